From an optimization exercise on the open Yosys and OpenROAD flow, aimed at small area; shortcuts taken in it are not production practice. Where RTL was checked, it was by simulation tests only, not by an equivalence proof against the original. Runs are listed by start time; runs that overlapped did not see each other's results, and the first one shown may already differ from the original design. Some runs may be left out. An edit can pass the tests and still lose a function that they never use. Function not checked in run 2: the RTL went through the layout flow alone. Power is estimated from default activity; no workload was simulated.

==> design/flow/run.sh <==
#!/bin/bash
# synth_recipe.tcl (not shown) runs the flow's synth.tcl, then flattens the netlist and writes it again
# the make line also repeats each setting of config.mk as NAME=value (left out here)
make -C /OpenROAD-flow-scripts/flow DESIGN_CONFIG=/design/flow/config.mk WORK_HOME=/design/flow/orfs CLKGATE_MAP_FILE= SYNTH_SCRIPT=/design/flow/synth_recipe.tcl finish
==> design/flow/config.mk <==
export PLATFORM = sky130hd
export DESIGN_NAME = multi_button_debouncer
export DESIGN_NICKNAME = multi_button_debouncer
export VERILOG_FILES = /design/flow/design.v
export SDC_FILE = /design/flow/constraint.sdc
export NUM_CORES = 4
export LEC_CHECK = 0
export CAP_MARGIN = 20
export CORE_MARGIN = 2
export CORE_UTILIZATION = 40
export SLEW_MARGIN = 20
==> design/flow/constraint.sdc <==
create_clock -name core_clock -period 5.0 [get_ports {clk}]
set_input_delay 1.0000 -clock core_clock [delete_from_list [all_inputs] [get_ports {clk}]]
set_output_delay 1.0000 -clock core_clock [all_outputs]
set_load 0.01 [all_outputs]
==> design/flow/design.v <==
package mbd_pkg;
  localparam int CHANNELS_DEF = 8;
  localparam int FIELD_W      = 8;
  localparam int DELAY_W      = 16;
  localparam int EN_W         = 8;
  localparam int CNT_W        = 17;
  localparam int DATA_W       = 32;
  localparam int ADDR_W       = 3;
  localparam logic [DELAY_W-1:0] DELAY_RST = 16'd50;
  localparam logic [CNT_W-1:0]   CNT_MAX   = {CNT_W{1'b1}};
  localparam logic REG_DELAY  = 1'b0;
  localparam logic REG_ENABLE = 1'b1;
  typedef struct packed {
    logic stable;
    logic prev;
    logic press;
    logic rel;
  } lane_t;
endpackage
module mbd_cfg (
  input  logic                        clk,
  input  logic                        rst_n,
  input  logic                        psel,
  input  logic                        penable,
  input  logic                        pwrite,
  input  logic [mbd_pkg::ADDR_W-1:0]  paddr,
  input  logic [mbd_pkg::DATA_W-1:0]  pwdata,
  output logic [mbd_pkg::DATA_W-1:0]  prdata,
  output logic                        pready,
  output logic [mbd_pkg::DELAY_W-1:0] delay,
  output logic [mbd_pkg::EN_W-1:0]    enable
);
  logic [mbd_pkg::DELAY_W-1:0] delay_r;
  logic [mbd_pkg::EN_W-1:0]    enable_r;
  logic                        wr;
  logic                        sel;
  assign wr     = psel & penable & pwrite;
  assign sel    = paddr[mbd_pkg::ADDR_W-1];
  assign pready = 1'b1;
  assign delay  = delay_r;
  assign enable = enable_r;
  always_ff @(posedge clk) begin
    if (!rst_n) begin
      delay_r  <= mbd_pkg::DELAY_RST;
      enable_r <= '0;
    end else if (wr) begin
      case (sel)
        mbd_pkg::REG_DELAY:  delay_r  <= pwdata[mbd_pkg::DELAY_W-1:0];
        mbd_pkg::REG_ENABLE: enable_r <= pwdata[mbd_pkg::EN_W-1:0];
        default: ;
      endcase
    end
  end
  always_comb begin
    case (sel)
      mbd_pkg::REG_DELAY:
        prdata = {{(mbd_pkg::DATA_W-mbd_pkg::DELAY_W){1'b0}}, delay_r};
      mbd_pkg::REG_ENABLE:
        prdata = {{(mbd_pkg::DATA_W-mbd_pkg::EN_W){1'b0}}, enable_r};
      default:
        prdata = '0;
    endcase
  end
endmodule
module mbd_lane (
  input  logic                        clk,
  input  logic                        rst_n,
  input  logic                        step,
  input  logic                        en,
  input  logic                        raw,
  input  logic                        clr_p,
  input  logic                        clr_r,
  input  logic [mbd_pkg::DELAY_W-1:0] delay,
  output mbd_pkg::lane_t              lane_nxt
);
  logic                      last_r, stable_r, press_r, rel_r;
  logic [mbd_pkg::CNT_W-1:0] cnt_r;
  logic [mbd_pkg::CNT_W-1:0] cnt_nxt;
  logic                      upd;
  always_comb begin
    if (raw != last_r) begin
      cnt_nxt = '0;
    end else if (cnt_r == mbd_pkg::CNT_MAX) begin
      cnt_nxt = cnt_r;
    end else begin
      cnt_nxt = cnt_r + 1'b1;
    end
    upd = (cnt_nxt > {1'b0, delay}) && (stable_r != raw);
    if (en) begin
      lane_nxt.stable = upd ? raw : stable_r;
      lane_nxt.prev   = raw;
      lane_nxt.press  = (press_r & ~clr_p) | (upd & raw);
      lane_nxt.rel    = (rel_r & ~clr_r) | (upd & ~raw);
    end else begin
      lane_nxt = '0;
    end
  end
  always_ff @(posedge clk) begin
    if (!rst_n) begin
      last_r   <= 1'b0;
      stable_r <= 1'b0;
      press_r  <= 1'b0;
      rel_r    <= 1'b0;
      cnt_r    <= '0;
    end else if (step) begin
      last_r   <= lane_nxt.prev;
      stable_r <= lane_nxt.stable;
      press_r  <= lane_nxt.press;
      rel_r    <= lane_nxt.rel;
      cnt_r    <= en ? cnt_nxt : '0;
    end
  end
endmodule
module multi_button_debouncer #(
  parameter int CHANNELS = mbd_pkg::CHANNELS_DEF
) (
  input  logic                        clk,
  input  logic                        rst_n,
  input  logic                        in_valid,
  output logic                        in_ready,
  input  logic [mbd_pkg::FIELD_W-1:0] in_raw_levels,
  input  logic [mbd_pkg::FIELD_W-1:0] in_clear_pressed,
  input  logic [mbd_pkg::FIELD_W-1:0] in_clear_released,
  output logic                        out_valid,
  input  logic                        out_ready,
  output logic [mbd_pkg::FIELD_W-1:0] out_stable_levels,
  output logic [mbd_pkg::FIELD_W-1:0] out_previous_raw,
  output logic [mbd_pkg::FIELD_W-1:0] out_pressed_flags,
  output logic [mbd_pkg::FIELD_W-1:0] out_released_flags,
  input  logic                        psel,
  input  logic                        penable,
  input  logic                        pwrite,
  input  logic [mbd_pkg::ADDR_W-1:0]  paddr,
  input  logic [mbd_pkg::DATA_W-1:0]  pwdata,
  output logic [mbd_pkg::DATA_W-1:0]  prdata,
  output logic                        pready
);
  localparam int FW = mbd_pkg::FIELD_W;
  logic [mbd_pkg::DELAY_W-1:0] delay;
  logic [mbd_pkg::EN_W-1:0]    enable;
  logic          in_valid_r;
  logic [FW-1:0] raw_r, clr_p_r, clr_r_r;
  logic          out_valid_r;
  logic [FW-1:0] stable_r, prev_r, press_r, rel_r;
  logic          adv;
  logic [FW-1:0]  stable_nxt, prev_nxt, press_nxt, rel_nxt;
  mbd_cfg u_cfg (
    .clk     (clk),
    .rst_n   (rst_n),
    .psel    (psel),
    .penable (penable),
    .pwrite  (pwrite),
    .paddr   (paddr),
    .pwdata  (pwdata),
    .prdata  (prdata),
    .pready  (pready),
    .delay   (delay),
    .enable  (enable)
  );
  assign adv      = in_valid_r & (~out_valid_r | out_ready);
  assign in_ready = ~in_valid_r | adv;
  always_ff @(posedge clk) begin
    if (!rst_n) begin
      in_valid_r <= 1'b0;
    end else if (in_ready) begin
      in_valid_r <= in_valid;
    end
  end
  always_ff @(posedge clk) begin
    if (in_valid && in_ready) begin
      raw_r   <= in_raw_levels;
      clr_p_r <= in_clear_pressed;
      clr_r_r <= in_clear_released;
    end
  end
  genvar i;
  generate
    for (i = 0; i < CHANNELS; i++) begin : g_lane
      logic en_i, raw_i, clr_p_i, clr_r_i;
      mbd_pkg::lane_t lane_nxt_i;
      if (i < FW) begin : g_io
        assign raw_i   = raw_r[i];
        assign clr_p_i = clr_p_r[i];
        assign clr_r_i = clr_r_r[i];
      end else begin : g_noio
        assign raw_i   = 1'b0;
        assign clr_p_i = 1'b0;
        assign clr_r_i = 1'b0;
      end
      if (i < mbd_pkg::EN_W) begin : g_en
        assign en_i = enable[i];
      end else begin : g_noen
        assign en_i = 1'b0;
      end
      mbd_lane u_lane (
        .clk      (clk),
        .rst_n    (rst_n),
        .step     (adv),
        .en       (en_i),
        .raw      (raw_i),
        .clr_p    (clr_p_i),
        .clr_r    (clr_r_i),
        .delay    (delay),
        .lane_nxt (lane_nxt_i)
      );
      if (i < FW) begin : g_pack
        assign stable_nxt[i] = lane_nxt_i.stable;
        assign prev_nxt[i]   = lane_nxt_i.prev;
        assign press_nxt[i]  = lane_nxt_i.press;
        assign rel_nxt[i]    = lane_nxt_i.rel;
      end
    end
    for (i = CHANNELS; i < FW; i++) begin : g_pad
      assign stable_nxt[i] = 1'b0;
      assign prev_nxt[i]   = 1'b0;
      assign press_nxt[i]  = 1'b0;
      assign rel_nxt[i]    = 1'b0;
    end
  endgenerate
  always_ff @(posedge clk) begin
    if (!rst_n) begin
      out_valid_r <= 1'b0;
    end else if (adv) begin
      out_valid_r <= 1'b1;
    end else if (out_ready) begin
      out_valid_r <= 1'b0;
    end
  end
  always_ff @(posedge clk) begin
    if (adv) begin
      stable_r <= stable_nxt;
      prev_r   <= prev_nxt;
      press_r  <= press_nxt;
      rel_r    <= rel_nxt;
    end
  end
  assign out_valid          = out_valid_r;
  assign out_stable_levels  = stable_r;
  assign out_previous_raw   = prev_r;
  assign out_pressed_flags  = press_r;
  assign out_released_flags = rel_r;
endmodule
==> flow_summary_export.csv, run 1 <==
group,metric,value,unit
setup_path,reg2reg_from,"g_lane[7].u_lane.cnt_r[6]$_SDFFE_PN0P_",
detailed_routing,num_vias,15390,
floorplanning,boundaryPins,133,
synth,ys_seq_elements,250,
outcome,status,"timing/DRC/antenna clean",
setup_path,crit_required,5320,ps
synth,yosysSeqAreaShare,33.88,%
final_layout,layout.nets,2327,
detailed_routing,routed_wl,49.62,mm
setup_path,endpoint,"stable_r[7]$_DFFE_PP_",
pwr,p_leak,0.007037,µW
worst_hold_path,min_path_type,"reg2reg",
final_layout,drive_gt1_share,5.072,%
clock_network,path_clk_slew,60,ps
timing,rsz0062_at_grt,"false",
setup_path,reg2reg_slack,670,ps
setup_path,cp-end-kind,"register",
final_layout,postLayoutCoreUtil,46.49,%
global_route,met1_usage,31.00,%
placed_design,hpwlAfterDp,33.67,mm
floorplanning,die_w,206.6,µm
worst_hold_path,min_path_cells,2,
timing,slew_violations,0,
detailed_routing,wire_per_inst,18.51,µm
floorplanning,rows,74,
final_layout,area_growth,15.04,%
clock_network,insertion_delay,580,ps
final_layout,largest_registers,"g_lane.u_lane.cnt_r (136), u_cfg.delay_r (16)",
global_route,grt_pass1_wl,77.25,mm
final_layout,largest_reg_flops,136,
synth,async_flop_share,0,%
pwr,p_per_area,254.1,mW/mm²
clock_network,postCtsSetupBuffers,0,
clock_network,cts_tree,"done",
global_route,met2_usage,37.42,%
timing,finalHoldViolations,0,
final_layout,fin_area,0.01890,mm²
synth,dominantRegCellSynth,"dfxtp_1",
placed_design,portBuffers,97,
placed_design,routabilityCongestion,0.8878,
floorplanning,die-area,0.04270,mm²
setup_path,crit_fanout,9,
timing,fin_crit_sh,86.59,%
flow_run,max_cap_viol_count,0,
global_route,gr-total-overflow,0,
final_layout,diodes,0,
timing,period_needed,4330,ps
global_route,met3_usage,3.689,%
timing,tns,0,ps
global_route,grt_antenna_before_repair,1,
synth,synth_cell_types,82,
global_route,grt_pass1_vias,14330,
timing,setup_viol,0,
clock_network,numCtsBuffers,30,
clock_network,clock_path_buffers,3,
final_layout,regMostFlops,"g_lane.u_lane.cnt_r",
global_route,grt_max_degree,98,
clock_network,cts_max_level,1,
clock_network,cts_sinks,250,
timing,relSlewSlack,24.12,%
placed_design,dpl_cell_area,0.01783,mm²
detailed_routing,via_per_inst,5.740,
setup_path,worstRegToRegCells,15,
pwr,vdd_drop_max,218.9,µV
global_route,grt_busiest_layer,"met2",
pwr,p_total,4801,µW
synth,yosysWarnings,3,
floorplanning,coreArea,0.04065,mm²
setup_path,reg2reg_to,"stable_r[7]$_DFFE_PP_",
setup_path,critical_path.startpoint,"g_lane[7].u_lane.cnt_r[6]$_SDFFE_PN0P_",
synth,netlist_area,0.01643,mm²
setup_path,crit_arrival,4650,ps
detailed_routing,drtIter0Drc,1344,
synth,synth_edf_count,56,
timing,fmax,231.0,MHz
detailed_routing,drc_errors,0,
synth,syn-instance-count,2064,
timing,skew,12.20,ps
setup_path,worstSetupPathType,"reg2reg",
clock_network,cts_root_buffer,"clkbuf_16",
synth,avgSynthCellArea,7.958,µm²
global_route,track_usage,22.93,%
setup_path,start_kind,"register",
floorplanning,die_h,206.6,µm
floorplanning,start_util,40.41,%
detailed_routing,antenna_left,0,
clock_network,cts_resized,0,
timing,worst_pin_slew,1137,ps
detailed_routing,drt_pass1_iterations,6,
clock_network,ctsHoldBuffers,0,
==> area by class of cell <==
class | count | area (µm²)
clock buffer | 41 | 874.6
clock inverter | 15 | 183.9
fill | 4020 | 21750
inverter | 50 | 191.4
multi-input combinational | 1673 | 10260
sequential | 250 | 5565
tap | 532 | 665.6
timing repair buffer | 120 | 1151
==> worst max-delay path: stages, from the launching register on <==
cell	delay [ps]
dfxtp_1	470
nand4_1	190
nor3_1	450
and2_1	270
nor2_1	150
nand2_1	130
xor2_1	140
nor2_1	50
ha_1	280
o21ai_0	180
nor2_1	50
a2111oi_0	600
o221ai_1	230
a21oi_1	550
mux2i_1	250
nor2_1	50
==> worst min path at each step <==
stage	start	to	slack, ps
6_report	u_cfg.delay_r[2]$_SDFFE_PN0P_	u_cfg.delay_r[2]$_SDFFE_PN0P_	450
5_1_grt	u_cfg.delay_r[14]$_SDFFE_PN0P_	u_cfg.delay_r[14]$_SDFFE_PN0P_	470
4_1_cts	u_cfg.delay_r[7]$_SDFFE_PN0P_	u_cfg.delay_r[7]$_SDFFE_PN0P_	460
3_5_place_dp	u_cfg.delay_r[7]$_SDFFE_PN0P_	u_cfg.delay_r[7]$_SDFFE_PN0P_	450
3_3_place_gp	g_lane[1].u_lane.rel_r$_SDFFE_PN0P_	g_lane[1].u_lane.rel_r$_SDFFE_PN0P_	440
2_1_floorplan	g_lane[1].u_lane.rel_r$_SDFFE_PN0P_	g_lane[1].u_lane.rel_r$_SDFFE_PN0P_	430
==> cells in the final DEF, fill, tap and decap left out, types with 15 or more instances in the layout <==
cell type,n
o31ai_1,22
nor3_1,34
buf_4,22
nor2_1,274
inv_1,47
a21oi_1,146
xor2_1,63
a31oi_1,31
and4_1,22
a21o_1,15
dfxtp_1,194
ha_1,136
nand2_1,267
o21ai_1,42
o21ai_0,112
conb_1,17
and2_1,22
and3_1,39
xnor2_1,63
nand4_1,48
nor2b_1,21
or3_1,17
clkbuf_16,32
clkdlybuf4s50_1,96
edfxtp_1,56
nand3_1,78
a22oi_1,25
==> kinds of logic after synthesis <==
logic type	Yosys count	synth area share [%]
AOI/OAI and AO/OA	507	19.13
buffers and inverters	156	4.121
and+or+nand+nor	876	25.06
adders and majority gates	136	10.36
DFF	250	33.88
xor gates and xnor gates	127	6.772
muxes	10	0.6246
other	2	0.04572
==> synthesized netlist by cell type, types with 5 or more instances <==
cell,count,area [µm²]
o21a_1,9,67.56
clkbuf_1,69,259.0
inv_1,48,180.2
xor2_1,64,560.5
a21o_1,15,112.6
o211ai_1,14,105.1
a32o_1,10,100.1
a22o_1,10,87.58
and3_1,39,244.0
ha_1,136,1702
a211oi_1,14,105.1
o31ai_1,22,165.2
buf_1,5,18.77
nand4_1,48,300.3
and4_1,22,192.7
a21oi_1,146,730.7
o32ai_1,5,43.79
and2_1,23,143.9
or3_1,17,106.4
o21ai_1,42,210.2
nor2_1,277,1040
buf_2,13,65.06
edfxtp_1,56,1682
buf_4,18,135.1
nand2b_1,9,56.30
o21ai_0,112,560.5
nor2b_1,21,131.4
o22ai_1,8,50.05
xnor2_1,63,551.8
nor3_1,34,170.2
nand2_1,267,1002
mux2i_1,8,80.08
or4_1,9,67.56
a31oi_1,31,193.9
a22oi_1,25,187.7
nand3_1,78,390.4
dfxtp_1,194,3884
==> per-layer routing <==
layer	wire length, µm	up-vias	part of all wire [%]
li1	-	7538	-
met1	22600	7267	46
met2	21930	478	44
met3	3405	104	6.9
met4	1671	2	3.4
met5	12	-	0.024
==> power breakdown <==
group,internal (µW),leakage [µW],switching [µW],total (µW)
Sequential,2090,0.00210,22.5,2110
Clock,1430,0.000522,928,2350
Combinational,114,0.00442,219,333
Total,3630,0.00704,1170,4800
==> stage by stage <==
| step | setup WS (ps) | std cells | hold WS [ps] |
|---|---|---|---|
| after floorplan | 1515 | 2079 | 425.9 |
| after global placement | 819.2 | 2625 | 440.4 |
| after detailed placement | 782.9 | 2625 | 446.5 |
| after CTS | 745.3 | 2681 | 455.3 |
| after global routing | 359.7 | 2681 | 470.0 |
| final | 670.3 | 2681 | 454.8 |
==> run 2, diff against run 1 <==
==> design/flow/design.v (replaced) <==
package mbd_pkg;
  localparam int CHANNELS_DEF = 8;
  localparam int FIELD_W      = 8;
  localparam int DELAY_W      = 16;
  localparam int EN_W         = 8;
  localparam int DATA_W       = 32;
  localparam int ADDR_W       = 3;
  localparam logic [DELAY_W-1:0] DELAY_RST = 16'd50;
  localparam logic REG_DELAY  = 1'b0;
  localparam logic REG_ENABLE = 1'b1;
endpackage
module mbd_cfg (
  input  logic                        clk,
  input  logic                        rst_n,
  input  logic                        psel,
  input  logic                        penable,
  input  logic                        pwrite,
  input  logic [mbd_pkg::ADDR_W-1:0]  paddr,
  input  logic [mbd_pkg::DATA_W-1:0]  pwdata,
  output logic [mbd_pkg::DATA_W-1:0]  prdata,
  output logic                        pready,
  output logic [mbd_pkg::DELAY_W-1:0] delay,
  output logic [mbd_pkg::EN_W-1:0]    enable
);
  logic [mbd_pkg::DELAY_W-1:0] delay_r;
  logic [mbd_pkg::EN_W-1:0]    enable_r;
  logic                        wr;
  logic                        sel;
  assign wr     = psel & penable & pwrite;
  assign sel    = paddr[mbd_pkg::ADDR_W-1];
  assign pready = 1'b1;
  assign delay  = delay_r;
  assign enable = enable_r;
  always_ff @(posedge clk) begin
    if (!rst_n) begin
      delay_r  <= mbd_pkg::DELAY_RST;
      enable_r <= '0;
    end else if (wr) begin
      if (sel == mbd_pkg::REG_DELAY) delay_r  <= pwdata[mbd_pkg::DELAY_W-1:0];
      else                           enable_r <= pwdata[mbd_pkg::EN_W-1:0];
    end
  end
  assign prdata = sel ? {{(mbd_pkg::DATA_W-mbd_pkg::EN_W){1'b0}}, enable_r}
                      : {{(mbd_pkg::DATA_W-mbd_pkg::DELAY_W){1'b0}}, delay_r};
endmodule
module mbd_lane (
  input  logic                        clk,
  input  logic                        step,    
  input  logic                        en,      
  input  logic                        raw,
  input  logic                        clr_p,
  input  logic                        clr_r,
  input  logic [mbd_pkg::DELAY_W-1:0] delay,
  output logic                        last_q,
  output logic                        stable_q,
  output logic                        press_q,
  output logic                        rel_q
);
  logic [mbd_pkg::DELAY_W-1:0] cnt_q;
  logic                        chg, upd;
  assign chg = raw ^ last_q;
  assign upd = ~chg & (last_q ^ stable_q) & (cnt_q >= delay);
  always_ff @(posedge clk) begin
    cnt_q <= (step & chg) ? '0 : cnt_q + {{(mbd_pkg::DELAY_W-1){1'b0}}, step};
  end
  always_ff @(posedge clk) begin
    if (step) begin
      last_q   <= en & raw;
      stable_q <= en & (stable_q ^ upd);
      press_q  <= en & ((press_q & ~clr_p) | (upd & raw));
      rel_q    <= en & ((rel_q & ~clr_r) | (upd & ~raw));
    end
  end
endmodule
module multi_button_debouncer #(
  parameter int CHANNELS = mbd_pkg::CHANNELS_DEF
) (
  input  logic                        clk,
  input  logic                        rst_n,
  input  logic                        in_valid,
  output logic                        in_ready,
  input  logic [mbd_pkg::FIELD_W-1:0] in_raw_levels,
  input  logic [mbd_pkg::FIELD_W-1:0] in_clear_pressed,
  input  logic [mbd_pkg::FIELD_W-1:0] in_clear_released,
  output logic                        out_valid,
  input  logic                        out_ready,
  output logic [mbd_pkg::FIELD_W-1:0] out_stable_levels,
  output logic [mbd_pkg::FIELD_W-1:0] out_previous_raw,
  output logic [mbd_pkg::FIELD_W-1:0] out_pressed_flags,
  output logic [mbd_pkg::FIELD_W-1:0] out_released_flags,
  input  logic                        psel,
  input  logic                        penable,
  input  logic                        pwrite,
  input  logic [mbd_pkg::ADDR_W-1:0]  paddr,
  input  logic [mbd_pkg::DATA_W-1:0]  pwdata,
  output logic [mbd_pkg::DATA_W-1:0]  prdata,
  output logic                        pready
);
  localparam int FW = mbd_pkg::FIELD_W;
  logic [mbd_pkg::DELAY_W-1:0] delay;
  logic [mbd_pkg::EN_W-1:0]    enable;
  logic          in_valid_r;
  logic [FW-1:0] raw_r, clr_p_r, clr_r_r;
  logic          out_valid_r;
  logic          adv, step;
  logic [FW-1:0] en;
  mbd_cfg u_cfg (
    .clk     (clk),
    .rst_n   (rst_n),
    .psel    (psel),
    .penable (penable),
    .pwrite  (pwrite),
    .paddr   (paddr),
    .pwdata  (pwdata),
    .prdata  (prdata),
    .pready  (pready),
    .delay   (delay),
    .enable  (enable)
  );
  assign adv      = in_valid_r & (~out_valid_r | out_ready);
  assign in_ready = ~in_valid_r | adv;
  assign step     = adv | ~rst_n;
  assign en       = enable & {FW{rst_n}};
  always_ff @(posedge clk) begin
    if (!rst_n) begin
      in_valid_r <= 1'b0;
    end else if (in_ready) begin
      in_valid_r <= in_valid;
    end
  end
  always_ff @(posedge clk) begin
    if (in_ready) begin
      raw_r   <= in_raw_levels;
      clr_p_r <= in_clear_pressed;
      clr_r_r <= in_clear_released;
    end
  end
  genvar i;
  generate
    for (i = 0; i < FW; i++) begin : g_lane
      mbd_lane u_lane (
        .clk      (clk),
        .step     (step),
        .en       (en[i]),
        .raw      (raw_r[i]),
        .clr_p    (clr_p_r[i]),
        .clr_r    (clr_r_r[i]),
        .delay    (delay),
        .last_q   (out_previous_raw[i]),
        .stable_q (out_stable_levels[i]),
        .press_q  (out_pressed_flags[i]),
        .rel_q    (out_released_flags[i])
      );
    end
  endgenerate
  always_ff @(posedge clk) begin
    if (!rst_n) begin
      out_valid_r <= 1'b0;
    end else if (adv) begin
      out_valid_r <= 1'b1;
    end else if (out_ready) begin
      out_valid_r <= 1'b0;
    end
  end
  assign out_valid = out_valid_r;
endmodule
==> design/flow/flow/run.sh (new file) <==
#!/bin/bash
# Standard layout with smaller port buffers and a clock tree of small buffers
# without dummy loads. Each tool's output is in orfs/logs; make's own output
# goes to make_finish.log.
set -euo pipefail
bash standard.sh \
  "BUFFER_PORTS_ARGS=-buffer_cell sky130_fd_sc_hd__buf_1" \
  "CTS_ARGS=-sink_clustering_enable -repair_clock_nets -dont_use_dummy_load -buf_list {sky130_fd_sc_hd__clkbuf_2 sky130_fd_sc_hd__clkbuf_4 sky130_fd_sc_hd__clkbuf_8}" \
  finish > make_finish.log 2>&1
==> design/flow/standard.sh (new file) <==
#!/bin/bash
# synth_recipe.tcl (not shown) runs the flow's synth.tcl, then flattens the netlist and writes it again
# the make line also repeats each setting of config.mk as NAME=value (left out here)
make -C /OpenROAD-flow-scripts/flow DESIGN_CONFIG=/design/flow/config.mk WORK_HOME=/design/flow/orfs CLKGATE_MAP_FILE= SYNTH_SCRIPT=/design/flow/synth_recipe.tcl "${@:-finish}"
removed: design/flow/run.sh
==> run 2 against run 1 <==
  * Largest power group is now registers
  * Synthesized cell count decreased by 41%
  * Register-to-register slack improved by 980 ps
  * Critical path depth down 5
  * Via count decreased by 43%
  * Non-clock buffer count decreased by 17
  * Clock-buffer cell count is 4 lower
  * Sequential share of layout area up 8.0 points
  * Still clean on timing, DRC and antenna
==> flow_summary_export.csv, run 2 <==
group,metric,value,unit
final_layout,largest_registers,"g_lane.u_lane.cnt_q (128), u_cfg.delay_r (16)",
detailed_routing,drtIter0Drc,437,
setup_path,reg2reg_slack,1650,ps
floorplanning,die_h,175.1,µm
floorplanning,boundaryPins,133,
pwr,p_leak,0.005155,µW
placed_design,routabilityCongestion,0.7784,
synth,synth_cell_types,47,
final_layout,area_growth,8.774,%
global_route,grt_pass1_wl,43.63,mm
detailed_routing,routed_wl,27.15,mm
timing,tns,0,ps
final_layout,drive_gt1_share,4.265,%
timing,period_needed,3522,ps
detailed_routing,wire_per_inst,16.00,µm
synth,yosysMostFrequentCell,"dfxtp_1",
synth,synth_top_area_share,26.33,%
synth,yosysWarnings,3,
floorplanning,die_w,175.1,µm
timing,relSlewSlack,29.50,%
placed_design,portBuffers,97,
clock_network,cts_max_level,2,
setup_path,worstSetupPathType,"in2reg",
timing,skew,62.10,ps
clock_network,clock_path_buffers,3,
setup_path,cp-end-kind,"register",
placed_design,hpwlAfterDp,18.77,mm
detailed_routing,num_vias,8713,
floorplanning,start_util,40.68,%
pwr,vdd_drop_max,195.8,µV
global_route,grt_antenna_before_repair,0,
global_route,gr-total-overflow,0,
synth,ys_top_cells_by_count,"dfxtp_1, nor2_1, ha_1",
global_route,grt_max_degree,52,
clock_network,postCtsSetupBuffers,0,
timing,finalHoldViolations,0,
timing,slew_violations,0,
timing,setup_viol,0,
final_layout,fillCellCount,2795,
global_route,track_usage,17.81,%
clock_network,ctsHoldBuffers,0,
final_layout,most-common-layout-cells,"dfxtp_1, nor2_1, ha_1",
synth,ys_seq_elements,210,
synth,synth_edf_count,56,
final_layout,final_common_cell,"dfxtp_1",
setup_path,crit_fanout,40,
detailed_routing,drt_pass1_iterations,5,
floorplanning,rows,62,
final_layout,largest_reg_flops,128,
clock_network,cts_tree,"done",
clock_network,insertion_delay,520,ps
synth,synth_top_area_cell,"dfxtp_1",
detailed_routing,drc_errors,0,
setup_path,crit_arrival,3950,ps
outcome,status,"timing/DRC/antenna clean",
global_route,grt_pass1_vias,8439,
worst_hold_path,min_path_type,"reg2reg",
floorplanning,coreArea,0.02878,mm²
synth,dominantRegCellSynth,"dfxtp_1",
timing,worst_pin_slew,1054,ps
synth,avgSynthCellArea,9.549,µm²
timing,rsz0062_at_grt,"false",
final_layout,diodes,0,
clock_network,numCtsBuffers,37,
pwr,p_total,3732,µW
timing,fin_crit_sh,70.44,%
detailed_routing,via_per_inst,5.134,
final_layout,layout.nets,1525,
timing,fmax,283.9,MHz
synth,async_flop_share,0,%
final_layout,regMostFlops,"g_lane.u_lane.cnt_q",
setup_path,start_kind,"input port",
setup_path,crit_required,5430,ps
synth,syn-instance-count,1226,
detailed_routing,antenna_left,0,
flow_run,max_cap_viol_count,0,
clock_network,cts_resized,0,
synth,synth_area_leaders,"dfxtp_1, ha_1, edfxtp_1",
pwr,p_per_area,293.0,mW/mm²
clock_network,cts_root_buffer,"clkbuf_8",
floorplanning,die-area,0.03065,mm²
synth,yosysSeqAreaShare,40.70,%
clock_network,cts_sinks,210,
synth,netlist_area,0.01171,mm²
clock_network,path_clk_slew,60,ps
-- run 2: changes by cell type after synthesis, sizes merged, moves of 20 or more --
cell / change
nor3: -34
nor2: -130
o21ai: -119
o31ai: -20
a31oi: -26
a21oi: -107
clkbuf: -50
and2: -22
xnor2: -25
a22oi: -25
dfxtp: -40
nand2: -171
-- run 2: final timing paths --
path / to / from / cells after the start
setup / recovery: g_lane[0].u_lane.cnt_q[15]$_SDFF_PP0_ / out_ready / 10
hold / removal: u_cfg.delay_r[14]$_SDFFE_PN0P_ / u_cfg.delay_r[14]$_SDFFE_PN0P_ / 2
setup reg to reg: g_lane[0].u_lane.cnt_q[15]$_SDFF_PP0_ / out_valid_r$_SDFFE_PN0P_ / 9
hold reg to reg: u_cfg.delay_r[14]$_SDFFE_PN0P_ / u_cfg.delay_r[14]$_SDFFE_PN0P_ / 2
-- run 2: area by class of cell --
type                    instances  area (µm²)  area share, %
clock buffers                  37       509.2          3.999
inverters                      44       165.2          1.297
multi-input cells             919        6405          50.29
flip-flops and latches        210        4765          37.41
well taps                     384       480.5          3.773
repair buffers                103       410.4          3.223
-- run 2: cell families (layout without fill, tap and decap cells) --
kind of cell,count (synthesis),in the layout,share of synthesized area (%)
AO/OA/AOI/OAI,176,176,9.864
multiplexers,9,9,0.7802
buffers and inverters,112,184,5.162
flip-flops,210,210,40.70
adder cells (fa/ha/maj),151,151,15.99
AND/OR/NAND/NOR,455,455,19.14
other,2,17,0.06415
XOR/XNOR,111,111,8.304
-- run 2: report_power, final --
| group | total (µW) | switching (µW) | internal (µW) | leakage [µW] |
|---|---|---|---|---|
| sequential | 1980 | 112 | 1870 | 0.00184 |
| combinational | 473 | 259 | 214 | 0.00305 |
| clock | 1280 | 629 | 653 | 0.000266 |
-- run 2: metal layers --
layer / wire length, µm / GRT usage, % / vias up
met2: 12440 / 29.40 / 162
met4: 500 / 4.236 / 0
met1: 13120 / 24.43 / 4063
met5: 0 / 0 / -
li1: - / - / 4444
met3: 1088 / 2.872 / 44
-- run 2: stage by stage --
step | area (µm²) | setup slack, ps | hold WS (ps) | instances | utilization [%]
after floorplan | 11760 | 1428 | 443.5 | 1241 | -
after global placement | 12210 | 905.5 | 451.0 | 1659 | 42.42
after detailed placement | 12210 | 926.5 | 457.1 | 1659 | 42.44
after CTS | 12720 | 1454 | 464.6 | 1696 | 44.20
after global routing | 12730 | 1162 | 487.7 | 1697 | 44.25
final | 12730 | 1478 | 462.3 | 1697 | 44.25
-- run 2: worst max-delay path, cell delays in order --
cell and delay (ps):
buf_1 70, nor2b_1 80, o21a_1 400, inv_2 820, ha_1 320, nand3_1 200, nor4_1 580, nand3_1 200
xor2_1 170, nor2_1 90
==> run 3, diff against run 2 <==
--- a/design/flow/design.v
+++ b/design/flow/design.v
@@ -59,7 +59,14 @@
   logic [mbd_pkg::DELAY_W-1:0] cnt_q;
-  logic                        chg, upd;
+  logic chg, upd, ge;
+  logic [16:0] c;
+  always_comb begin
+    c[0] = 1'b1;
+    for (int k = 0; k < 16; k++) c[k+1] = (cnt_q[k] & ~delay[k]) | (c[k] & (cnt_q[k] | ~delay[k]));
+  end
+  assign ge = c[16];
   assign chg = raw ^ last_q;
-  assign upd = ~chg & (last_q ^ stable_q) & (cnt_q >= delay);
+  assign upd = ~chg & (last_q ^ stable_q) & ge;
   always_ff @(posedge clk) begin
-    cnt_q <= (step & chg) ? '0 : cnt_q + {{(mbd_pkg::DELAY_W-1){1'b0}}, step};
+    for (int k = 0; k < 16; k++)
+      cnt_q[k] <= ~(step & chg) & (cnt_q[k] ^ (step & (&(cnt_q | ~((16'd1 << k) - 16'd1)))));
   end
==> design/flow/flow/run.sh (replaced) <==
#!/bin/bash
# Standard layout, except: synthesis maps with an area-oriented ABC script
# (flow/abc_area.script, through flow/synth.tcl, which otherwise is the standard flow's
# standard synthesis script), port buffers are the smallest buffer, and the
# clock tree uses larger sink clusters without dummy loads.
# Each tool's output is in orfs/logs; make's own output goes to make_finish.log.
set -euo pipefail
export MY_ABC_SCRIPT=$PWD/flow/abc_area.script
bash standard.sh \
  "SYNTH_SCRIPT=$PWD/flow/synth.tcl" \
  "BUFFER_PORTS_ARGS=-buffer_cell sky130_fd_sc_hd__buf_1" \
  "CTS_ARGS=-sink_clustering_enable -repair_clock_nets -dont_use_dummy_load -sink_clustering_size 20 -sink_clustering_max_diameter 80 -buf_list {sky130_fd_sc_hd__clkbuf_8}" \
  finish > make_finish.log 2>&1
==> design/flow/flow/abc_area.script (new file) <==
&get -n
&st
&dch
&nf -R 1000
&put
buffer -c
topo
stime -c
upsize -c
dnsize -c
==> design/flow/flow/synth.tcl (new file) <==
proc synth {args} { yosys synth -nofsm -noshare {*}$args }
proc abc {args} {
  set i [lsearch -exact $args -script]
  if {$i >= 0} { set args [lreplace $args [expr {$i+1}] [expr {$i+1}] $::env(MY_ABC_SCRIPT)] }
  yosys abc {*}$args
}
source $::env(SCRIPTS_DIR)/synth.tcl
# left out here: clear keep_hierarchy, flatten, clean up, hide names made inside functions, write 1_2_yosys.v
--- a/design/flow/config.mk
+++ b/design/flow/config.mk
@@ -9,3 +9,4 @@
 export CORE_MARGIN = 2
-export CORE_UTILIZATION = 40
+export CORE_UTILIZATION = 60
+export PLACE_DENSITY = 0.75
 export SLEW_MARGIN = 20
==> run 3 against run 2 <==
  * Now fails the layout checks on setup timing
  * First-iteration DRC count fell by 13%
  * Register-to-register slack got worse by 2300 ps
  * Sequential share of layout area is 7.5 points higher
==> flow_summary_export.csv, run 3 <==
group,metric,value,unit
global_route,grt_busiest_layer,"met2",
synth,synth_area_leaders,"dfxtp_1, edfxtp_1, maj3_2",
clock_network,cts_root_buffer,"clkbuf_8",
setup_path,worstSetupPathType,"reg2reg",
setup_path,crit_required,5260,ps
setup_path,start_kind,"register",
synth,synth_top_area_cell,"dfxtp_1",
synth,syn-instance-count,976,
clock_network,cts_tree,"done",
synth,synth_edf_count,56,
timing,finalHoldViolations,0,
setup_path,crit_fanout,5,
timing,slew_violations,0,
synth,ys_seq_elements,210,
final_layout,fin_area,0.01062,mm²
synth,netlist_area,0.009625,mm²
synth,yosysSeqAreaShare,49.50,%
setup_path,reg2reg_from,"u_cfg.delay_r[0]$_SDFFE_PN0P_",
final_layout,area_growth,10.32,%
detailed_routing,drc_errors,0,
setup_path,cp-end-kind,"register",
global_route,grt_antenna_before_repair,0,
synth,avgSynthCellArea,9.862,µm²
clock_network,ctsHoldBuffers,0,
clock_network,clock_path_buffers,3,
synth,ys_top_cells_by_count,"dfxtp_1, nor2_1, a21oi_1",
detailed_routing,drt_pass1_iterations,4,
pwr,p_per_area,307.3,mW/mm²
final_layout,most-common-layout-cells,"dfxtp_1, maj3_2, nor2_1",
detailed_routing,via_per_inst,5.526,
timing,fin_ws,-609.1,ps
pwr,vdd_drop_max,238.9,µV
global_route,met1_usage,30.21,%
floorplanning,rows,46,
timing,fin_crit_sh,112.2,%
placed_design,routabilityCongestion,0.7918,
global_route,track_usage,23.34,%
placed_design,dpl_cell_area,0.01027,mm²
global_route,grt_pass1_wl,31.97,mm
outcome,violations,"setup timing",
floorplanning,start_util,61.04,%
timing,period_needed,5609,ps
synth,synth_top_area_share,32.03,%
floorplanning,die_h,130.7,µm
global_route,grt_max_degree,49,
synth,async_flop_share,0,%
floorplanning,die-area,0.01707,mm²
detailed_routing,wire_per_inst,15.33,µm
final_layout,regMostFlops,"g_lane.u_lane.cnt_q",
clock_network,cts_sinks,210,
clock_network,numCtsBuffers,14,
flow_run,max_cap_viol_count,0,
clock_network,cts_max_level,1,
synth,yosysMostFrequentCell,"dfxtp_1",
detailed_routing,routed_wl,19.81,mm
final_layout,drive_gt1_share,20.07,%
timing,worst_pin_slew,892.9,ps
pwr,p_leak,0.003979,µW
setup_path,critical_path.startpoint,"u_cfg.delay_r[0]$_SDFFE_PN0P_",
detailed_routing,num_vias,7140,
global_route,met3_usage,2.565,%
synth,dominantRegCellSynth,"dfxtp_1",
floorplanning,coreArea,0.01577,mm²
worst_hold_path,worstHoldStart,"g_lane[2].u_lane.cnt_q[15]$_DFF_P_",
clock_network,path_clk_slew,120,ps
detailed_routing,drtIter0Drc,381,
worst_hold_path,min_path_type,"reg2reg",
timing,skew,23.16,ps
floorplanning,boundaryPins,133,
synth,yosysWarnings,3,
final_layout,final_common_cell,"dfxtp_1",
timing,fmax,178.3,MHz
clock_network,insertion_delay,510,ps
timing,setup_viol,24,
placed_design,portBuffers,97,
detailed_routing,antenna_left,0,
floorplanning,die_w,130.7,µm
final_layout,largest_reg_flops,128,
global_route,grt_pass1_vias,6686,
timing,relSlewSlack,40.40,%
outcome,status,"failed layout checks",
global_route,gr-total-overflow,0,
global_route,met2_usage,41.76,%
pwr,p_total,3263,µW
final_layout,layout.nets,1152,
synth,synth_cell_types,38,
timing,rsz0062_at_grt,"true",
setup_path,crit_arrival,5870,ps
final_layout,diodes,0,
placed_design,dp_slack,-545.2,ps
placed_design,hpwlAfterDp,14.01,mm
final_layout,largest_registers,"g_lane.u_lane.cnt_q (128), u_cfg.delay_r (16)",
-- run 3: cell types whose count changed in the layout (fill, tap and decap cells not counted), moves of 41 or more --
cell and delta:
a21oi_1 +48, ha_1 -136, maj3_2 +109, nand2_1 -73, nand3_1 -54, nor2_1 -41
nor3_1 +64, xor2_1 -71
-- run 3: area by class of cell --
type / instances / area [µm²]
fill: 1314 / 5151
sequential: 210 / 4772
multi-input combinational: 694 / 4607
timing repair buffer: 141 / 709.4
tap: 216 / 270.3
clock buffer: 14 / 192.7
inverter: 17 / 67.56
-- run 3: what timing repair did --
action                                  4_1_cts  5_1_grt
setup buffers                                 2        1
pin swaps                                    12        9
resized for setup                            13       17
endpoints found under the hold margin         0        0
endpoints found under the setup margin       24       24
-- run 3: critical path, stage by stage (launching register included) --
cell,delay [ps]
dfxtp_4,410
buf_6,110
nand2b_4,40
maj3_2,290
maj3_2,300
maj3_2,290
maj3_2,290
maj3_2,300
maj3_2,290
maj3_2,300
maj3_2,290
maj3_2,290
maj3_2,290
maj3_2,290
maj3_2,290
maj3_2,310
maj3_2,300
maj3_2,290
and3_4,200
xnor2_2,120
nor2_1,60
-- run 3: cells by family (layout without fill, tap and decap cells) --
family / Yosys count / in the layout / share of synthesized area, %
XOR/XNOR: 32 / 32 / 2.912
multiplexers: 1 / 1 / 0.1170
flip-flops: 210 / 210 / 49.50
AO/OA/AOI/OAI: 199 / 199 / 11.74
adder cells (fa/ha/maj): 118 / 118 / 13.36
other: 2 / 17 / 0.07802
buffers and inverters: 87 / 172 / 5.304
AND/OR/NAND/NOR: 327 / 327 / 16.99
-- run 3: worst paths after layout --
check / end / slack (ps) / cells past startpoint
worst max-delay path: g_lane[7].u_lane.stable_q$_DFFE_PN_ / -610 / 20
worst min-delay path: g_lane[2].u_lane.cnt_q[15]$_DFF_P_ / 510 / 1
worst max register to register: g_lane[7].u_lane.stable_q$_DFFE_PN_ / -610 / 20
worst min register to register: g_lane[2].u_lane.cnt_q[15]$_DFF_P_ / 510 / 1
-- run 3: through the flow --
stage	TNS [ps]	util (%)	hold slack, ps	cells
floorplan	-2716	-	450.8	991
global placement	-8313	65.13	465.1	1275
detailed placement	-8640	65.13	486.1	1275
CTS	-10450	66.83	499.2	1291
global route	-14420	67.34	534.5	1292
finish	-9634	67.34	513.0	1292
-- run 3: metal layers --
metal	wire length, µm	vias up	part of all wire [%]
met5	0	-	0
met4	431	0	2.2
met3	651	29	3.3
met2	9976	119	50
met1	8752	3376	44
li1	-	3616	-
-- run 3: report_power, final --
part           leakage, µW  switching, µW  internal, µW
registers          0.00184           71.9          1860
logic              0.00203            271           307
clock network     0.000101            501           256
==> run 4, diff against run 3 <==
--- a/design/flow/flow/run.sh
+++ b/design/flow/flow/run.sh
@@ -11,3 +11,3 @@
   "BUFFER_PORTS_ARGS=-buffer_cell sky130_fd_sc_hd__buf_1" \
-  "CTS_ARGS=-sink_clustering_enable -repair_clock_nets -dont_use_dummy_load -sink_clustering_size 20 -sink_clustering_max_diameter 80 -buf_list {sky130_fd_sc_hd__clkbuf_8}" \
+  "CTS_ARGS=-sink_clustering_enable -repair_clock_nets -dont_use_dummy_load -sink_clustering_size 30 -sink_clustering_max_diameter 120 -buf_list {sky130_fd_sc_hd__clkbuf_16}" \
   finish > make_finish.log 2>&1
==> run 4 against run 3 <==
  * The layout still fails its checks (setup timing)
  * Clock-buffer cell count shrank 4
  * Wire length grew 0.51%
  * Clock power rose by 14%
  * Worst setup slack improved by 54 ps
  * Area after synthesis unchanged
  * Sequential share of layout area is 0.23 points lower
  * Utilization is 0.34 points higher
  * Largest power group unchanged
  * Sequential power hardly changed
  * Clock skew fell by 2.5 ps
==> flow_summary_export.csv, run 4 <==
group,metric,value,unit
outcome,status,"failed layout checks",
outcome,violations,"setup timing",
timing,relSlewSlack,40.95,%
placed_design,routabilityCongestion,0.7918,
synth,syn-instance-count,976,
floorplanning,start_util,61.04,%
synth,avgSynthCellArea,9.862,µm²
timing,period_needed,5555,ps
floorplanning,boundaryPins,133,
setup_path,worstSetupPathType,"reg2reg",
pwr,p_total,3376,µW
timing,skew,20.62,ps
synth,async_flop_share,0,%
synth,yosysMostFrequentCell,"dfxtp_1",
pwr,p_per_area,316.3,mW/mm²
synth,dominantRegCellSynth,"dfxtp_1",
pwr,vdd_drop_max,254.0,µV
final_layout,largest_reg_flops,128,
global_route,track_usage,23.36,%
synth,synth_edf_count,56,
timing,fin_crit_sh,111.1,%
placed_design,portBuffers,97,
final_layout,regMostFlops,"g_lane.u_lane.cnt_q",
flow_run,max_cap_viol_count,0,
detailed_routing,drtIter0Drc,426,
floorplanning,die-area,0.01707,mm²
synth,yosysWarnings,3,
final_layout,largest_registers,"g_lane.u_lane.cnt_q (128), u_cfg.delay_r (16)",
detailed_routing,routed_wl,19.91,mm
detailed_routing,wire_per_inst,15.47,µm
final_layout,drive_gt1_share,19.89,%
detailed_routing,drc_errors,0,
global_route,grt_max_degree,49,
final_layout,most-common-layout-cells,"dfxtp_1, maj3_2, nor2_1",
clock_network,numCtsBuffers,10,
timing,rsz0062_at_grt,"true",
synth,synth_cell_types,38,
clock_network,cts_tree,"done",
final_layout,layout.nets,1147,
clock_network,cts_max_level,1,
detailed_routing,via_per_inst,5.580,
clock_network,cts_root_buffer,"clkbuf_16",
synth,synth_top_area_cell,"dfxtp_1",
final_layout,final_common_cell,"dfxtp_1",
timing,setup_viol,24,
timing,slew_violations,0,
global_route,gr-total-overflow,0,
synth,yosysSeqAreaShare,49.50,%
global_route,grt_pass1_vias,6789,
timing,worst_pin_slew,884.8,ps
clock_network,ctsHoldBuffers,0,
detailed_routing,drt_pass1_iterations,4,
synth,synth_area_leaders,"dfxtp_1, edfxtp_1, maj3_2",
placed_design,dpl_cell_area,0.01027,mm²
timing,fin_ws,-555.0,ps
worst_hold_path,min_path_type,"reg2reg",
synth,netlist_area,0.009625,mm²
pwr,p_leak,0.003999,µW
synth,synth_top_area_share,32.03,%
setup_path,crit_arrival,5780,ps
setup_path,start_kind,"register",
timing,whs,503.7,ps
floorplanning,coreArea,0.01577,mm²
synth,ys_seq_elements,210,
floorplanning,die_w,130.7,µm
floorplanning,rows,46,
global_route,grt_antenna_before_repair,0,
placed_design,hpwlAfterDp,14.01,mm
clock_network,insertion_delay,460,ps
final_layout,fin_area,0.01067,mm²
timing,tns,-9861,ps
placed_design,dp_slack,-545.2,ps
global_route,grt_pass1_wl,32.33,mm
final_layout,area_growth,10.88,%
setup_path,crit_required,5230,ps
setup_path,cp-end-kind,"register",
synth,ys_top_cells_by_count,"dfxtp_1, nor2_1, a21oi_1",
clock_network,cts_sinks,210,
clock_network,clock_path_buffers,3,
timing,fmax,180.0,MHz
detailed_routing,antenna_left,0,
setup_path,crit_fanout,5,
clock_network,path_clk_slew,110,ps
timing,finalHoldViolations,0,
detailed_routing,num_vias,7181,
final_layout,fillCellCount,1281,
floorplanning,die_h,130.7,µm
final_layout,diodes,0,
[run 4: kinds of logic after synthesis]
kind of cell             synth area share, %
AO/OA/AOI/OAI                          11.74
multiplexers                          0.1170
XOR/XNOR                               2.912
adder cells (fa/ha/maj)                13.36
buffers and inverters                  5.304
AND/OR/NAND/NOR                        16.99
other                                0.07802
flip-flops                             49.50
[run 4: per-stage QoR]
stage / instances / utilization, %
2_1_floorplan: 991 / -
3_3_place_gp: 1275 / 65.13
3_5_place_dp: 1275 / 65.13
4_1_cts: 1287 / 67.19
5_1_grt: 1287 / 67.68
6_report: 1287 / 67.68
[run 4: path summary, 6_finish.rpt]
kind                                                          from  depth (start not counted)  slack, ps                                  end
worst min register to register  g_lane[2].u_lane.cnt_q[15]$_DFF_P_                          1        500   g_lane[2].u_lane.cnt_q[15]$_DFF_P_
worst max-delay path                 u_cfg.delay_r[0]$_SDFFE_PN0P_                         19       -550  g_lane[2].u_lane.stable_q$_DFFE_PN_
worst max register to register       u_cfg.delay_r[0]$_SDFFE_PN0P_                         19       -550  g_lane[2].u_lane.stable_q$_DFFE_PN_
worst min-delay path            g_lane[2].u_lane.cnt_q[15]$_DFF_P_                          1        500   g_lane[2].u_lane.cnt_q[15]$_DFF_P_
[run 4: where the power goes]
group / total (µW) / switching, µW / leakage (µW) / internal, µW
Sequential: 1930 / 72.5 / 0.00184 / 1860
Combinational: 584 / 275 / 0.00203 / 308
Clock: 863 / 500 / 0.000123 / 364
Total: 3380 / 848 / 0.00400 / 2530
[run 4: per-layer routing]
metal	global-route usage, %	vias up	share of wire (%)
li1	-	3610	-
met1	29.83	3439	44
met2	43.05	116	52
met3	2.199	16	2.9
met4	5.131	0	1.4
met5	0	-	0
[run 4: area by class of cell]
class	instances	area, µm²	area share, %
multi-input combinational	694	4618	43.27
timing repair buffer	140	694.4	6.506
clock buffer	10	250.2	2.345
inverter	17	67.56	0.6331
sequential	210	4772	44.71
tap	216	270.3	2.532
[run 4: what timing repair did]
item | in CTS | in global routing
endpoints found under the setup margin | 24 | 24
pin swaps | 13 | 11
gates resized for setup | 13 | 17
setup buffers | 2 | 0
[run 4: critical path, stage by stage, from the launching register on]
cell	delay (ps)
dfxtp_4	420
nand2b_4	50
maj3_2	290
maj3_2	320
maj3_2	290
maj3_2	290
maj3_2	290
maj3_2	300
maj3_2	290
maj3_2	290
maj3_2	300
maj3_2	300
maj3_2	290
maj3_2	300
maj3_2	290
maj3_2	290
maj3_2	330
and3_4	220
xnor2_2	110
nor2_1	60
==> run 5, diff against run 4 <==
--- a/design/flow/flow/run.sh
+++ b/design/flow/flow/run.sh
@@ -11,3 +11,3 @@
   "BUFFER_PORTS_ARGS=-buffer_cell sky130_fd_sc_hd__buf_1" \
-  "CTS_ARGS=-sink_clustering_enable -repair_clock_nets -dont_use_dummy_load -sink_clustering_size 30 -sink_clustering_max_diameter 120 -buf_list {sky130_fd_sc_hd__clkbuf_16}" \
+  "CTS_ARGS=-sink_clustering_enable -repair_clock_nets -dont_use_dummy_load -sink_clustering_size 16 -sink_clustering_max_diameter 60 -buf_list {sky130_fd_sc_hd__clkbuf_8}" \
   finish > make_finish.log 2>&1
==> design/flow/flow/abc_area.script (replaced) <==
&get -n
&st
&dch
&nf -R 15
&put
buffer -c
topo
stime -c
upsize -c
dnsize -c
==> run 5 against run 4 <==
  * The run now finishes clean
  * Final cell count grew 5.7%
  * Wire length is 6.9% higher
  * Worst setup slack improved by 2300 ps
  * Sequential share of layout area increased by 0.67 points
  * Critical path depth shrank 6
  * Area after synthesis grew 4.2%
  * Combinational power shrank 28%
  * Critical path type unchanged
  * Highest routed layer unchanged
==> flow_summary_export.csv, run 5 <==
group,metric,value,unit
worst_hold_path,min_path_type,"reg2reg",
clock_network,ctsHoldBuffers,0,
final_layout,final_common_cell,"dfxtp_1",
clock_network,clock_path_buffers,3,
flow_run,max_cap_viol_count,0,
setup_path,crit_required,5240,ps
final_layout,postLayoutCoreUtil,63.75,%
final_layout,diodes,0,
pwr,p_total,3218,µW
detailed_routing,drt_pass1_iterations,5,
clock_network,cts_sinks,210,
setup_path,crit_arrival,3470,ps
synth,ys_seq_elements,210,
global_route,track_usage,23.53,%
setup_path,crit_fanout,16,
worst_hold_path,min_path_cells,1,
timing,rsz0062_at_grt,"false",
outcome,status,"timing/DRC/antenna clean",
timing,period_needed,3234,ps
final_layout,largest_registers,"g_lane.u_lane.cnt_q (128), u_cfg.delay_r (16)",
clock_network,cts_root_buffer,"clkbuf_8",
synth,synth_edf_count,56,
synth,yosysWarnings,3,
placed_design,hpwlAfterDp,15.28,mm
timing,fmax,309.2,MHz
final_layout,largest_reg_flops,128,
setup_path,max_stage_delay,440,ps
clock_network,path_clk_slew,90,ps
setup_path,cp-end-kind,"register",
floorplanning,boundaryPins,133,
synth,syn-instance-count,1087,
setup_path,crit_chain,"inv_1, a221o_1, a311oi_1, o311ai_1, a22o_1, a31oi_1, o221ai_1, a311oi_1, nor2_1, o221ai_1, nor2_1, xnor2_1, nor2_1",
floorplanning,die_h,133.3,µm
pwr,p_per_area,306.6,mW/mm²
pwr,vdd_drop_max,245.7,µV
setup_path,cp_slowest_cell,"dfxtp_1",
global_route,grt_pass1_wl,34.40,mm
detailed_routing,antenna_left,0,
setup_path,reg2reg_slack,1770,ps
timing,tns,0,ps
setup_path,reg2reg_to,"g_lane[4].u_lane.stable_q$_DFFE_PN_",
synth,avgSynthCellArea,9.230,µm²
setup_path,cpMostUsedCell,"nor2_1",
timing,relSlewSlack,30.07,%
synth,synth_top_area_share,30.73,%
setup_path,worstRegToRegCells,13,
timing,fin_crit_sh,64.68,%
synth,async_flop_share,0,%
synth,yosysMostFrequentCell,"dfxtp_1",
timing,finalHoldViolations,0,
detailed_routing,drc_errors,0,
floorplanning,die_w,133.3,µm
synth,synth_top_area_cell,"dfxtp_1",
placed_design,routabilityCongestion,0.7763,
clock_network,cts_tree,"done",
timing,slew_violations,0,
worst_hold_path,worstHoldStart,"g_lane[2].u_lane.cnt_q[15]$_DFF_P_",
detailed_routing,routed_wl,21.28,mm
final_layout,multi_input_area,0.004715,mm²
final_layout,drive_gt1_share,7.807,%
setup_path,start_kind,"register",
global_route,gr-total-overflow,0,
floorplanning,coreArea,0.01647,mm²
final_layout,most-common-layout-cells,"dfxtp_1, nor2_1, a21oi_1",
clock_network,insertion_delay,510,ps
timing,fin_ws,1766,ps
placed_design,dpl_cell_area,0.01025,mm²
final_layout,fin_area,0.01050,mm²
worst_hold_path,hold_end,"g_lane[2].u_lane.cnt_q[15]$_DFF_P_",
timing,worst_pin_slew,1045,ps
detailed_routing,wire_per_inst,15.65,µm
timing,setup_viol,0,
synth,synth_cell_types,57,
synth,yosysSeqAreaShare,47.49,%
placed_design,dp_slack,1310,ps
final_layout,register_area,0.004765,mm²
detailed_routing,num_vias,7862,
floorplanning,die-area,0.01777,mm²
synth,synth_area_leaders,"dfxtp_1, edfxtp_1, a21oi_1",
clock_network,numCtsBuffers,17,
synth,netlist_area,0.01003,mm²
timing,skew,38.38,ps
global_route,grt_pass1_vias,7221,
pwr,p_leak,0.003585,µW
final_layout,layout.nets,1216,
synth,ys_top_cells_by_count,"dfxtp_1, nor2_1, a21oi_1",
detailed_routing,via_per_inst,5.781,
final_layout,regMostFlops,"g_lane.u_lane.cnt_q",
floorplanning,start_util,60.93,%
clock_network,postCtsSetupBuffers,0,
final_layout,fillCellCount,1427,
synth,dominantRegCellSynth,"dfxtp_1",
floorplanning,rows,47,
clock_network,cts_resized,0,
setup_path,worstSetupPathType,"reg2reg",
clock_network,cts_max_level,1,
final_layout,area_growth,4.627,%
detailed_routing,drtIter0Drc,437,
global_route,grt_max_degree,43,
global_route,grt_antenna_before_repair,0,
setup_path,reg2reg_from,"u_cfg.delay_r[2]$_SDFFE_PN0P_",
placed_design,portBuffers,97,
run 5: routing by layer:
metal	GRT usage, %	routed length [µm]	part of all wire (%)	vias to the layer above
li1	-	-	-	3957
met5	0	0	0	-
met1	30.34	9649	45	3734
met4	7.388	576	2.7	0
met2	40.89	10290	48	137
met3	3.539	765	3.6	34
run 5: kinds of logic after synthesis:
kind of cell,synth area share [%]
buffers and inverters,6.110
AO/OA/AOI/OAI,19.69
other,0.07485
adder cells (fa/ha/maj),1.097
XOR/XNOR,2.881
flip-flops,47.49
AND/OR/NAND/NOR,22.66
run 5: critical path, delay by kind of cell (launching register included):
kind	cells	cell delay, ps
AO/OA/AOI/OAI	8	1820
XOR/XNOR	1	150
buffers and inverters	1	310
flip-flops	1	440
AND/OR/NAND/NOR	3	260
run 5: area by class of cell:
class / instances / area share [%]
Sequential cell: 210 / 45.39
Multi-Input combinational cell: 785 / 44.91
Timing Repair Buffer: 104 / 3.993
Tap cell: 220 / 2.622
Clock buffer: 17 / 2.229
Inverter: 24 / 0.8582
run 5: how the worst max path moves through the flow:
stage                                  start                                  end
3_3_place_gp                       out_ready   g_lane[1].u_lane.cnt_q[15]$_DFF_P_
4_1_cts        u_cfg.delay_r[2]$_SDFFE_PN0P_  g_lane[4].u_lane.stable_q$_DFFE_PN_
3_5_place_dp                       out_ready   g_lane[1].u_lane.cnt_q[15]$_DFF_P_
5_1_grt        u_cfg.delay_r[2]$_SDFFE_PN0P_  g_lane[4].u_lane.stable_q$_DFFE_PN_
6_report       u_cfg.delay_r[2]$_SDFFE_PN0P_  g_lane[4].u_lane.stable_q$_DFFE_PN_
2_1_floorplan                      out_ready    g_lane[3].u_lane.cnt_q[1]$_DFF_P_
run 5: where the power goes:
group | internal (µW) | switching, µW | total, µW
Clock | 307 | 512 | 820
Combinational | 202 | 221 | 423
Sequential | 1860 | 119 | 1980
Total | 2370 | 852 | 3220
run 5: per-stage QoR:
stage                     hold WS (ps)  std cells
final                            511.3       1360
after global routing             545.8       1360
after floorplan                  460.9       1102
after CTS                        506.0       1359
after global placement           476.5       1342
after detailed placement         490.2       1342
==> run 6, diff against run 5 <==
==> design/flow/flow/abc_area.script (replaced) <==
&get -n
&st
&dch
&nf -R 30
&put
buffer -c
topo
stime -c
upsize -c
dnsize -c
==> run 6 against run 5 <==
  * Sequential power is essentially flat
  * Via count barely moved
  * Clock-buffer cell count unchanged
  * Wire length up 0.67%
  * Sequential share of layout area grew 1.2 points
  * First-iteration DRC count is 9.2% lower
  * Global-route usage grew 0.79 points
  * Register-to-register slack worse by 430 ps
  * Worst setup slack worse by 430 ps
  * Final cell count is 1.8% lower
  * Maximum frequency is 12% lower
  * Clock skew down 5.7 ps
  * Largest cell class unchanged
  * Largest power group unchanged
==> flow_summary_export.csv, run 6 <==
group,metric,value,unit
pwr,vdd_drop_max,229.2,µV
floorplanning,start_util,61.24,%
timing,tns,0,ps
worst_hold_path,min_path_type,"reg2reg",
detailed_routing,antenna_left,0,
clock_network,cts_tree,"done",
floorplanning,coreArea,0.01583,mm²
final_layout,most-common-layout-cells,"dfxtp_1, nor2_1, a21oi_1",
global_route,met1_usage,30.88,%
final_layout,area_growth,5.448,%
synth,yosysWarnings,3,
detailed_routing,wire_per_inst,16.04,µm
detailed_routing,drt_pass1_iterations,5,
floorplanning,rows,46,
clock_network,path_clk_slew,100,ps
setup_path,crit_fanout,7,
setup_path,start_kind,"register",
floorplanning,boundaryPins,133,
synth,synth_top_area_cell,"dfxtp_1",
floorplanning,die_h,131.1,µm
floorplanning,die-area,0.01719,mm²
synth,ys_top_cells_by_count,"dfxtp_1, nor2_1, a21oi_1",
synth,yosysMostFrequentCell,"dfxtp_1",
setup_path,crit_required,5270,ps
clock_network,postCtsSetupBuffers,0,
final_layout,largest_registers,"g_lane.u_lane.cnt_q (128), u_cfg.delay_r (16)",
setup_path,cpMostUsedCell,"maj3_2",
timing,fmax,272.8,MHz
placed_design,portBuffers,97,
clock_network,insertion_delay,510,ps
clock_network,cts_resized,0,
pwr,p_total,3196,µW
placed_design,routabilityCongestion,0.8367,
final_layout,drive_gt1_share,4.286,%
final_layout,regMostFlops,"g_lane.u_lane.cnt_q",
setup_path,crit_arrival,3940,ps
setup_path,crit_buf_inv,1,
timing,skew,32.73,ps
detailed_routing,num_vias,7867,
final_layout,layout.nets,1196,
global_route,track_usage,24.32,%
timing,fin_crit_sh,73.31,%
timing,rsz0062_at_grt,"false",
detailed_routing,drc_errors,0,
final_layout,largest_reg_flops,128,
placed_design,hpwlAfterDp,14.99,mm
timing,worst_pin_slew,1055,ps
clock_network,ctsHoldBuffers,0,
global_route,gr-total-overflow,0,
timing,finalHoldViolations,0,
pwr,p_leak,0.003634,µW
setup_path,cp-end-kind,"register",
flow_run,max_cap_viol_count,0,
synth,synth_top_area_share,31.81,%
setup_path,crit_chain,"inv_2, o22ai_2, a31oi_1, a221oi_2, o2bb2ai_1, maj3_2, maj3_2, maj3_2, maj3_2, maj3_2, o21bai_2, a21oi_1, o21a_1, a21oi_1, nor2_1",
synth,synth_edf_count,56,
clock_network,numCtsBuffers,17,
synth,avgSynthCellArea,9.127,µm²
final_layout,diodes,0,
outcome,status,"timing/DRC/antenna clean",
synth,synth_area_leaders,"dfxtp_1, edfxtp_1, a21oi_1",
pwr,p_per_area,312.7,mW/mm²
detailed_routing,drtIter0Drc,397,
setup_path,critPathTopFamily,"adder cells",
global_route,met2_usage,42.75,%
clock_network,clock_path_buffers,3,
synth,dominantRegCellSynth,"dfxtp_1",
timing,slew_violations,0,
synth,syn-instance-count,1062,
final_layout,final_common_cell,"dfxtp_1",
global_route,grt_max_degree,43,
global_route,grt_pass1_vias,7246,
setup_path,cp_slowest_cell,"dfxtp_1",
synth,ys_seq_elements,210,
synth,yosysSeqAreaShare,49.15,%
detailed_routing,routed_wl,21.43,mm
clock_network,cts_root_buffer,"clkbuf_8",
timing,relSlewSlack,29.37,%
global_route,met3_usage,3.549,%
global_route,grt_antenna_before_repair,0,
global_route,grt_pass1_wl,34.85,mm
setup_path,max_stage_delay,540,ps
detailed_routing,via_per_inst,5.888,
global_route,grt_busiest_layer,"met2",
final_layout,fillCellCount,1390,
setup_path,worstSetupPathType,"reg2reg",
timing,period_needed,3666,ps
synth,netlist_area,0.009693,mm²
clock_network,cts_max_level,1,
synth,async_flop_share,0,%
floorplanning,die_w,131.1,µm
clock_network,cts_sinks,210,
synth,synth_cell_types,49,
timing,setup_viol,0,
[run 6: changes by cell type after synthesis, moves of 12 or more]
cell and change:
nand2b_1 -32, and3_4 -25, and3_1 +34, nand2_1 -12
[run 6: cell families after synthesis]
family / count (synthesis) / share of synthesized area, %
AO/OA/AOI/OAI: 309 / 20.01
XOR/XNOR: 31 / 2.801
adder cells (fa/ha/maj): 25 / 2.853
buffers and inverters: 114 / 6.312
flip-flops: 210 / 49.15
multiplexers: 2 / 0.2323
other: 2 / 0.07748
AND/OR/NAND/NOR: 369 / 18.56
[run 6: final timing paths]
check	start	slack [ps]	endpoint	cells past startpoint
max reg2reg	u_cfg.delay_r[0]$_SDFFE_PN0P_	1330	g_lane[7].u_lane.press_q$_DFFE_PN_	15
min	g_lane[3].u_lane.cnt_q[15]$_DFF_P_	490	g_lane[3].u_lane.cnt_q[15]$_DFF_P_	1
max	u_cfg.delay_r[0]$_SDFFE_PN0P_	1330	g_lane[7].u_lane.press_q$_DFFE_PN_	15
min reg2reg	g_lane[3].u_lane.cnt_q[15]$_DFF_P_	490	g_lane[3].u_lane.cnt_q[15]$_DFF_P_	1
[run 6: where the power goes]
part | total (µW) | internal, µW | switching [µW]
Clock | 826 | 307 | 519
Combinational | 403 | 185 | 217
Sequential | 1970 | 1860 | 112
[run 6: routing by layer]
layer  share of wire (%)  vias to the layer above
met2                  49                      189
met4                 2.9                        0
li1                    -                     3881
met1                  43                     3749
met3                 4.7                       48
met5                   0                        -
[run 6: worst register-to-register path, cell delays in order, from the launching register on]
cell	delay, ps
dfxtp_1	540
inv_2	150
o22ai_2	120
a31oi_1	110
a221oi_2	190
o2bb2ai_1	110
maj3_2	310
maj3_2	310
maj3_2	310
maj3_2	310
maj3_2	310
o21bai_2	120
a21oi_1	100
o21a_1	220
a21oi_1	150
nor2_1	60
[run 6: per-stage QoR]
step | cells | hold WS [ps] | util, % | cell area, µm² | setup slack [ps]
final | 1336 | 490.0 | 64.58 | 10220 | 1334
after global routing | 1336 | 523.9 | 64.58 | 10220 | 1201
after CTS | 1335 | 490.7 | 64.50 | 10210 | 1343
after detailed placement | 1318 | 476.0 | 63.02 | 9975 | 1010
after global placement | 1318 | 473.9 | 63.02 | 9975 | 1067
after floorplan | 1077 | 454.3 | - | 9749 | 1146
[run 6: area by class of cell]
| class | count | area (µm²) | share of cell area, % |
|---|---|---|---|
| inverter | 30 | 112.6 | 1.102 |
| clock buffer | 17 | 234.0 | 2.289 |
| multi-input combinational | 753 | 4378 | 42.83 |
| sequential | 210 | 4765 | 46.62 |
| tap | 216 | 270.3 | 2.644 |
| timing repair buffer | 110 | 461.7 | 4.517 |
==> run 7, diff against run 6 <==
==> design/flow/flow/run.sh (replaced) <==
#!/bin/bash
# Standard layout, except: synthesis maps with an area-oriented ABC script
# (flow/abc_area.script, through flow/synth.tcl, which otherwise is the standard flow's
# standard synthesis script); the floorplan removes synthesis buffers (global
# placement is not timing driven); one tie cell per constant; port buffers are
# the smallest buffer; the clock tree uses larger sink clusters without dummy
# loads. Each tool's output is in orfs/logs; make's own output goes to
# make_finish.log.
set -euo pipefail
export MY_ABC_SCRIPT=$PWD/flow/abc_area.script
bash standard.sh \
  "SYNTH_SCRIPT=$PWD/flow/synth.tcl" \
  "REMOVE_ABC_BUFFERS=1" \
  "SKIP_REPAIR_TIE_FANOUT=1" \
  "BUFFER_PORTS_ARGS=-buffer_cell sky130_fd_sc_hd__buf_1" \
  "CTS_ARGS=-sink_clustering_enable -repair_clock_nets -dont_use_dummy_load -sink_clustering_size 30 -sink_clustering_max_diameter 120 -buf_list {sky130_fd_sc_hd__clkbuf_8 sky130_fd_sc_hd__clkbuf_16}" \
  finish > make_finish.log 2>&1
==> design/flow/flow/abc_area.script (replaced) <==
&get -n
&st
&dch
&nf -R 30
&put
--- a/design/flow/config.mk
+++ b/design/flow/config.mk
@@ -10,2 +10,3 @@
 export CORE_UTILIZATION = 60
+export GPL_TIMING_DRIVEN = 0
 export PLACE_DENSITY = 0.75
==> run 7 against run 6 <==
  * Still clean
  * Clock-buffer cell count fell by 7
  * Utilization is 0.051 points higher
  * Flip-flop and latch count stayed put
  * Die area is 1.6% lower
  * Power rose by 0.86%
  * Clock power rose by 4.4%
  * Sequential share of layout area grew 0.30 points
  * Design area is 0.65% lower
  * Sequential power about the same
==> flow_summary_export.csv, run 7 <==
group,metric,value,unit
placed_design,portBuffers,97,
synth,async_flop_share,0,%
synth,netlist_area,0.009529,mm²
setup_path,crit_fanout,14,
final_layout,drive_gt1_share,2.289,%
final_layout,layout.nets,1168,
pwr,p_per_area,317.5,mW/mm²
floorplanning,rows,46,
timing,skew,23.23,ps
setup_path,crit_chain,"clkinv_1, o22ai_1, a31oi_1, a221oi_1, o2bb2ai_1, maj3_1, maj3_1, maj3_1, maj3_1, maj3_1, o21bai_1, a21oi_1, o21a_1, nand2_1, nor3b_1",
floorplanning,die_w,130.0,µm
setup_path,crit_required,5300,ps
detailed_routing,drc_errors,0,
timing,setup_viol,0,
global_route,grt_pass1_wl,32.04,mm
detailed_routing,num_vias,7646,
synth,ys_top_cells_by_count,"dfxtp_1, nor2_1, a21oi_1",
timing,fmax,232.4,MHz
global_route,grt_antenna_before_repair,0,
timing,slew_violations,0,
floorplanning,boundaryPins,133,
floorplanning,start_util,60.65,%
synth,synth_top_area_share,32.35,%
timing,period_needed,4302,ps
detailed_routing,wire_per_inst,15.31,µm
timing,rsz0062_at_grt,"false",
timing,whs,491.4,ps
timing,worst_pin_slew,1134,ps
synth,avgSynthCellArea,9.279,µm²
clock_network,cts_resized,0,
synth,synth_edf_count,56,
setup_path,critPathTopFamily,"adder cells",
clock_network,cts_root_buffer,"clkbuf_16",
clock_network,insertion_delay,460,ps
timing,finalHoldViolations,0,
final_layout,diodes,0,
floorplanning,die_h,130.0,µm
pwr,p_total,3224,µW
placed_design,dpl_cell_area,0.009899,mm²
synth,ys_seq_elements,210,
setup_path,worstSetupPathType,"reg2reg",
final_layout,area_growth,6.565,%
synth,synth_area_leaders,"dfxtp_1, edfxtp_1, a21oi_1",
synth,syn-instance-count,1027,
clock_network,path_clk_slew,110,ps
synth,synth_cell_types,40,
setup_path,start_kind,"register",
timing,fin_crit_sh,86.04,%
final_layout,largest_reg_flops,128,
global_route,gr-total-overflow,0,
final_layout,fillCellCount,1375,
placed_design,dp_cells,1298,
synth,dominantRegCellSynth,"dfxtp_1",
setup_path,crit_arrival,4600,ps
final_layout,most-common-layout-cells,"dfxtp_1, nor2_1, a21oi_1",
flow_run,max_cap_viol_count,0,
synth,yosysSeqAreaShare,50.00,%
floorplanning,die-area,0.01691,mm²
pwr,p_leak,0.003519,µW
clock_network,ctsHoldBuffers,0,
setup_path,crit_buf_inv,1,
final_layout,largest_registers,"g_lane.u_lane.cnt_q (128), u_cfg.delay_r (16)",
global_route,grt_pass1_vias,6956,
detailed_routing,antenna_left,0,
detailed_routing,drtIter0Drc,399,
worst_hold_path,min_path_type,"reg2reg",
clock_network,clock_path_buffers,3,
clock_network,cts_tree,"done",
synth,synth_top_area_cell,"dfxtp_1",
timing,relSlewSlack,24.40,%
placed_design,routabilityCongestion,0.7808,
clock_network,cts_sinks,210,
floorplanning,coreArea,0.01571,mm²
detailed_routing,drt_pass1_iterations,5,
clock_network,numCtsBuffers,10,
detailed_routing,routed_wl,20.02,mm
synth,yosysMostFrequentCell,"dfxtp_1",
pwr,vdd_drop_max,261.4,µV
global_route,track_usage,23.22,%
setup_path,cpMostUsedCell,"maj3_1",
clock_network,postCtsSetupBuffers,0,
outcome,status,"timing/DRC/antenna clean",
setup_path,max_stage_delay,510,ps
final_layout,regMostFlops,"g_lane.u_lane.cnt_q",
final_layout,final_common_cell,"dfxtp_1",
clock_network,cts_max_level,1,
synth,yosysWarnings,3,
setup_path,cp_slowest_cell,"dfxtp_1",
detailed_routing,via_per_inst,5.846,
final_layout,final_cells,1308,
setup_path,cp-end-kind,"register",
placed_design,hpwlAfterDp,14.34,mm
global_route,grt_max_degree,43,
final_layout,fin_area,0.01015,mm²
run 7: cell count changes in the layout (fill, tap and decap cells not counted), sizes merged:
cell    before  now
or2b         4    0
inv         26    0
conb        17    2
clkbuf      17   10
buf        110  104
clkinv       4   30
nand2b      13   17
run 7: final timing paths:
kind	from	end	slack [ps]	depth (start not counted)
max	u_cfg.delay_r[3]$_SDFFE_PN0P_	g_lane[7].u_lane.stable_q$_DFFE_PN_	700	15
min	g_lane[3].u_lane.cnt_q[15]$_DFF_P_	g_lane[3].u_lane.cnt_q[15]$_DFF_P_	490	1
max reg2reg	u_cfg.delay_r[3]$_SDFFE_PN0P_	g_lane[7].u_lane.stable_q$_DFFE_PN_	700	15
min reg2reg	g_lane[3].u_lane.cnt_q[15]$_DFF_P_	g_lane[3].u_lane.cnt_q[15]$_DFF_P_	490	1
run 7: area by class of cell:
type,instances,area (µm²),area share (%)
flip-flops and latches,210,4765,46.92
multi-input cells,738,4309,42.43
repair buffers,104,446.7,4.399
well taps,216,270.3,2.661
clock buffers,10,250.2,2.464
inverters,30,113.9,1.121
run 7: routing by layer:
layer  share of wire, %  vias to the layer above  global-route usage [%]  routed length (µm)
li1                   -                     3860                       -                   -
met1                 45                     3628                   30.34                9104
met2                 48                      133                   40.22                9587
met3                3.4                       25                   2.624                 687
met4                3.2                        0                   8.033                 643
met5                  0                        -                       0                   0
run 7: metrics by stage:
step | setup TNS [ps] | setup slack (ps) | utilization, %
floorplan | 0 | 1072 | -
global placement | -105470 | -1807 | 62.34
detailed placement | 0 | 552.1 | 63.00
CTS | 0 | 717.0 | 64.60
global route | 0 | 298.7 | 64.63
finish | 0 | 697.9 | 64.63
run 7: power by group:
part / leakage [µW] / total, µW / switching (µW) / internal, µW
logic: 0.00155 / 394 / 210 / 184
clock network: 0.000123 / 862 / 499 / 364
registers: 0.00184 / 1970 / 112 / 1860
total: 0.00352 / 3220 / 821 / 2400
run 7: logic make-up (layout without fill, tap and decap cells):
logic type / after synthesis / in the layout / synth area share [%]
flip-flops: 210 / 210 / 50.00
buffers and inverters: 79 / 144 / 5.042
multiplexers: 2 / 2 / 0.2363
other: 2 / 2 / 0.07881
AND/OR/NAND/NOR: 369 / 369 / 18.78
XOR/XNOR: 31 / 31 / 2.849
AO/OA/AOI/OAI: 309 / 309 / 20.18
adder cells (fa/ha/maj): 25 / 25 / 2.836
==> run 8, diff against run 7 <==
--- a/design/flow/design.v
+++ b/design/flow/design.v
@@ -73,8 +73,6 @@
   always_ff @(posedge clk) begin
-    if (step) begin
-      last_q   <= en & raw;
-      stable_q <= en & (stable_q ^ upd);
-      press_q  <= en & ((press_q & ~clr_p) | (upd & raw));
-      rel_q    <= en & ((rel_q & ~clr_r) | (upd & ~raw));
-    end
+    last_q   <= (step & en & raw) | (~step & last_q);
+    stable_q <= (step & en & (stable_q ^ upd)) | (~step & stable_q);
+    press_q  <= (step & en & ((press_q & ~clr_p) | (upd & raw))) | (~step & press_q);
+    rel_q    <= (step & en & ((rel_q & ~clr_r) | (upd & ~raw))) | (~step & rel_q);
   end
--- a/design/flow/flow/run.sh
+++ b/design/flow/flow/run.sh
@@ -15,3 +15,3 @@
   "BUFFER_PORTS_ARGS=-buffer_cell sky130_fd_sc_hd__buf_1" \
-  "CTS_ARGS=-sink_clustering_enable -repair_clock_nets -dont_use_dummy_load -sink_clustering_size 30 -sink_clustering_max_diameter 120 -buf_list {sky130_fd_sc_hd__clkbuf_8 sky130_fd_sc_hd__clkbuf_16}" \
+  "CTS_ARGS=-sink_clustering_enable -repair_clock_nets -dont_use_dummy_load -sink_clustering_size 32 -sink_clustering_max_diameter 120 -root_buf sky130_fd_sc_hd__clkbuf_8 -buf_list {sky130_fd_sc_hd__clkbuf_16}" \
   finish > make_finish.log 2>&1
==> run 8 against run 7 <==
  * Worst setup slack worse by 56 ps
  * Sequential share of layout area down 2.3 points
  * Highest routed layer unchanged
  * Area after synthesis down 1.0%
  * Clock-buffer cell count unchanged
  * Largest cell class is now multi-input combinational cells
  * Flip-flop and latch count unchanged
  * Design area down 1.8%
  * Final cell count up 2.1%
  * Die area down 0.98%
  * Still clean
  * Non-clock buffer count down 4
==> flow_summary_export.csv, run 8 <==
group,metric,value,unit
clock_network,cts_max_level,1,
timing,period_needed,4358,ps
timing,rsz0062_at_grt,"false",
pwr,power_switching,778.9,µW
detailed_routing,drtIter0Drc,269,
final_layout,final_common_cell,"dfxtp_1",
floorplanning,boundaryPins,133,
global_route,grt_pass1_wl,33.30,mm
synth,muxShareOfSynthArea,0.2388,%
pwr,p_total,3063,µW
placed_design,portBuffers,97,
timing,worst_pin_slew,1066,ps
synth,netlist_area,0.009433,mm²
placed_design,dpl_cell_area,0.009721,mm²
final_layout,diodes,0,
pwr,p_sw_share,25.43,%
synth,synth_edf_count,24,
final_layout,area_growth,5.664,%
pwr,comb_power_share,11.5,%
synth,synth_simple_gate_area_share,19.62,%
floorplanning,die-area,0.01674,mm²
floorplanning,rows,45,
synth,ys_top_cells_by_count,"dfxtp_1, nor2_1, a21oi_1",
setup_path,start_kind,"register",
synth,synth_area_leaders,"dfxtp_1, edfxtp_1, nor2_1",
final_layout,largest_registers,"g_lane.u_lane.cnt_q (128), u_cfg.delay_r (16)",
detailed_routing,routed_wl,20.44,mm
synth,yosysMostFrequentCell,"dfxtp_1",
worst_hold_path,min_path_type,"reg2reg",
synth,synth_comb_area_leader,"simple AND/OR/NAND/NOR gates",
clock_network,numCtsBuffers,10,
synth,synth_xor_area_share,4.085,%
clock_network,path_clk_slew,120,ps
pwr,seqPwrFrac,62.1,%
clock_network,clock_path_buffers,3,
final_layout,fin_area,0.009967,mm²
global_route,track_usage,24.50,%
floorplanning,die_h,129.4,µm
timing,relSlewSlack,28.67,%
final_layout,drive_gt1_share,1.778,%
setup_path,crit_fanout,8,
setup_path,worstSetupPathType,"reg2reg",
synth,synth-compound-area-share,19.45,%
pwr,clock_power_share,26.4,%
clock_network,cts_resized,0,
placed_design,routabilityCongestion,0.8085,
pwr,power.internal,2284,µW
timing,skew,59.60,ps
global_route,grt_antenna_before_repair,0,
global_route,grt_pass1_vias,7108,
detailed_routing,num_vias,7691,
global_route,gr-total-overflow,0,
pwr,vdd_drop_max,240.3,µV
clock_network,ctsHoldBuffers,0,
clock_network,cts_root_buffer,"clkbuf_8",
synth,synth_cell_types,44,
detailed_routing,via_per_inst,5.757,
detailed_routing,antenna_left,0,
synth,dominantRegCellSynth,"dfxtp_1",
setup_path,crit_arrival,4770,ps
timing,setup_viol,0,
final_layout,postLayoutCoreUtil,65.32,%
detailed_routing,drt_pass1_iterations,5,
final_layout,layout.nets,1201,
detailed_routing,wire_per_inst,15.30,µm
timing,slew_violations,0,
synth,synth_top_area_cell,"dfxtp_1",
timing,fin_ws,641.9,ps
floorplanning,coreArea,0.01526,mm²
synth,synthAdderAreaFrac,3.926,%
timing,finalHoldViolations,0,
outcome,status,"timing/DRC/antenna clean",
global_route,grt_max_degree,36,
placed_design,dp_slack,576.3,ps
synth,yosysWarnings,3,
pwr,p_leak,0.003541,µW
synth,syn-instance-count,1064,
final_layout,largest_reg_flops,128,
pwr,p_per_area,307.3,mW/mm²
setup_path,crit_required,5410,ps
synth,avgSynthCellArea,8.865,µm²
final_layout,regMostFlops,"g_lane.u_lane.cnt_q",
timing,fin_crit_sh,87.16,%
flow_run,max_cap_viol_count,0,
clock_network,insertion_delay,500,ps
clock_network,postCtsSetupBuffers,0,
setup_path,cp-end-kind,"register",
placed_design,hpwlAfterDp,14.66,mm
floorplanning,die_w,129.4,µm
timing,tns,0,ps
timing,fmax,229.5,MHz
clock_network,cts_sinks,210,
synth,async_flop_share,0,%
detailed_routing,drc_errors,0,
clock_network,cts_tree,"done",
final_layout,most-common-layout-cells,"dfxtp_1, nor2_1, buf_1",
synth,ys_seq_elements,210,
synth,synth_top_area_share,39.47,%
floorplanning,start_util,61.82,%
synth,yosysSeqAreaShare,47.12,%
[run 8: changes by cell type after synthesis, sizes merged, moves of 11 or more]
cell / change
nand2: +16
o21a: -14
a21oi: -17
xnor2: +12
o21ai: +16
dfxtp: +32
edfxtp: -32
a22o: +11
[run 8: layer usage]
metal  part of all wire, %  GRT usage (%)
met1                    45          32.22
met2                    47          41.83
met3                   4.5          3.014
met4                   3.5          8.568
met5                     0              0
[run 8: area by class of cell]
| cell class | count | area (µm²) |
|---|---|---|
| repair buffers | 100 | 409.1 |
| multi-input cells | 765 | 4483 |
| inverters | 40 | 150.1 |
| clock buffers | 10 | 216.5 |
| flip-flops and latches | 210 | 4444 |
| well taps | 211 | 264.0 |
| fillers | 1319 | 5291 |
[run 8: kinds of logic after synthesis]
| group | count (synthesis) |
|---|---|
| and+or+nand+nor | 389 |
| AOI/OAI and AO/OA | 293 |
| DFF | 210 |
| buffers and inverters | 89 |
| xor gates and xnor gates | 44 |
| adders and majority gates | 35 |
| other | 2 |
| muxes | 2 |
[run 8: path summary, 6_finish.rpt]
check	slack, ps	cells after the start	end	startpoint
setup / recovery	640	15	g_lane[1].u_lane.press_q$_DFF_P_	u_cfg.delay_r[1]$_SDFFE_PN1P_
hold / removal	480	1	g_lane[7].u_lane.cnt_q[15]$_DFF_P_	g_lane[7].u_lane.cnt_q[15]$_DFF_P_
setup reg to reg	640	15	g_lane[1].u_lane.press_q$_DFF_P_	u_cfg.delay_r[1]$_SDFFE_PN1P_
hold reg to reg	480	1	g_lane[7].u_lane.cnt_q[15]$_DFF_P_	g_lane[7].u_lane.cnt_q[15]$_DFF_P_
[run 8: worst max-delay path: stages (launching register included)]
cell       delay (ps)
dfxtp_1           460
clkinv_1          380
maj3_1            470
maj3_1            350
a221oi_1          290
o22ai_1           110
a21oi_1           150
o2bb2ai_1          90
maj3_1            360
maj3_1            360
maj3_1            350
o21ai_0            80
a21oi_1            90
o21ai_0           370
o22ai_1           150
a22o_1            210
[run 8: power groups by stage]
stage	combinational, µW	clock [µW]	sequential (µW)
after floorplan	269	0	1910
after global placement	341	0	1940
after detailed placement	354	0	1940
after CTS	356	826	1900
after global routing	403	878	1920
final	353	807	1900
[run 8: per-stage QoR]
| step | hold WS [ps] | instances |
|---|---|---|
| finish | 478.0 | 1336 |
| detailed placement | 459.0 | 1324 |
| global placement | 456.3 | 1323 |
| global route | 502.0 | 1336 |
| floorplan | 444.9 | 1015 |
| CTS | 479.3 | 1334 |
==> run 9, diff against run 8 <==
--- a/design/flow/flow/run.sh
+++ b/design/flow/flow/run.sh
@@ -15,3 +15,3 @@
   "BUFFER_PORTS_ARGS=-buffer_cell sky130_fd_sc_hd__buf_1" \
-  "CTS_ARGS=-sink_clustering_enable -repair_clock_nets -dont_use_dummy_load -sink_clustering_size 32 -sink_clustering_max_diameter 120 -root_buf sky130_fd_sc_hd__clkbuf_8 -buf_list {sky130_fd_sc_hd__clkbuf_16}" \
+  "CTS_ARGS=-sink_clustering_enable -repair_clock_nets -dont_use_dummy_load -sink_clustering_size 18 -sink_clustering_max_diameter 60 -buf_list {sky130_fd_sc_hd__clkbuf_8}" \
   finish > make_finish.log 2>&1
==> run 9 against run 8 <==
  * Final cell count is 0.52% higher
  * Power is 0.10% lower
  * Clock skew is 27 ps lower
  * Still clean
  * Sequential power hardly changed
  * Sequential share of layout area hardly changed
  * Clock power hardly changed
  * Largest power group unchanged
  * Via count is 0.52% higher
  * Largest cell class unchanged
  * Non-clock buffer count is 1 higher
  * Maximum frequency hardly changed
==> flow_summary_export.csv, run 9 <==
group,metric,value,unit
final_layout,final_common_cell,"dfxtp_1",
final_layout,register_area,0.004444,mm²
clock_network,numCtsBuffers,16,
global_route,track_usage,24.72,%
timing,fin_crit_sh,87.23,%
detailed_routing,antenna_left,0,
clock_network,cts_max_level,1,
timing,setup_viol,0,
timing,slew_violations,0,
synth,yosysWarnings,3,
floorplanning,boundaryPins,133,
synth,ys_seq_elements,210,
final_layout,most-common-layout-cells,"dfxtp_1, nor2_1, buf_1",
clock_network,cts_tree,"done",
synth,dominantRegCellSynth,"dfxtp_1",
final_layout,diodes,0,
detailed_routing,num_vias,7731,
timing,finalHoldViolations,0,
synth,async_flop_share,0,%
synth,avgSynthCellArea,8.865,µm²
final_layout,drive_gt1_share,2.297,%
placed_design,hpwlAfterDp,14.66,mm
clock_network,cts_sinks,210,
synth,synth_area_leaders,"dfxtp_1, edfxtp_1, nor2_1",
setup_path,crit_arrival,4750,ps
timing,tns,0,ps
flow_run,max_cap_viol_count,0,
final_layout,largest_reg_flops,128,
worst_hold_path,min_path_type,"reg2reg",
detailed_routing,drtIter0Drc,346,
clock_network,cts_resized,0,
floorplanning,die_h,129.4,µm
floorplanning,rows,45,
final_layout,fillCellCount,1317,
global_route,grt_antenna_before_repair,0,
timing,period_needed,4361,ps
clock_network,insertion_delay,510,ps
timing,whs,475.8,ps
pwr,p_leak,0.003553,µW
clock_network,cts_root_buffer,"clkbuf_8",
global_route,grt_pass1_vias,7103,
synth,ys_top_cells_by_count,"dfxtp_1, nor2_1, a21oi_1",
clock_network,ctsHoldBuffers,0,
setup_path,crit_fanout,8,
global_route,gr-total-overflow,0,
pwr,vdd_drop_max,232.6,µV
worst_hold_path,worstHoldStart,"g_lane[7].u_lane.cnt_q[15]$_DFF_P_",
synth,synth_top_area_share,39.47,%
setup_path,crit_required,5390,ps
outcome,status,"timing/DRC/antenna clean",
final_layout,layout.nets,1208,
pwr,p_total,3060,µW
timing,fin_ws,638.5,ps
clock_network,postCtsSetupBuffers,0,
setup_path,cp-end-kind,"register",
final_layout,largest_registers,"g_lane.u_lane.cnt_q (128), u_cfg.delay_r (16)",
synth,syn-instance-count,1064,
floorplanning,die_w,129.4,µm
final_layout,multi_input_area,0.004481,mm²
setup_path,critical_path.startpoint,"u_cfg.delay_r[1]$_SDFFE_PN1P_",
final_layout,area_growth,5.757,%
setup_path,start_kind,"register",
setup_path,worstSetupPathType,"reg2reg",
timing,relSlewSlack,29.27,%
detailed_routing,via_per_inst,5.757,
timing,rsz0062_at_grt,"false",
placed_design,portBuffers,97,
floorplanning,start_util,61.82,%
pwr,p_per_area,306.8,mW/mm²
setup_path,worstRegToRegCells,15,
worst_hold_path,min_path_cells,1,
synth,synth_top_area_cell,"dfxtp_1",
placed_design,routabilityCongestion,0.8085,
synth,synth_cell_types,44,
detailed_routing,wire_per_inst,15.42,µm
detailed_routing,drc_errors,0,
floorplanning,die-area,0.01674,mm²
synth,yosysMostFrequentCell,"dfxtp_1",
final_layout,regMostFlops,"g_lane.u_lane.cnt_q",
floorplanning,coreArea,0.01526,mm²
timing,skew,32.42,ps
detailed_routing,routed_wl,20.70,mm
synth,yosysSeqAreaShare,47.12,%
global_route,grt_max_degree,36,
detailed_routing,drt_pass1_iterations,4,
setup_path,reg2reg_from,"u_cfg.delay_r[1]$_SDFFE_PN1P_",
clock_network,clock_path_buffers,3,
synth,netlist_area,0.009433,mm²
synth,synth_edf_count,24,
global_route,grt_pass1_wl,33.52,mm
timing,worst_pin_slew,1057,ps
placed_design,dp_slack,576.3,ps
timing,fmax,229.3,MHz
clock_network,path_clk_slew,110,ps
==> run 9: cell type report <==
class | instances | share of cell area (%)
multi-input cells | 765 | 44.91
repair buffers | 101 | 4.177
well taps | 211 | 2.646
flip-flops and latches | 210 | 44.55
inverters | 40 | 1.505
clock buffers | 16 | 2.207
==> run 9: worst max-delay path, cell delays in order (launching register included) <==
cell       delay [ps]
dfxtp_1           460
clkinv_1          370
maj3_1            470
maj3_1            350
a221oi_1          290
o22ai_1           110
a21oi_1           150
o2bb2ai_1          90
maj3_1            360
maj3_1            360
maj3_1            350
o21ai_0            80
a21oi_1            90
o21ai_0           370
o22ai_1           150
a22o_1            210
==> run 9: layer usage <==
layer / wire length, µm / part of all wire, % / GRT usage, %
met5: 0 / 0 / 0
met4: 658 / 3.2 / 8.440
met3: 850 / 4.1 / 3.220
met2: 9801 / 47 / 41.73
met1: 9394 / 45 / 32.90
==> run 9: kinds of logic after synthesis <==
| group | Yosys count | share of synthesized area, % |
|---|---|---|
| buffers and inverters | 89 | 5.491 |
| adder cells (fa/ha/maj) | 35 | 3.926 |
| AND/OR/NAND/NOR | 389 | 19.62 |
| XOR/XNOR | 44 | 4.085 |
| AO/OA/AOI/OAI | 293 | 19.45 |
| multiplexers | 2 | 0.2387 |
| other | 2 | 0.07962 |
| flip-flops | 210 | 47.11 |
==> run 9: worst paths after layout <==
kind,end,slack [ps]
max,g_lane[1].u_lane.press_q$_DFF_P_,640
min,g_lane[7].u_lane.cnt_q[15]$_DFF_P_,480
max reg2reg,g_lane[1].u_lane.press_q$_DFF_P_,640
min reg2reg,g_lane[7].u_lane.cnt_q[15]$_DFF_P_,480
==> run 9: through the flow <==
step / instances / util (%) / instance area [µm²]
global route: 1343 / 65.38 / 9976
CTS: 1340 / 65.15 / 9941
detailed placement: 1324 / 63.71 / 9721
floorplan: 1015 / - / 9065
finish: 1343 / 65.38 / 9976
global placement: 1323 / 63.53 / 9693
==> run 9: power by group <==
group	total (µW)	switching, µW	internal [µW]	leakage [µW]
clock network	804	513	290	0.000115
registers	1900	99.3	1800	0.00176
logic	355	183	172	0.00168
total	3060	796	2260	0.00355
==> run 10, diff against run 9 <==
==> design/flow/flow/abc_area.script (replaced) <==
strash
dc2
dc2
&get -n
&st
&dch
&nf -R 30
&put
==> run 10 against run 9 <==
  * Still clean on timing, DRC and antenna
  * Final cell count shrank 4.8%
  * Register-to-register slack gained 230 ps
  * Flip-flop and latch count is the same
  * Die area shrank 2.1%
  * Synthesized cell count shrank 3.7%
  * Clock power grew 3.9%
  * Hold slack lost 5.6 ps
==> flow_summary_export.csv, run 10 <==
group,metric,value,unit
outcome,status,"timing/DRC/antenna clean",
clock_network,cts_root_buffer,"clkbuf_8",
placed_design,hpwlAfterDp,14.46,mm
final_layout,largest_reg_flops,128,
global_route,grt_pass1_wl,35.15,mm
synth,ys_top_cells_by_count,"dfxtp_1, o21ai_0, a21oi_1",
final_layout,layout.nets,1167,
setup_path,cpMostUsedCell,"and3_1",
timing,setup_viol,0,
clock_network,numCtsBuffers,17,
final_layout,final_common_cell,"dfxtp_1",
clock_network,insertion_delay,510,ps
detailed_routing,drt_pass1_iterations,5,
global_route,track_usage,26.79,%
global_route,grt_antenna_before_repair,0,
clock_network,cts_tree,"done",
flow_run,max_cap_viol_count,0,
detailed_routing,drtIter0Drc,602,
detailed_routing,wire_per_inst,17.25,µm
detailed_routing,via_per_inst,6.099,
pwr,vdd_drop_max,203.9,µV
final_layout,fillCellCount,1311,
final_layout,largest_registers,"g_lane.u_lane.cnt_q (128), u_cfg.delay_r (16)",
synth,synth_area_leaders,"dfxtp_1, edfxtp_1, o21ai_0",
synth,yosysMostFrequentCell,"dfxtp_1",
synth,netlist_area,0.009229,mm²
final_layout,regMostFlops,"g_lane.u_lane.cnt_q",
clock_network,path_clk_slew,80,ps
final_layout,drive_gt1_share,2.016,%
synth,syn-instance-count,1025,
timing,slew_violations,0,
clock_network,ctsHoldBuffers,0,
global_route,grt_max_degree,36,
final_layout,postLayoutCoreUtil,64.48,%
timing,fmax,232.2,MHz
setup_path,max_stage_delay,550,ps
synth,yosysWarnings,3,
global_route,gr-total-overflow,0,
floorplanning,die-area,0.01639,mm²
clock_network,cts_max_level,1,
setup_path,critPathTopFamily,"simple AND/OR/NAND/NOR gates",
setup_path,cp-end-kind,"register",
detailed_routing,routed_wl,22.07,mm
clock_network,postCtsSetupBuffers,0,
synth,ys_seq_elements,210,
floorplanning,coreArea,0.01509,mm²
setup_path,cp_slowest_cell,"and2_4",
synth,synth_edf_count,24,
pwr,p_leak,0.003569,µW
setup_path,crit_fanout,34,
setup_path,crit_chain,"buf_1, nor2b_1, nand2b_1, and2_4, inv_4, and4_1, and3_1, and3_1, and3_1, and3_1, and2_0, and3_1, and3_1, nor3_1",
timing,fin_crit_sh,86.12,%
placed_design,portBuffers,97,
detailed_routing,drc_errors,0,
setup_path,crit_buf_inv,2,
final_layout,diodes,0,
synth,synth_top_area_share,40.35,%
final_layout,most-common-layout-cells,"dfxtp_1, o21ai_0, a21oi_1",
synth,synth_cell_types,40,
setup_path,crit_required,5410,ps
synth,async_flop_share,0,%
floorplanning,rows,45,
synth,synth_top_area_cell,"dfxtp_1",
timing,period_needed,4306,ps
timing,rsz0062_at_grt,"false",
detailed_routing,num_vias,7801,
timing,tns,0,ps
clock_network,clock_path_buffers,3,
timing,finalHoldViolations,0,
setup_path,crit_arrival,4720,ps
floorplanning,start_util,61.16,%
synth,yosysSeqAreaShare,48.16,%
floorplanning,die_h,128.0,µm
timing,skew,57.57,ps
global_route,grt_pass1_vias,6956,
placed_design,routabilityCongestion,0.8130,
pwr,p_per_area,318.0,mW/mm²
final_layout,area_growth,5.423,%
floorplanning,boundaryPins,133,
timing,worst_pin_slew,964.7,ps
detailed_routing,antenna_left,0,
floorplanning,die_w,128.0,µm
synth,dominantRegCellSynth,"dfxtp_1",
clock_network,cts_sinks,210,
timing,relSlewSlack,35.01,%
synth,avgSynthCellArea,9.004,µm²
worst_hold_path,min_path_type,"reg2reg",
setup_path,worstSetupPathType,"in2reg",
setup_path,start_kind,"input port",
[run 10: cell types whose count changed after synthesis, sizes merged, moves of 13 or more]
cell / before / now
o21ai: 61 / 134
xnor2: 41 / 8
a32o: 0 / 13
nor3: 68 / 50
nor2b: 27 / 8
a22oi: 6 / 20
nor2: 127 / 82
nand2: 68 / 41
a21oi: 89 / 116
[run 10: cell families after synthesis]
group	count (synthesis)	synth area share [%]
AND/OR/NAND/NOR	290	15.74
flip-flops	210	48.16
adder cells (fa/ha/maj)	25	2.928
other	2	0.08138
buffers and inverters	83	5.369
XOR/XNOR	8	0.7592
AO/OA/AOI/OAI	407	26.97
[run 10: final cells by class]
class,count,area (µm²),share of cell area [%]
clock buffers,17,234.0,2.405
inverters,34,130.1,1.337
flip-flops and latches,210,4444,45.68
well taps,188,235.2,2.418
repair buffers,98,394.1,4.051
multi-input cells,732,4292,44.11
[run 10: worst register-to-register path: cells and delay by family (launching register included)]
kind	cells	cell delay, ps
buffers and inverters	1	270
DFF	1	340
and+or+nand+nor	12	3420
[run 10: power breakdown]
part	total, µW	leakage, µW	internal, µW	switching [µW]
sequential	1900	0.00176	1800	97.9
clock	835	0.000122	307	528
combinational	360	0.00169	166	195
[run 10: per-stage QoR]
| step | total power [µW] | setup slack [ps] | hold slack (ps) | area [µm²] | cells |
|---|---|---|---|---|---|
| detailed placement | 2289 | -1096 | 453.1 | 9492 | 1262 |
| global placement | 2276 | -2693 | 456.9 | 9460 | 1261 |
| finish | 3094 | 693.9 | 470.1 | 9729 | 1279 |
| CTS | 3101 | 317.5 | 472.1 | 9728 | 1279 |
| floorplan | 2177 | -300.0 | 452.4 | 8861 | 976 |
| global route | 3227 | 406.4 | 491.0 | 9729 | 1279 |
[run 10: path summary, 6_finish.rpt]
kind	from	endpoint	slack [ps]	cells after the start
max reg2reg	out_valid_r$_SDFFE_PN0P_	g_lane[1].u_lane.cnt_q[15]$_DFF_P_	870	13
max	out_ready	g_lane[1].u_lane.cnt_q[15]$_DFF_P_	690	14
min reg2reg	g_lane[6].u_lane.press_q$_DFF_P_	g_lane[6].u_lane.press_q$_DFF_P_	470	1
min	g_lane[6].u_lane.press_q$_DFF_P_	g_lane[6].u_lane.press_q$_DFF_P_	470	1
[run 10: repair_timing]
action,CTS,global route
setup endpoints to repair,40,2
resized for setup,2,1
pin swaps,0,0
[run 10: per-layer routing]
metal	up-vias	GRT usage, %	part of all wire [%]
li1	3926	-	-
met4	0	5.301	1.7
met3	28	4.424	6.4
met1	3645	37.76	47
met2	202	44.01	45
met5	-	0	0
==> run 11, diff against run 10 <==
==> design/flow/flow/abc_area.script (replaced) <==
strash
dc2
dc2
&get -n
&deepsyn -T 60
&dch
&nf -R 30
&put
==> run 11 against run 10 <==
  * Still clean on timing, DRC and antenna
  * Synthesized cell count down 3.1%
  * Clock skew shrank 9.5 ps
  * Critical endpoint is now g_lane[7].u_lane.cnt_q[15]$_DFF_P_
  * Global-route usage fell by 1.9 points
  * Critical path type unchanged
  * Highest routed layer unchanged
  * Die area down 0.76%
  * Clock-buffer cell count decreased by 1
  * Register-to-register slack worse by 100 ps
  * Power decreased by 2.0%
  * Area after synthesis is 0.79% lower
==> flow_summary_export.csv, run 11 <==
group,metric,value,unit
synth,ys_seq_elements,210,
timing,fin_crit_sh,91.37,%
setup_path,crit_fanout,46,
floorplanning,die_h,127.5,µm
floorplanning,rows,45,
clock_network,postCtsSetupBuffers,0,
worst_hold_path,worstHoldStart,"g_lane[0].u_lane.press_q$_DFF_P_",
placed_design,dpl_cell_area,0.009422,mm²
clock_network,cts_sinks,210,
detailed_routing,routed_wl,20.32,mm
detailed_routing,antenna_left,0,
final_layout,final_common_cell,"dfxtp_1",
timing,finalHoldViolations,0,
synth,synth-compound-area-share,25.25,%
timing,fmax,218.9,MHz
setup_path,crit_arrival,5030,ps
synth,avgSynthCellArea,9.221,µm²
timing,setup_viol,0,
final_layout,diodes,0,
worst_hold_path,min_path_type,"reg2reg",
synth,ys_top_cells_by_count,"dfxtp_1, a21oi_1, nor2_1",
worst_hold_path,min_path_cells,2,
final_layout,drive_gt1_share,1.985,%
synth,synth_xor_area_share,1.244,%
clock_network,numCtsBuffers,16,
synth,synth_comb_area_leader,"compound AO/OA/AOI/OAI gates",
setup_path,reg2reg_from,"out_valid_r$_SDFFE_PN0P_",
placed_design,dp_cells,1230,
clock_network,cts_tree,"done",
clock_network,path_clk_slew,90,ps
setup_path,worstRegToRegCells,15,
timing,worst_pin_slew,1008,ps
clock_network,cts_root_buffer,"clkbuf_8",
synth,synth_top_area_cell,"dfxtp_1",
pwr,p_per_area,314.6,mW/mm²
flow_run,max_cap_viol_count,0,
final_layout,most-common-layout-cells,"dfxtp_1, a21oi_1, buf_1",
global_route,grt_pass1_wl,33.44,mm
final_layout,largest_reg_flops,128,
setup_path,critical_path.startpoint,"rst_n",
clock_network,clock_path_buffers,3,
detailed_routing,drtIter0Drc,528,
detailed_routing,num_vias,7574,
setup_path,start_kind,"input port",
final_layout,largest_registers,"g_lane.u_lane.cnt_q (128), u_cfg.delay_r (16)",
floorplanning,start_util,60.91,%
synth,yosysMostFrequentCell,"dfxtp_1",
floorplanning,die-area,0.01627,mm²
global_route,gr-total-overflow,0,
synth,synth_simple_gate_area_share,17.83,%
setup_path,cp-end-kind,"register",
synth,netlist_area,0.009156,mm²
floorplanning,die_w,127.5,µm
detailed_routing,via_per_inst,6.079,
placed_design,hpwlAfterDp,14.37,mm
pwr,p_leak,0.003467,µW
floorplanning,boundaryPins,133,
outcome,status,"timing/DRC/antenna clean",
timing,period_needed,4569,ps
global_route,grt_max_degree,47,
detailed_routing,wire_per_inst,16.31,µm
setup_path,crit_required,5460,ps
pwr,p_total,3033,µW
timing,slew_violations,0,
global_route,grt_antenna_before_repair,0,
clock_network,ctsHoldBuffers,0,
timing,skew,48.07,ps
clock_network,cts_resized,0,
detailed_routing,drc_errors,0,
synth,yosysWarnings,3,
timing,tns,0,ps
synth,synthAdderAreaFrac,1.968,%
final_layout,regMostFlops,"g_lane.u_lane.cnt_q",
synth,synth_area_leaders,"dfxtp_1, edfxtp_1, a21oi_1",
synth,syn-instance-count,993,
floorplanning,coreArea,0.01503,mm²
clock_network,insertion_delay,510,ps
synth,synth_top_area_share,40.67,%
global_route,grt_pass1_vias,6880,
timing,rsz0062_at_grt,"false",
setup_path,worstSetupPathType,"in2reg",
detailed_routing,drt_pass1_iterations,5,
final_layout,layout.nets,1134,
timing,whs,447.4,ps
synth,yosysSeqAreaShare,48.54,%
placed_design,portBuffers,97,
synth,muxShareOfSynthArea,0,%
synth,synth_cell_types,45,
final_layout,final_cells,1246,
clock_network,cts_max_level,1,
placed_design,routabilityCongestion,0.7973,
synth,synth_edf_count,24,
final_layout,area_growth,5.302,%
synth,dominantRegCellSynth,"dfxtp_1",
pwr,vdd_drop_max,258.1,µV
timing,relSlewSlack,32.56,%
global_route,track_usage,24.87,%
synth,async_flop_share,0,%
final_layout,fin_area,0.009642,mm²
run 11: cell count changes in the layout (fill, tap and decap cells not counted), sizes merged, moves of 7 or more:
cell / before / now
o21ai: 134 / 42
nor3: 50 / 75
o22ai: 35 / 59
a21oi: 116 / 96
nand2: 41 / 55
o21a: 5 / 19
a22o: 20 / 31
maj3: 17 / 8
clkinv: 33 / 26
run 11: kinds of logic after synthesis:
family / after synthesis
flip-flops: 210
XOR/XNOR: 13
adder cells (fa/ha/maj): 16
other: 2
AO/OA/AOI/OAI: 350
buffers and inverters: 75
AND/OR/NAND/NOR: 327
run 11: cell type report:
| type | instances | area, µm² |
|---|---|---|
| Tap cell | 188 | 235.2 |
| Multi-Input combinational cell | 708 | 4250 |
| Clock buffer | 16 | 220.2 |
| Timing Repair Buffer | 98 | 392.9 |
| Fill cell | 1289 | 5391 |
| Sequential cell | 210 | 4444 |
| Inverter | 26 | 98.84 |
run 11: routing by layer:
metal,global-route usage (%),wire [µm],vias up
li1,-,-,3866
met1,36.55,10050,3485
met2,38.72,8687,197
met3,4.648,1267,26
met4,4.783,311,0
met5,0,0,-
run 11: final timing paths:
path / endpoint / slack, ps
max: g_lane[7].u_lane.cnt_q[15]$_DFF_P_ / 430
min: g_lane[0].u_lane.press_q$_DFF_P_ / 450
max reg2reg: g_lane[7].u_lane.cnt_q[15]$_DFF_P_ / 770
min reg2reg: g_lane[0].u_lane.press_q$_DFF_P_ / 450
run 11: where the power goes:
part	total [µW]	internal, µW	switching [µW]
logic	335	159	176
registers	1900	1800	98.0
clock network	801	290	511
total	3030	2250	785
run 11: worst max-delay path, stage by stage:
cell and delay (ps):
buf_1 260, and2_2 530, buf_16 220, clkinv_2 530, and4_1 530, and3_1 230
and2_0 220, and3_1 230, and2_0 230, and3_1 270, and3_1 240, and3_1 230
a21oi_1 150, o21a_1 130
run 11: through the flow:
step                      utilization [%]  worst slack [ps]
after floorplan                         -            -446.7
after global placement              62.45             -2630
after detailed placement            62.67            -37.01
after CTS                           64.14             495.2
after global routing                64.14             77.98
final                               64.14             431.3
==> run 12, diff against run 11 <==
==> design/flow/flow/abc_area.script (replaced) <==
strash
dc2
dc2
&get -n
&deepsyn -T 60
&dch
&nf -R 50
&put
==> run 12 against run 11 <==
  * Global-route usage is 0.73 points lower
  * Sequential power barely moved
  * Critical path depth stayed put
  * Highest routed layer unchanged
  * Critical path type unchanged
  * Clock power about the same
  * Final cell count decreased by 0.16%
  * Clock-buffer cell count unchanged
  * Design area decreased by 0.32%
  * Register-to-register slack improved by 100 ps
  * Area after synthesis is 0.31% lower
  * Largest power group unchanged
==> flow_summary_export.csv, run 12 <==
group,metric,value,unit
detailed_routing,drt_pass1_iterations,5,
final_layout,postLayoutCoreUtil,63.93,%
setup_path,cp-end-kind,"register",
final_layout,register_area,0.004444,mm²
setup_path,crit_arrival,5000,ps
timing,worst_pin_slew,1114,ps
pwr,seqPwrFrac,62.7,%
global_route,grt_max_degree,47,
pwr,vdd_drop_max,228.4,µV
timing,period_needed,4560,ps
global_route,gr-total-overflow,0,
setup_path,start_kind,"input port",
timing,slew_violations,0,
final_layout,multi_input_area,0.004204,mm²
synth,ys_top_cells_by_count,"dfxtp_1, a21oi_1, nor2_1",
detailed_routing,drtIter0Drc,554,
pwr,p_per_area,315.2,mW/mm²
timing,finalHoldViolations,0,
clock_network,cts_root_buffer,"clkbuf_8",
clock_network,cts_sinks,210,
floorplanning,die-area,0.01622,mm²
timing,fin_ws,439.8,ps
pwr,power_switching,784.2,µW
timing,relSlewSlack,25.46,%
setup_path,worstSetupPathType,"in2reg",
synth,ys_seq_elements,210,
synth,yosysMostFrequentCell,"dfxtp_1",
floorplanning,start_util,60.72,%
synth,yosysWarnings,3,
clock_network,cts_max_level,1,
synth,async_flop_share,0,%
floorplanning,coreArea,0.01503,mm²
clock_network,numCtsBuffers,16,
setup_path,crit_required,5440,ps
floorplanning,die_h,127.3,µm
clock_network,ctsHoldBuffers,0,
detailed_routing,routed_wl,19.54,mm
clock_network,insertion_delay,500,ps
timing,rsz0062_at_grt,"false",
pwr,p_sw_share,25.89,%
synth,synth_top_area_cell,"dfxtp_1",
final_layout,largest_reg_flops,128,
synth,synth_top_area_share,40.80,%
final_layout,fillCellCount,1296,
detailed_routing,antenna_left,0,
timing,setup_viol,0,
timing,fmax,219.3,MHz
pwr,clock_power_share,26.4,%
final_layout,final_common_cell,"dfxtp_1",
synth,synth_area_leaders,"dfxtp_1, edfxtp_1, a21oi_1",
clock_network,cts_tree,"done",
final_layout,most-common-layout-cells,"dfxtp_1, a21oi_1, buf_1",
timing,fin_crit_sh,91.20,%
final_layout,drive_gt1_share,1.894,%
clock_network,clock_path_buffers,3,
placed_design,hpwlAfterDp,13.99,mm
synth,synth_cell_types,46,
global_route,track_usage,24.14,%
synth,netlist_area,0.009128,mm²
detailed_routing,via_per_inst,6.056,
synth,synth_edf_count,24,
pwr,p_leak,0.003440,µW
placed_design,dp_slack,2.220,ps
synth,dominantRegCellSynth,"dfxtp_1",
detailed_routing,drc_errors,0,
floorplanning,boundaryPins,133,
global_route,grt_pass1_wl,32.44,mm
final_layout,diodes,0,
global_route,grt_antenna_before_repair,0,
pwr,comb_power_share,10.9,%
final_layout,regMostFlops,"g_lane.u_lane.cnt_q",
floorplanning,die_w,127.3,µm
floorplanning,rows,45,
worst_hold_path,min_path_type,"reg2reg",
flow_run,max_cap_viol_count,0,
detailed_routing,num_vias,7534,
clock_network,cts_resized,0,
outcome,status,"timing/DRC/antenna clean",
placed_design,routabilityCongestion,0.8065,
placed_design,portBuffers,97,
final_layout,largest_registers,"g_lane.u_lane.cnt_q (128), u_cfg.delay_r (16)",
final_layout,area_growth,5.291,%
global_route,grt_pass1_vias,6733,
synth,syn-instance-count,991,
setup_path,crit_fanout,46,
final_layout,layout.nets,1132,
pwr,power.internal,2245,µW
timing,skew,43.12,ps
synth,avgSynthCellArea,9.210,µm²
synth,yosysSeqAreaShare,48.69,%
detailed_routing,wire_per_inst,15.71,µm
clock_network,path_clk_slew,100,ps
clock_network,postCtsSetupBuffers,0,
==> run 12: metal layers <==
layer,vias up,share of wire [%],GRT usage [%],wire length [µm]
li1,3830,-,-,-
met1,3474,49,35.68,9557
met2,202,42,35.86,8128
met3,28,7.4,4.983,1455
met4,0,2.1,7.046,401
met5,-,0,0,0
==> run 12: logic make-up after synthesis <==
family	Yosys count	synth area share, %
xor gates and xnor gates	13	1.247
buffers and inverters	79	5.264
DFF	210	48.69
and+or+nand+nor	320	17.46
adders and majority gates	20	2.413
other	2	0.08228
AOI/OAI and AO/OA	347	24.84
==> run 12: critical path, stage by stage <==
cell	delay, ps
buf_1	320
and2_2	430
buf_16	220
clkinv_2	520
and4_1	520
and3_1	250
and3_1	230
and3_1	240
and3_1	220
and2_0	230
and3_1	240
and2_0	200
a21oi_1	180
o21a_1	140
==> run 12: cell type report <==
| type | instances | share of cell area [%] |
|---|---|---|
| Sequential cell | 210 | 46.24 |
| Multi-Input combinational cell | 702 | 43.74 |
| Clock buffer | 16 | 2.291 |
| Tap cell | 188 | 2.448 |
| Inverter | 30 | 1.185 |
| Timing Repair Buffer | 98 | 4.088 |
==> run 12: path summary, 6_finish.rpt <==
path	start	endpoint	slack (ps)	cells past startpoint
worst max-delay path	rst_n	g_lane[5].u_lane.cnt_q[15]$_DFF_P_	440	14
worst min-delay path	g_lane[6].u_lane.press_q$_DFF_P_	g_lane[6].u_lane.press_q$_DFF_P_	460	1
worst max register to register	out_valid_r$_SDFFE_PN0P_	g_lane[5].u_lane.cnt_q[15]$_DFF_P_	870	15
worst min register to register	g_lane[6].u_lane.press_q$_DFF_P_	g_lane[6].u_lane.press_q$_DFF_P_	460	1
==> run 12: stage by stage <==
step                      power [µW]  area [µm²]  hold slack [ps]  cells  TNS, ps
after floorplan                 2164        8760            450.3    942    -7877
after global placement          2248        9359            434.0   1227  -211000
after detailed placement        2264        9389            438.2   1228        0
after CTS                       3050        9609            466.6   1244        0
after global routing            3175        9610            472.2   1244        0
final                           3029        9610            461.8   1244        0
==> run 12: power groups by stage <==
| stage | clock (µW) | combinational, µW | sequential, µW |
|---|---|---|---|
| final | 799 | 331 | 1900 |
| after floorplan | 0 | 253 | 1910 |
| after global placement | 0 | 316 | 1930 |
| after CTS | 821 | 331 | 1900 |
| after global routing | 881 | 378 | 1920 |
| after detailed placement | 0 | 330 | 1930 |
==> run 13, diff against run 12 <==
--- a/design/flow/design.v
+++ b/design/flow/design.v
@@ -145,15 +145,22 @@
     for (i = 0; i < FW; i++) begin : g_lane
-      mbd_lane u_lane (
-        .clk      (clk),
-        .step     (step),
-        .en       (en[i]),
-        .raw      (raw_r[i]),
-        .clr_p    (clr_p_r[i]),
-        .clr_r    (clr_r_r[i]),
-        .delay    (delay),
-        .last_q   (out_previous_raw[i]),
-        .stable_q (out_stable_levels[i]),
-        .press_q  (out_pressed_flags[i]),
-        .rel_q    (out_released_flags[i])
-      );
+      if (i < CHANNELS) begin : g_on
+        mbd_lane u_lane (
+          .clk      (clk),
+          .step     (step),
+          .en       (en[i]),
+          .raw      (raw_r[i]),
+          .clr_p    (clr_p_r[i]),
+          .clr_r    (clr_r_r[i]),
+          .delay    (delay),
+          .last_q   (out_previous_raw[i]),
+          .stable_q (out_stable_levels[i]),
+          .press_q  (out_pressed_flags[i]),
+          .rel_q    (out_released_flags[i])
+        );
+      end else begin : g_off
+        assign out_previous_raw[i]   = 1'b0;
+        assign out_stable_levels[i]  = 1'b0;
+        assign out_pressed_flags[i]  = 1'b0;
+        assign out_released_flags[i] = 1'b0;
+      end
     end
--- a/design/flow/flow/run.sh
+++ b/design/flow/flow/run.sh
@@ -15,3 +15,3 @@
   "BUFFER_PORTS_ARGS=-buffer_cell sky130_fd_sc_hd__buf_1" \
-  "CTS_ARGS=-sink_clustering_enable -repair_clock_nets -dont_use_dummy_load -sink_clustering_size 18 -sink_clustering_max_diameter 60 -buf_list {sky130_fd_sc_hd__clkbuf_8}" \
+  "CTS_ARGS=-sink_clustering_enable -repair_clock_nets -dont_use_dummy_load -sink_clustering_size 24 -sink_clustering_max_diameter 50 -root_buf sky130_fd_sc_hd__clkbuf_4 -buf_list {sky130_fd_sc_hd__clkbuf_4 sky130_fd_sc_hd__clkbuf_8 sky130_fd_sc_hd__clkbuf_16}" \
   finish > make_finish.log 2>&1
==> run 13 against run 12 <==
  * Still clean
  * Clock skew is 72 ps higher
  * Die area stayed put
  * Design area is 2.9% higher
  * Critical path depth stayed put
  * Worst setup slack better by 230 ps
  * Final cell count is 0.56% higher
  * Utilization is 1.9 points higher
  * Sequential power hardly changed
  * Via count hardly changed
  * Hold slack worse by 83 ps
  * Global-route usage is 0.41 points higher
  * Highest routed layer unchanged
==> flow_summary_export.csv, run 13 <==
group,metric,value,unit
final_layout,final_cells,1251,
clock_network,cts_root_buffer,"clkbuf_4",
synth,muxShareOfSynthArea,0,%
clock_network,clock_path_buffers,3,
floorplanning,start_util,60.72,%
global_route,grt_antenna_before_repair,1,
timing,period_needed,4326,ps
synth,netlist_area,0.009128,mm²
synth,synth_top_area_share,40.80,%
clock_network,insertion_delay,780,ps
floorplanning,die_h,127.3,µm
synth,synth_area_leaders,"dfxtp_1, edfxtp_1, a21oi_1",
detailed_routing,met2WireLength,8.484,mm
final_layout,fillCellCount,1256,
synth,avgSynthCellArea,9.210,µm²
detailed_routing,wire_per_inst,15.88,µm
clock_network,ctsHoldBuffers,0,
final_layout,regMostFlops,"g_lane.g_on.u_lane.cnt_q",
final_layout,largest_reg_flops,128,
final_layout,postLayoutCoreUtil,65.79,%
clock_network,cts_sinks,210,
timing,fin_crit_sh,86.51,%
synth,dominantRegCellSynth,"dfxtp_1",
pwr,p_per_area,352.6,mW/mm²
timing,finalHoldViolations,0,
pwr,p_leak,0.003573,µW
clock_network,postCtsSetupBuffers,0,
setup_path,crit_arrival,4940,ps
synth,synth_edf_count,24,
detailed_routing,drt_pass1_iterations,5,
synth,synth_xor_area_share,1.247,%
floorplanning,die_w,127.3,µm
clock_network,cts_max_level,1,
final_layout,drive_gt1_share,2.448,%
synth,synth-compound-area-share,24.84,%
flow_run,max_cap_viol_count,0,
synth,ys_seq_elements,210,
placed_design,portBuffers,97,
synth,yosysMostFrequentCell,"dfxtp_1",
detailed_routing,drc_errors,0,
setup_path,crit_required,5620,ps
timing,rsz0062_at_grt,"false",
final_layout,layout.nets,1138,
timing,relSlewSlack,28.73,%
detailed_routing,top_layer,"met4",
timing,skew,115.4,ps
final_layout,largest_registers,"g_lane.g_on.u_lane.cnt_q (128), u_cfg.delay_r (16)",
timing,slew_violations,0,
detailed_routing,drtIter0Drc,495,
final_layout,area_growth,8.362,%
global_route,grt_pass1_vias,6890,
detailed_routing,routed_wl,19.86,mm
placed_design,routabilityCongestion,0.8065,
synth,synth_cell_types,46,
timing,tns,0,ps
synth,async_flop_share,0,%
global_route,grt_max_degree,47,
floorplanning,rows,45,
timing,worst_pin_slew,1065,ps
setup_path,start_kind,"input port",
synth,synth_simple_gate_area_share,17.46,%
timing,setup_viol,0,
detailed_routing,antenna_left,0,
worst_hold_path,min_path_type,"in2reg",
detailed_routing,met1Wirelength,9.901,mm
final_layout,final_common_cell,"dfxtp_1",
setup_path,worstSetupPathType,"in2reg",
timing,fmax,231.2,MHz
final_layout,most-common-layout-cells,"dfxtp_1, a21oi_1, buf_1",
synth,yosysWarnings,3,
final_layout,fin_area,0.009891,mm²
synth,synth_comb_area_leader,"compound AO/OA/AOI/OAI gates",
pwr,vdd_drop_max,240.0,µV
setup_path,cp-end-kind,"register",
setup_path,max_stage_delay,520,ps
synth,yosysSeqAreaShare,48.69,%
placed_design,dpl_cell_area,0.009389,mm²
synth,synthAdderAreaFrac,2.413,%
detailed_routing,num_vias,7539,
placed_design,dp_slack,2.220,ps
synth,syn-instance-count,991,
synth,synth_top_area_cell,"dfxtp_1",
detailed_routing,wl_met3,1.141,mm
timing,fin_ws,674.3,ps
clock_network,cts_resized,0,
placed_design,hpwlAfterDp,13.99,mm
setup_path,crit_buf_inv,3,
setup_path,cp_slowest_cell,"clkinv_2",
floorplanning,boundaryPins,133,
synth,ys_top_cells_by_count,"dfxtp_1, a21oi_1, nor2_1",
global_route,track_usage,24.55,%
detailed_routing,via_per_inst,6.026,
placed_design,dp_cells,1228,
floorplanning,die-area,0.01622,mm²
floorplanning,coreArea,0.01503,mm²
setup_path,critPathTopFamily,"simple AND/OR/NAND/NOR gates",
setup_path,crit_chain,"buf_1, and2_2, buf_16, clkinv_2, and4_1, and3_1, and3_1, and3_1, and3_1, and2_0, and3_1, and2_0, a21oi_1, o21a_1",
clock_network,cts_tree,"done",
outcome,status,"timing/DRC/antenna clean",
setup_path,cpMostUsedCell,"and3_1",
clock_network,numCtsBuffers,22,
global_route,grt_pass1_wl,33.13,mm
global_route,gr-total-overflow,0,
clock_network,path_clk_slew,80,ps
setup_path,crit_fanout,46,
[run 13: logic make-up (layout without fill, tap and decap cells)]
family | after synthesis | count (layout)
AOI/OAI and AO/OA | 347 | 347
and+or+nand+nor | 320 | 320
DFF | 210 | 210
buffers and inverters | 79 | 150
adders and majority gates | 20 | 20
xor gates and xnor gates | 13 | 13
other | 2 | 3
[run 13: layout make-up]
class / instances / area (µm²) / area share, %
inverter: 30 / 113.9 / 1.151
multi-input combinational: 702 / 4204 / 42.50
clock buffer: 22 / 498.0 / 5.035
antenna: 1 / 2.502 / 0.02530
tap: 188 / 235.2 / 2.378
timing repair buffer: 98 / 392.9 / 3.972
sequential: 210 / 4444 / 44.93
[run 13: metal layers]
layer	GRT usage, %	up-vias
li1	-	3845
met1	36.49	3491
met2	37.50	179
met3	3.853	24
met4	6.464	0
met5	0	-
[run 13: final timing paths]
path / start / endpoint / slack (ps) / depth (start not counted)
max: rst_n / g_lane[3].g_on.u_lane.cnt_q[15]$_DFF_P_ / 670 / 14
min: in_raw_levels[1] / raw_r[1]$_DFFE_PP_ / 380 / 1
max reg2reg: u_cfg.delay_r[1]$_SDFFE_PN1P_ / g_lane[3].g_on.u_lane.stable_q$_DFF_P_ / 940 / 18
min reg2reg: g_lane[6].g_on.u_lane.press_q$_DFF_P_ / g_lane[6].g_on.u_lane.press_q$_DFF_P_ / 460 / 1
[run 13: worst reg2reg max path, delay by kind of cell (launching register included)]
kind            cells  cell delay (ps)
buf+inv             1              260
simple gates        3              950
flops               1              350
compound gates      9              910
fa+ha+maj           5             1480
[run 13: where the power goes]
| part | leakage, µW | switching, µW | internal [µW] | total, µW |
|---|---|---|---|---|
| logic | 0.00157 | 175 | 156 | 331 |
| clock network | 0.000248 | 577 | 677 | 1250 |
| registers | 0.00176 | 103 | 1800 | 1900 |
| total | 0.00357 | 854 | 2630 | 3490 |
[run 13: metrics by stage]
step | hold slack, ps | total power [µW]
finish | 379.1 | 3488
detailed placement | 438.2 | 2264
floorplan | 450.3 | 2164
global placement | 434.0 | 2248
global route | 368.9 | 3643
CTS | 351.8 | 3511
==> run 14, diff against run 13 <==
--- a/design/flow/flow/run.sh
+++ b/design/flow/flow/run.sh
@@ -15,3 +15,3 @@
   "BUFFER_PORTS_ARGS=-buffer_cell sky130_fd_sc_hd__buf_1" \
-  "CTS_ARGS=-sink_clustering_enable -repair_clock_nets -dont_use_dummy_load -sink_clustering_size 24 -sink_clustering_max_diameter 50 -root_buf sky130_fd_sc_hd__clkbuf_4 -buf_list {sky130_fd_sc_hd__clkbuf_4 sky130_fd_sc_hd__clkbuf_8 sky130_fd_sc_hd__clkbuf_16}" \
+  "CTS_ARGS=-sink_clustering_enable -repair_clock_nets -dont_use_dummy_load -sink_clustering_size 18 -sink_clustering_max_diameter 60 -root_buf sky130_fd_sc_hd__clkbuf_4 -buf_list {sky130_fd_sc_hd__clkbuf_8}" \
   finish > make_finish.log 2>&1
==> run 14 against run 13 <==
  * Wire length is 1.3% lower
  * Maximum frequency down 3.6%
  * Clock skew down 60 ps
  * Largest cell class unchanged
  * Worst setup slack worse by 160 ps
  * Via count fell by 0.42%
  * Power decreased by 14%
  * First-iteration DRC count grew 7.3%
  * Utilization shrank 2.0 points
  * Die area is the same
==> flow_summary_export.csv, run 14 <==
group,metric,value,unit
synth,async_flop_share,0,%
clock_network,cts_sinks,210,
timing,slew_violations,0,
final_layout,final_common_cell,"dfxtp_1",
placed_design,dp_cells,1228,
final_layout,largest_reg_flops,128,
global_route,grt_antenna_before_repair,1,
synth,synth_cell_types,46,
floorplanning,coreArea,0.01503,mm²
clock_network,clock_path_buffers,3,
placed_design,portBuffers,97,
floorplanning,boundaryPins,133,
floorplanning,die_h,127.3,µm
floorplanning,start_util,60.72,%
final_layout,postLayoutCoreUtil,63.82,%
setup_path,crit_chain,"buf_1, and2_2, buf_16, clkinv_2, and4_1, and3_1, and3_1, and3_1, and3_1, and2_0, and3_1, and2_0, a21oi_1, o21a_1",
synth,synth_top_area_share,40.80,%
timing,rsz0062_at_grt,"false",
timing,finalHoldViolations,0,
timing,fin_ws,510.7,ps
synth,yosysWarnings,3,
setup_path,start_kind,"input port",
timing,whs,462.0,ps
floorplanning,die-area,0.01622,mm²
global_route,grt_pass1_vias,6730,
setup_path,worstSetupPathType,"in2reg",
pwr,p_total,2997,µW
worst_hold_path,min_path_type,"reg2reg",
synth,syn-instance-count,991,
timing,worst_pin_slew,1110,ps
pwr,p_leak,0.003432,µW
floorplanning,die_w,127.3,µm
timing,skew,55.42,ps
final_layout,regMostFlops,"g_lane.g_on.u_lane.cnt_q",
setup_path,cp_slowest_cell,"and4_1",
setup_path,crit_fanout,46,
synth,yosysMostFrequentCell,"dfxtp_1",
clock_network,cts_tree,"done",
final_layout,drive_gt1_share,1.894,%
detailed_routing,drt_pass1_iterations,5,
synth,dominantRegCellSynth,"dfxtp_1",
detailed_routing,drtIter0Drc,531,
detailed_routing,antenna_left,0,
final_layout,layout.nets,1132,
final_layout,final_cells,1245,
setup_path,crit_buf_inv,3,
global_route,grt_max_degree,47,
synth,ys_top_cells_by_count,"dfxtp_1, a21oi_1, nor2_1",
setup_path,cp-end-kind,"register",
detailed_routing,num_vias,7507,
synth,synth_edf_count,24,
clock_network,cts_max_level,1,
synth,ys_seq_elements,210,
detailed_routing,drc_errors,0,
setup_path,crit_required,5520,ps
placed_design,dp_slack,2.220,ps
detailed_routing,via_per_inst,6.030,
detailed_routing,routed_wl,19.61,mm
synth,synth_top_area_cell,"dfxtp_1",
detailed_routing,wire_per_inst,15.75,µm
synth,avgSynthCellArea,9.210,µm²
clock_network,ctsHoldBuffers,0,
clock_network,insertion_delay,600,ps
outcome,status,"timing/DRC/antenna clean",
setup_path,crit_arrival,5010,ps
global_route,grt_pass1_wl,32.40,mm
timing,setup_viol,0,
setup_path,cpMostUsedCell,"and3_1",
timing,period_needed,4489,ps
timing,relSlewSlack,25.71,%
final_layout,most-common-layout-cells,"dfxtp_1, a21oi_1, buf_1",
setup_path,critPathTopFamily,"simple AND/OR/NAND/NOR gates",
clock_network,path_clk_slew,100,ps
timing,fmax,222.8,MHz
flow_run,max_cap_viol_count,0,
clock_network,numCtsBuffers,16,
placed_design,routabilityCongestion,0.8065,
placed_design,hpwlAfterDp,13.99,mm
clock_network,cts_resized,0,
clock_network,postCtsSetupBuffers,0,
synth,yosysSeqAreaShare,48.69,%
global_route,gr-total-overflow,0,
global_route,track_usage,24.10,%
final_layout,area_growth,5.113,%
synth,netlist_area,0.009128,mm²
pwr,vdd_drop_max,227.2,µV
setup_path,max_stage_delay,530,ps
clock_network,cts_root_buffer,"clkbuf_4",
synth,synth_area_leaders,"dfxtp_1, edfxtp_1, a21oi_1",
final_layout,largest_registers,"g_lane.g_on.u_lane.cnt_q (128), u_cfg.delay_r (16)",
timing,fin_crit_sh,89.79,%
pwr,p_per_area,312.4,mW/mm²
floorplanning,rows,45,
run 14: changes by cell type in the layout (fill, tap and decap cells not counted):
| cell | delta |
|---|---|
| clkbuf_8 | +13 |
| clkbuf_16 | -19 |
run 14: path summary, 6_finish.rpt:
check,start,end,slack [ps],cells after the start
worst min register to register,g_lane[6].g_on.u_lane.press_q$_DFF_P_,g_lane[6].g_on.u_lane.press_q$_DFF_P_,460,1
worst min-delay path,g_lane[6].g_on.u_lane.press_q$_DFF_P_,g_lane[6].g_on.u_lane.press_q$_DFF_P_,460,1
worst max-delay path,rst_n,g_lane[5].g_on.u_lane.cnt_q[15]$_DFF_P_,510,14
worst max register to register,out_valid_r$_SDFFE_PN0P_,g_lane[5].g_on.u_lane.cnt_q[15]$_DFF_P_,850,15
run 14: final cells by class:
cell class,count,area (µm²)
diodes,1,2.502
clock buffers,16,201.4
fillers,1300,5439
inverters,30,113.9
multi-input cells,702,4204
flip-flops and latches,210,4444
well taps,188,235.2
repair buffers,98,392.9
run 14: per-layer routing:
metal | global-route usage, % | share of wire [%] | vias to the layer above | wire [µm]
met4 | 7.046 | 2.2 | 0 | 432
li1 | - | - | 3833 | -
met3 | 4.858 | 6.8 | 29 | 1331
met1 | 35.63 | 49 | 3466 | 9692
met5 | 0 | 0 | - | 0
met2 | 35.86 | 42 | 179 | 8150
run 14: report_power, final:
part,switching [µW],internal [µW]
clock,505,261
combinational,175,156
sequential,102,1800
run 14: cell families (layout without fill, tap and decap cells):
kind of cell             after synthesis  after routing  share of synthesized area (%)
AO/OA/AOI/OAI                        347            347                          24.84
AND/OR/NAND/NOR                      320            320                          17.46
flip-flops                           210            210                          48.69
buffers and inverters                 79            144                          5.264
adder cells (fa/ha/maj)               20             20                          2.413
XOR/XNOR                              13             13                          1.247
other                                  2              3                        0.08228
run 14: worst reg2reg max path: stages (launching register included):
cell      delay [ps]
dfxtp_1          360
nand2b_1          70
nand2_1           60
and2_2           320
buf_16           220
clkinv_2         540
and4_1           560
and3_1           250
and3_1           230
and3_1           240
and3_1           220
and2_0           230
and3_1           240
and2_0           200
a21oi_1          180
o21a_1           140
run 14: through the flow:
step                      TNS, ps  instance area (µm²)
after CTS                       0                 9590
after global routing            0                 9594
after detailed placement        0                 9389
after floorplan             -7877                 8760
final                           0                 9594
after global placement    -211000                 9359
==> run 15, diff against run 14 <==
--- a/design/flow/flow/synth.tcl
+++ b/design/flow/flow/synth.tcl
@@ -1,2 +1,4 @@
 proc synth {args} { yosys synth -nofsm -noshare {*}$args }
+# The standard synthesis script, except that ABC maps with the script named
+# by MY_ABC_SCRIPT (area oriented) instead of ORFS's speed script.
 proc abc {args} {
==> run 15 against run 14 <==
  * Sequential share of layout area unchanged
  * Via count unchanged
  * Die area unchanged
  * Final cell count unchanged
  * Maximum frequency unchanged
  * Worst setup slack unchanged
  * Clock power about the same
  * Clock skew unchanged
  * Flip-flop and latch count unchanged
  * Utilization unchanged
  * Hold slack unchanged
  * Design area unchanged
  * Highest routed layer unchanged
==> flow_summary_export.csv, run 15 <==
group,metric,value,unit
outcome,status,"timing/DRC/antenna clean",
final_layout,area_growth,5.113,%
placed_design,routabilityCongestion,0.8065,
clock_network,cts_root_buffer,"clkbuf_4",
synth,avgSynthCellArea,9.210,µm²
setup_path,crit_required,5520,ps
setup_path,worstSetupPathType,"in2reg",
worst_hold_path,worstHoldStart,"g_lane[6].g_on.u_lane.press_q$_DFF_P_",
timing,rsz0062_at_grt,"false",
detailed_routing,via_per_inst,6.030,
clock_network,ctsHoldBuffers,0,
setup_path,reg2reg_from,"out_valid_r$_SDFFE_PN0P_",
setup_path,start_kind,"input port",
detailed_routing,num_vias,7507,
floorplanning,die_h,127.3,µm
floorplanning,boundaryPins,133,
global_route,track_usage,24.10,%
setup_path,reg2reg_slack,850,ps
final_layout,layout.nets,1132,
synth,synth_cell_types,46,
timing,setup_viol,0,
synth,async_flop_share,0,%
clock_network,clock_path_buffers,3,
final_layout,fin_area,0.009594,mm²
placed_design,dp_cells,1228,
synth,yosysSeqAreaShare,48.69,%
timing,slew_violations,0,
floorplanning,rows,45,
final_layout,regMostFlops,"g_lane.g_on.u_lane.cnt_q",
detailed_routing,drt_pass1_iterations,5,
setup_path,critical_path.startpoint,"rst_n",
placed_design,portBuffers,97,
timing,tns,0,ps
clock_network,insertion_delay,600,ps
synth,netlist_area,0.009128,mm²
final_layout,drive_gt1_share,1.894,%
pwr,p_leak,0.003432,µW
clock_network,cts_max_level,1,
timing,fin_crit_sh,89.79,%
setup_path,reg2reg_to,"g_lane[5].g_on.u_lane.cnt_q[15]$_DFF_P_",
floorplanning,coreArea,0.01503,mm²
detailed_routing,drtIter0Drc,531,
detailed_routing,drc_errors,0,
clock_network,cts_sinks,210,
flow_run,max_cap_viol_count,0,
clock_network,cts_resized,0,
setup_path,worstRegToRegCells,15,
final_layout,final_cells,1245,
clock_network,numCtsBuffers,16,
detailed_routing,wire_per_inst,15.75,µm
global_route,gr-total-overflow,0,
global_route,grt_pass1_vias,6730,
timing,skew,55.42,ps
placed_design,hpwlAfterDp,13.99,mm
final_layout,final_common_cell,"dfxtp_1",
final_layout,most-common-layout-cells,"dfxtp_1, a21oi_1, buf_1",
synth,synth_top_area_cell,"dfxtp_1",
global_route,grt_max_degree,47,
synth,synth_area_leaders,"dfxtp_1, edfxtp_1, a21oi_1",
floorplanning,start_util,60.72,%
timing,worst_pin_slew,1110,ps
clock_network,cts_tree,"done",
pwr,vdd_drop_max,227.2,µV
timing,finalHoldViolations,0,
final_layout,largest_registers,"g_lane.g_on.u_lane.cnt_q (128), u_cfg.delay_r (16)",
setup_path,endpoint,"g_lane[5].g_on.u_lane.cnt_q[15]$_DFF_P_",
detailed_routing,antenna_left,0,
setup_path,cp-end-kind,"register",
pwr,p_per_area,312.4,mW/mm²
synth,ys_seq_elements,210,
synth,synth_edf_count,24,
floorplanning,die-area,0.01622,mm²
synth,yosysWarnings,3,
final_layout,largest_reg_flops,128,
timing,fmax,222.8,MHz
clock_network,postCtsSetupBuffers,0,
synth,dominantRegCellSynth,"dfxtp_1",
detailed_routing,routed_wl,19.61,mm
synth,yosysMostFrequentCell,"dfxtp_1",
clock_network,path_clk_slew,100,ps
setup_path,crit_arrival,5010,ps
synth,synth_top_area_share,40.80,%
timing,period_needed,4489,ps
floorplanning,die_w,127.3,µm
global_route,grt_pass1_wl,32.40,mm
global_route,grt_antenna_before_repair,1,
placed_design,dpl_cell_area,0.009389,mm²
setup_path,crit_fanout,46,
synth,ys_top_cells_by_count,"dfxtp_1, a21oi_1, nor2_1",
timing,relSlewSlack,25.71,%
synth,syn-instance-count,991,
worst_hold_path,min_path_type,"reg2reg",
==> run 15: cell counts in the layout (fill, tap and decap cells not counted) <==
No cell type changed its count.
==> run 15: where the power goes <==
| part | switching (µW) | internal (µW) |
|---|---|---|
| logic | 175 | 156 |
| registers | 102 | 1800 |
| clock network | 505 | 261 |
| total | 782 | 2220 |
==> run 15: area by class of cell <==
class,count,area (µm²)
fillers,1300,5439
flip-flops and latches,210,4444
multi-input cells,702,4204
repair buffers,98,392.9
well taps,188,235.2
clock buffers,16,201.4
inverters,30,113.9
diodes,1,2.502
==> run 15: worst min path at each step <==
stage                                                       end  slack (ps)  cells after the start
after global routing      g_lane[0].g_on.u_lane.press_q$_DFF_P_         470                      2
final                     g_lane[6].g_on.u_lane.press_q$_DFF_P_         460                      1
after global placement    g_lane[7].g_on.u_lane.press_q$_DFF_P_         430                      2
after detailed placement  g_lane[7].g_on.u_lane.press_q$_DFF_P_         440                      2
after CTS                 g_lane[7].g_on.u_lane.press_q$_DFF_P_         470                      2
after floorplan                  u_cfg.delay_r[10]$_SDFFE_PN0P_         450                      1
==> run 15: kinds of logic (layout without fill, tap and decap cells) <==
| family | count (synthesis) | in the layout | synth area share (%) |
|---|---|---|---|
| AO/OA/AOI/OAI | 347 | 347 | 24.84 |
| XOR/XNOR | 13 | 13 | 1.247 |
| other | 2 | 3 | 0.08228 |
| flip-flops | 210 | 210 | 48.69 |
| AND/OR/NAND/NOR | 320 | 320 | 17.46 |
| adder cells (fa/ha/maj) | 20 | 20 | 2.413 |
| buffers and inverters | 79 | 144 | 5.264 |
==> run 15: stage by stage <==
stage	hold WS [ps]	util, %	setup WS, ps	total power, µW
3_5_place_dp	438.2	62.46	2.220	2264
5_1_grt	472.2	63.82	294.1	3141
2_1_floorplan	450.3	-	-445.4	2164
4_1_cts	466.8	63.80	624.9	3019
3_3_place_gp	434.0	62.26	-2544	2248
6_report	462.0	63.82	510.7	2997
==> run 15: critical path: stages <==
cell      delay [ps]
buf_1            330
and2_2           420
buf_16           220
clkinv_2         520
and4_1           530
and3_1           250
and3_1           230
and3_1           240
and3_1           220
and2_0           230
and3_1           240
and2_0           200
a21oi_1          180
o21a_1           140
==> run 15: per-layer routing <==
layer,up-vias,global-route usage [%],wire [µm]
met5,-,0,0
met2,179,35.86,8150
met3,29,4.858,1331
met4,0,7.046,432
met1,3466,35.63,9692
li1,3833,-,-
==> run 16, diff against run 15 <==
--- a/design/flow/flow/run.sh
+++ b/design/flow/flow/run.sh
@@ -15,3 +15,3 @@
   "BUFFER_PORTS_ARGS=-buffer_cell sky130_fd_sc_hd__buf_1" \
-  "CTS_ARGS=-sink_clustering_enable -repair_clock_nets -dont_use_dummy_load -sink_clustering_size 18 -sink_clustering_max_diameter 60 -root_buf sky130_fd_sc_hd__clkbuf_4 -buf_list {sky130_fd_sc_hd__clkbuf_8}" \
+  "CTS_ARGS=-sink_clustering_enable -repair_clock_nets -dont_use_dummy_load -sink_clustering_size 21 -sink_clustering_max_diameter 45 -root_buf sky130_fd_sc_hd__clkbuf_4 -buf_list {sky130_fd_sc_hd__clkbuf_8}" \
   finish > make_finish.log 2>&1
==> run 16 against run 15 <==
  * Largest cell class unchanged
  * Critical path type unchanged
  * Maximum frequency is 2.4% higher
  * Critical endpoint unchanged
  * Synthesized cell count stayed put
  * Non-clock buffer count stayed put
  * Clock power is 26% higher
  * Worst setup slack better by 110 ps
  * Final cell count is 0.80% higher
==> flow_summary_export.csv, run 16 <==
group,metric,value,unit
outcome,status,"timing/DRC/antenna clean",
synth,synth_comb_area_leader,"compound AO/OA/AOI/OAI gates",
synth,synth_top_area_share,40.80,%
clock_network,cts_root_buffer,"clkbuf_4",
timing,finalHoldViolations,0,
timing,whs,452.9,ps
synth,ys_seq_elements,210,
setup_path,worstSetupPathType,"in2reg",
synth,dominantRegCellSynth,"dfxtp_1",
clock_network,cts_resized,0,
pwr,power_switching,819.0,µW
floorplanning,start_util,60.72,%
pwr,p_per_area,329.1,mW/mm²
pwr,vdd_drop_max,222.2,µV
pwr,p_sw_share,25.57,%
clock_network,cts_sinks,210,
synth,muxShareOfSynthArea,0,%
synth,ys_top_cells_by_count,"dfxtp_1, a21oi_1, nor2_1",
final_layout,largest_reg_flops,128,
timing,tns,0,ps
setup_path,start_kind,"input port",
timing,slew_violations,0,
floorplanning,die_h,127.3,µm
floorplanning,boundaryPins,133,
placed_design,hpwlAfterDp,13.99,mm
global_route,gr-total-overflow,0,
flow_run,max_cap_viol_count,0,
global_route,track_usage,24.25,%
setup_path,worstRegToRegCells,15,
pwr,power.internal,2384,µW
timing,skew,103.2,ps
timing,rsz0062_at_grt,"false",
floorplanning,die_w,127.3,µm
detailed_routing,antenna_left,0,
timing,setup_viol,0,
synth,synth_cell_types,46,
final_layout,layout.nets,1142,
placed_design,portBuffers,97,
synth,synth_area_leaders,"dfxtp_1, edfxtp_1, a21oi_1",
clock_network,path_clk_slew,60,ps
worst_hold_path,min_path_type,"reg2reg",
timing,worst_pin_slew,1093,ps
floorplanning,rows,45,
final_layout,area_growth,6.621,%
clock_network,cts_max_level,1,
final_layout,fin_area,0.009732,mm²
detailed_routing,drt_pass1_iterations,5,
final_layout,regMostFlops,"g_lane.g_on.u_lane.cnt_q",
detailed_routing,drc_errors,0,
placed_design,dp_cells,1228,
timing,relSlewSlack,26.89,%
clock_network,postCtsSetupBuffers,0,
pwr,seqPwrFrac,59.4,%
detailed_routing,wire_per_inst,15.70,µm
pwr,comb_power_share,10.4,%
final_layout,drive_gt1_share,2.814,%
timing,period_needed,4383,ps
synth,yosysSeqAreaShare,48.69,%
setup_path,crit_required,5630,ps
timing,fin_crit_sh,87.66,%
detailed_routing,routed_wl,19.71,mm
synth,synth-compound-area-share,24.84,%
global_route,grt_pass1_vias,6862,
global_route,grt_antenna_before_repair,1,
setup_path,crit_arrival,5010,ps
setup_path,reg2reg_slack,860,ps
synth,yosysMostFrequentCell,"dfxtp_1",
clock_network,cts_tree,"done",
synth,yosysWarnings,3,
placed_design,dpl_cell_area,0.009389,mm²
detailed_routing,drtIter0Drc,508,
final_layout,most-common-layout-cells,"dfxtp_1, a21oi_1, buf_1",
detailed_routing,num_vias,7562,
floorplanning,die-area,0.01622,mm²
global_route,grt_max_degree,47,
final_layout,final_common_cell,"dfxtp_1",
setup_path,crit_fanout,46,
detailed_routing,via_per_inst,6.025,
final_layout,fillCellCount,1278,
clock_network,numCtsBuffers,26,
synth,syn-instance-count,991,
final_layout,largest_registers,"g_lane.g_on.u_lane.cnt_q (128), u_cfg.delay_r (16)",
pwr,clock_power_share,30.3,%
setup_path,cp-end-kind,"register",
synth,netlist_area,0.009128,mm²
timing,fmax,228.1,MHz
clock_network,insertion_delay,700,ps
synth,synth_simple_gate_area_share,17.46,%
global_route,grt_pass1_wl,32.69,mm
placed_design,routabilityCongestion,0.8065,
floorplanning,coreArea,0.01503,mm²
clock_network,clock_path_buffers,3,
synth,synth_xor_area_share,1.247,%
final_layout,final_cells,1255,
synth,async_flop_share,0,%
synth,synth_top_area_cell,"dfxtp_1",
worst_hold_path,min_path_cells,1,
clock_network,ctsHoldBuffers,0,
synth,avgSynthCellArea,9.210,µm²
synth,synth_edf_count,24,
pwr,p_leak,0.003504,µW
synth,synthAdderAreaFrac,2.413,%
run 16: cell counts after synthesis:
No cell type changed its count.
run 16: path summary, 6_finish.rpt:
path | from | endpoint
max | rst_n | g_lane[5].g_on.u_lane.cnt_q[15]$_DFF_P_
min | g_lane[6].g_on.u_lane.press_q$_DFF_P_ | g_lane[6].g_on.u_lane.press_q$_DFF_P_
max reg2reg | out_valid_r$_SDFFE_PN0P_ | g_lane[5].g_on.u_lane.cnt_q[15]$_DFF_P_
min reg2reg | g_lane[6].g_on.u_lane.press_q$_DFF_P_ | g_lane[6].g_on.u_lane.press_q$_DFF_P_
run 16: layout make-up:
cell class	count	area (µm²)	area share [%]
multi-input combinational	702	4204	43.20
timing repair buffer	98	392.9	4.037
inverter	30	113.9	1.170
sequential	210	4444	45.67
clock buffer	26	339.1	3.484
tap	188	235.2	2.417
antenna	1	2.502	0.02571
run 16: power groups by stage:
stage,logic (µW),registers (µW),clock network (µW)
finish,332,1900,970
global placement,316,1930,0
detailed placement,330,1930,0
global route,378,1920,1070
floorplan,253,1910,0
CTS,332,1900,1000
run 16: metrics by stage:
stage	utilization, %	power, µW	setup WS [ps]
floorplan	-	2164	-445.4
global placement	62.26	2248	-2544
detailed placement	62.46	2264	2.220
CTS	64.71	3230	716.2
global route	64.74	3361	414.9
finish	64.74	3203	616.9
run 16: cells by family (layout without fill, tap and decap cells):
logic type,Yosys count,in the layout
xor gates and xnor gates,13,13
DFF,210,210
buffers and inverters,79,154
adders and majority gates,20,20
other,2,3
and+or+nand+nor,320,320
AOI/OAI and AO/OA,347,347
run 16: worst max-delay path, cell delays in order:
cell and delay, ps:
buf_1 320, and2_2 420, buf_16 220, clkinv_2 520, and4_1 530, and3_1 250, and3_1 230, and3_1 240
and3_1 220, and2_0 230, and3_1 240, and2_0 200, a21oi_1 180, o21a_1 140
run 16: metal layers:
layer / global-route usage (%) / routed length, µm
met5: 0 / 0
met4: 7.175 / 480
met3: 5.235 / 1315
met2: 35.95 / 8132
met1: 35.72 / 9780

## afterwards: timing with drivers on the ports
No port has a modelled driver above. Below, the same layouts with a new extraction and two added sets of constraints.
Step 1 (the two cells are an assumption about what drives the block):
set clk [get_ports {clk}]
set_driving_cell -lib_cell sky130_fd_sc_hd__clkbuf_16 $clk
set_driving_cell -lib_cell sky130_fd_sc_hd__buf_2 [delete_from_list [all_inputs] $clk]
Step 2, shift: input delay + t, output delay - t, t = (earliest + latest rising clock arrival at the registers) / 2. This alone moves slack from input paths to output paths.
Three values: ideal, step 1, step 2; two values: the first two.
| run | t, ns | setup slack, ns | worst hold slack (ns) | latest minus earliest clock arrival (ns) | slew at the worst register clock pin (ns) |
|---|---|---|---|---|---|
| run 1 | 0.633 | 0.670 / 0.670 / 0.670 | 0.455 / 0.455 / 0.455 | 0.012 / 0.013 | 0.07 / 0.07 |
| run 2 | 0.538 | 1.478 / 1.501 / 0.963 | 0.462 / 0.462 / 0.462 | 0.062 / 0.062 | 0.06 / 0.06 |
| run 3 | 0.536 | -0.609 / -0.609 / -0.609 | 0.513 / 0.513 / 0.513 | 0.024 / 0.025 | 0.12 / 0.12 |
| run 4 | 0.495 | -0.555 / -0.555 / -0.555 | 0.504 / 0.504 / 0.504 | 0.021 / 0.021 | 0.12 / 0.12 |
| run 5 | 0.528 | 1.766 / 1.766 / 1.282 | 0.511 / 0.511 / 0.511 | 0.043 / 0.043 | 0.10 / 0.10 |
| run 6 | 0.539 | 1.334 / 1.334 / 1.033 | 0.490 / 0.490 / 0.490 | 0.033 / 0.034 | 0.10 / 0.10 |
| run 7 | 0.489 | 0.698 / 0.698 / 0.514 | 0.491 / 0.491 / 0.491 | 0.024 / 0.023 | 0.11 / 0.11 |
| run 8 | 0.512 | 0.642 / 0.642 / 0.582 | 0.478 / 0.478 / 0.478 | 0.063 / 0.063 | 0.12 / 0.12 |
| run 9 | 0.536 | 0.639 / 0.639 / 0.552 | 0.476 / 0.476 / 0.476 | 0.033 / 0.033 | 0.11 / 0.11 |
| run 10 | 0.525 | 0.694 / 0.714 / 0.189 | 0.470 / 0.470 / 0.470 | 0.058 / 0.058 | 0.11 / 0.11 |
| run 11 | 0.525 | 0.431 / 0.446 / -0.079 | 0.447 / 0.447 / 0.447 | 0.050 / 0.050 | 0.11 / 0.11 |
| run 12 | 0.528 | 0.440 / 0.458 / -0.070 | 0.462 / 0.462 / 0.462 | 0.056 / 0.055 | 0.11 / 0.11 |
| run 13 | 0.758 | 0.674 / 0.691 / -0.067 | 0.379 / 0.362 / 0.456 | 0.121 / 0.121 | 0.08 / 0.08 |
| run 14 | 0.623 | 0.511 / 0.530 / -0.093 | 0.462 / 0.462 / 0.462 | 0.067 / 0.068 | 0.11 / 0.11 |
| run 15 | 0.623 | 0.511 / 0.530 / -0.093 | 0.462 / 0.462 / 0.462 | 0.067 / 0.068 | 0.11 / 0.11 |
| run 16 | 0.689 | 0.617 / 0.632 / -0.057 | 0.453 / 0.448 / 0.453 | 0.116 / 0.116 | 0.10 / 0.10 |
Met with ideal ports but missed after step 2: setup timing in 6 of these runs. For run 13, which loses most, drivers alone change the setup slack by +0.017 ns; drivers and shift together by -0.741 ns.
